This is an optimization exercise on Yosys and OpenROAD, whose aim is small area, not a production implementation. Where RTL was checked, it was by simulation tests only, not by an equivalence proof against the original. The runs stand in the order in which they began. Some may have run side by side, so a run need not build on the results above it, and the first need not be the original design. The series may have gaps, and a smaller design here may also do less where the tests do not look. No functional check of the RTL was part of runs 3, 4, 8, 9, 13, 14 and 18. No driver is modelled on the clock port, so clocking that relies on it looks cheaper here than on a real chip.

<file path="flow/config.mk">
export PLATFORM = sky130hd
export DESIGN_NAME = mips_pipe
export DESIGN_NICKNAME = mips_pipe
export VERILOG_FILES = /design/flow/design.v
export SDC_FILE = /design/flow/constraint.sdc
export NUM_CORES = 4
export LEC_CHECK = 0
export CAP_MARGIN = 20
export CORE_MARGIN = 2
export CORE_UTILIZATION = 40
export SLEW_MARGIN = 20
</file>
<file path="flow/constraint.sdc">
create_clock -name core_clock -period 10.0 [get_ports {clk}]
set_input_delay 2.0000 -clock core_clock [delete_from_list [all_inputs] [get_ports {clk}]]
set_output_delay 2.0000 -clock core_clock [all_outputs]
set_load 0.01 [all_outputs]
</file>
<file path="flow/design.v">
module fetch_stage #(
   parameter [31:0] RESET_PC = 32'h0
) (
   input  logic        clk,
   input  logic        rst_n,
   input  logic        stall_i,
   input  logic        redirect_taken_i,
   input  logic [31:0] redirect_target_i,
   output logic [31:0] imem_addr_o,
   input  logic [31:0] imem_data_i,
   output logic [31:0] if_instr_o,
   output logic [31:0] if_pc_plus4_o
);
   logic [31:0] pc_q;
   logic [31:0] pc_plus4;
   assign pc_plus4    = pc_q + 32'd4;
   assign imem_addr_o = pc_q;
   always_ff @(posedge clk) begin
      if (!rst_n) begin
         pc_q <= RESET_PC;
      end else if (redirect_taken_i) begin
         pc_q <= redirect_target_i;
      end else if (!stall_i) begin
         pc_q <= pc_plus4;
      end
   end
   always_ff @(posedge clk) begin
      if (!rst_n || redirect_taken_i) begin
         if_instr_o <= 32'h0;
      end else if (!stall_i) begin
         if_instr_o <= imem_data_i;
      end
   end
   always_ff @(posedge clk) begin
      if (!stall_i) begin
         if_pc_plus4_o <= pc_plus4;
      end
   end
endmodule
module pipe_ctrl (
   input  logic [31:0] if_instr_i,
   input  logic [4:0]  idex_rs_i,
   input  logic [4:0]  idex_rt_i,
   input  logic        idex_mem_read_i,
   input  logic        exmem_reg_write_i,
   input  logic [4:0]  exmem_dest_i,
   input  logic        memwb_reg_write_i,
   input  logic [4:0]  memwb_dest_i,
   output logic [9:0]  id_ctrl_o,
   output logic        stall_o,
   output logic [1:0]  fwd_a_o,
   output logic [1:0]  fwd_b_o
);
   localparam [5:0] OP_RTYPE = 6'h00;
   localparam [5:0] OP_BEQ   = 6'h04;
   localparam [5:0] OP_ADDI  = 6'h08;
   localparam [5:0] OP_LW    = 6'h23;
   localparam [5:0] OP_SW    = 6'h2b;
   localparam [5:0] F_ADD = 6'h20;
   localparam [5:0] F_SUB = 6'h22;
   localparam [5:0] F_AND = 6'h24;
   localparam [5:0] F_OR  = 6'h25;
   localparam [5:0] F_SLT = 6'h2a;
   localparam [2:0] ALU_ADD = 3'd0;
   localparam [2:0] ALU_SUB = 3'd1;
   localparam [2:0] ALU_AND = 3'd2;
   localparam [2:0] ALU_OR  = 3'd3;
   localparam [2:0] ALU_SLT = 3'd4;
   localparam C_REG_WRITE  = 9;
   localparam C_MEM_READ   = 8;
   localparam C_MEM_WRITE  = 7;
   localparam C_MEM_TO_REG = 6;
   localparam C_ALU_SRC    = 5;
   localparam C_REG_DST    = 4;
   localparam C_BRANCH     = 3;
   localparam [1:0] FWD_RF    = 2'd0;
   localparam [1:0] FWD_EXMEM = 2'd1;
   localparam [1:0] FWD_MEMWB = 2'd2;
   logic [5:0] opcode;
   logic [5:0] funct;
   logic [4:0] rs;
   logic [4:0] rt;
   logic [9:0] dec;
   logic       uses_rt;
   assign opcode = if_instr_i[31:26];
   assign rs     = if_instr_i[25:21];
   assign rt     = if_instr_i[20:16];
   assign funct  = if_instr_i[5:0];
   always_comb begin
      dec = 10'h0;
      case (opcode)
         OP_RTYPE: begin
            dec[C_REG_WRITE] = 1'b1;
            dec[C_REG_DST]   = 1'b1;
            case (funct)
               F_ADD:   dec[2:0] = ALU_ADD;
               F_SUB:   dec[2:0] = ALU_SUB;
               F_AND:   dec[2:0] = ALU_AND;
               F_OR:    dec[2:0] = ALU_OR;
               F_SLT:   dec[2:0] = ALU_SLT;
               default: dec = 10'h0;
            endcase
         end
         OP_ADDI: begin
            dec[C_REG_WRITE] = 1'b1;
            dec[C_ALU_SRC]   = 1'b1;
         end
         OP_LW: begin
            dec[C_REG_WRITE]  = 1'b1;
            dec[C_MEM_READ]   = 1'b1;
            dec[C_MEM_TO_REG] = 1'b1;
            dec[C_ALU_SRC]    = 1'b1;
         end
         OP_SW: begin
            dec[C_MEM_WRITE] = 1'b1;
            dec[C_ALU_SRC]   = 1'b1;
         end
         OP_BEQ: begin
            dec[C_BRANCH] = 1'b1;
            dec[2:0]      = ALU_SUB;
         end
         default: dec = 10'h0;
      endcase
   end
   assign uses_rt = (opcode == OP_RTYPE) || (opcode == OP_SW) || (opcode == OP_BEQ);
   assign stall_o = idex_mem_read_i && idex_rt_i != 5'd0 &&
                    (idex_rt_i == rs || (uses_rt && idex_rt_i == rt));
   assign id_ctrl_o = stall_o ? 10'h0 : dec;
   assign fwd_a_o = (exmem_reg_write_i && exmem_dest_i != 5'd0 && exmem_dest_i == idex_rs_i) ? FWD_EXMEM :
                    (memwb_reg_write_i && memwb_dest_i != 5'd0 && memwb_dest_i == idex_rs_i) ? FWD_MEMWB :
                    FWD_RF;
   assign fwd_b_o = (exmem_reg_write_i && exmem_dest_i != 5'd0 && exmem_dest_i == idex_rt_i) ? FWD_EXMEM :
                    (memwb_reg_write_i && memwb_dest_i != 5'd0 && memwb_dest_i == idex_rt_i) ? FWD_MEMWB :
                    FWD_RF;
endmodule
module reg_file (
   input  logic        clk,
   input  logic        rst_n,
   input  logic [4:0]  rs_i,
   input  logic [4:0]  rt_i,
   input  logic        wb_reg_write_i,
   input  logic [4:0]  wb_dest_i,
   input  logic [31:0] wb_data_i,
   output logic [31:0] rs_data_o,
   output logic [31:0] rt_data_o
);
   logic [31:0] regs [0:31];
   always_ff @(posedge clk) begin
      if (rst_n && wb_reg_write_i && wb_dest_i != 5'd0) begin
         regs[wb_dest_i] <= wb_data_i;
      end
   end
   assign rs_data_o = (rs_i == 5'd0) ? 32'h0 :
                      (wb_reg_write_i && wb_dest_i == rs_i) ? wb_data_i : regs[rs_i];
   assign rt_data_o = (rt_i == 5'd0) ? 32'h0 :
                      (wb_reg_write_i && wb_dest_i == rt_i) ? wb_data_i : regs[rt_i];
endmodule
module exec_stage (
   input  logic        clk,
   input  logic        rst_n,
   input  logic [9:0]  id_ctrl_i,
   input  logic [31:0] if_instr_i,
   input  logic [31:0] if_pc_plus4_i,
   input  logic [31:0] rs_data_i,
   input  logic [31:0] rt_data_i,
   input  logic [1:0]  fwd_a_i,
   input  logic [1:0]  fwd_b_i,
   input  logic [31:0] wb_data_i,
   output logic [4:0]  idex_rs_o,
   output logic [4:0]  idex_rt_o,
   output logic        idex_mem_read_o,
   output logic        redirect_taken_o,
   output logic [31:0] redirect_target_o,
   output logic [9:0]  exmem_ctrl_o,
   output logic [31:0] exmem_alu_result_o,
   output logic [31:0] exmem_store_data_o,
   output logic [4:0]  exmem_dest_o
);
   localparam [5:0] OP_RTYPE = 6'h00;
   localparam [5:0] OP_BEQ   = 6'h04;
   localparam [5:0] OP_ADDI  = 6'h08;
   localparam [5:0] OP_LW    = 6'h23;
   localparam [5:0] OP_SW    = 6'h2b;
   localparam [5:0] F_ADD = 6'h20;
   localparam [5:0] F_SUB = 6'h22;
   localparam [5:0] F_AND = 6'h24;
   localparam [5:0] F_OR  = 6'h25;
   localparam [5:0] F_SLT = 6'h2a;
   localparam [2:0] ALU_ADD = 3'd0;
   localparam [2:0] ALU_SUB = 3'd1;
   localparam [2:0] ALU_AND = 3'd2;
   localparam [2:0] ALU_OR  = 3'd3;
   localparam [2:0] ALU_SLT = 3'd4;
   localparam C_REG_WRITE  = 9;
   localparam C_MEM_READ   = 8;
   localparam C_MEM_WRITE  = 7;
   localparam C_MEM_TO_REG = 6;
   localparam C_ALU_SRC    = 5;
   localparam C_REG_DST    = 4;
   localparam C_BRANCH     = 3;
   localparam [1:0] FWD_RF    = 2'd0;
   localparam [1:0] FWD_EXMEM = 2'd1;
   localparam [1:0] FWD_MEMWB = 2'd2;
   logic [9:0]  idex_ctrl;
   logic [31:0] idex_rs_data;
   logic [31:0] idex_rt_data;
   logic [31:0] idex_imm_ext;
   logic [31:0] idex_pc_plus4;
   logic [4:0]  idex_rs;
   logic [4:0]  idex_rt;
   logic [4:0]  idex_rd;
   logic [31:0] op_a;
   logic [31:0] op_b_reg;
   logic [31:0] op_b;
   logic [31:0] alu_y;
   always_ff @(posedge clk) begin
      if (!rst_n) begin
         idex_ctrl <= 10'h0;
      end else begin
         idex_ctrl     <= redirect_taken_o ? 10'h0 : id_ctrl_i;
         idex_rs_data  <= rs_data_i;
         idex_rt_data  <= rt_data_i;
         idex_imm_ext  <= {{16{if_instr_i[15]}}, if_instr_i[15:0]};
         idex_pc_plus4 <= if_pc_plus4_i;
         idex_rs       <= if_instr_i[25:21];
         idex_rt       <= if_instr_i[20:16];
         idex_rd       <= if_instr_i[15:11];
      end
   end
   assign op_a     = (fwd_a_i == FWD_EXMEM) ? exmem_alu_result_o :
                     (fwd_a_i == FWD_MEMWB) ? wb_data_i : idex_rs_data;
   assign op_b_reg = (fwd_b_i == FWD_EXMEM) ? exmem_alu_result_o :
                     (fwd_b_i == FWD_MEMWB) ? wb_data_i : idex_rt_data;
   assign op_b     = idex_ctrl[C_ALU_SRC] ? idex_imm_ext : op_b_reg;
   always_comb begin
      case (idex_ctrl[2:0])
         ALU_ADD: alu_y = op_a + op_b;
         ALU_SUB: alu_y = op_a - op_b;
         ALU_AND: alu_y = op_a & op_b;
         ALU_OR:  alu_y = op_a | op_b;
         ALU_SLT: alu_y = {31'h0, $signed(op_a) < $signed(op_b)};
         default: alu_y = 32'h0;
      endcase
   end
   assign redirect_taken_o  = idex_ctrl[C_BRANCH] && (op_a == op_b_reg);
   assign redirect_target_o = idex_pc_plus4 + {idex_imm_ext[29:0], 2'b00};
   always_ff @(posedge clk) begin
      if (!rst_n) begin
         exmem_ctrl_o <= 10'h0;
      end else begin
         exmem_ctrl_o       <= idex_ctrl;
         exmem_alu_result_o <= alu_y;
         exmem_store_data_o <= op_b_reg;
         exmem_dest_o       <= idex_ctrl[C_REG_DST] ? idex_rd : idex_rt;
      end
   end
   assign idex_rs_o       = idex_rs;
   assign idex_rt_o       = idex_rt;
   assign idex_mem_read_o = idex_ctrl[C_MEM_READ];
endmodule
module mem_wb_stage (
   input  logic        clk,
   input  logic        rst_n,
   input  logic [9:0]  exmem_ctrl_i,
   input  logic [31:0] exmem_alu_result_i,
   input  logic [31:0] exmem_store_data_i,
   input  logic [4:0]  exmem_dest_i,
   output logic        dmem_re_o,
   output logic        dmem_we_o,
   output logic [31:0] dmem_addr_o,
   output logic [31:0] dmem_wdata_o,
   input  logic [31:0] dmem_rdata_i,
   output logic        memwb_reg_write_o,
   output logic [4:0]  memwb_dest_o,
   output logic [31:0] wb_data_o
);
   localparam [5:0] OP_RTYPE = 6'h00;
   localparam [5:0] OP_BEQ   = 6'h04;
   localparam [5:0] OP_ADDI  = 6'h08;
   localparam [5:0] OP_LW    = 6'h23;
   localparam [5:0] OP_SW    = 6'h2b;
   localparam [5:0] F_ADD = 6'h20;
   localparam [5:0] F_SUB = 6'h22;
   localparam [5:0] F_AND = 6'h24;
   localparam [5:0] F_OR  = 6'h25;
   localparam [5:0] F_SLT = 6'h2a;
   localparam [2:0] ALU_ADD = 3'd0;
   localparam [2:0] ALU_SUB = 3'd1;
   localparam [2:0] ALU_AND = 3'd2;
   localparam [2:0] ALU_OR  = 3'd3;
   localparam [2:0] ALU_SLT = 3'd4;
   localparam C_REG_WRITE  = 9;
   localparam C_MEM_READ   = 8;
   localparam C_MEM_WRITE  = 7;
   localparam C_MEM_TO_REG = 6;
   localparam C_ALU_SRC    = 5;
   localparam C_REG_DST    = 4;
   localparam C_BRANCH     = 3;
   localparam [1:0] FWD_RF    = 2'd0;
   localparam [1:0] FWD_EXMEM = 2'd1;
   localparam [1:0] FWD_MEMWB = 2'd2;
   logic        memwb_mem_to_reg;
   logic [31:0] memwb_alu_result;
   logic [31:0] memwb_load_data;
   assign dmem_re_o    = exmem_ctrl_i[C_MEM_READ];
   assign dmem_we_o    = exmem_ctrl_i[C_MEM_WRITE];
   assign dmem_addr_o  = exmem_alu_result_i;
   assign dmem_wdata_o = exmem_store_data_i;
   always_ff @(posedge clk) begin
      if (!rst_n) begin
         memwb_reg_write_o <= 1'b0;
         memwb_mem_to_reg  <= 1'b0;
      end else begin
         memwb_reg_write_o <= exmem_ctrl_i[C_REG_WRITE];
         memwb_mem_to_reg  <= exmem_ctrl_i[C_MEM_TO_REG];
         memwb_alu_result  <= exmem_alu_result_i;
         memwb_load_data   <= dmem_rdata_i;
         memwb_dest_o      <= exmem_dest_i;
      end
   end
   assign wb_data_o = memwb_mem_to_reg ? memwb_load_data : memwb_alu_result;
endmodule
module mips_pipe #(
   parameter [31:0] RESET_PC = 32'h0
) (
   input  logic        clk,
   input  logic        rst_n,
   output logic [31:0] imem_addr_o,
   input  logic [31:0] imem_data_i,
   output logic        dmem_re_o,
   output logic        dmem_we_o,
   output logic [31:0] dmem_addr_o,
   output logic [31:0] dmem_wdata_o,
   input  logic [31:0] dmem_rdata_i
);
   logic [31:0] if_instr;
   logic [31:0] if_pc_plus4;
   logic [9:0]  id_ctrl;
   logic        stall;
   logic [1:0]  fwd_a;
   logic [1:0]  fwd_b;
   logic        redirect_taken;
   logic [31:0] redirect_target;
   logic [9:0]  exmem_ctrl;
   logic [31:0] exmem_alu_result;
   logic [31:0] exmem_store_data;
   logic [4:0]  exmem_dest;
   logic [4:0]  idex_rs;
   logic [4:0]  idex_rt;
   logic        idex_mem_read;
   logic        wb_reg_write;
   logic [4:0]  wb_dest;
   logic [31:0] wb_data;
   logic [31:0] rs_data;
   logic [31:0] rt_data;
   fetch_stage #(.RESET_PC(RESET_PC)) fetch_i (
      .clk               (clk),
      .rst_n             (rst_n),
      .stall_i           (stall),
      .redirect_taken_i  (redirect_taken),
      .redirect_target_i (redirect_target),
      .imem_addr_o       (imem_addr_o),
      .imem_data_i       (imem_data_i),
      .if_instr_o        (if_instr),
      .if_pc_plus4_o     (if_pc_plus4)
   );
   pipe_ctrl ctrl_i (
      .if_instr_i        (if_instr),
      .idex_rs_i         (idex_rs),
      .idex_rt_i         (idex_rt),
      .idex_mem_read_i   (idex_mem_read),
      .exmem_reg_write_i (exmem_ctrl[9]),
      .exmem_dest_i      (exmem_dest),
      .memwb_reg_write_i (wb_reg_write),
      .memwb_dest_i      (wb_dest),
      .id_ctrl_o         (id_ctrl),
      .stall_o           (stall),
      .fwd_a_o           (fwd_a),
      .fwd_b_o           (fwd_b)
   );
   reg_file regs_i (
      .clk            (clk),
      .rst_n          (rst_n),
      .rs_i           (if_instr[25:21]),
      .rt_i           (if_instr[20:16]),
      .wb_reg_write_i (wb_reg_write),
      .wb_dest_i      (wb_dest),
      .wb_data_i      (wb_data),
      .rs_data_o      (rs_data),
      .rt_data_o      (rt_data)
   );
   exec_stage exec_i (
      .clk                (clk),
      .rst_n              (rst_n),
      .id_ctrl_i          (id_ctrl),
      .if_instr_i         (if_instr),
      .if_pc_plus4_i      (if_pc_plus4),
      .rs_data_i          (rs_data),
      .rt_data_i          (rt_data),
      .fwd_a_i            (fwd_a),
      .fwd_b_i            (fwd_b),
      .wb_data_i          (wb_data),
      .idex_rs_o          (idex_rs),
      .idex_rt_o          (idex_rt),
      .idex_mem_read_o    (idex_mem_read),
      .redirect_taken_o   (redirect_taken),
      .redirect_target_o  (redirect_target),
      .exmem_ctrl_o       (exmem_ctrl),
      .exmem_alu_result_o (exmem_alu_result),
      .exmem_store_data_o (exmem_store_data),
      .exmem_dest_o       (exmem_dest)
   );
   mem_wb_stage mem_wb_i (
      .clk                (clk),
      .rst_n              (rst_n),
      .exmem_ctrl_i       (exmem_ctrl),
      .exmem_alu_result_i (exmem_alu_result),
      .exmem_store_data_i (exmem_store_data),
      .exmem_dest_i       (exmem_dest),
      .dmem_re_o          (dmem_re_o),
      .dmem_we_o          (dmem_we_o),
      .dmem_addr_o        (dmem_addr_o),
      .dmem_wdata_o       (dmem_wdata_o),
      .dmem_rdata_i       (dmem_rdata_i),
      .memwb_reg_write_o  (wb_reg_write),
      .memwb_dest_o       (wb_dest),
      .wb_data_o          (wb_data)
   );
endmodule
</file>
<file path="flow/run.sh">
#!/bin/bash
# synth_recipe.tcl (not shown) runs the flow's synth.tcl, then flattens the netlist and writes it again
# the make line also repeats each setting of config.mk as NAME=value (left out here)
make -C /OpenROAD-flow-scripts/flow DESIGN_CONFIG=/design/flow/config.mk WORK_HOME=/design/flow/orfs CLKGATE_MAP_FILE= SYNTH_SCRIPT=/design/flow/synth_recipe.tcl finish
</file>
==> impl_metrics.ini, run 1 <==
[outcome]
status = timing/DRC/antenna clean

[clocking]
ctsResizeCount = 0
clock_sinks = 1394
cts_setup_buffers = 0
cts_root_buffer = clkbuf_16
htree_num_levels = 4
cts_tree = built
insertion_delay_ns = 0.80
clk_pin_slew_worst_paths_ns = 0.06
cts_made_buffers = 151
clockBufferDepth = 3
hold_buffers = 0

[synth]
ys_warn_count = 5
synth_cell_type_count = 80
synth_compound_area_frac = 0.07167
synth_area_leaders = edfxtp_1, mux4_2, mux2i_1, ha_1, dfxtp_1
synth-xor-area-share = 0.02270
synth_comb_area_leader = multiplexers
synthArstFlopShare = 0
yosys.area_share.adder = 0.02558
synth-simple-area-share = 0.04738
synth-seq-area-share = 0.5881
synth_top_cell_area_share = 0.5658
ys_ff_latch = 1394
yosys-mux-area-fraction = 0.2188
syn_inst = 4479
yosysTopAreaCell = edfxtp_1
synth_ff_type = edfxtp_1
synth_edf_count = 1316
syn_area_um2 = 69850
synth_area_per_cell_um2 = 15.59

[setup_path]
crit_family = compound AO/OA/AOI/OAI gates
start_kind = flop
crit_slowest_cell = o311ai_4
setup.worst_path.class = flop to flop
r2r-start = mem_wb_i.memwb_dest_o[4]
setup.worst_path.end_class = flop
path_cells = or3_1 -> o311ai_4 -> nor2_4 -> buf_4 -> o21ai_0 -> o21ai_0 -> mux2_2 -> ha_1 -> nor2b_1 -> o31ai_1 -> a21oi_1 -> o41ai_1 -> o21a_1 -> o211ai_1 -> a41o_1 -> mux2i_1 -> xnor2_1 -> nor2_1 -> a211oi_1
path_buf_inv = 1
critPathMaxStageDelay_ns = 0.71
required_ns = 10.62
cpMostUsedCell = o21ai_0
arrival_ns = 7.15
crit_path_max_fanout = 19
crit_path_start = mem_wb_i.memwb_dest_o[4]

[worst_hold_path]
min_from = fetch_i.if_pc_plus4_o[10]
hold_path_class = flop to flop

[layout]
area_growth_pct = 13.54
top_register = regs_i.regs
drive_gt1_frac = 0.2195
largest_reg_flops = 1024
nets = 4815

[sta]
slew_headroom = 0.1633
setup_viol = 0
maxSlewViolCount = 0
hold_viol = 0
setup_tns_ns = 0
max_freq_ghz = 0.1532
fin_crit_sh = 0.6526
skew_ns = 0.02213
worstMarginPinSlew_ns = 1.242
post-route-min-period_ns = 6.526
rsz0062_at_grt = false

[route]
drt_iter0_markers = 5184
vias = 43820
drc_errors = 0
ant_nets = 0
wirelength_mm = 219.3
viasPerCell = 6.213
post_drt_wl_per_cell_um = 31.10
dr.pass1.iters = 7

[floorplan]
die_x_um = 421.9
dieHeight_um = 421.9
num_rows = 153
ios = 164
dieArea_um2 = 178000
fp.coreArea_um2 = 173600
start_util = 0.4023

[global_route]
grt_antenna_before_repair = 4
grt_max_degree = 139
grt_pass1_vias = 42810
gr-usage-all-layers = 0.2427
gr-total-overflow = 0
grt_pass1_wl_mm = 311.4

[place]
gp_congestion = 0.9399
hpwl_mm = 130.8
portBuffers = 163

[run]
maxCapViolations = 0
## logic make-up after synthesis
| group | Yosys count |
|---|---|
| muxes | 879 |
| and+or+nand+nor | 703 |
| other | 1 |
| DFF | 1394 |
| xor gates and xnor gates | 181 |
| adders and majority gates | 141 |
| buffers and inverters | 446 |
| AOI/OAI and AO/OA | 734 |
## path summary, 6_finish.rpt
kind                                                 endpoint  slack [ns]  cells past startpoint
worst min-delay path                 exec_i.idex_pc_plus4[10]        0.42                      0
worst max-delay path            exec_i.exmem_alu_result_o[28]        3.47                     19
worst min register to register       exec_i.idex_pc_plus4[10]        0.42                      0
worst max register to register  exec_i.exmem_alu_result_o[28]        3.47                     19
## stage by stage
step	cell area, µm²	util	hold WS, ns	std cells	setup WS (ns)
floorplan	69960	-	0.4003	4510	4.588
global placement	74410	0.4285	0.4006	6780	3.670
detailed placement	74410	0.4286	0.4052	6780	3.575
CTS	79290	0.4566	0.4168	7049	3.559
global route	79290	0.4567	0.4258	7049	2.961
finish	79300	0.4567	0.4155	7053	3.474
## Yosys cell counts (78+ instances only)
| master | n |
|---|---|
| edfxtp_1 | 1316 |
| mux4_2 | 507 |
| mux2i_1 | 269 |
| nor2_1 | 260 |
| clkbuf_1 | 206 |
| a21oi_1 | 154 |
| ha_1 | 138 |
| nand2_1 | 137 |
| o21ai_0 | 131 |
| inv_1 | 118 |
| mux2_2 | 101 |
| xnor2_1 | 94 |
| nor3_1 | 92 |
| xor2_1 | 87 |
| buf_1 | 78 |
| dfxtp_1 | 78 |
## layout by cell type (no fill, tap or decap), types with 40 or more instances in the layout
cell type | Yosys | routed
o22ai_1 | 67 | 67
mux4_2 | 507 | 507
nor3_1 | 92 | 88
nand3_1 | 49 | 47
clkbuf_16 | 0 | 154
inv_1 | 118 | 116
nand2_1 | 137 | 135
xor2_1 | 87 | 87
mux2_2 | 101 | 101
a211oi_1 | 65 | 65
mux2i_1 | 269 | 268
o21ai_0 | 131 | 131
edfxtp_1 | 1316 | 1316
a221oi_1 | 49 | 49
a21oi_1 | 154 | 153
xnor2_1 | 94 | 94
nor2_1 | 260 | 229
ha_1 | 138 | 138
buf_4 | 8 | 102
clkbuf_1 | 206 | 40
dfxtp_1 | 78 | 65
clkdlybuf4s50_1 | 0 | 162
## final cells by class
type,count,area (µm²)
Clock buffer,196,4031
Timing Repair Buffer,271,2522
Antenna cell,4,10.01
Clock inverter,73,845.8
Inverter,120,450.4
Sequential cell,1394,41120
Tap cell,2325,2909
Multi-Input combinational cell,2670,27410
Fill cell,14977,94330
## metal layers
layer	track usage	wire length, µm	share of wire
met3	0.04115	18380	0.084
met5	0	8	0.000036
met4	0.09253	8576	0.039
met1	0.3214	86200	0.39
met2	0.4003	106200	0.48
Power of run 1 is not shown: the default activity estimate is doubtful for this run.
==> run 2: changes to the inputs <==
==> flow/design.v (replaced) <==
module mips_pipe #(
   parameter [31:0] RESET_PC = 32'h0
) (
   input  logic        clk,
   input  logic        rst_n,
   output logic [31:0] imem_addr_o,
   input  logic [31:0] imem_data_i,
   output logic        dmem_re_o,
   output logic        dmem_we_o,
   output logic [31:0] dmem_addr_o,
   output logic [31:0] dmem_wdata_o,
   input  logic [31:0] dmem_rdata_i
);
   logic [2:0]  ph;         
   logic [29:0] pc;         
   logic        cy;         
   logic        eqf;        
   logic        wb_en;      
   logic [4:0]  wb_dest;
   logic [31:0] rsr;        
   logic [27:0] dsr;        
   wire ph0 = (ph == 3'd0);
   wire ph7 = (ph == 3'd7);
   wire [31:0] ins = imem_data_i;
   wire [5:0]  op  = ins[31:26];
   wire [5:0]  fn  = ins[5:0];
   wire [4:0]  rs  = ins[25:21];
   wire [4:0]  rt  = ins[20:16];
   wire [4:0]  rd  = ins[15:11];
   wire is_r    = (op == 6'h00);
   wire is_addi = (op == 6'h08);
   wire is_lw   = (op == 6'h23);
   wire is_sw   = (op == 6'h2b);
   wire is_beq  = (op == 6'h04);
   wire f_add   = (fn == 6'h20);
   wire f_sub   = (fn == 6'h22);
   wire f_and   = (fn == 6'h24);
   wire f_or    = (fn == 6'h25);
   wire f_slt   = (fn == 6'h2a);
   wire r_ok    = is_r & (f_add | f_sub | f_and | f_or | f_slt);
   wire do_sub  = is_r & (f_sub | f_slt);
   wire do_and  = is_r & f_and;
   wire do_or   = is_r & f_or;
   wire do_slt  = is_r & f_slt;
   wire use_imm = is_addi | is_lw | is_sw;
   wire [3:0] wb_d = rsr[3:0];
   logic [3:0] tap [0:31];
   assign tap[0] = 4'h0;
   genvar k;
   generate
      for (k = 1; k < 32; k++) begin : g_reg
         logic [31:0] r;
         wire we = wb_en && (wb_dest == k);
         assign tap[k] = we ? wb_d : r[3:0];
         always_ff @(posedge clk) r <= {tap[k], r[31:4]};
      end
   endgenerate
   wire [3:0] a  = tap[rs];
   wire [3:0] bt = tap[rt];
   logic [3:0] imm_c;
   always_comb begin
      case (ph)
         3'd0:    imm_c = ins[3:0];
         3'd1:    imm_c = ins[7:4];
         3'd2:    imm_c = ins[11:8];
         3'd3:    imm_c = ins[15:12];
         default: imm_c = {4{ins[15]}};
      endcase
   end
   wire [3:0] b   = use_imm ? imm_c : bt;
   wire       cin = ph0 ? do_sub : cy;
   wire [4:0] s   = {1'b0, a} + {1'b0, b ^ {4{do_sub}}} + {4'b0, cin};
   wire [3:0] y   = do_and ? (a & b) :
                    do_or  ? (a | b) :
                    do_slt ? 4'h0    : s[3:0];
   wire       lt  = (a[3] ^ b[3]) ? a[3] : s[3];
   wire       eq  = (ph0 | eqf) & (a == bt);
   wire       taken = is_beq & eq;
   always_ff @(posedge clk) begin
      cy  <= s[4];
      eqf <= eq;
      dsr <= {bt, dsr[27:4]};
      if (ph7 && is_lw) rsr <= dmem_rdata_i;
      else              rsr <= {y, rsr[31:5], (ph7 && do_slt) ? lt : rsr[4]};
   end
   always_ff @(posedge clk) begin
      if (!rst_n) begin
         ph    <= 3'd0;
         pc    <= RESET_PC[31:2];
         wb_en <= 1'b0;
      end else begin
         ph <= ph + 3'd1;
         if (ph7) begin
            pc    <= pc + 30'd1 + (taken ? {{14{ins[15]}}, ins[15:0]} : 30'd0);
            wb_en <= r_ok | is_addi | is_lw;
         end
      end
   end
   always_ff @(posedge clk) begin
      if (ph7) wb_dest <= is_r ? rd : rt;
   end
   assign imem_addr_o  = {pc, 2'b00};
   assign dmem_re_o    = ph7 & is_lw;
   assign dmem_we_o    = ph7 & is_sw;
   assign dmem_addr_o  = {y, rsr[31:4]};
   assign dmem_wdata_o = {bt, dsr};
endmodule
==> run 2 against run 1 <==
Still clean on timing, DRC and antenna; non-clock buffer count is 16 lower; clock skew is 0.025 ns higher; critical path depth is 5 lower; utilization is 2.6 points higher; global-route usage is 4.1 points higher; via count is 53% lower; critical path type is now input port to output port.
==> impl_metrics.ini, run 2 <==
[clocking]
clk_pin_slew_worst_paths_ns = 0.06
cts_tree = built
insertion_delay_ns = 0.68
cts_setup_buffers = 0
ctsResizeCount = 0
clock_sinks = 1093
cts_root_buffer = clkbuf_16
clockBufferDepth = 3
hold_buffers = 0
cts_made_buffers = 99
htree_num_levels = 3

[layout]
final_common_cell = dfxtp_1
area_growth_pct = 20.19
drive_gt1_frac = 0.1285
biggestRegsByFlops = g.r x992, rsr x32, pc x30
mostFrequentLayoutCells = dfxtp_1, nand2_1, o21ai_0
fin_area_um2 = 37210
top_register = g.r
fin_util = 0.4827
largest_reg_flops = 992
nets = 2837

[setup_path]
setup.worst_path.class = input port to output port
r2r_cells = 22
rrSetupSlack_ns = 1.60
arrival_ns = 7.24
start_kind = input port
setup.worst_path.end_class = output port
required_ns = 8.00
crit_path_max_fanout = 13

[worst_hold_path]
hold_path_class = flop to flop
hold_depth = 0

[floorplan]
die_x_um = 282.2
num_rows = 102
ios = 164
dieArea_um2 = 79640
fp.coreArea_um2 = 77080
start_util = 0.4016
dieHeight_um = 282.2

[synth]
syn_area_um2 = 30960
synthMostInstantiatedCell = dfxtp_1
ys_ff_latch = 1093
yosysTopAreaCell = dfxtp_1
synth_top_cell_area_share = 0.7035
synth_area_per_cell_um2 = 12.31
yosys-top-cells-count = dfxtp_1, nand2_1, o21ai_0
ys_warn_count = 2
synth_cell_type_count = 93
synth-seq-area-share = 0.7084
synth_ff_type = dfxtp_1
syn_inst = 2515
synth_area_leaders = dfxtp_1, o21ai_0, nand2_1, mux2_2, nand3_1
synth_edf_count = 5
synthArstFlopShare = 0

[sta]
skew_ns = 0.04706
hold_viol = 0
setup_viol = 0
fin_crit_sh = 0.9239
maxSlewViolCount = 0
rsz0062_at_grt = false
max_freq_ghz = 0.1082
setup_tns_ns = 0
post-route-min-period_ns = 9.239
worstMarginPinSlew_ns = 1.150
timing.final.ws_setup_ns = 0.7607
slew_headroom = 0.2251

[place]
hpwl_mm = 84.80
gp_congestion = 0.9792
pre_cts_slack_ns = 0.7624
portBuffers = 161
postPlaceCellArea_um2 = 33800

[global_route]
grt_pass1_vias = 20317
grt_max_degree = 49
grt_antenna_before_repair = 6
gr-total-overflow = 0
grt_pass1_wl_mm = 156.8
gr-usage-all-layers = 0.2836

[route]
dr.pass1.iters = 6
wirelength_mm = 113.7
drc_errors = 0
drt_iter0_markers = 1787
ant_nets = 0
post_drt_wl_per_cell_um = 29.52
vias = 20571
viasPerCell = 5.340

[outcome]
status = timing/DRC/antenna clean

[run]
maxCapViolations = 0
-- run 2: layer usage --
layer  track usage  up-vias  part of all wire
li1              -     9239                 -
met1        0.3790    10184              0.44
met2        0.4524      913              0.45
met3       0.05146      231             0.067
met4        0.1187        4             0.046
met5             0        -           0.00024
-- run 2: final cells by class --
cell class / instances / area, µm²
inverter: 33 / 123.9
antenna: 3 / 7.507
multi-input combinational: 1246 / 8124
sequential: 1093 / 21930
clock inverter: 46 / 646.9
tap: 1040 / 1301
timing repair buffer: 255 / 2317
fill: 6952 / 39870
clock buffer: 136 / 2756
-- run 2: path summary, 6_finish.rpt --
kind | to | startpoint
worst max register to register | pc[29] | wb_en
worst min-delay path | g_reg[21].r[24] | g_reg[21].r[28]
worst min register to register | g_reg[21].r[24] | g_reg[21].r[28]
worst max-delay path | dmem_addr_o[30] | imem_data_i[18]
-- run 2: cells by family after synthesis --
family          Yosys count  synth area share
fa+ha+maj                46           0.01908
compound gates          515            0.1082
other cells               1         0.0001211
flops                  1093            0.7084
simple gates            583            0.1004
mux                      69           0.02461
xor+xnor                 31          0.008770
buf+inv                 177           0.03047
-- run 2: metrics by stage --
step | hold WS [ns] | cells
final | 0.2891 | 3852
after CTS | 0.2811 | 3849
after global placement | 0.3096 | 3666
after global routing | 0.2878 | 3849
after detailed placement | 0.3121 | 3667
after floorplan | 0.3096 | 2516
-- run 2: worst max-delay path: stages --
cell	delay, ns
clkdlybuf4s50_1	0.78
nor3b_1	0.83
nand2_1	0.50
or2_2	0.43
o2111ai_1	0.12
or4_1	0.22
nor4_4	0.09
a21oi_1	0.24
xor2_1	0.12
fa_1	0.46
fa_1	0.48
xnor2_1	0.15
o22ai_1	0.20
clkdlybuf4s50_1	0.60
Power of run 2 is not shown: the default activity estimate is doubtful for this run.
==> run 3: changes to the inputs <==
==> flow/design.v (replaced) <==
module sel_aoi3 (
   input  logic [2:0] a,
   input  logic [2:0] b,
   output logic       y_n
);
   assign y_n = ~|(a & b);
endmodule
module nand_n #(parameter int N = 2) (
   input  logic [N-1:0] a,
   output logic         y
);
   assign y = ~&a;
endmodule
module sel31 (
   input  logic [30:0] s,
   input  logic [30:0] d,
   output logic        y
);
   logic [10:0] t_n;
   genvar i;
   generate
      for (i = 0; i < 10; i++) begin : g_t
         sel_aoi3 u (.a(s[3*i+2:3*i]), .b(d[3*i+2:3*i]), .y_n(t_n[i]));
      end
   endgenerate
   nand_n #(2) u_last (.a({s[30], d[30]}), .y(t_n[10]));
   logic [2:0] p;
   nand_n #(4) u_p0 (.a(t_n[3:0]),  .y(p[0]));
   nand_n #(4) u_p1 (.a(t_n[7:4]),  .y(p[1]));
   nand_n #(3) u_p2 (.a(t_n[10:8]), .y(p[2]));
   assign y = |p;
endmodule
module dec_reg (
   input  logic       en,
   input  logic [4:0] a,
   output logic [31:1] y
);
   always_comb
      for (int i = 1; i < 32; i++) y[i] = en && (a == i[4:0]);
endmodule
module mux2x4 (
   input  logic       s,
   input  logic [3:0] a,
   input  logic [3:0] b,
   output logic [3:0] y
);
   assign y = s ? b : a;
endmodule
module rd_port (
   input  logic [4:0]   sel,
   input  logic [123:0] taps,
   output logic [3:0]   y
);
   logic [31:1] s;
   dec_reg u_dec (.en(1'b1), .a(sel), .y(s));
   genvar b, i;
   generate
      for (b = 0; b < 4; b++) begin : g_b
         logic [30:0] d;
         for (i = 0; i < 31; i++) begin : g_i
            assign d[i] = taps[4*i+b];
         end
         sel31 u (.s(s), .d(d), .y(y[b]));
      end
   endgenerate
endmodule
module inc30 (
   input  logic [29:0] a,
   output logic [29:0] y
);
   logic [30:0] c;
   assign c[0] = 1'b1;
   genvar i;
   generate
      for (i = 0; i < 30; i++) begin : g_i
         assign y[i]   = a[i] ^ c[i];
         assign c[i+1] = a[i] & c[i];
      end
   endgenerate
endmodule
module mips_pipe #(
   parameter [31:0] RESET_PC = 32'h0
) (
   input  logic        clk,
   input  logic        rst_n,
   output logic [31:0] imem_addr_o,
   input  logic [31:0] imem_data_i,
   output logic        dmem_re_o,
   output logic        dmem_we_o,
   output logic [31:0] dmem_addr_o,
   output logic [31:0] dmem_wdata_o,
   input  logic [31:0] dmem_rdata_i
);
   logic [2:0]  ph;         
   logic [29:0] pc;         
   logic        cy;         
   logic        eqf;        
   logic        wb_en;      
   logic [4:0]  wb_dest;
   logic [31:0] rsr;        
   logic [27:0] dsr;        
   logic [7:0] phs;
   always_comb
      for (int i = 0; i < 8; i++) phs[i] = (ph == i[2:0]);
   wire [31:0] ins = imem_data_i;
   wire [5:0]  op  = ins[31:26];
   wire [5:0]  fn  = ins[5:0];
   wire [4:0]  rs  = ins[25:21];
   wire [4:0]  rt  = ins[20:16];
   wire [4:0]  rd  = ins[15:11];
   wire is_r    = (op == 6'h00);
   wire is_addi = (op == 6'h08);
   wire is_lw   = (op == 6'h23);
   wire is_sw   = (op == 6'h2b);
   wire is_beq  = (op == 6'h04);
   wire f_add   = (fn == 6'h20);
   wire f_sub   = (fn == 6'h22);
   wire f_and   = (fn == 6'h24);
   wire f_or    = (fn == 6'h25);
   wire f_slt   = (fn == 6'h2a);
   wire r_ok    = is_r & (f_add | f_sub | f_and | f_or | f_slt);
   wire do_sub  = is_r & (f_sub | f_slt);
   wire do_and  = is_r & f_and;
   wire do_or   = is_r & f_or;
   wire do_slt  = is_r & f_slt;
   wire use_imm = is_addi | is_lw | is_sw | is_beq;
   wire [3:0] wb_d = rsr[3:0];
   logic [31:1] we;
   logic [123:0] taps;
   dec_reg u_wdec (.en(wb_en), .a(wb_dest), .y(we));
   genvar k;
   generate
      for (k = 1; k < 32; k++) begin : g_reg
         logic [31:0] r;
         logic [3:0]  t;
         mux2x4 u_m (.s(we[k]), .a(r[3:0]), .b(wb_d), .y(t));
         assign taps[4*k-4 +: 4] = t;
         always_ff @(posedge clk) r <= {t, r[31:4]};
      end
   endgenerate
   logic [3:0] ra, bt;
   rd_port u_ra (.sel(rs), .taps(taps), .y(ra));
   rd_port u_rb (.sel(rt), .taps(taps), .y(bt));
   logic [3:0] imm_c, pc_c;
   wire [31:0] pc_w = {2'b00, pc};
   always_comb begin
      imm_c = {4{ins[15]}};
      pc_c  = 4'h0;
      for (int i = 0; i < 4; i++)
         if (phs[i]) imm_c = ins[4*i +: 4];
      for (int i = 0; i < 8; i++)
         if (phs[i]) pc_c = pc_w[4*i +: 4];
   end
   wire [3:0] a   = is_beq ? pc_c : ra;
   wire [3:0] b   = use_imm ? imm_c : bt;
   wire [3:0] bx  = b ^ {4{do_sub}};
   logic [4:0] c;
   logic [3:0] s;
   always_comb begin
      c[0] = phs[0] ? (do_sub | is_beq) : cy;
      for (int i = 0; i < 4; i++) begin
         s[i]   = a[i] ^ bx[i] ^ c[i];
         c[i+1] = (a[i] & bx[i]) | (c[i] & (a[i] ^ bx[i]));
      end
   end
   wire [3:0] y   = do_and ? (a & b) :
                    do_or  ? (a | b) :
                    do_slt ? 4'h0    : s;
   wire       lt  = (a[3] ^ b[3]) ? a[3] : s[3];
   wire       eq  = (phs[0] | eqf) & (ra == bt);
   wire       taken = is_beq & eq;
   logic [29:0] pc_inc;
   inc30 u_inc (.a(pc), .y(pc_inc));
   always_ff @(posedge clk) begin
      cy  <= c[4];
      eqf <= eq;
      dsr <= {bt, dsr[27:4]};
      if (phs[7] && is_lw) rsr <= dmem_rdata_i;
      else                 rsr <= {y, rsr[31:5], (phs[7] && do_slt) ? lt : rsr[4]};
   end
   always_ff @(posedge clk) begin
      if (!rst_n) begin
         ph    <= 3'd0;
         pc    <= RESET_PC[31:2];
         wb_en <= 1'b0;
      end else begin
         ph <= ph + 3'd1;
         if (phs[7]) begin
            pc    <= taken ? {y[1:0], rsr[31:4]} : pc_inc;
            wb_en <= r_ok | is_addi | is_lw;
         end
      end
   end
   always_ff @(posedge clk) begin
      if (phs[7]) wb_dest <= is_r ? rd : rt;
   end
   assign imem_addr_o  = {pc, 2'b00};
   assign dmem_re_o    = phs[7] & is_lw;
   assign dmem_we_o    = phs[7] & is_sw;
   assign dmem_addr_o  = {y, rsr[31:4]};
   assign dmem_wdata_o = {bt, dsr};
endmodule
--- a/flow/config.mk
+++ b/flow/config.mk
@@ -9,3 +9,4 @@
 export CORE_MARGIN = 2
 export CORE_UTILIZATION = 40
 export SLEW_MARGIN = 20
+export SYNTH_HIERARCHICAL = 1
==> run 3 against run 2 <==
Die area is 9.0% lower; routed wire length decreased by 46%; critical path type unchanged; non-clock buffer count down 88; first-iteration DRC count down 21%; clock skew shrank 0.022 ns.
==> impl_metrics.ini, run 3 <==
[synth]
synth-seq-area-share = 0.7791
synth_area_per_cell_um2 = 14.89
synthArstFlopShare = 0
synth_top_cell_area_share = 0.7738
ys_warn_count = 8
yosysTopAreaCell = dfxtp_1
syn_area_um2 = 28150
synth_area_leaders = dfxtp_1, mux2_2, a222oi_1, nor2_1, ha_1
synthMostInstantiatedCell = dfxtp_1
synth_edf_count = 5
ys_ff_latch = 1093
syn_inst = 1891
synth_ff_type = dfxtp_1
yosys-top-cells-count = dfxtp_1, mux2_2, nor2_1
synth_cell_type_count = 66

[clocking]
hold_buffers = 0
cts_tree = built
cts_made_buffers = 98
clk_pin_slew_worst_paths_ns = 0.06
cts_root_buffer = clkbuf_16
clock_sinks = 1093
cts_setup_buffers = 0
ctsResizeCount = 0
htree_num_levels = 3
clockBufferDepth = 3
insertion_delay_ns = 0.65

[sta]
rsz0062_at_grt = false
max_freq_ghz = 0.1077
hold_viol = 0
maxSlewViolCount = 0
setup_tns_ns = 0
post-route-min-period_ns = 9.283
skew_ns = 0.02501
slew_headroom = 0.3441
fin_crit_sh = 0.9283
worstMarginPinSlew_ns = 0.9838
setup_viol = 0

[worst_hold_path]
min_from = g_reg[29].r[9]
hold_depth = 0
hold_path_class = flop to flop
hold_path_end = g_reg[29].r[5]

[layout]
fillCellCount = 6114
largest_reg_flops = 992
final_common_cell = dfxtp_1
mostFrequentLayoutCells = dfxtp_1, clkdlybuf4s50_1, mux2_2
drive_gt1_frac = 0.1567
area_growth_pct = 20.56
nets = 2210
biggestRegsByFlops = g.r x992, rsr x32, pc x30
fin_area_um2 = 33940
top_register = g.r

[outcome]
status = timing/DRC/antenna clean

[setup_path]
rrSetupSlack_ns = 3.87
crit_path_max_fanout = 8
r2r_cells = 31
path_depth = 17
path_cells = clkdlybuf4s50_1 -> nand2b_1 -> nor2_1 -> a222oi_1 -> nand4_1 -> or3_1 -> nand2_1 -> nand2_1 -> xnor2_1 -> fa_1 -> inv_1 -> fa_1 -> fa_1 -> a21oi_1 -> o32ai_2 -> a211oi_2 -> clkdlybuf4s50_1
r2r-start = pc[0]
critPathMaxStageDelay_ns = 0.62
crit_family = simple AND/OR/NAND/NOR gates
crit_slowest_cell = clkdlybuf4s50_1
required_ns = 8.00
cpMostUsedCell = fa_1
reg2reg_to = pc[29]
setup.worst_path.class = input port to output port
start_kind = input port
arrival_ns = 7.28
setup.worst_path.end_class = output port
path_buf_inv = 3

[run]
maxCapViolations = 0

[global_route]
grt_antenna_before_repair = 2
gr-usage-all-layers = 0.1661
grt_max_degree = 53
gr-total-overflow = 0
grt_pass1_vias = 14598
grt_pass1_wl_mm = 90.82

[route]
drt_iter0_markers = 1417
drc_errors = 0
ant_nets = 0
wirelength_mm = 61.19
dr.pass1.iters = 9
post_drt_wl_per_cell_um = 19.59
viasPerCell = 4.703
vias = 14687

[floorplan]
die_x_um = 269.3
num_rows = 97
ios = 164
dieHeight_um = 269.3
fp.coreArea_um2 = 69910
start_util = 0.4027
dieArea_um2 = 72510

[place]
gp_congestion = 0.8476
postPlaceCellArea_um2 = 30650
portBuffers = 161
hpwl_mm = 41.62
run 3: cell count changes after synthesis, sizes merged, moves of 35 or more:
cell | before | now
nor2 | 62 | 146
mux2 | 57 | 158
nand2 | 203 | 40
nand3 | 104 | 16
clkbuf | 69 | 29
o2111ai | 44 | 0
a222oi | 4 | 80
buf | 75 | 40
a21oi | 69 | 16
o22ai | 43 | 0
o21ai | 196 | 11
run 3: worst max path at each step:
stage               startpoint         endpoint  slack [ns]
5_1_grt        imem_data_i[17]  dmem_addr_o[30]        0.40
3_5_place_dp   imem_data_i[17]  dmem_addr_o[30]        0.65
4_1_cts        imem_data_i[17]  dmem_addr_o[30]        0.65
6_report       imem_data_i[17]  dmem_addr_o[30]        0.72
2_1_floorplan  imem_data_i[16]  dmem_addr_o[31]        2.54
3_3_place_gp   imem_data_i[17]  dmem_addr_o[30]        0.74
run 3: area by class of cell:
type | count | area, µm² | share of cell area
Tap cell | 940 | 1176 | 0.03466
Antenna cell | 1 | 2.502 | 0.00007374
Inverter | 19 | 71.32 | 0.002102
Clock buffer | 137 | 2780 | 0.08193
Multi-Input combinational cell | 725 | 5808 | 0.1712
Sequential cell | 1093 | 21940 | 0.6464
Clock inverter | 41 | 504.2 | 0.01486
Timing Repair Buffer | 167 | 1657 | 0.04882
run 3: stage by stage:
| step | hold slack [ns] | utilization | cells | setup WS, ns |
|---|---|---|---|---|
| 2_1_floorplan | 0.3096 | - | 1906 | 2.539 |
| 3_3_place_gp | 0.3096 | 0.4384 | 2944 | 0.7390 |
| 3_5_place_dp | 0.3121 | 0.4384 | 2944 | 0.6484 |
| 4_1_cts | 0.3148 | 0.4854 | 3122 | 0.6488 |
| 5_1_grt | 0.3241 | 0.4854 | 3122 | 0.3998 |
| 6_report | 0.3119 | 0.4854 | 3123 | 0.7167 |
run 3: logic make-up (layout without fill, tap and decap cells):
kind of cell    count (synthesis)  after routing  synth area share
mux                           188            188           0.07414
flops                        1093           1093            0.7791
xor+xnor                       10             10          0.003112
buf+inv                        88            364           0.01685
other cells                     3             19         0.0004000
compound gates                179            179           0.05507
simple gates                  290            290           0.05245
fa+ha+maj                      40             40           0.01885
run 3: per-module statistics from Yosys (local to each module, per instance), a selection:
module     flip-flops and latches  times used  cells inside  area (µm²)
mips_pipe                    1093           1          1477       24670
inc30                           0           1            30       362.8
dec_reg                         0           3            46       230.2
mux2x4                          0          31             4       45.04
sel_aoi3                        0          80             1       10.01
sel31                           0           8             1       6.256
rd_port                         0           2             1       3.754
run 3: metal layers:
metal | track usage | up-vias | part of all wire
met1 | 0.2210 | 7050 | 0.46
met4 | 0.06038 | 2 | 0.028
met5 | 0 | - | 0.00015
met2 | 0.2560 | 520 | 0.44
li1 | - | 6993 | -
met3 | 0.04987 | 122 | 0.071
Power of run 3 is not shown: the default activity estimate is doubtful for this run.
==> run 4: changes to the inputs <==
--- a/flow/config.mk
+++ b/flow/config.mk
@@ -7,6 +7,7 @@
 export LEC_CHECK = 0
 export CAP_MARGIN = 20
 export CORE_MARGIN = 2
-export CORE_UTILIZATION = 40
+export CORE_UTILIZATION = 60
+export CTS_BUF_LIST = sky130_fd_sc_hd__clkbuf_4
 export SLEW_MARGIN = 20
 export SYNTH_HIERARCHICAL = 1
==> run 4 against run 3 <==
Count of clock-buffer cells in the layout grew 232; still clean; highest routed layer unchanged; via count grew 6.2%; maximum frequency grew 2.7%; sequential share of layout area grew 1.3 points; utilization grew 23 points; final area shrank 1.9%; largest cell class unchanged.
==> impl_metrics.ini, run 4 <==
[synth]
synth_cell_type_count = 66
synth-xor-area-share = 0.003112
synth_ff_type = dfxtp_1
synth_top_cell_area_share = 0.7738
yosys-top-cells-count = dfxtp_1, mux2_2, nor2_1
synthMostInstantiatedCell = dfxtp_1
yosys.area_share.adder = 0.01885
synth_area_leaders = dfxtp_1, mux2_2, a222oi_1, nor2_1, ha_1
synth_comb_area_leader = multiplexers
yosys-mux-area-fraction = 0.07414
synthArstFlopShare = 0
synth-seq-area-share = 0.7791
syn_area_um2 = 28150
ys_ff_latch = 1093
syn_inst = 1891
synth-simple-area-share = 0.05245
yosysTopAreaCell = dfxtp_1
synth_compound_area_frac = 0.05507
ys_warn_count = 8
synth_edf_count = 5
synth_area_per_cell_um2 = 14.89

[setup_path]
setup.worst_path.class = input port to output port
reg2reg_to = pc[29]
r2r_cells = 31
rrSetupSlack_ns = 3.90
crit_end = dmem_addr_o[30]
required_ns = 8.00
r2r-start = pc[0]
crit_path_start = imem_data_i[17]
crit_path_max_fanout = 8
setup.worst_path.end_class = output port
arrival_ns = 7.04
start_kind = input port

[clocking]
clock_sinks = 1093
cts_setup_buffers = 0
insertion_delay_ns = 1.02
clockBufferDepth = 3
ctsResizeCount = 0
cts_root_buffer = clkbuf_4
clk_pin_slew_worst_paths_ns = 0.06
cts_made_buffers = 237
cts_tree = built
htree_num_levels = 4
hold_buffers = 0

[layout]
drive_gt1_frac = 0.2342
nets = 2347
mostFrequentLayoutCells = dfxtp_1, clkbuf_4, clkdlybuf4s50_1
biggestRegsByFlops = g.r x992, rsr x32, pc x30
top_register = g.r
area_growth_pct = 18.26
fillCellCount = 3153
final_common_cell = dfxtp_1
largest_reg_flops = 992

[sta]
hold_viol = 0
rsz0062_at_grt = false
fin_crit_sh = 0.9037
post-route-min-period_ns = 9.037
maxSlewViolCount = 0
setup_viol = 0
skew_ns = 0.04092
setup_tns_ns = 0
worstMarginPinSlew_ns = 0.9991
max_freq_ghz = 0.1107
slew_headroom = 0.3298

[route]
wirelength_mm = 61.00
dr.pass1.iters = 10
post_drt_wl_per_cell_um = 20.15
drt_iter0_markers = 1594
ant_nets = 0
vias = 15592
viasPerCell = 5.149
drc_errors = 0

[place]
gp_congestion = 0.9025
hpwl_mm = 40.96
portBuffers = 161

[run]
maxCapViolations = 0

[global_route]
grt_pass1_vias = 15668
gr-usage-all-layers = 0.2539
grt_antenna_before_repair = 6
grt_pass1_wl_mm = 89.91
gr-total-overflow = 0
grt_max_degree = 43

[floorplan]
fp.coreArea_um2 = 46460
die_x_um = 220.6
num_rows = 79
dieHeight_um = 220.6
dieArea_um2 = 48660
ios = 164
start_util = 0.6059

[outcome]
status = timing/DRC/antenna clean

[worst_hold_path]
hold_path_class = flop to flop
run 4: cell count changes in the layout (fill, tap and decap cells not counted), sizes merged:
| cell | before | now |
|---|---|---|
| clkinv | 19 | 39 |
| diode | 1 | 4 |
| clkinvlp | 7 | 0 |
| buf | 6 | 4 |
| clkbuf | 137 | 369 |
| bufinv | 9 | 3 |
| inv | 25 | 23 |
run 4: Yosys stat by module (local to each module, per instance), a selection:
module	flip-flops and latches	area [µm²]	cells	times used
mips_pipe	1093	24670	1477	1
inc30	0	362.8	30	1
dec_reg	0	230.2	46	3
mux2x4	0	45.04	4	31
sel_aoi3	0	10.01	1	80
sel31	0	6.256	1	8
rd_port	0	3.754	1	2
run 4: logic make-up after synthesis:
| family | Yosys count |
|---|---|
| AO/OA/AOI/OAI | 179 |
| XOR/XNOR | 10 |
| adder cells (fa/ha/maj) | 40 |
| buffers and inverters | 88 |
| flip-flops | 1093 |
| multiplexers | 188 |
| other | 3 |
| AND/OR/NAND/NOR | 290 |
run 4: through the flow:
stage          setup WS [ns]  area, µm²  utilization  hold WS, ns  cells
2_1_floorplan          2.539      28200            -       0.3096   1906
3_3_place_gp           1.037      30220       0.6504       0.3095   2609
3_5_place_dp          0.9817      30220       0.6504       0.3121   2609
4_1_cts               0.9403      33280       0.7163       0.2823   3024
5_1_grt               0.6530      33290       0.7165       0.2843   3027
6_report              0.9631      33290       0.7165       0.2970   3028
run 4: cell type report:
cell class	count	area [µm²]	share of cell area
diodes	4	10.01	0.0003007
clock buffers	369	2770	0.08322
clock inverters	46	291.5	0.008758
inverters	19	71.32	0.002142
multi-input cells	725	5808	0.1745
flip-flops and latches	1093	21940	0.6590
well taps	607	759.5	0.02282
repair buffers	165	1642	0.04931
run 4: how the worst min path moves through the flow:
stage | from | endpoint | slack (ns) | cells past startpoint
after floorplan | g_reg[10].r[4] | g_reg[10].r[0] | 0.31 | 0
after global placement | g_reg[27].r[16] | g_reg[27].r[12] | 0.31 | 0
after detailed placement | g_reg[17].r[6] | g_reg[17].r[2] | 0.31 | 0
after CTS | g_reg[18].r[8] | g_reg[18].r[4] | 0.28 | 0
after global routing | g_reg[19].r[12] | g_reg[19].r[8] | 0.28 | 0
final | g_reg[19].r[12] | g_reg[19].r[8] | 0.30 | 0
run 4: critical path, stage by stage:
cell and delay [ns]:
clkdlybuf4s50_1 0.53, nand2b_1 0.39, nor2_1 0.18, a222oi_1 0.46, nand4_1 0.18, or3_1 0.46
nand2_1 0.10, nand2_1 0.08, xnor2_1 0.20, fa_1 0.20, inv_1 0.05, fa_1 0.45
fa_1 0.49, a21oi_1 0.21, o32ai_2 0.14, a211oi_2 0.31, clkdlybuf4s50_1 0.60
run 4: layer usage:
layer / GRT usage / wire [µm]
met4: 0.1151 / 1351
met3: 0.07973 / 4208
met5: 0 / 45
met1: 0.3308 / 27500
met2: 0.3894 / 27900
Power of run 4 is not shown: the default activity estimate is doubtful for this run.
==> run 5: changes to the inputs <==
--- a/flow/design.v
+++ b/flow/design.v
@@ -31,8 +31,15 @@
    assign y = |p;
 endmodule
 module dec_reg (
-   input  logic       en,
-   input  logic [4:0] a,
+   input  logic [4:0]  a,
+   output logic [31:1] y
+);
+   always_comb
+      for (int i = 1; i < 32; i++) y[i] = (a == i[4:0]);
+endmodule
+module dec_reg_en (
+   input  logic        en,
+   input  logic [4:0]  a,
    output logic [31:1] y
 );
    always_comb
@@ -52,7 +59,7 @@
    output logic [3:0]   y
 );
    logic [31:1] s;
-   dec_reg u_dec (.en(1'b1), .a(sel), .y(s));
+   dec_reg u_dec (.a(sel), .y(s));
    genvar b, i;
    generate
       for (b = 0; b < 4; b++) begin : g_b
@@ -64,23 +71,25 @@
       end
    endgenerate
 endmodule
-module inc30 (
-   input  logic [29:0] a,
+module pc_next (
+   input  logic        rst,
+   input  logic        ld,
+   input  logic        inc,
+   input  logic [29:0] pc,
+   input  logic [29:0] tgt,
    output logic [29:0] y
 );
    logic [30:0] c;
-   assign c[0] = 1'b1;
+   assign c[0] = inc;
    genvar i;
    generate
       for (i = 0; i < 30; i++) begin : g_i
-         assign y[i]   = a[i] ^ c[i];
-         assign c[i+1] = a[i] & c[i];
-      end
-   endgenerate
-endmodule
-module mips_pipe #(
-   parameter [31:0] RESET_PC = 32'h0
-) (
+         assign c[i+1] = pc[i] & c[i];
+         assign y[i]   = ~rst & (ld ? tgt[i] : (pc[i] ^ c[i]));
+      end
+   endgenerate
+endmodule
+module mips_pipe (
    input  logic        clk,
    input  logic        rst_n,
    output logic [31:0] imem_addr_o,
@@ -127,7 +136,7 @@
    wire [3:0] wb_d = rsr[3:0];
    logic [31:1] we;
    logic [123:0] taps;
-   dec_reg u_wdec (.en(wb_en), .a(wb_dest), .y(we));
+   dec_reg_en u_wdec (.en(wb_en), .a(wb_dest), .y(we));
    genvar k;
    generate
       for (k = 1; k < 32; k++) begin : g_reg
@@ -169,8 +178,9 @@
    wire       lt  = (a[3] ^ b[3]) ? a[3] : s[3];
    wire       eq  = (phs[0] | eqf) & (ra == bt);
    wire       taken = is_beq & eq;
-   logic [29:0] pc_inc;
-   inc30 u_inc (.a(pc), .y(pc_inc));
+   logic [29:0] pc_n;
+   pc_next u_pcn (.rst(!rst_n), .ld(phs[7] & taken), .inc(phs[7] & ~taken), .pc(pc),
+                  .tgt({y[1:0], rsr[31:4]}), .y(pc_n));
    always_ff @(posedge clk) begin
       cy  <= c[4];
       eqf <= eq;
@@ -181,16 +191,13 @@
    always_ff @(posedge clk) begin
       if (!rst_n) begin
          ph    <= 3'd0;
-         pc    <= RESET_PC[31:2];
          wb_en <= 1'b0;
       end else begin
          ph <= ph + 3'd1;
-         if (phs[7]) begin
-            pc    <= taken ? {y[1:0], rsr[31:4]} : pc_inc;
-            wb_en <= r_ok | is_addi | is_lw;
-         end
-      end
-   end
+         if (phs[7]) wb_en <= r_ok | is_addi | is_lw;
+      end
+   end
+   always_ff @(posedge clk) pc <= pc_n;
    always_ff @(posedge clk) begin
       if (phs[7]) wb_dest <= is_r ? rd : rt;
    end
--- a/flow/config.mk
+++ b/flow/config.mk
@@ -7,7 +7,9 @@
 export LEC_CHECK = 0
 export CAP_MARGIN = 20
 export CORE_MARGIN = 2
-export CORE_UTILIZATION = 60
-export CTS_BUF_LIST = sky130_fd_sc_hd__clkbuf_4
+export CORE_UTILIZATION = 70
+export CTS_BUF_LIST = sky130_fd_sc_hd__clkbuf_16
+export CTS_CLUSTER_DIAMETER = 100
+export CTS_CLUSTER_SIZE = 32
 export SLEW_MARGIN = 20
 export SYNTH_HIERARCHICAL = 1
==> run 5 against run 4 <==
Final area fell by 6.3%; synthesized cell count shrank 2.7%; critical path depth rose by 26; final cell count fell by 16%; die area decreased by 15%; sequential cell count did not move; utilization rose by 7.4 points; worst setup slack got worse by 0.67 ns; count of clock-buffer cells in the layout decreased by 327.
==> impl_metrics.ini, run 5 <==
[run]
maxCapViolations = 0

[outcome]
status = timing/DRC/antenna clean

[clocking]
hold_buffers = 0
clock_sinks = 1093
htree_num_levels = 2
cts_root_buffer = clkbuf_16
cts_tree = built
insertion_delay_ns = 0.61
clockBufferDepth = 3
cts_made_buffers = 40
clk_pin_slew_worst_paths_ns = 0.12

[setup_path]
start_kind = input port
rrSetupSlack_ns = 0.35
arrival_ns = 10.18
crit_slowest_cell = or3_4
critPathMaxStageDelay_ns = 0.43
cpMostUsedCell = ha_1
setup.worst_path.class = input port to flop
crit_path_max_fanout = 7
required_ns = 10.47
setup.worst_path.end_class = flop

[sta]
skew_ns = 0.03952
slew_headroom = 0.2779
worstMarginPinSlew_ns = 1.077
holdWs_ns = 0.2867
maxSlewViolCount = 0
setup_viol = 0
post-route-min-period_ns = 9.711
hold_viol = 0
timing.final.ws_setup_ns = 0.2892
fin_crit_sh = 0.9711
max_freq_ghz = 0.1030

[synth]
yosysTopAreaCell = dfxtp_1
ys_warn_count = 9
synth_area_leaders = dfxtp_1, mux2_2, a222oi_1, nor2_1, ha_1
syn_inst = 1839
ys_ff_latch = 1093
synth-seq-area-share = 0.7886
syn_area_um2 = 27810
synth_ff_type = dfxtp_1
synth_top_cell_area_share = 0.7832
yosys-top-cells-count = dfxtp_1, mux2_2, nor2_1
synth_edf_count = 5
synthArstFlopShare = 0
synth_cell_type_count = 68
synth_area_per_cell_um2 = 15.12
synthMostInstantiatedCell = dfxtp_1

[layout]
drive_gt1_frac = 0.1458
biggestRegsByFlops = g.r x992, rsr x32, pc x30
final_common_cell = dfxtp_1
ff_latch_area_um2 = 21940
area_growth_pct = 12.13
largest_reg_flops = 992
fillCellCount = 2024
multi_input_area_um2 = 5498
top_register = g.r
nets = 2132
mostFrequentLayoutCells = dfxtp_1, mux2_2, clkdlybuf4s50_1

[global_route]
grt_antenna_before_repair = 7
grt_pass1_wl_mm = 94.49
gr-total-overflow = 0
grt_max_degree = 36
gr-usage-all-layers = 0.3107
grt_pass1_vias = 15020

[route]
vias = 14532
drt_iter0_markers = 1897
post_drt_wl_per_cell_um = 25.07
met2_length_mm = 31.18
dr.pass1.iters = 9
drc_errors = 0
wirelength_mm = 64.09
routed.top_layer = met5
wl_met1_mm = 26.75
ant_nets = 0
viasPerCell = 5.683
dr_wl_met3_mm = 4.211

[floorplan]
fp.coreArea_um2 = 39460
die_x_um = 203.3
num_rows = 73
ios = 164
dieArea_um2 = 41340
dieHeight_um = 203.3
start_util = 0.7048

[place]
hpwl_mm = 42.72
gp_congestion = 0.8821
pre_cts_slack_ns = -0.7840
portBuffers = 161

[worst_hold_path]
hold_path_class = flop to flop
## run 5: final timing paths
path / from / endpoint / cells past startpoint
worst min-delay path: g_reg[27].r[19] / g_reg[27].r[15] / 0
worst min register to register: g_reg[27].r[19] / g_reg[27].r[15] / 0
worst max register to register: wb_dest[1] / pc[28] / 41
worst max-delay path: imem_data_i[23] / pc[28] / 43
## run 5: modules after synthesis (local to each module, per instance), excerpt
| module | cell area [µm²] | flops+latches | copies in the design | cells inside |
|---|---|---|---|---|
| sel_aoi3 | 10.01 | 0 | 80 | 1 |
| mux2x4 | 45.04 | 0 | 31 | 4 |
| mips_pipe | 23850 | 1093 | 1 | 1359 |
| pc_next | 878.3 | 0 | 1 | 98 |
| sel31 | 6.256 | 0 | 8 | 1 |
| dec_reg_en | 230.2 | 0 | 1 | 46 |
| dec_reg | 217.7 | 0 | 2 | 46 |
## run 5: layout make-up
type	instances	area share
Inverter	19	0.002287
Tap cell	525	0.02106
Clock buffer	42	0.03370
Multi-Input combinational cell	667	0.1763
Antenna cell	2	0.0001605
Clock inverter	5	0.001846
Timing Repair Buffer	204	0.06123
Sequential cell	1093	0.7034
## run 5: critical path, delay by kind of cell
family	cells	cell delay (ns)
buf+inv	3	0.52
fa+ha+maj	29	5.35
mux	1	0.16
xor+xnor	1	0.17
simple gates	6	1.39
compound gates	3	0.57
## run 5: kinds of logic after synthesis
family,count (synthesis),share of synthesized area
XOR/XNOR,10,0.003149
buffers and inverters,80,0.01687
other,1,0.0001348
multiplexers,190,0.07549
AO/OA/AOI/OAI,151,0.04715
AND/OR/NAND/NOR,273,0.04908
flip-flops,1093,0.7886
adder cells (fa/ha/maj),41,0.01953
## run 5: routing by layer
layer / vias up / track usage
met4: 4 / 0.1058
met5: - / 0
met1: 7076 / 0.4124
met2: 662 / 0.5256
met3: 144 / 0.04666
li1: 6646 / -
## run 5: repair_timing
| action | 4_1_cts | 5_1_grt |
|---|---|---|
| setup buffers | 1 | 1 |
| setup endpoints to repair | 3 | 4 |
| pin swaps | 8 | 24 |
| gates resized for setup | 17 | 29 |
## run 5: metrics by stage
stage,utilization,cells,area (µm²),TNS (ns)
finish,0.7903,2557,31180,0
global route,0.7903,2556,31180,-0.1402
CTS,0.7898,2554,31160,0
detailed placement,0.7608,2506,30020,-2.757
global placement,0.7608,2506,30020,-2.933
floorplan,-,1840,27810,0
Power of run 5 is not shown: the default activity estimate is doubtful for this run.
==> run 6: changes to the inputs <==
--- a/flow/config.mk
+++ b/flow/config.mk
@@ -7,9 +7,9 @@
 export LEC_CHECK = 0
 export CAP_MARGIN = 20
 export CORE_MARGIN = 2
-export CORE_UTILIZATION = 70
+export CORE_UTILIZATION = 60
 export CTS_BUF_LIST = sky130_fd_sc_hd__clkbuf_16
 export CTS_CLUSTER_DIAMETER = 100
-export CTS_CLUSTER_SIZE = 32
+export CTS_CLUSTER_SIZE = 30
 export SLEW_MARGIN = 20
 export SYNTH_HIERARCHICAL = 1
==> run 6 against run 5 <==
Still clean; maximum frequency increased by 1.7%; synthesized cell count unchanged; clock skew decreased by 0.0091 ns; die area increased by 16%; non-clock buffer count increased by 4; hold slack improved by 0.034 ns; sequential cell count unchanged; critical path depth decreased by 1; final cell count increased by 3.1%; first-iteration DRC count decreased by 24%; utilization decreased by 10 points; final area increased by 0.51%.
==> impl_metrics.ini, run 6 <==
[sta]
setup_viol = 0
rsz0062_at_grt = false
worstMarginPinSlew_ns = 0.9949
skew_ns = 0.03039
timing.final.ws_setup_ns = 0.4491
fin_crit_sh = 0.9551
hold_viol = 0
holdWs_ns = 0.3210
post-route-min-period_ns = 9.551
max_freq_ghz = 0.1047
slew_headroom = 0.3367
maxSlewViolCount = 0

[setup_path]
crit_slowest_cell = a222oi_1
r2r-start = wb_dest[0]
crit_family = adder cells
critPathMaxStageDelay_ns = 0.43
required_ns = 10.54
reg2reg_to = pc[29]
arrival_ns = 10.09
setup.worst_path.class = input port to flop
path_buf_inv = 3
setup.worst_path.end_class = flop
crit_path_max_fanout = 8
r2r_cells = 41
rrSetupSlack_ns = 0.46
cpMostUsedCell = ha_1
start_kind = input port

[clocking]
insertion_delay_ns = 0.61
cts_tree = built
htree_num_levels = 2
hold_buffers = 0
cts_made_buffers = 42
clock_sinks = 1093
clockBufferDepth = 3
cts_root_buffer = clkbuf_16
clk_pin_slew_worst_paths_ns = 0.11

[synth]
synth_area_per_cell_um2 = 15.12
synth_cell_type_count = 68
syn_area_um2 = 27810
synth_edf_count = 5
synth_top_cell_area_share = 0.7832
synthArstFlopShare = 0
ys_warn_count = 9
yosysTopAreaCell = dfxtp_1
synth_ff_type = dfxtp_1
synth-seq-area-share = 0.7886
synthMostInstantiatedCell = dfxtp_1
syn_inst = 1839
synth_area_leaders = dfxtp_1, mux2_2, a222oi_1, nor2_1, ha_1
yosys-top-cells-count = dfxtp_1, mux2_2, nor2_1
ys_ff_latch = 1093

[route]
dr.pass1.iters = 7
post_drt_wl_per_cell_um = 21.98
viasPerCell = 5.259
drt_iter0_markers = 1438
vias = 13863
drc_errors = 0
wirelength_mm = 57.94
ant_nets = 0

[layout]
nets = 2138
fin_area_um2 = 31340
drive_gt1_frac = 0.1465
biggestRegsByFlops = g.r x992, rsr x32, pc x30
fillCellCount = 3126
top_register = g.r
largest_reg_flops = 992
fin_util = 0.6877
area_growth_pct = 12.70
mostFrequentLayoutCells = dfxtp_1, mux2_2, clkdlybuf4s50_1
final_common_cell = dfxtp_1

[global_route]
gr-total-overflow = 0
grt_pass1_vias = 13851
grt_max_degree = 36
gr-usage-all-layers = 0.2406
grt_pass1_wl_mm = 85.24
grt_antenna_before_repair = 7

[floorplan]
dieHeight_um = 219.3
dieArea_um2 = 48090
start_util = 0.6102
ios = 164
die_x_um = 219.3
fp.coreArea_um2 = 45580
num_rows = 78

[place]
pre_cts_slack_ns = -0.7186
hpwl_mm = 40.41
portBuffers = 161
gp_congestion = 0.9326
postPlaceCellArea_um2 = 30090

[worst_hold_path]
hold_depth = 0
hold_path_class = flop to flop
hold_path_end = g_reg[17].r[2]
min_from = g_reg[17].r[6]

[run]
maxCapViolations = 0

[outcome]
status = timing/DRC/antenna clean
-- run 6: cell types whose count changed in the layout (fill, tap and decap cells not counted), sizes merged --
cell | previous run | this run
buf | 43 | 47
clkinv | 3 | 0
dlymetal6s2s | 1 | 4
inv | 21 | 23
clkbuf | 50 | 49
clkdlybuf4s15 | 1 | 0
-- run 6: modules after synthesis, one instance, submodules excluded, excerpt --
module	copies in the design	flops+latches	area [µm²]	cells inside
mips_pipe	1	1093	23850	1359
pc_next	1	0	878.3	98
sel_aoi3	80	0	10.01	1
dec_reg_en	1	0	230.2	46
dec_reg	2	0	217.7	46
sel31	8	0	6.256	1
mux2x4	31	0	45.04	4
-- run 6: how the worst max path moves through the flow --
stage              to            start  depth (start not counted)  slack (ns)
3_5_place_dp   pc[29]  imem_data_i[22]                         42       -0.72
3_3_place_gp   pc[29]  imem_data_i[22]                         41       -0.80
2_1_floorplan  pc[29]  imem_data_i[19]                         40        0.62
6_report       pc[29]  imem_data_i[18]                         42        0.45
5_1_grt        pc[29]       wb_dest[4]                         42        0.02
4_1_cts        pc[29]  imem_data_i[21]                         41       0.005
-- run 6: what timing repair did --
item                                    CTS  global route
setup buffers                             2             6
endpoints found under the setup margin    2             4
gates resized for setup                   0            33
hold endpoints to repair                  0             0
pin swaps                                 5            15
-- run 6: layout make-up --
class	instances	area, µm²	share of cell area
clock inverter	4	52.55	0.001677
multi-input combinational	667	5483	0.1749
inverter	19	71.32	0.002275
antenna	2	5.005	0.0001597
timing repair buffer	208	1968	0.06279
clock buffer	43	1076	0.03433
sequential	1093	21940	0.6999
tap	600	750.7	0.02395
-- run 6: cell families after synthesis --
kind of cell             count (synthesis)  synth area share
multiplexers                           190           0.07549
other                                    1         0.0001348
buffers and inverters                   80           0.01687
flip-flops                            1093            0.7886
adder cells (fa/ha/maj)                 41           0.01953
AO/OA/AOI/OAI                          151           0.04715
AND/OR/NAND/NOR                        273           0.04908
XOR/XNOR                                10          0.003149
-- run 6: per-stage QoR --
stage,instances,TNS (ns)
after floorplan,1840,0
after global placement,2578,-2.782
after detailed placement,2578,-2.489
after CTS,2627,0
after global routing,2635,0
final,2636,0
-- run 6: worst register-to-register path: cells and delay by family (launching register included) --
kind	cells	cell delay, ns
fa+ha+maj	29	5.28
simple gates	5	2.11
compound gates	3	0.68
mux	1	0.45
flops	1	0.43
xor+xnor	2	0.30
buf+inv	1	0.18
-- run 6: routing by layer --
metal / up-vias / track usage / part of all wire
met4: 6 / 0.06644 / 0.022
met5: - / 0 / 0.00067
met2: 373 / 0.3835 / 0.46
met1: 6721 / 0.3413 / 0.47
li1: 6667 / - / -
met3: 96 / 0.03964 / 0.051
Power of run 6 is not shown: the default activity estimate is doubtful for this run.
==> run 7: changes to the inputs <==
--- a/flow/design.v
+++ b/flow/design.v
@@ -30,20 +30,43 @@
    nand_n #(3) u_p2 (.a(t_n[10:8]), .y(p[2]));
    assign y = |p;
 endmodule
+module pdec2_n (
+   input  logic       en,
+   input  logic [1:0] a,
+   output logic [3:0] y_n
+);
+   always_comb
+      for (int i = 0; i < 4; i++) y_n[i] = ~(en && (a == i[1:0]));
+endmodule
+module pdec3_n (
+   input  logic [2:0] a,
+   output logic [7:0] y_n
+);
+   always_comb
+      for (int i = 0; i < 8; i++) y_n[i] = ~(a == i[2:0]);
+endmodule
+module nor2_g (
+   input  logic a,
+   input  logic b,
+   output logic y
+);
+   assign y = ~(a | b);
+endmodule
 module dec_reg (
-   input  logic [4:0]  a,
-   output logic [31:1] y
-);
-   always_comb
-      for (int i = 1; i < 32; i++) y[i] = (a == i[4:0]);
-endmodule
-module dec_reg_en (
    input  logic        en,
    input  logic [4:0]  a,
    output logic [31:1] y
 );
-   always_comb
-      for (int i = 1; i < 32; i++) y[i] = en && (a == i[4:0]);
+   logic [3:0] lo_n;
+   logic [7:0] hi_n;
+   pdec2_n u_lo (.en(en), .a(a[1:0]), .y_n(lo_n));
+   pdec3_n u_hi (.a(a[4:2]), .y_n(hi_n));
+   genvar i;
+   generate
+      for (i = 1; i < 32; i++) begin : g_i
+         nor2_g u (.a(lo_n[i % 4]), .b(hi_n[i / 4]), .y(y[i]));
+      end
+   endgenerate
 endmodule
 module mux2x4 (
    input  logic       s,
@@ -59,7 +82,7 @@
    output logic [3:0]   y
 );
    logic [31:1] s;
-   dec_reg u_dec (.a(sel), .y(s));
+   dec_reg u_dec (.en(1'b1), .a(sel), .y(s));
    genvar b, i;
    generate
       for (b = 0; b < 4; b++) begin : g_b
@@ -136,7 +159,7 @@
    wire [3:0] wb_d = rsr[3:0];
    logic [31:1] we;
    logic [123:0] taps;
-   dec_reg_en u_wdec (.en(wb_en), .a(wb_dest), .y(we));
+   dec_reg u_wdec (.en(wb_en), .a(wb_dest), .y(we));
    genvar k;
    generate
       for (k = 1; k < 32; k++) begin : g_reg
@@ -179,7 +202,7 @@
    wire       eq  = (phs[0] | eqf) & (ra == bt);
    wire       taken = is_beq & eq;
    logic [29:0] pc_n;
-   pc_next u_pcn (.rst(!rst_n), .ld(phs[7] & taken), .inc(phs[7] & ~taken), .pc(pc),
+   pc_next u_pcn (.rst(!rst_n), .ld(phs[7] & taken), .inc(phs[7]), .pc(pc),
                   .tgt({y[1:0], rsr[31:4]}), .y(pc_n));
    always_ff @(posedge clk) begin
       cy  <= c[4];
==> flow/flow/run.sh (new file) <==
#!/bin/bash
set -euo pipefail
bash standard.sh \
   "BUFFER_PORTS_ARGS=-buffer_cell sky130_fd_sc_hd__buf_1" \
   "CTS_ARGS=-sink_clustering_enable -repair_clock_nets -buf_list sky130_fd_sc_hd__clkbuf_16 -sink_clustering_size 30 -sink_clustering_max_diameter 100 -dont_use_dummy_load" \
   finish > standard.log 2>&1
==> flow/standard.sh (new file) <==
#!/bin/bash
# synth_recipe.tcl (not shown) runs the flow's synth.tcl, then flattens the netlist and writes it again
# the make line also repeats each setting of config.mk as NAME=value (left out here)
make -C /OpenROAD-flow-scripts/flow DESIGN_CONFIG=/design/flow/config.mk WORK_HOME=/design/flow/orfs CLKGATE_MAP_FILE= SYNTH_SCRIPT=/design/flow/synth_recipe.tcl "${@:-finish}"
--- a/flow/config.mk
+++ b/flow/config.mk
@@ -8,8 +8,5 @@
 export CAP_MARGIN = 20
 export CORE_MARGIN = 2
 export CORE_UTILIZATION = 60
-export CTS_BUF_LIST = sky130_fd_sc_hd__clkbuf_16
-export CTS_CLUSTER_DIAMETER = 100
-export CTS_CLUSTER_SIZE = 30
 export SLEW_MARGIN = 20
 export SYNTH_HIERARCHICAL = 1
removed: flow/run.sh
==> run 7 against run 6 <==
Still clean; first-iteration DRC count rose by 8.3%; via count up 0.14%; non-clock buffer count decreased by 44; count of clock-buffer cells in the layout fell by 1; final cell count shrank 1.3%; utilization decreased by 3.1 points; critical path depth down 25; maximum frequency increased by 14%; sequential share of layout area is 3.3 points higher; synthesized area hardly changed; worst setup slack better by 1.2 ns; final area is 4.5% lower; critical endpoint is now dmem_addr_o[31].
==> impl_metrics.ini, run 7 <==
[setup_path]
required_ns = 8.00
crit_path_start = imem_data_i[16]
crit_path_max_fanout = 8
setup.worst_path.end_class = output port
critPathMaxStageDelay_ns = 0.53
setup.worst_path.class = input port to output port
cpMostUsedCell = fa_1
path_cells = buf_1 -> nand3b_1 -> nor2_1 -> a222oi_1 -> nand4_1 -> or3_1 -> o22ai_1 -> xor2_1 -> fa_1 -> inv_1 -> fa_1 -> fa_1 -> inv_1 -> fa_1 -> nand3_1 -> o21ai_1 -> buf_1
start_kind = input port
arrival_ns = 6.36
r2r-start = ph[0]
crit_slowest_cell = or3_1

[floorplan]
fp.coreArea_um2 = 45580
dieArea_um2 = 48100
num_rows = 78
ios = 164
start_util = 0.6104
dieHeight_um = 219.3
die_x_um = 219.3

[clocking]
cts_setup_buffers = 0
htree_num_levels = 2
clockBufferDepth = 3
clk_pin_slew_worst_paths_ns = 0.11
hold_buffers = 0
cts_tree = built
cts_root_buffer = clkbuf_16
clock_sinks = 1093
ctsResizeCount = 0
insertion_delay_ns = 0.61
cts_made_buffers = 42

[synth]
synth_cell_type_count = 62
syn_inst = 1839
synth_ff_type = dfxtp_1
synth_top_cell_area_share = 0.7830
synth_edf_count = 5
ys_ff_latch = 1093
yosysTopAreaCell = dfxtp_1
yosys-top-cells-count = dfxtp_1, nor2_1, mux2_2
synth_area_leaders = dfxtp_1, mux2_2, a222oi_1, nor2_1, ha_1
ys_warn_count = 9
synthMostInstantiatedCell = dfxtp_1
synth-seq-area-share = 0.7884
synthArstFlopShare = 0
syn_area_um2 = 27820
synth_area_per_cell_um2 = 15.13

[route]
drt_iter0_markers = 1557
vias = 13883
drc_errors = 0
viasPerCell = 5.336
ant_nets = 0
post_drt_wl_per_cell_um = 21.88
dr.pass1.iters = 8
wirelength_mm = 56.93

[sta]
post-route-min-period_ns = 8.363
skew_ns = 0.04816
rsz0062_at_grt = false
setup_tns_ns = 0
maxSlewViolCount = 0
fin_crit_sh = 0.8363
max_freq_ghz = 0.1196
setup_viol = 0
slew_headroom = 0.3141
worstMarginPinSlew_ns = 1.029
hold_viol = 0

[layout]
fin_cells = 2602
drive_gt1_frac = 0.09660
largest_reg_flops = 992
mostFrequentLayoutCells = dfxtp_1, buf_1, nor2_1
biggestRegsByFlops = g.r x992, rsr x32, pc x30
top_register = g.r
area_growth_pct = 7.561
nets = 2107
final_common_cell = dfxtp_1

[run]
maxCapViolations = 0

[global_route]
grt_pass1_wl_mm = 82.50
grt_pass1_vias = 13533
gr-usage-all-layers = 0.2332
grt_antenna_before_repair = 6
grt_max_degree = 34
gr-total-overflow = 0

[place]
dp.cells = 2556
gp_congestion = 0.8825
portBuffers = 161
hpwl_mm = 39.59

[outcome]
status = timing/DRC/antenna clean

[worst_hold_path]
min_from = g_reg[30].r[8]
hold_path_class = flop to flop
[run 7: cell count changes in the layout (fill, tap and decap cells not counted), sizes merged, moves of 8 or more]
cell           before  now
buf                47  164
nand3b              8   22
conb                2   10
clkdlybuf4s50     151    0
[run 7: path summary, 6_finish.rpt]
check | slack [ns] | depth (start not counted) | to
worst max-delay path | 1.64 | 17 | dmem_addr_o[31]
worst min-delay path | 0.30 | 0 | g_reg[30].r[4]
worst max register to register | 2.90 | 33 | pc[29]
worst min register to register | 0.30 | 0 | g_reg[30].r[4]
[run 7: logic make-up after synthesis]
kind of cell / Yosys count / synth area share
xor gates and xnor gates: 10 / 0.003148
muxes: 190 / 0.07547
and+or+nand+nor: 270 / 0.04817
other: 3 / 0.0004048
AOI/OAI and AO/OA: 157 / 0.04844
buffers and inverters: 75 / 0.01646
adders and majority gates: 41 / 0.01952
DFF: 1093 / 0.7884
[run 7: per-module statistics from Yosys, one instance, submodules excluded, excerpt]
module     area, µm²  times used  cells inside
mips_pipe      23900           1          1366
pc_next        878.3           1            98
pdec3_n        60.06           3             8
mux2x4         45.04          31             4
pdec2_n        28.78           3             4
sel_aoi3       10.01          80             1
sel31          6.256           8             1
nor2_g         3.754          93             1
rd_port        3.754           2             1
[run 7: layout make-up]
type	instances	area, µm²
Sequential cell	1093	21940
Fill cell	3247	15660
Multi-Input combinational cell	678	5468
Clock buffer	42	1051
Tap cell	600	750.7
Timing Repair Buffer	164	626.9
Inverter	21	78.83
Antenna cell	4	10.01
[run 7: critical path, delay by kind of cell]
family          cells  cell delay, ns
xor+xnor            1            0.21
fa+ha+maj           4            1.37
buf+inv             4            0.54
simple gates        5            1.42
compound gates      3            0.82
[run 7: stage by stage]
| stage | setup slack (ns) | hold WS [ns] | util | area [µm²] |
|---|---|---|---|---|
| 4_1_cts | 1.656 | 0.2982 | 0.6563 | 29910 |
| 3_5_place_dp | 1.653 | 0.3121 | 0.6332 | 28860 |
| 3_3_place_gp | 1.722 | 0.3095 | 0.6332 | 28860 |
| 2_1_floorplan | 2.726 | 0.3096 | - | 27840 |
| 5_1_grt | 1.397 | 0.2974 | 0.6563 | 29910 |
| 6_report | 1.637 | 0.3046 | 0.6565 | 29920 |
[run 7: per-layer routing]
| metal | global-route usage | vias to the layer above | share of wire |
|---|---|---|---|
| met5 | 0 | - | 0 |
| met4 | 0.07387 | 0 | 0.028 |
| met3 | 0.03756 | 111 | 0.056 |
| met2 | 0.3726 | 435 | 0.45 |
| met1 | 0.3267 | 6725 | 0.46 |
| li1 | - | 6612 | - |
Power of run 7 is not shown: the default activity estimate is doubtful for this run.
==> run 8: changes to the inputs <==
--- a/flow/design.v
+++ b/flow/design.v
@@ -38,6 +38,13 @@
    always_comb
       for (int i = 0; i < 4; i++) y_n[i] = ~(en && (a == i[1:0]));
 endmodule
+module pdec2r_n (
+   input  logic [1:0] a,
+   output logic [3:0] y_n
+);
+   always_comb
+      for (int i = 0; i < 4; i++) y_n[i] = ~(a == i[1:0]);
+endmodule
 module pdec3_n (
    input  logic [2:0] a,
    output logic [7:0] y_n
@@ -53,14 +60,10 @@
    assign y = ~(a | b);
 endmodule
 module dec_reg (
-   input  logic        en,
-   input  logic [4:0]  a,
+   input  logic [3:0]  lo_n,
+   input  logic [7:0]  hi_n,
    output logic [31:1] y
 );
-   logic [3:0] lo_n;
-   logic [7:0] hi_n;
-   pdec2_n u_lo (.en(en), .a(a[1:0]), .y_n(lo_n));
-   pdec3_n u_hi (.a(a[4:2]), .y_n(hi_n));
    genvar i;
    generate
       for (i = 1; i < 32; i++) begin : g_i
@@ -76,13 +79,39 @@
 );
    assign y = s ? b : a;
 endmodule
+module xor4 (
+   input  logic       s,
+   input  logic [3:0] a,
+   output logic [3:0] y
+);
+   assign y = a ^ {4{s}};
+endmodule
+module entry_aoi (
+   input  logic       we,
+   input  logic       we_n,
+   input  logic [1:0] d,
+   input  logic [1:0] r,
+   output logic [1:0] y_n
+);
+   assign y_n = ~(({2{we}} & d) | ({2{we_n}} & r));
+endmodule
+module inv_g (
+   input  logic a,
+   output logic y
+);
+   assign y = ~a;
+endmodule
 module rd_port (
    input  logic [4:0]   sel,
    input  logic [123:0] taps,
    output logic [3:0]   y
 );
    logic [31:1] s;
-   dec_reg u_dec (.en(1'b1), .a(sel), .y(s));
+   logic [3:0]  lo_n;
+   logic [7:0]  hi_n;
+   pdec2r_n u_lo (.a(sel[1:0]), .y_n(lo_n));
+   pdec3_n  u_hi (.a(sel[4:2]), .y_n(hi_n));
+   dec_reg  u_dec (.lo_n(lo_n), .hi_n(hi_n), .y(s));
    genvar b, i;
    generate
       for (b = 0; b < 4; b++) begin : g_b
@@ -156,23 +185,35 @@
    wire do_or   = is_r & f_or;
    wire do_slt  = is_r & f_slt;
    wire use_imm = is_addi | is_lw | is_sw | is_beq;
-   wire [3:0] wb_d = rsr[3:0];
+   logic        sp;
+   logic [3:0]  wb_d;
+   xor4 u_wx (.s(sp), .a(rsr[3:0]), .y(wb_d));
    logic [31:1] we;
    logic [123:0] taps;
-   dec_reg u_wdec (.en(wb_en), .a(wb_dest), .y(we));
+   logic [3:0] wlo_n;
+   logic [7:0] whi_n;
+   pdec2_n u_wlo (.en(wb_en), .a(wb_dest[1:0]), .y_n(wlo_n));
+   pdec3_n u_whi (.a(wb_dest[4:2]), .y_n(whi_n));
+   dec_reg u_wdec (.lo_n(wlo_n), .hi_n(whi_n), .y(we));
    genvar k;
    generate
       for (k = 1; k < 32; k++) begin : g_reg
          logic [31:0] r;
          logic [3:0]  t;
-         mux2x4 u_m (.s(we[k]), .a(r[3:0]), .b(wb_d), .y(t));
+         logic        we_n;
+         inv_g u_i (.a(we[k]), .y(we_n));
+         entry_aoi u_m0 (.we(we[k]), .we_n(we_n), .d(wb_d[1:0]), .r(r[1:0]), .y_n(t[1:0]));
+         entry_aoi u_m1 (.we(we[k]), .we_n(we_n), .d(wb_d[3:2]), .r(r[3:2]), .y_n(t[3:2]));
          assign taps[4*k-4 +: 4] = t;
          always_ff @(posedge clk) r <= {t, r[31:4]};
       end
    endgenerate
+   logic [3:0] ra_x, bt_x;
+   rd_port u_ra (.sel(rs), .taps(taps), .y(ra_x));
+   rd_port u_rb (.sel(rt), .taps(taps), .y(bt_x));
    logic [3:0] ra, bt;
-   rd_port u_ra (.sel(rs), .taps(taps), .y(ra));
-   rd_port u_rb (.sel(rt), .taps(taps), .y(bt));
+   xor4 u_rax (.s(~sp & (rs != 5'd0)), .a(ra_x), .y(ra));
+   xor4 u_btx (.s(~sp & (rt != 5'd0)), .a(bt_x), .y(bt));
    logic [3:0] imm_c, pc_c;
    wire [31:0] pc_w = {2'b00, pc};
    always_comb begin
@@ -204,20 +245,39 @@
    logic [29:0] pc_n;
    pc_next u_pcn (.rst(!rst_n), .ld(phs[7] & taken), .inc(phs[7]), .pc(pc),
                   .tgt({y[1:0], rsr[31:4]}), .y(pc_n));
+   logic [31:0] rsr_n;
+   wire         rsr_ld = phs[7] & is_lw;
+   genvar q;
+   generate
+      for (q = 0; q < 8; q++) begin : g_rsr
+         logic [3:0] sh;
+         if (q == 7) begin : g_top
+            assign sh = y;
+         end else if (q == 0) begin : g_bot
+            assign sh = {rsr[7:5], (phs[7] && do_slt) ? lt : rsr[4]};
+         end else begin : g_mid
+            assign sh = rsr[4*q+7 : 4*q+4];
+         end
+         mux2x4 u (.s(rsr_ld), .a(sh), .b(dmem_rdata_i[4*q +: 4]), .y(rsr_n[4*q +: 4]));
+      end
+   endgenerate
    always_ff @(posedge clk) begin
       cy  <= c[4];
       eqf <= eq;
       dsr <= {bt, dsr[27:4]};
-      if (phs[7] && is_lw) rsr <= dmem_rdata_i;
-      else                 rsr <= {y, rsr[31:5], (phs[7] && do_slt) ? lt : rsr[4]};
+      rsr <= rsr_n;
    end
    always_ff @(posedge clk) begin
       if (!rst_n) begin
          ph    <= 3'd0;
+         sp    <= 1'b0;
          wb_en <= 1'b0;
       end else begin
          ph <= ph + 3'd1;
-         if (phs[7]) wb_en <= r_ok | is_addi | is_lw;
+         if (phs[7]) begin
+            sp    <= ~sp;
+            wb_en <= r_ok | is_addi | is_lw;
+         end
       end
    end
    always_ff @(posedge clk) pc <= pc_n;
==> run 8 against run 7 <==
Still clean on timing, DRC and antenna; worst setup slack worse by 0.29 ns; die area shrank 0.67%; routed wire length is 0.62% higher; first-iteration DRC count increased by 10%; sequential cell count up 1; maximum frequency is 3.3% lower; critical path depth is 2 higher; register-to-register slack improved by 0.52 ns; count of clock-buffer cells in the layout grew 1; clock skew is 0.0043 ns higher; hold slack lost 0.013 ns; non-clock buffer count rose by 7; critical endpoint unchanged.
==> impl_metrics.ini, run 8 <==
[floorplan]
fp.coreArea_um2 = 45380
num_rows = 78
dieHeight_um = 218.6
ios = 164
dieArea_um2 = 47780
start_util = 0.6088
die_x_um = 218.6

[sta]
rsz0062_at_grt = false
slew_headroom = 0.3416
setup_tns_ns = 0
post-route-min-period_ns = 8.651
worstMarginPinSlew_ns = 0.9877
timing.final.ws_setup_ns = 1.349
max_freq_ghz = 0.1156
setup_viol = 0
hold_viol = 0
skew_ns = 0.05242
fin_crit_sh = 0.8651
maxSlewViolCount = 0

[global_route]
gr-total-overflow = 0
grtUsageMet3 = 0.03758
grt_pass1_vias = 13800
gr-usage-met2 = 0.3691
grt_max_degree = 35
gr-usage-all-layers = 0.2377
grt_pass1_wl_mm = 83.72
grt_antenna_before_repair = 8
busiest_layer = met2
grt_use_met1 = 0.3417

[synth]
yosysTopAreaCell = dfxtp_1
syn_area_um2 = 27630
synthMostInstantiatedCell = dfxtp_1
yosys-top-cells-count = dfxtp_1, nor2_1, a22oi_1
synth_area_per_cell_um2 = 14.57
synth-seq-area-share = 0.7946
synth_top_cell_area_share = 0.7891
synth_area_leaders = dfxtp_1, a22oi_1, a222oi_1, nor2_1, ha_1
synth_ff_type = dfxtp_1
synthArstFlopShare = 0
synth_cell_type_count = 68
ys_ff_latch = 1094
ys_warn_count = 10
synth_edf_count = 5
syn_inst = 1896

[route]
drt_iter0_markers = 1718
vias = 14409
viasPerCell = 5.411
dr.pass1.iters = 10
ant_nets = 0
drc_errors = 0
post_drt_wl_per_cell_um = 21.51
wirelength_mm = 57.28

[clocking]
cts_setup_buffers = 0
htree_num_levels = 2
cts_tree = built
hold_buffers = 0
insertion_delay_ns = 0.61
ctsResizeCount = 0
clk_pin_slew_worst_paths_ns = 0.10
clockBufferDepth = 3
cts_made_buffers = 43
clock_sinks = 1094
cts_root_buffer = clkbuf_16

[setup_path]
crit_path_max_fanout = 8
path_cells = buf_1 -> nand2b_1 -> nor2_1 -> a222oi_1 -> nand4_1 -> or3_1 -> xor2_1 -> a21oi_1 -> xor2_1 -> fa_1 -> inv_1 -> fa_1 -> inv_1 -> fa_1 -> inv_1 -> fa_1 -> nand2b_1 -> o21ai_0 -> buf_1
critPathMaxStageDelay_ns = 0.43
arrival_ns = 6.65
setup.worst_path.class = input port to output port
setup.worst_path.end_class = output port
start_kind = input port
cpMostUsedCell = fa_1
crit_slowest_cell = a222oi_1
required_ns = 8.00

[layout]
biggestRegsByFlops = g.r x992, rsr x32, pc x30
final_common_cell = dfxtp_1
nets = 2172
fillCellCount = 3230
mostFrequentLayoutCells = dfxtp_1, buf_1, nor2_1
n_antenna_cell = 0
area_growth_pct = 8.057
drive_gt1_frac = 0.05090
largest_reg_flops = 992
top_register = g.r
fin_area_um2 = 29850

[place]
postPlaceCellArea_um2 = 28780
pre_cts_slack_ns = 1.351
portBuffers = 161
gp_congestion = 0.9370
hpwl_mm = 39.79

[run]
maxCapViolations = 0

[worst_hold_path]
hold_path_class = flop to flop

[outcome]
status = timing/DRC/antenna clean
## run 8: cell count changes after synthesis, moves of 5 or more
cell      previous run  this run
clkbuf_1            12         7
a221oi_1             8         3
mux2_1              25         0
inv_1               20        51
mux2_2             133        35
nand2_1             23        39
nand2b_1             1         9
a22oi_1              2       128
nand3b_1            21        14
xor2_1               4        18
## run 8: area by class of cell
type	count	area [µm²]	area share
clock buffer	43	1076	0.03605
inverter	53	198.9	0.006664
multi-input combinational	702	5196	0.1741
sequential	1094	21950	0.7353
tap	600	750.7	0.02515
timing repair buffer	171	679.4	0.02276
## run 8: routing by layer
metal	vias to the layer above	routed length, µm
li1	6884	-
met1	6953	26700
met2	451	25930
met3	113	3036
met4	8	1563
met5	-	52
## run 8: worst max-delay path, delay by kind of cell
family	cells	cell delay [ns]
and+or+nand+nor	5	1.35
AOI/OAI and AO/OA	3	0.71
adders and majority gates	4	1.32
xor gates and xnor gates	2	0.59
buffers and inverters	5	0.68
## run 8: worst paths after layout
| check | from | to | slack (ns) | cells after the start |
|---|---|---|---|---|
| max reg2reg | ph[0] | pc[29] | 3.42 | 33 |
| min reg2reg | g_reg[20].r[18] | g_reg[20].r[14] | 0.29 | 0 |
| min | g_reg[20].r[18] | g_reg[20].r[14] | 0.29 | 0 |
| max | imem_data_i[16] | dmem_addr_o[31] | 1.35 | 19 |
## run 8: Yosys stat by module (local to each module, per instance), a selection
module     copies in the design  flip-flops and latches  cells inside  area [µm²]
mips_pipe                     1                    1094          1350       23610
sel31                         8                       0             1       6.256
mux2x4                        8                       0             4       45.04
entry_aoi                    62                       0             2       15.01
pdec2r_n                      2                       0             4       22.52
pdec2_n                       1                       0             4       28.78
nor2_g                       93                       0             1       3.754
pc_next                       1                       0            98       878.3
inv_g                        31                       0             1       3.754
xor4                          3                       0             4       35.03
## run 8: through the flow
stage,utilization,cells,hold WS (ns)
2_1_floorplan,-,1897,0.3096
3_3_place_gp,0.6341,2620,0.3095
3_5_place_dp,0.6341,2620,0.3121
4_1_cts,0.6578,2663,0.2976
5_1_grt,0.6578,2663,0.2965
6_report,0.6578,2663,0.2918
## run 8: logic make-up (layout without fill, tap and decap cells)
group,Yosys count,after routing,synth area share
flops,1094,1094,0.7946
simple gates,295,295,0.05285
compound gates,275,275,0.07962
buf+inv,101,267,0.02033
mux,66,66,0.02550
fa+ha+maj,42,42,0.02002
xor+xnor,22,22,0.006974
other cells,1,2,0.0001357
Power of run 8 is not shown: the default activity estimate is doubtful for this run.
==> run 9: changes to the inputs <==
--- a/flow/design.v
+++ b/flow/design.v
@@ -93,7 +93,7 @@
    input  logic [1:0] r,
    output logic [1:0] y_n
 );
-   assign y_n = ~(({2{we}} & d) | ({2{we_n}} & r));
+   assign y_n = ~(({2{we_n}} | d) & ({2{we}} | r));
 endmodule
 module inv_g (
    input  logic a,
@@ -123,6 +123,18 @@
       end
    endgenerate
 endmodule
+module pc_bit (
+   input  logic rst,
+   input  logic ld,
+   input  logic ld_n,
+   input  logic tgt,
+   input  logic x,
+   output logic y
+);
+   logic y_n;
+   assign y_n = ~((ld_n | tgt) & (ld | x));
+   assign y   = ~(y_n | rst);
+endmodule
 module pc_next (
    input  logic        rst,
    input  logic        ld,
@@ -132,12 +144,15 @@
    output logic [29:0] y
 );
    logic [30:0] c;
+   logic [29:0] x;
+   wire         ld_n = ~ld;
    assign c[0] = inc;
    genvar i;
    generate
       for (i = 0; i < 30; i++) begin : g_i
          assign c[i+1] = pc[i] & c[i];
-         assign y[i]   = ~rst & (ld ? tgt[i] : (pc[i] ^ c[i]));
+         assign x[i]   = pc[i] ^ c[i];
+         pc_bit u (.rst(rst), .ld(ld), .ld_n(ld_n), .tgt(tgt[i]), .x(x[i]), .y(y[i]));
       end
    endgenerate
 endmodule
==> run 9 against run 8 <==
Synthesized cell count decreased by 1.2%; final area decreased by 1.2%; largest cell class unchanged; register-to-register slack about the same; sequential share of layout area increased by 0.88 points; final cell count decreased by 0.75%; worst setup slack improved by 0.097 ns; via count increased by 0.39%; still clean; critical endpoint unchanged; count of clock-buffer cells in the layout decreased by 1.
==> impl_metrics.ini, run 9 <==
[synth]
synth_ff_type = dfxtp_1
synthArstFlopShare = 0
synth-seq-area-share = 0.8055
syn_inst = 1874
synthMostInstantiatedCell = dfxtp_1
ys_ff_latch = 1094
synth_cell_type_count = 63
yosys-top-cells-count = dfxtp_1, o22ai_1, nor2_1
synth_area_per_cell_um2 = 14.54
yosysTopAreaCell = dfxtp_1
synth_area_leaders = dfxtp_1, o22ai_1, a222oi_1, nor2_1, ha_1
syn_area_um2 = 27250
ys_warn_count = 10
synth_top_cell_area_share = 0.8000
synth_edf_count = 5

[clocking]
cts_made_buffers = 42
hold_buffers = 0
cts_setup_buffers = 0
clk_pin_slew_worst_paths_ns = 0.10
clock_sinks = 1094
insertion_delay_ns = 0.60
cts_tree = built
htree_num_levels = 2
cts_root_buffer = clkbuf_16
ctsResizeCount = 0
clockBufferDepth = 3

[setup_path]
setup.worst_path.class = input port to output port
rrSetupSlack_ns = 3.41
setup.worst_path.end_class = output port
arrival_ns = 6.55
reg2reg_to = pc[29]
required_ns = 8.00
r2r_cells = 33
r2r-start = ph[2]
start_kind = input port
crit_path_max_fanout = 10

[worst_hold_path]
hold_depth = 0
hold_path_end = g_reg[30].r[22]
min_from = g_reg[30].r[26]
hold_path_class = flop to flop

[route]
drc_errors = 0
vias = 14465
wirelength_mm = 57.13
drt_iter0_markers = 1590
dr.pass1.iters = 9
viasPerCell = 5.473
post_drt_wl_per_cell_um = 21.61
ant_nets = 0

[sta]
slew_headroom = 0.2899
hold_viol = 0
post-route-min-period_ns = 8.555
skew_ns = 0.03817
rsz0062_at_grt = false
max_freq_ghz = 0.1169
maxSlewViolCount = 0
worstMarginPinSlew_ns = 1.064
fin_crit_sh = 0.8555
setup_viol = 0
setup_tns_ns = 0

[floorplan]
num_rows = 78
ios = 164
dieHeight_um = 217.1
dieArea_um2 = 47140
start_util = 0.6044
die_x_um = 217.1
fp.coreArea_um2 = 45090

[layout]
area_growth_pct = 8.255
final_common_cell = dfxtp_1
n_antenna_cell = 0
drive_gt1_frac = 0.04895
largest_reg_flops = 992
fin_util = 0.6543
nets = 2152
biggestRegsByFlops = g.r x992, rsr x32, pc x30
top_register = g.r
fin_area_um2 = 29500
mostFrequentLayoutCells = dfxtp_1, buf_1, o22ai_1

[place]
postPlaceCellArea_um2 = 28450
hpwl_mm = 39.54
gp_congestion = 0.8590
portBuffers = 161

[global_route]
grt_antenna_before_repair = 9
grt_pass1_vias = 13624
grt_pass1_wl_mm = 83.58
gr-usage-all-layers = 0.2397
grt_max_degree = 35
gr-total-overflow = 0

[outcome]
status = timing/DRC/antenna clean

[run]
maxCapViolations = 0
run 9: cell count changes after synthesis, sizes merged, moves of 5 or more:
cell   before  now
o22ai       0  155
a22oi     128    1
mux2i      31    4
nand2      40   31
a21oi      20   15
o21ai      16   11
run 9: modules after synthesis, one instance, submodules excluded, excerpt:
module / copies in the design / flops+latches / area, µm²
pc_next: 1 / 0 / 375.4
mux2x4: 8 / 0 / 45.04
xor4: 3 / 0 / 35.03
pdec2_n: 1 / 0 / 28.78
pdec2r_n: 2 / 0 / 22.52
entry_aoi: 62 / 0 / 12.51
pc_bit: 30 / 0 / 10.01
sel_aoi3: 80 / 0 / 10.01
sel31: 8 / 0 / 6.256
inv_g: 31 / 0 / 3.754
run 9: cells by family (layout without fill, tap and decap cells):
group / count (synthesis) / after routing / share of synthesized area
compound gates: 300 / 300 / 0.08159
xor+xnor: 22 / 22 / 0.007071
fa+ha+maj: 43 / 43 / 0.02071
buf+inv: 93 / 261 / 0.01781
flops: 1094 / 1094 / 0.8055
mux: 40 / 40 / 0.01648
other cells: 1 / 2 / 0.0001376
simple gates: 281 / 281 / 0.05069
run 9: area by class of cell:
cell class	instances	area [µm²]
clock buffer	42	1051
tap	600	750.7
inverter	50	187.7
timing repair buffer	169	664.4
fill	3249	15590
sequential	1094	21950
multi-input combinational	688	4896
run 9: worst max-delay path: stages:
cell and delay [ns]:
buf_1 0.42, nand3b_1 0.25, nor2_1 0.11, a222oi_1 0.44
nand4_1 0.16, or3_1 0.41, xor2_1 0.38, mux2i_1 0.19
xor2_1 0.19, fa_1 0.39, inv_1 0.08, fa_1 0.16
inv_1 0.05, fa_1 0.35, inv_1 0.08, fa_1 0.43
o22ai_1 0.27, buf_1 0.19
run 9: how the worst max path moves through the flow:
stage,cells after the start,endpoint,from
after floorplan,16,dmem_addr_o[31],imem_data_i[16]
after global routing,18,dmem_addr_o[31],imem_data_i[19]
after global placement,18,dmem_addr_o[31],imem_data_i[16]
after CTS,18,dmem_addr_o[31],imem_data_i[19]
after detailed placement,18,dmem_addr_o[31],imem_data_i[19]
final,18,dmem_addr_o[31],imem_data_i[19]
run 9: through the flow:
| step | std cells | setup slack [ns] | hold WS (ns) |
|---|---|---|---|
| after global placement | 2601 | 1.502 | 0.3095 |
| after detailed placement | 2601 | 1.400 | 0.3121 |
| after global routing | 2643 | 1.047 | 0.2977 |
| final | 2643 | 1.445 | 0.3105 |
| after CTS | 2643 | 1.388 | 0.3042 |
| after floorplan | 1875 | 2.421 | 0.3096 |
run 9: layer usage:
metal  vias to the layer above  share of wire  global-route usage
met2                       458           0.45              0.3740
li1                       6859              -                   -
met1                      7038           0.47              0.3477
met5                         -         0.0012                   0
met3                       100          0.057             0.03969
met4                        10          0.025             0.06781
Power of run 9 is not shown: the default activity estimate is doubtful for this run.
==> run 10: changes to the inputs <==
--- a/flow/design.v
+++ b/flow/design.v
@@ -156,6 +156,46 @@
       end
    endgenerate
 endmodule
+module phase_ctr (
+   input  logic       rst,
+   input  logic [2:0] ph,
+   output logic [2:0] ph_n,
+   output logic [7:0] phs
+);
+   assign ph_n[0] = ~(rst | ph[0]);
+   assign ph_n[1] = ~(rst | ~(ph[1] ^ ph[0]));
+   assign ph_n[2] = ~(rst | ~(ph[2] ^ (ph[1] & ph[0])));
+   always_comb
+      for (int i = 0; i < 8; i++) phs[i] = (ph == i[2:0]);
+endmodule
+module opa_sel (
+   input  logic        beq,
+   input  logic [7:0]  phs,
+   input  logic [29:0] pc,
+   input  logic [3:0]  ra,
+   output logic [3:0]  a
+);
+   wire [31:0] pw = {2'b00, pc};
+   always_comb begin
+      a = beq ? 4'h0 : ra;
+      for (int i = 0; i < 8; i++)
+         if (beq && phs[i]) a = a | pw[4*i +: 4];
+   end
+endmodule
+module opb_sel (
+   input  logic        imm,
+   input  logic [7:0]  phs,
+   input  logic [15:0] ins,
+   input  logic [3:0]  bt,
+   output logic [3:0]  b
+);
+   always_comb begin
+      b = imm ? 4'h0 : bt;
+      for (int i = 0; i < 4; i++)
+         if (imm && phs[i]) b = b | ins[4*i +: 4];
+      if (imm && (phs[4] | phs[5] | phs[6] | phs[7])) b = b | {4{ins[15]}};
+   end
+endmodule
 module mips_pipe (
    input  logic        clk,
    input  logic        rst_n,
@@ -176,8 +216,8 @@
    logic [31:0] rsr;        
    logic [27:0] dsr;        
    logic [7:0] phs;
-   always_comb
-      for (int i = 0; i < 8; i++) phs[i] = (ph == i[2:0]);
+   logic [2:0] ph_n;
+   phase_ctr u_ph (.rst(!rst_n), .ph(ph), .ph_n(ph_n), .phs(phs));
    wire [31:0] ins = imem_data_i;
    wire [5:0]  op  = ins[31:26];
    wire [5:0]  fn  = ins[5:0];
@@ -229,18 +269,9 @@
    logic [3:0] ra, bt;
    xor4 u_rax (.s(~sp & (rs != 5'd0)), .a(ra_x), .y(ra));
    xor4 u_btx (.s(~sp & (rt != 5'd0)), .a(bt_x), .y(bt));
-   logic [3:0] imm_c, pc_c;
-   wire [31:0] pc_w = {2'b00, pc};
-   always_comb begin
-      imm_c = {4{ins[15]}};
-      pc_c  = 4'h0;
-      for (int i = 0; i < 4; i++)
-         if (phs[i]) imm_c = ins[4*i +: 4];
-      for (int i = 0; i < 8; i++)
-         if (phs[i]) pc_c = pc_w[4*i +: 4];
-   end
-   wire [3:0] a   = is_beq ? pc_c : ra;
-   wire [3:0] b   = use_imm ? imm_c : bt;
+   logic [3:0] a, b;
+   opa_sel u_opa (.beq(is_beq), .phs(phs), .pc(pc), .ra(ra), .a(a));
+   opb_sel u_opb (.imm(use_imm), .phs(phs), .ins(ins[15:0]), .bt(bt), .b(b));
    wire [3:0] bx  = b ^ {4{do_sub}};
    logic [4:0] c;
    logic [3:0] s;
@@ -284,11 +315,9 @@
    end
    always_ff @(posedge clk) begin
       if (!rst_n) begin
-         ph    <= 3'd0;
          sp    <= 1'b0;
          wb_en <= 1'b0;
       end else begin
-         ph <= ph + 3'd1;
          if (phs[7]) begin
             sp    <= ~sp;
             wb_en <= r_ok | is_addi | is_lw;
@@ -296,6 +325,7 @@
       end
    end
    always_ff @(posedge clk) pc <= pc_n;
+   always_ff @(posedge clk) ph <= ph_n;
    always_ff @(posedge clk) begin
       if (phs[7]) wb_dest <= is_r ? rd : rt;
    end
--- a/flow/config.mk
+++ b/flow/config.mk
@@ -7,6 +7,6 @@
 export LEC_CHECK = 0
 export CAP_MARGIN = 20
 export CORE_MARGIN = 2
-export CORE_UTILIZATION = 60
+export CORE_UTILIZATION = 75
 export SLEW_MARGIN = 20
 export SYNTH_HIERARCHICAL = 1
==> run 10 against run 9 <==
Still clean on timing, DRC and antenna; final area is 1.2% lower; register-to-register slack got worse by 0.74 ns; first-iteration DRC count rose by 48%; clock skew grew 0.0010 ns; die area shrank 20%; routed wire length increased by 17%; synthesized area is 0.96% lower; sequential cell count did not move; critical endpoint unchanged.
==> impl_metrics.ini, run 10 <==
[outcome]
status = timing/DRC/antenna clean

[clocking]
clk_pin_slew_worst_paths_ns = 0.10
insertion_delay_ns = 0.63
cts_root_buffer = clkbuf_16
clockBufferDepth = 3
hold_buffers = 0
cts_tree = built
ctsResizeCount = 0
htree_num_levels = 2
clock_sinks = 1094
cts_setup_buffers = 0
cts_made_buffers = 42

[sta]
max_freq_ghz = 0.1127
maxSlewViolCount = 0
rsz0062_at_grt = false
post-route-min-period_ns = 8.874
holdWs_ns = 0.2865
hold_viol = 0
fin_crit_sh = 0.8874
slew_headroom = 0.1920
setup_viol = 0
worstMarginPinSlew_ns = 1.211
setup_tns_ns = 0
skew_ns = 0.03921

[setup_path]
r2r-start = ph[0]
setup.worst_path.end_class = output port
start_kind = flop
crit_family = adder cells
required_ns = 8.00
arrival_ns = 6.87
crit_slowest_cell = dfxtp_1
rrSetupSlack_ns = 2.67
critPathMaxStageDelay_ns = 1.04
reg2reg_to = pc[29]
r2r_cells = 34
path_buf_inv = 6
crit_path_max_fanout = 12
path_cells = xor2_4 -> buf_4 -> o22ai_1 -> a222oi_1 -> nand4_1 -> or3_1 -> xor2_1 -> nor2_1 -> a31oi_1 -> or2_1 -> xnor2_1 -> fa_1 -> inv_1 -> fa_1 -> inv_1 -> fa_1 -> inv_1 -> fa_1 -> inv_1 -> a22oi_1 -> a21oi_1 -> buf_1
setup.worst_path.class = flop to output port

[global_route]
gr-total-overflow = 0
grt_pass1_vias = 15410
gr-usage-all-layers = 0.3511
grt_antenna_before_repair = 5
grt_pass1_wl_mm = 96.89
grt_max_degree = 35

[worst_hold_path]
min_from = g_reg[24].r[23]
hold_path_class = flop to flop
hold_depth = 0
hold_path_end = g_reg[24].r[19]

[synth]
synth_area_per_cell_um2 = 14.87
yosysTopAreaCell = dfxtp_1
ys_ff_latch = 1094
synth_edf_count = 5
syn_area_um2 = 26990
syn_inst = 1815
synthArstFlopShare = 0
synth-seq-area-share = 0.8134
synth_top_cell_area_share = 0.8078
synth_area_leaders = dfxtp_1, o22ai_1, a222oi_1, nor2_1, ha_1
synth_ff_type = dfxtp_1
synthMostInstantiatedCell = dfxtp_1
ys_warn_count = 13
yosys-top-cells-count = dfxtp_1, o22ai_1, nor2_1
synth_cell_type_count = 50

[layout]
final_common_cell = dfxtp_1
n_antenna_cell = 0
ff_latch_area_um2 = 21950
nets = 2105
drive_gt1_frac = 0.05210
top_register = g.r
area_growth_pct = 7.969
biggestRegsByFlops = g.r x992, rsr x32, pc x30
largest_reg_flops = 992
fillCellCount = 1700
multi_input_area_um2 = 4705
mostFrequentLayoutCells = dfxtp_1, buf_1, o22ai_1

[floorplan]
start_util = 0.7606
dieHeight_um = 193.7
num_rows = 69
fp.coreArea_um2 = 35480
ios = 164
dieArea_um2 = 37520
die_x_um = 193.7

[route]
drc_errors = 0
post_drt_wl_per_cell_um = 27.18
vias = 15329
dr.pass1.iters = 13
drt_iter0_markers = 2357
wirelength_mm = 66.78
ant_nets = 0
viasPerCell = 6.239

[place]
hpwl_mm = 43.27
gp_congestion = 0.9528
portBuffers = 161

[run]
maxCapViolations = 0
==> run 10: cell count changes in the layout (fill, tap and decap cells not counted), sizes merged, moves of 5 or more <==
cell / previous run / this run
a21oi: 15 / 3
nand2: 31 / 16
o21ai: 11 / 3
a22o: 2 / 7
a22oi: 1 / 14
a211oi: 5 / 0
==> run 10: logic make-up (layout without fill, tap and decap cells) <==
group                    count (synthesis)  after routing  synth area share
XOR/XNOR                                23             23          0.007464
buffers and inverters                   80            260           0.01539
other                                    1              2         0.0001389
adder cells (fa/ha/maj)                 44             44           0.02123
AO/OA/AOI/OAI                          278            278           0.07849
flip-flops                            1094           1094            0.8134
AND/OR/NAND/NOR                        255            255           0.04729
multiplexers                            40             40           0.01664
==> run 10: final cells by class <==
type / count / area share
inverters: 47 / 0.006054
flip-flops and latches: 1094 / 0.7533
repair buffers: 171 / 0.02332
clock buffers: 42 / 0.03607
multi-input cells: 642 / 0.1614
well taps: 461 / 0.01979
==> run 10: stage by stage <==
stage               area, µm²  worst slack [ns]  instances    util
global placement        28090             1.359       2415  0.7916
global route            29140            0.7939       2457  0.8212
CTS                     29140             1.162       2457  0.8212
floorplan               26990             2.282       1816       -
detailed placement      28090             1.268       2415  0.7916
finish                  29140             1.126       2457  0.8212
==> run 10: Yosys stat by module (local to each module, per instance), excerpt <==
module / flip-flops and latches / cells inside / cell area [µm²]
inv_g: 0 / 1 / 3.754
pc_next: 0 / 31 / 375.4
opa_sel: 0 / 23 / 193.9
pdec3_n: 0 / 8 / 60.06
sel31: 0 / 1 / 6.256
pc_bit: 0 / 2 / 10.01
sel_aoi3: 0 / 1 / 10.01
pdec2r_n: 0 / 4 / 22.52
==> run 10: worst max path at each step <==
stage | startpoint | endpoint | cells after the start
after global routing | sp | dmem_addr_o[31] | 22
final | sp | dmem_addr_o[31] | 22
after floorplan | imem_data_i[16] | dmem_addr_o[31] | 20
after CTS | sp | dmem_addr_o[31] | 22
after detailed placement | imem_data_i[20] | dmem_addr_o[31] | 22
after global placement | imem_data_i[17] | dmem_addr_o[31] | 22
==> run 10: layer usage <==
metal	part of all wire	routed length [µm]	GRT usage	vias to the layer above
li1	-	-	-	6676
met3	0.097	6480	0.07723	274
met1	0.37	24680	0.4387	7331
met5	0.00037	25	0	-
met4	0.058	3852	0.1708	4
met2	0.48	31740	0.5840	1044
Power of run 10 is not shown: the default activity estimate is doubtful for this run.
==> run 11: changes to the inputs <==
--- a/flow/config.mk
+++ b/flow/config.mk
@@ -7,6 +7,6 @@
 export LEC_CHECK = 0
 export CAP_MARGIN = 20
 export CORE_MARGIN = 2
-export CORE_UTILIZATION = 75
+export CORE_UTILIZATION = 60
 export SLEW_MARGIN = 20
 export SYNTH_HIERARCHICAL = 1
==> run 11 against run 10 <==
Non-clock buffer count down 1; utilization down 16 points; still clean on timing, DRC and antenna; die area up 24%; worst setup slack worse by 0.017 ns; register-to-register slack better by 0.40 ns; critical endpoint unchanged; global-route usage down 11 points; final area up 0.57%.
==> impl_metrics.ini, run 11 <==
[route]
drt_iter0_markers = 1662
viasPerCell = 5.491
wl_met1_mm = 26.37
wirelength_mm = 58.02
dr.pass1.iters = 12
ant_nets = 0
post_drt_wl_per_cell_um = 22.41
vias = 14217
dr_wl_met3_mm = 3.383
routed.top_layer = met5
met2_length_mm = 26.50
drc_errors = 0

[clocking]
clock_sinks = 1094
clk_pin_slew_worst_paths_ns = 0.11
hold_buffers = 0
cts_made_buffers = 42
clockBufferDepth = 3
htree_num_levels = 2
cts_setup_buffers = 0
ctsResizeCount = 0
insertion_delay_ns = 0.59
cts_root_buffer = clkbuf_16
cts_tree = built

[sta]
rsz0062_at_grt = false
maxSlewViolCount = 0
skew_ns = 0.03836
hold_viol = 0
fin_crit_sh = 0.8890
slew_headroom = 0.3424
worstMarginPinSlew_ns = 0.9853
max_freq_ghz = 0.1125
post-route-min-period_ns = 8.890
setup_tns_ns = 0
timing.final.ws_setup_ns = 1.110
setup_viol = 0

[synth]
synth_cell_type_count = 50
syn_inst = 1815
synthArstFlopShare = 0
synth_area_per_cell_um2 = 14.87
synth_area_leaders = dfxtp_1, o22ai_1, a222oi_1, nor2_1, ha_1
syn_area_um2 = 26990
yosysTopAreaCell = dfxtp_1
yosys-top-cells-count = dfxtp_1, o22ai_1, nor2_1
synth_edf_count = 5
synth_top_cell_area_share = 0.8078
synthMostInstantiatedCell = dfxtp_1
synth-seq-area-share = 0.8134
ys_ff_latch = 1094
ys_warn_count = 13
synth_ff_type = dfxtp_1

[layout]
top_register = g.r
biggestRegsByFlops = g.r x992, rsr x32, pc x30
nets = 2104
fin_util = 0.6612
final_common_cell = dfxtp_1
fillCellCount = 3145
fin_cells = 2589
area_growth_pct = 8.582
multi_input_area_um2 = 4708
ff_latch_area_um2 = 21950
largest_reg_flops = 992
mostFrequentLayoutCells = dfxtp_1, buf_1, o22ai_1
drive_gt1_frac = 0.05113

[outcome]
status = timing/DRC/antenna clean

[setup_path]
arrival_ns = 6.89
crit_path_max_fanout = 8
setup.worst_path.end_class = output port
start_kind = input port
required_ns = 8.00
path_buf_inv = 6
setup.worst_path.class = input port to output port
path_cells = buf_1 -> nand2b_1 -> nor2_1 -> a222oi_1 -> nand4_1 -> or3_1 -> xor2_1 -> nor2_1 -> a31oi_1 -> or2_1 -> xnor2_1 -> fa_1 -> inv_1 -> fa_1 -> inv_1 -> fa_1 -> inv_1 -> fa_1 -> inv_1 -> a22oi_1 -> a21oi_1 -> buf_1
rrSetupSlack_ns = 3.07
crit_family = simple AND/OR/NAND/NOR gates
critPathMaxStageDelay_ns = 0.46
crit_slowest_cell = nand2b_1

[floorplan]
fp.coreArea_um2 = 44320
dieHeight_um = 216.1
start_util = 0.6090
dieArea_um2 = 46690
num_rows = 77
die_x_um = 216.1
ios = 164

[global_route]
gr-usage-all-layers = 0.2457
grt_pass1_wl_mm = 84.53
grt_pass1_vias = 13512
gr-total-overflow = 0
grt_max_degree = 35
grt_antenna_before_repair = 6

[worst_hold_path]
hold_path_class = flop to flop

[place]
gp_congestion = 0.8888
hpwl_mm = 39.57
pre_cts_slack_ns = 1.170
dp.cells = 2545
portBuffers = 161

[run]
maxCapViolations = 0
## run 11: cell families (layout without fill, tap and decap cells)
family / after synthesis / in the layout / share of synthesized area
other: 1 / 4 / 0.0001389
DFF: 1094 / 1094 / 0.8134
adders and majority gates: 44 / 44 / 0.02123
xor gates and xnor gates: 23 / 23 / 0.007464
and+or+nand+nor: 255 / 255 / 0.04729
buffers and inverters: 80 / 259 / 0.01539
AOI/OAI and AO/OA: 278 / 278 / 0.07849
muxes: 40 / 40 / 0.01664
## run 11: final cells by class
type                    count  area share
diodes                      2   0.0001708
clock buffers              42     0.03587
inverters                  47    0.006020
multi-input cells         642      0.1607
flip-flops and latches   1094      0.7491
well taps                 592     0.02528
repair buffers            170     0.02293
## run 11: final timing paths
| check | from | endpoint | cells past startpoint |
|---|---|---|---|
| min reg2reg | g_reg[23].r[27] | g_reg[23].r[23] | 0 |
| max reg2reg | ph[0] | pc[29] | 34 |
| max | imem_data_i[17] | dmem_addr_o[31] | 22 |
| min | g_reg[23].r[27] | g_reg[23].r[23] | 0 |
## run 11: modules after synthesis, one instance, submodules excluded, a selection
module | cells inside | flops+latches | cell area [µm²] | times used
xor4 | 4 | 0 | 35.03 | 3
inv_g | 1 | 0 | 3.754 | 31
mux2x4 | 4 | 0 | 45.04 | 8
mips_pipe | 1211 | 1094 | 22850 | 1
nor2_g | 1 | 0 | 3.754 | 93
sel31 | 1 | 0 | 6.256 | 8
pc_next | 31 | 0 | 375.4 | 1
entry_aoi | 2 | 0 | 12.51 | 62
pc_bit | 2 | 0 | 10.01 | 30
phase_ctr | 18 | 0 | 137.6 | 1
pdec2_n | 4 | 0 | 28.78 | 1
pdec3_n | 8 | 0 | 60.06 | 3
pdec2r_n | 4 | 0 | 22.52 | 2
opa_sel | 23 | 0 | 193.9 | 1
## run 11: metal layers
layer	up-vias	track usage
met1	6921	0.3476
li1	6688	-
met4	4	0.08196
met2	502	0.3899
met5	-	0
met3	102	0.03888
## run 11: stage by stage
stage          area, µm²  hold WS, ns
2_1_floorplan      26990       0.3096
3_3_place_gp       28250       0.3095
3_5_place_dp       28250       0.3121
4_1_cts            29300       0.2987
5_1_grt            29300       0.3042
6_report           29300       0.3042
Power of run 11 is not shown: the default activity estimate is doubtful for this run.
==> run 12: changes to the inputs <==
--- a/flow/config.mk
+++ b/flow/config.mk
@@ -5,8 +5,8 @@
 export SDC_FILE = /design/flow/constraint.sdc
 export NUM_CORES = 4
 export LEC_CHECK = 0
-export CAP_MARGIN = 20
+export CAP_MARGIN = 0
 export CORE_MARGIN = 2
 export CORE_UTILIZATION = 60
-export SLEW_MARGIN = 20
+export SLEW_MARGIN = 0
 export SYNTH_HIERARCHICAL = 1
==> run 12 against run 11 <==
Still clean; sequential cell count did not move; sequential share of layout area did not move; routed wire length barely moved; critical path depth stayed put; register-to-register slack got worse by 0.03 ns; maximum frequency is essentially flat; non-clock buffer count stayed put; final cell count unchanged; final area did not move; count of clock-buffer cells in the layout did not move; hold slack unchanged.
==> impl_metrics.ini, run 12 <==
[floorplan]
num_rows = 77
fp.coreArea_um2 = 44320
dieHeight_um = 216.1
dieArea_um2 = 46690
ios = 164
die_x_um = 216.1
start_util = 0.6090

[synth]
syn_area_um2 = 26990
synth_top_cell_area_share = 0.8078
synthMostInstantiatedCell = dfxtp_1
ys_ff_latch = 1094
synth_ff_type = dfxtp_1
synth-seq-area-share = 0.8134
synthArstFlopShare = 0
ys_warn_count = 13
synth_cell_type_count = 50
synth_area_leaders = dfxtp_1, o22ai_1, a222oi_1, nor2_1, ha_1
synth_edf_count = 5
synth_area_per_cell_um2 = 14.87
yosys-top-cells-count = dfxtp_1, o22ai_1, nor2_1
syn_inst = 1815
yosysTopAreaCell = dfxtp_1

[clocking]
cts_tree = built
cts_made_buffers = 42
clockBufferDepth = 3
cts_root_buffer = clkbuf_16
htree_num_levels = 2
hold_buffers = 0
cts_setup_buffers = 0
clock_sinks = 1094
clk_pin_slew_worst_paths_ns = 0.11
insertion_delay_ns = 0.59
ctsResizeCount = 0

[sta]
hold_viol = 0
slew_headroom = 0.2753
maxSlewViolCount = 0
post-route-min-period_ns = 8.888
worstMarginPinSlew_ns = 1.086
fin_crit_sh = 0.8888
setup_tns_ns = 0
rsz0062_at_grt = false
max_freq_ghz = 0.1125
setup_viol = 0
skew_ns = 0.03808

[layout]
biggestRegsByFlops = g.r x992, rsr x32, pc x30
top_register = g.r
nets = 2104
fillCellCount = 3145
area_growth_pct = 8.582
drive_gt1_frac = 0.05113
mostFrequentLayoutCells = dfxtp_1, buf_1, o22ai_1
largest_reg_flops = 992
final_common_cell = dfxtp_1

[worst_hold_path]
min_from = g_reg[23].r[27]
hold_path_class = flop to flop

[route]
vias = 14192
drt_iter0_markers = 1651
dr.pass1.iters = 8
post_drt_wl_per_cell_um = 22.42
ant_nets = 0
viasPerCell = 5.482
wirelength_mm = 58.05
drc_errors = 0

[outcome]
status = timing/DRC/antenna clean

[global_route]
gr-usage-all-layers = 0.2457
grt_pass1_vias = 13512
gr-total-overflow = 0
grt_pass1_wl_mm = 84.53
grt_antenna_before_repair = 6
grt_max_degree = 35

[setup_path]
path_buf_inv = 6
r2r_cells = 34
crit_family = simple AND/OR/NAND/NOR gates
required_ns = 8.00
start_kind = input port
crit_end = dmem_addr_o[31]
crit_path_start = imem_data_i[17]
critPathMaxStageDelay_ns = 0.46
path_depth = 22
arrival_ns = 6.89
setup.worst_path.class = input port to output port
r2r-start = ph[0]
crit_path_max_fanout = 8
rrSetupSlack_ns = 3.04
path_cells = buf_1 -> nand2b_1 -> nor2_1 -> a222oi_1 -> nand4_1 -> or3_1 -> xor2_1 -> nor2_1 -> a31oi_1 -> or2_1 -> xnor2_1 -> fa_1 -> inv_1 -> fa_1 -> inv_1 -> fa_1 -> inv_1 -> fa_1 -> inv_1 -> a22oi_1 -> a21oi_1 -> buf_1
setup.worst_path.end_class = output port
reg2reg_to = pc[29]
crit_slowest_cell = nand2b_1

[place]
gp_congestion = 0.8888
hpwl_mm = 39.57
portBuffers = 161

[run]
maxCapViolations = 0
-- run 12: cell count changes in the layout (fill, tap and decap cells not counted) --
cell / before / now
clkinv_1: 1 / 0
inv_1: 46 / 47
-- run 12: cell families after synthesis --
| kind of cell | synth area share |
|---|---|
| adder cells (fa/ha/maj) | 0.02123 |
| other | 0.0001389 |
| buffers and inverters | 0.01539 |
| flip-flops | 0.8134 |
| AND/OR/NAND/NOR | 0.04729 |
| AO/OA/AOI/OAI | 0.07849 |
| XOR/XNOR | 0.007464 |
| multiplexers | 0.01664 |
-- run 12: Yosys stat by module (local to each module, per instance), a selection --
module     area, µm²  copies in the design
opb_sel        150.1                     1
pc_bit         10.01                    30
nor2_g         3.754                    93
inv_g          3.754                    31
pdec2_n        28.78                     1
pc_next        375.4                     1
mips_pipe      22850                     1
phase_ctr      137.6                     1
sel31          6.256                     8
xor4           35.03                     3
opa_sel        193.9                     1
pdec2r_n       22.52                     2
entry_aoi      12.51                    62
-- run 12: how the worst min path moves through the flow --
| stage | to | cells after the start | slack, ns |
|---|---|---|---|
| after detailed placement | g_reg[13].r[3] | 0 | 0.31 |
| after floorplan | g_reg[10].r[0] | 0 | 0.31 |
| after CTS | g_reg[21].r[15] | 0 | 0.30 |
| after global routing | g_reg[21].r[15] | 0 | 0.30 |
| after global placement | g_reg[7].r[11] | 0 | 0.31 |
| final | g_reg[23].r[23] | 0 | 0.30 |
-- run 12: routing by layer --
layer / vias to the layer above / wire length [µm] / GRT usage
met4: 4 / 1730 / 0.08196
li1: 6688 / - / -
met3: 97 / 3484 / 0.03888
met5: - / 34 / 0
met2: 519 / 26490 / 0.3899
met1: 6884 / 26310 / 0.3476
-- run 12: area by class of cell --
type	instances	area, µm²	area share
sequential	1094	21950	0.7491
tap	592	740.7	0.02528
timing repair buffer	170	671.9	0.02293
inverter	47	176.4	0.006020
antenna	2	5.005	0.0001708
multi-input combinational	642	4708	0.1607
clock buffer	42	1051	0.03587
-- run 12: metrics by stage --
| stage | cells | hold WS (ns) | instance area (µm²) | utilization | setup slack, ns |
|---|---|---|---|---|---|
| 2_1_floorplan | 1816 | 0.3096 | 26990 | - | 2.282 |
| 3_3_place_gp | 2545 | 0.3095 | 28250 | 0.6374 | 1.300 |
| 3_5_place_dp | 2545 | 0.3121 | 28250 | 0.6374 | 1.170 |
| 4_1_cts | 2587 | 0.2987 | 29300 | 0.6611 | 1.152 |
| 5_1_grt | 2587 | 0.3042 | 29300 | 0.6611 | 0.8430 |
| 6_report | 2589 | 0.3042 | 29300 | 0.6612 | 1.112 |
Power of run 12 is not shown: the default activity estimate is doubtful for this run.
==> run 13: changes to the inputs <==
--- a/flow/design.v
+++ b/flow/design.v
@@ -156,17 +156,52 @@
       end
    endgenerate
 endmodule
+module and3_g (
+   input  logic a,
+   input  logic b,
+   input  logic c,
+   output logic y
+);
+   assign y = a & b & c;
+endmodule
+module nand2_g (
+   input  logic a,
+   input  logic b,
+   output logic y
+);
+   assign y = ~(a & b);
+endmodule
+module xor2_g (
+   input  logic a,
+   input  logic b,
+   output logic y
+);
+   assign y = a ^ b;
+endmodule
 module phase_ctr (
    input  logic       rst,
    input  logic [2:0] ph,
    output logic [2:0] ph_n,
    output logic [7:0] phs
 );
-   assign ph_n[0] = ~(rst | ph[0]);
-   assign ph_n[1] = ~(rst | ~(ph[1] ^ ph[0]));
-   assign ph_n[2] = ~(rst | ~(ph[2] ^ (ph[1] & ph[0])));
-   always_comb
-      for (int i = 0; i < 8; i++) phs[i] = (ph == i[2:0]);
+   logic [2:0] phb;
+   logic       x1, t01, x2;
+   inv_g   u_i0 (.a(ph[0]), .y(phb[0]));
+   inv_g   u_i1 (.a(ph[1]), .y(phb[1]));
+   inv_g   u_i2 (.a(ph[2]), .y(phb[2]));
+   nor2_g  u_n0 (.a(rst), .b(ph[0]), .y(ph_n[0]));
+   xor2_g  u_x1 (.a(ph[1]), .b(phb[0]), .y(x1));
+   nor2_g  u_n1 (.a(rst), .b(x1), .y(ph_n[1]));
+   nand2_g u_c1 (.a(ph[1]), .b(ph[0]), .y(t01));
+   xor2_g  u_x2 (.a(ph[2]), .b(t01), .y(x2));
+   nor2_g  u_n2 (.a(rst), .b(x2), .y(ph_n[2]));
+   genvar i;
+   generate
+      for (i = 0; i < 8; i++) begin : g_d
+         and3_g u (.a(i[0] ? ph[0] : phb[0]), .b(i[1] ? ph[1] : phb[1]),
+                   .c(i[2] ? ph[2] : phb[2]), .y(phs[i]));
+      end
+   endgenerate
 endmodule
 module opa_sel (
    input  logic        beq,
==> flow/flow/run.sh (replaced) <==
#!/bin/bash
set -euo pipefail
bash standard.sh \
   "BUFFER_PORTS_ARGS=-buffer_cell sky130_fd_sc_hd__buf_1" \
   "CTS_ARGS=-sink_clustering_enable -repair_clock_nets -buf_list sky130_fd_sc_hd__clkbuf_16 -root_buf sky130_fd_sc_hd__clkbuf_4 -sink_clustering_size 31 -sink_clustering_max_diameter 90 -dont_use_dummy_load" \
   finish > standard.log 2>&1
--- a/flow/config.mk
+++ b/flow/config.mk
@@ -5,8 +5,8 @@
 export SDC_FILE = /design/flow/constraint.sdc
 export NUM_CORES = 4
 export LEC_CHECK = 0
-export CAP_MARGIN = 0
+export CAP_MARGIN = 20
 export CORE_MARGIN = 2
 export CORE_UTILIZATION = 60
-export SLEW_MARGIN = 0
+export SLEW_MARGIN = 20
 export SYNTH_HIERARCHICAL = 1
==> run 13 against run 12 <==
Still clean; final cell count rose by 0.19%; register-to-register slack improved by 0.27 ns; maximum frequency rose by 1.2%; die area barely moved; count of clock-buffer cells in the layout did not move.
==> impl_metrics.ini, run 13 <==
[synth]
synth_top_cell_area_share = 0.8084
synth_compound_area_frac = 0.08072
yosys.area_share.adder = 0.01735
yosys-mux-area-fraction = 0.01614
synth_comb_area_leader = compound AO/OA/AOI/OAI gates
yosys-top-cells-count = dfxtp_1, o22ai_1, nor2_1
synth-simple-area-share = 0.04811
synth_ff_type = dfxtp_1
synth_area_leaders = dfxtp_1, o22ai_1, a222oi_1, nor2_1, ha_1
yosysTopAreaCell = dfxtp_1
syn_inst = 1822
synthMostInstantiatedCell = dfxtp_1
synthArstFlopShare = 0
ys_ff_latch = 1094
syn_area_um2 = 26970
synth_edf_count = 5
ys_warn_count = 12
synth_cell_type_count = 51
synth_area_per_cell_um2 = 14.80
synth-seq-area-share = 0.8139
synth-xor-area-share = 0.007794

[floorplan]
dieArea_um2 = 46660
dieHeight_um = 216.0
fp.coreArea_um2 = 44320
ios = 164
num_rows = 77
start_util = 0.6086
die_x_um = 216.0

[clocking]
cts_setup_buffers = 0
cts_root_buffer = clkbuf_4
ctsResizeCount = 0
cts_made_buffers = 42
cts_tree = built
clock_sinks = 1094
insertion_delay_ns = 0.90
clk_pin_slew_worst_paths_ns = 0.10
htree_num_levels = 2
hold_buffers = 0
clockBufferDepth = 3

[layout]
fillCellCount = 3306
nets = 2102
largest_reg_flops = 992
ff_latch_area_um2 = 21950
mostFrequentLayoutCells = dfxtp_1, buf_1, o22ai_1
drive_gt1_frac = 0.05003
fin_cells = 2594
area_growth_pct = 8.207
multi_input_area_um2 = 4679
top_register = g.r
fin_area_um2 = 29180
final_common_cell = dfxtp_1
biggestRegsByFlops = g.r x992, rsr x32, pc x30

[global_route]
gr-usage-all-layers = 0.2377
grtUsageMet3 = 0.03467
grt_antenna_before_repair = 7
busiest_layer = met2
grt_use_met1 = 0.3417
grt_max_degree = 35
gr-usage-met2 = 0.3700
grt_pass1_vias = 13592
grt_pass1_wl_mm = 82.39
gr-total-overflow = 0

[place]
postPlaceCellArea_um2 = 28200
portBuffers = 161
dp.cells = 2548
hpwl_mm = 39.15
gp_congestion = 0.8864

[setup_path]
crit_slowest_cell = nand3_1
setup.worst_path.end_class = output port
rrSetupSlack_ns = 3.31
path_depth = 21
critPathMaxStageDelay_ns = 0.65
path_buf_inv = 4
arrival_ns = 6.78
required_ns = 8.00
crit_path_max_fanout = 8
start_kind = flop
r2r_cells = 33
cpMostUsedCell = fa_1
setup.worst_path.class = flop to output port
path_cells = nand3_1 -> nor2_1 -> o22ai_1 -> a222oi_1 -> nand4_1 -> or3_1 -> xor2_1 -> nor2_1 -> a31oi_1 -> or2_1 -> xnor2_1 -> fa_1 -> inv_1 -> fa_1 -> inv_1 -> fa_1 -> inv_1 -> fa_1 -> nor2b_1 -> o32a_1 -> buf_1
crit_family = simple AND/OR/NAND/NOR gates

[route]
dr.pass1.iters = 11
drc_errors = 0
wirelength_mm = 56.05
vias = 14070
ant_nets = 0
drt_iter0_markers = 1661
post_drt_wl_per_cell_um = 21.61
viasPerCell = 5.424

[worst_hold_path]
hold_path_class = flop to flop
hold_depth = 0

[sta]
skew_ns = 0.06782
setup_viol = 0
setup_tns_ns = 0
worstMarginPinSlew_ns = 1.045
rsz0062_at_grt = false
maxSlewViolCount = 0
slew_headroom = 0.3029
holdWs_ns = 0.2993
fin_crit_sh = 0.8784
hold_viol = 0
post-route-min-period_ns = 8.784
max_freq_ghz = 0.1138

[run]
maxCapViolations = 0

[outcome]
status = timing/DRC/antenna clean
[run 13: cell count changes after synthesis, moves of 4 or more]
cell     previous run  this run
a21oi_1             3         9
and3_1              2        10
ha_1               37        31
mux2_2             36        32
mux2_4              0         5
nand2_1            15        19
nor2b_1             5         1
[run 13: cell type report]
cell class / count / share of cell area
well taps: 592 / 0.02538
clock buffers: 42 / 0.03301
diodes: 3 / 0.0002572
inverters: 47 / 0.006045
repair buffers: 168 / 0.02277
flip-flops and latches: 1094 / 0.7522
multi-input cells: 648 / 0.1603
[run 13: metal layers]
layer,part of all wire,wire (µm)
met5,0.00045,25
met4,0.032,1792
met3,0.058,3248
met2,0.45,25050
met1,0.46,25940
[run 13: logic make-up (layout without fill, tap and decap cells)]
logic type / count (synthesis) / count (layout)
AND/OR/NAND/NOR: 262 / 262
buffers and inverters: 81 / 257
multiplexers: 37 / 37
other: 1 / 5
XOR/XNOR: 24 / 24
flip-flops: 1094 / 1094
AO/OA/AOI/OAI: 288 / 288
adder cells (fa/ha/maj): 35 / 35
[run 13: final timing paths]
path | endpoint | startpoint
hold reg to reg | g_reg[12].r[20] | g_reg[12].r[24]
setup / recovery | dmem_addr_o[31] | wb_en
hold / removal | g_reg[12].r[20] | g_reg[12].r[24]
setup reg to reg | pc[29] | ph[0]
[run 13: worst reg2reg max path: cells and delay by family (launching register included)]
| family | cells | cell delay (ns) |
|---|---|---|
| and+or+nand+nor | 2 | 0.51 |
| adders and majority gates | 29 | 5.44 |
| AOI/OAI and AO/OA | 1 | 0.13 |
| xor gates and xnor gates | 1 | 0.16 |
| DFF | 1 | 0.37 |
[run 13: stage by stage]
stage | worst slack (ns) | utilization
6_report | 1.216 | 0.6585
5_1_grt | 0.8775 | 0.6585
4_1_cts | 1.076 | 0.6580
3_5_place_dp | 1.284 | 0.6363
3_3_place_gp | 1.353 | 0.6362
2_1_floorplan | 2.321 | -
[run 13: Yosys stat by module, one instance, submodules excluded, excerpt]
module	cells inside	times used
pc_next	31	1
opb_sel	24	1
pdec3_n	8	3
mux2x4	4	8
xor4	4	3
pdec2_n	4	1
pdec2r_n	4	2
sel_aoi3	1	80
pc_bit	2	30
xor2_g	1	2
and3_g	1	8
sel31	1	8
nor2_g	1	96
nand2_g	1	1
inv_g	1	34
Power of run 13 is not shown: the default activity estimate is doubtful for this run.
==> run 14: changes to the inputs <==
--- a/flow/design.v
+++ b/flow/design.v
@@ -49,8 +49,17 @@
    input  logic [2:0] a,
    output logic [7:0] y_n
 );
-   always_comb
-      for (int i = 0; i < 8; i++) y_n[i] = ~(a == i[2:0]);
+   logic [2:0] ab;
+   inv_g u_i0 (.a(a[0]), .y(ab[0]));
+   inv_g u_i1 (.a(a[1]), .y(ab[1]));
+   inv_g u_i2 (.a(a[2]), .y(ab[2]));
+   genvar i;
+   generate
+      for (i = 0; i < 8; i++) begin : g_i
+         nand_n #(3) u (.a({i[2] ? a[2] : ab[2], i[1] ? a[1] : ab[1], i[0] ? a[0] : ab[0]}),
+                        .y(y_n[i]));
+      end
+   endgenerate
 endmodule
 module nor2_g (
    input  logic a,
==> run 14 against run 13 <==
Still clean on timing, DRC and antenna; routed wire length up 0.99%; synthesized area about the same; worst setup slack worse by 0.33 ns; non-clock buffer count up 2; clock skew up 0.034 ns; maximum frequency down 3.7%; die area about the same; final area down 0.18%; via count up 1.0%; utilization down 0.12 points; register-to-register slack worse by 0.11 ns; final cell count up 0.35%; critical endpoint unchanged.
==> impl_metrics.ini, run 14 <==
[outcome]
status = timing/DRC/antenna clean

[clocking]
hold_buffers = 0
htree_num_levels = 2
cts_root_buffer = clkbuf_4
clockBufferDepth = 3
ctsResizeCount = 0
clock_sinks = 1094
insertion_delay_ns = 0.92
cts_setup_buffers = 0
cts_made_buffers = 41
clk_pin_slew_worst_paths_ns = 0.12
cts_tree = built

[route]
viasPerCell = 5.459
drt_iter0_markers = 1935
post_drt_wl_per_cell_um = 21.75
wirelength_mm = 56.61
dr.pass1.iters = 9
drc_errors = 0
ant_nets = 0
vias = 14210

[floorplan]
start_util = 0.6080
fp.coreArea_um2 = 44320
ios = 164
num_rows = 77
dieHeight_um = 215.9
dieArea_um2 = 46620
die_x_um = 215.9

[global_route]
grt_antenna_before_repair = 4
grtUsageMet3 = 0.04919
gr-total-overflow = 0
grt_use_met1 = 0.3526
grt_pass1_wl_mm = 82.68
gr-usage-all-layers = 0.2393
gr-usage-met2 = 0.3581
busiest_layer = met2
grt_max_degree = 35
grt_pass1_vias = 13399

[setup_path]
setup.worst_path.class = flop to output port
setup.worst_path.end_class = output port
arrival_ns = 7.12
start_kind = flop
crit_path_max_fanout = 8
required_ns = 8.00

[place]
portBuffers = 161
hpwl_mm = 39.78
gp_congestion = 0.8722
dp.cells = 2560

[synth]
synth_edf_count = 5
synth_area_per_cell_um2 = 14.72
ys_warn_count = 11
syn_inst = 1831
synthMostInstantiatedCell = dfxtp_1
synth_cell_type_count = 51
yosys-top-cells-count = dfxtp_1, o22ai_1, nor2_1
synth_area_leaders = dfxtp_1, o22ai_1, a222oi_1, nor2_1, ha_1
syn_area_um2 = 26940
synthArstFlopShare = 0
ys_ff_latch = 1094
synth_ff_type = dfxtp_1
synth_top_cell_area_share = 0.8091
synth-seq-area-share = 0.8147
yosysTopAreaCell = dfxtp_1

[layout]
nets = 2112
final_common_cell = dfxtp_1
top_register = g.r
drive_gt1_frac = 0.05027
largest_reg_flops = 992
biggestRegsByFlops = g.r x992, rsr x32, pc x30
fin_cells = 2603
area_growth_pct = 8.122
mostFrequentLayoutCells = dfxtp_1, buf_1, o22ai_1

[sta]
setup_tns_ns = 0
slew_headroom = 0.2748
maxSlewViolCount = 0
holdWs_ns = 0.2482
skew_ns = 0.1016
hold_viol = 0
setup_viol = 0
post-route-min-period_ns = 9.117
max_freq_ghz = 0.1097
fin_crit_sh = 0.9117
rsz0062_at_grt = false
worstMarginPinSlew_ns = 1.087

[worst_hold_path]
hold_path_class = flop to flop

[run]
maxCapViolations = 0
[run 14: changes by cell type in the layout (fill, tap and decap cells not counted), sizes merged]
cell / before / now
or3b: 10 / 1
diode: 3 / 2
nand3: 15 / 36
clkinv: 1 / 0
nand3b: 11 / 2
clkbuf: 42 / 41
or3: 12 / 9
buf: 168 / 170
inv: 46 / 56
[run 14: final timing paths]
check	cells after the start	slack (ns)	endpoint	from
setup reg to reg	33	3.20	pc[29]	ph[2]
setup / recovery	21	0.88	dmem_addr_o[31]	wb_dest[0]
hold reg to reg	0	0.25	g_reg[8].r[1]	g_reg[8].r[5]
hold / removal	0	0.25	g_reg[8].r[1]	g_reg[8].r[5]
[run 14: cells by family (layout without fill, tap and decap cells)]
logic type | after synthesis | count (layout) | share of synthesized area
simple gates | 262 | 262 | 0.04593
other cells | 1 | 4 | 0.0001392
mux | 37 | 37 | 0.01616
fa+ha+maj | 35 | 35 | 0.01737
compound gates | 288 | 288 | 0.08080
buf+inv | 90 | 267 | 0.01709
xor+xnor | 24 | 24 | 0.007802
flops | 1094 | 1094 | 0.8147
[run 14: through the flow]
stage	util	setup slack, ns	instance area [µm²]
4_1_cts	0.6572	0.8702	29130
6_report	0.6573	0.8833	29130
3_3_place_gp	0.6360	1.253	28190
2_1_floorplan	-	2.321	26950
3_5_place_dp	0.6360	1.125	28190
5_1_grt	0.6573	0.6662	29130
[run 14: routing by layer]
metal | up-vias | wire length [µm] | share of wire
li1 | 6730 | - | -
met1 | 6814 | 27060 | 0.48
met2 | 566 | 24120 | 0.43
met3 | 98 | 3989 | 0.070
met4 | 2 | 1419 | 0.025
met5 | - | 10 | 0.00018
[run 14: modules after synthesis (local to each module, per instance), a selection]
module / flops+latches / times used
mips_pipe: 1094 / 1
mux2x4: 0 / 8
nand2_g: 0 / 1
nor2_g: 0 / 96
opa_sel: 0 / 1
opb_sel: 0 / 1
pc_next: 0 / 1
pdec2_n: 0 / 1
pdec2r_n: 0 / 2
sel31: 0 / 8
sel_aoi3: 0 / 80
xor2_g: 0 / 2
xor4: 0 / 3
[run 14: critical path: stages, from the launching register on]
cell and delay [ns]:
edfxtp_1 0.46, nand3b_1 0.85, nor2_1 0.60, o22ai_1 0.30, a222oi_1 0.44, nand4_1 0.16, or3_1 0.41, xor2_1 0.43
nor2_1 0.07, a31oi_1 0.16, or2_1 0.17, xnor2_1 0.11, fa_1 0.40, inv_1 0.08, fa_1 0.16, inv_1 0.05
fa_1 0.35, inv_1 0.07, fa_1 0.44, nor2b_1 0.13, o32a_1 0.20, buf_1 0.19
[run 14: area by class of cell]
| type | count | area [µm²] |
|---|---|---|
| antenna | 2 | 5.005 |
| clock buffer | 41 | 938.4 |
| fill | 3246 | 15190 |
| inverter | 56 | 210.2 |
| multi-input combinational | 648 | 4614 |
| sequential | 1094 | 21950 |
| tap | 592 | 740.7 |
| timing repair buffer | 170 | 671.9 |
Power of run 14 is not shown: the default activity estimate is doubtful for this run.
==> run 15: changes to the inputs <==
--- a/flow/design.v
+++ b/flow/design.v
@@ -11,6 +11,17 @@
 );
    assign y = ~&a;
 endmodule
+module dest_bit (
+   input  logic sel_rd,
+   input  logic sel_rt,
+   input  logic hold,
+   input  logic rd,
+   input  logic rt,
+   input  logic q,
+   output logic y_n
+);
+   assign y_n = ~((sel_rd & rd) | (sel_rt & rt) | (hold & q));
+endmodule
 module sel31 (
    input  logic [30:0] s,
    input  logic [30:0] d,
@@ -256,6 +267,7 @@
    logic        cy;         
    logic        eqf;        
    logic        wb_en;      
+   logic [4:0]  wb_dest_n;   
    logic [4:0]  wb_dest;
    logic [31:0] rsr;        
    logic [27:0] dsr;        
@@ -370,8 +382,18 @@
    end
    always_ff @(posedge clk) pc <= pc_n;
    always_ff @(posedge clk) ph <= ph_n;
+   logic [4:0] wb_dest_d;
+   wire        sel_rd = phs[7] & is_r;
+   wire        sel_rt = phs[7] & ~is_r;
+   generate
+      for (q = 0; q < 5; q++) begin : g_dest
+         inv_g    u_i (.a(wb_dest_n[q]), .y(wb_dest[q]));
+         dest_bit u_d (.sel_rd(sel_rd), .sel_rt(sel_rt), .hold(~phs[7]), .rd(rd[q]), .rt(rt[q]),
+                       .q(wb_dest[q]), .y_n(wb_dest_d[q]));
+      end
+   endgenerate
    always_ff @(posedge clk) begin
-      if (phs[7]) wb_dest <= is_r ? rd : rt;
+      wb_dest_n <= wb_dest_d;
    end
    assign imem_addr_o  = {pc, 2'b00};
    assign dmem_re_o    = phs[7] & is_lw;
==> flow/flow/run.sh (replaced) <==
#!/bin/bash
set -euo pipefail
bash standard.sh \
   "BUFFER_PORTS_ARGS=-buffer_cell sky130_fd_sc_hd__buf_1" \
   "CTS_ARGS=-sink_clustering_enable -repair_clock_nets -buf_list sky130_fd_sc_hd__clkbuf_8 -root_buf sky130_fd_sc_hd__clkbuf_2 -sink_clustering_size 20 -sink_clustering_max_diameter 60 -dont_use_dummy_load" \
   finish > standard.log 2>&1
==> run 15 against run 14 <==
Utilization fell by 0.080 points; worst setup slack lost 0.31 ns; global-route usage is 0.55 points higher; count of clock-buffer cells in the layout increased by 26; critical path depth stayed put; critical path type unchanged; sequential share of layout area is 0.084 points higher; via count increased by 2.4%; still clean; register-to-register slack improved by 0.16 ns; critical endpoint unchanged; final cell count is 1.6% higher; first-iteration DRC count down 5.9%.
==> impl_metrics.ini, run 15 <==
[setup_path]
crit_path_max_fanout = 8
required_ns = 8.00
setup.worst_path.end_class = output port
r2r-start = ph[2]
setup.worst_path.class = flop to output port
start_kind = flop
arrival_ns = 7.43
crit_path_start = wb_en

[clocking]
cts_root_buffer = clkbuf_2
clock_sinks = 1094
clk_pin_slew_worst_paths_ns = 0.11
htree_num_levels = 3
clockBufferDepth = 3
cts_tree = built
hold_buffers = 0
cts_setup_buffers = 0
cts_made_buffers = 67
insertion_delay_ns = 1.08
ctsResizeCount = 0

[place]
hpwl_mm = 39.77
dp.cells = 2569
portBuffers = 161
gp_congestion = 0.8699
pre_cts_slack_ns = 0.8872

[layout]
biggestRegsByFlops = g.r x992, rsr x32, pc x30
final_common_cell = dfxtp_1
mostFrequentLayoutCells = dfxtp_1, buf_1, o22ai_1
top_register = g.r
drive_gt1_frac = 0.06015
area_growth_pct = 7.870
fin_cells = 2644
fillCellCount = 3164
largest_reg_flops = 992
nets = 2148

[floorplan]
fp.coreArea_um2 = 44220
die_x_um = 215.8
dieHeight_um = 215.8
dieArea_um2 = 46570
ios = 164
num_rows = 77
start_util = 0.6086

[route]
drt_iter0_markers = 1821
ant_nets = 0
dr.pass1.iters = 9
drc_errors = 0
viasPerCell = 5.502
post_drt_wl_per_cell_um = 21.42
vias = 14548
wirelength_mm = 56.62

[worst_hold_path]
min_from = g_reg[2].r[23]
hold_path_class = flop to flop

[synth]
synth_cell_type_count = 48
ys_ff_latch = 1094
synth_area_per_cell_um2 = 14.62
synth_top_cell_area_share = 0.8137
synthMostInstantiatedCell = dfxtp_1
syn_area_um2 = 26910
synth_ff_type = dfxtp_1
yosys-top-cells-count = dfxtp_1, o22ai_1, nor2_1
synthArstFlopShare = 0
synth_edf_count = 0
synth_area_leaders = dfxtp_1, o22ai_1, a222oi_1, nor2_1, ha_1
synth-seq-area-share = 0.8137
syn_inst = 1841
yosysTopAreaCell = dfxtp_1
ys_warn_count = 11

[sta]
holdWs_ns = 0.2639
hold_viol = 0
worstMarginPinSlew_ns = 1.023
post-route-min-period_ns = 9.425
skew_ns = 0.1059
slew_headroom = 0.3159
setup_viol = 0
maxSlewViolCount = 0
rsz0062_at_grt = false
timing.final.ws_setup_ns = 0.5747
setup_tns_ns = 0
max_freq_ghz = 0.1061
fin_crit_sh = 0.9425

[outcome]
status = timing/DRC/antenna clean

[global_route]
gr-total-overflow = 0
grt_antenna_before_repair = 5
grt_pass1_vias = 13951
grt_max_degree = 35
gr-usage-all-layers = 0.2448
grt_pass1_wl_mm = 84.59

[run]
maxCapViolations = 0
run 15: cell types whose count changed after synthesis, sizes merged, moves of 3 or more:
| cell | delta |
|---|---|
| a211oi | +3 |
| dfxtp | +5 |
| edfxtp | -5 |
| inv | +6 |
| nor3 | +4 |
| a21oi | +4 |
| a222oi | +5 |
| mux2 | -4 |
| nand2 | -3 |
run 15: path summary, 6_finish.rpt:
check / slack [ns] / end / cells after the start
max reg2reg: 3.36 / pc[29] / 33
min reg2reg: 0.26 / g_reg[2].r[19] / 0
min: 0.26 / g_reg[2].r[19] / 0
max: 0.57 / dmem_addr_o[31] / 21
run 15: modules after synthesis (local to each module, per instance), excerpt:
module,flip-flops and latches,cells inside,copies in the design
pc_next,0,31,1
xor2_g,0,1,2
sel31,0,1,8
nor2_g,0,1,96
and3_g,0,1,8
mux2x4,0,4,8
dest_bit,0,1,5
opa_sel,0,23,1
mips_pipe,1094,1219,1
sel_aoi3,0,1,80
nand2_g,0,1,1
xor4,0,4,3
run 15: cells by family after synthesis:
| group | after synthesis | synth area share |
|---|---|---|
| AOI/OAI and AO/OA | 294 | 0.08270 |
| xor gates and xnor gates | 24 | 0.007810 |
| adders and majority gates | 35 | 0.01739 |
| buffers and inverters | 95 | 0.01748 |
| DFF | 1094 | 0.8137 |
| muxes | 34 | 0.01418 |
| other | 1 | 0.0001393 |
| and+or+nand+nor | 264 | 0.04658 |
run 15: area by class of cell:
cell class,instances,area [µm²],share of cell area
flip-flops and latches,1094,21900,0.7544
multi-input cells,653,4626,0.1593
clock buffers,67,843.3,0.02905
well taps,592,740.7,0.02551
repair buffers,169,671.9,0.02314
inverters,62,232.7,0.008016
diodes,7,17.52,0.0006033
run 15: critical path, cell delays in order (launching register included):
cell and delay [ns]:
dfxtp_1 0.44, nand3_1 0.75, nor2_1 0.58, o22ai_1 0.29
a222oi_1 0.50, nand4_1 0.20, or3_1 0.45, xor2_1 0.39
nor2_1 0.08, a31oi_1 0.15, or2_1 0.18, xnor2_1 0.13
fa_1 0.41, inv_1 0.08, fa_1 0.16, inv_1 0.05
fa_1 0.36, inv_1 0.08, fa_1 0.43, nand2b_1 0.16
a21oi_1 0.28, buf_1 0.20
run 15: through the flow:
step	cell area, µm²	util
global placement	28160	0.6367
floorplan	26920	-
finish	29030	0.6565
detailed placement	28160	0.6367
global route	29030	0.6565
CTS	29000	0.6558
run 15: routing by layer:
layer | vias up | track usage | routed length, µm
li1 | 6821 | - | -
met1 | 6998 | 0.3601 | 26760
met2 | 606 | 0.3641 | 24080
met3 | 123 | 0.04595 | 4038
met4 | 0 | 0.08782 | 1747
met5 | - | 0 | 0
Power of run 15 is not shown: the default activity estimate is doubtful for this run.
==> run 16: changes to the inputs <==
--- a/flow/design.v
+++ b/flow/design.v
@@ -297,8 +297,7 @@
    wire do_slt  = is_r & f_slt;
    wire use_imm = is_addi | is_lw | is_sw | is_beq;
    logic        sp;
-   logic [3:0]  wb_d;
-   xor4 u_wx (.s(sp), .a(rsr[3:0]), .y(wb_d));
+   wire  [3:0]  wb_d = rsr[3:0];
    logic [31:1] we;
    logic [123:0] taps;
    logic [3:0] wlo_n;
@@ -363,11 +362,13 @@
          mux2x4 u (.s(rsr_ld), .a(sh), .b(dmem_rdata_i[4*q +: 4]), .y(rsr_n[4*q +: 4]));
       end
    endgenerate
+   logic [3:0] rsr_n0;
+   xor4 u_wx (.s(sp ^ phs[7]), .a(rsr_n[3:0]), .y(rsr_n0));
    always_ff @(posedge clk) begin
       cy  <= c[4];
       eqf <= eq;
       dsr <= {bt, dsr[27:4]};
-      rsr <= rsr_n;
+      rsr <= {rsr_n[31:4], rsr_n0};
    end
    always_ff @(posedge clk) begin
       if (!rst_n) begin
==> run 16 against run 15 <==
Count of clock-buffer cells in the layout unchanged; register-to-register slack improved by 0.04 ns; hold slack got worse by 0.088 ns; clock skew increased by 0.082 ns; global-route usage increased by 0.20 points; utilization decreased by 0.20 points; first-iteration DRC count decreased by 1.0%; sequential cell count unchanged; synthesized cell count unchanged; via count decreased by 0.92%; final cell count about the same; highest routed layer unchanged.
==> impl_metrics.ini, run 16 <==
[synth]
synthArstFlopShare = 0
syn_inst = 1841
synth_area_per_cell_um2 = 14.62
synth_top_cell_area_share = 0.8136
synth_cell_type_count = 48
ys_warn_count = 11
synth_area_leaders = dfxtp_1, o22ai_1, a222oi_1, nor2_1, ha_1
synthMostInstantiatedCell = dfxtp_1
synth-seq-area-share = 0.8136
synth_ff_type = dfxtp_1
ys_ff_latch = 1094
yosys-top-cells-count = dfxtp_1, o22ai_1, nor2_1
syn_area_um2 = 26920
synth_edf_count = 0
yosysTopAreaCell = dfxtp_1

[sta]
max_freq_ghz = 0.1079
setup_tns_ns = 0
hold_viol = 0
slew_headroom = 0.2652
post-route-min-period_ns = 9.269
rsz0062_at_grt = false
maxSlewViolCount = 0
skew_ns = 0.1883
setup_viol = 0
fin_crit_sh = 0.9269
worstMarginPinSlew_ns = 1.099

[clocking]
htree_num_levels = 3
clock_sinks = 1094
cts_setup_buffers = 0
cts_made_buffers = 67
clockBufferDepth = 3
hold_buffers = 0
ctsResizeCount = 0
insertion_delay_ns = 1.11
cts_tree = built
clk_pin_slew_worst_paths_ns = 0.11
cts_root_buffer = clkbuf_2

[floorplan]
dieArea_um2 = 46570
num_rows = 77
dieHeight_um = 215.8
fp.coreArea_um2 = 44220
die_x_um = 215.8
ios = 164
start_util = 0.6087

[layout]
top_register = g.r
final_common_cell = dfxtp_1
area_growth_pct = 7.540
fin_util = 0.6546
largest_reg_flops = 992
mostFrequentLayoutCells = dfxtp_1, buf_1, o22ai_1
nets = 2148
fillCellCount = 3210
drive_gt1_frac = 0.05770
biggestRegsByFlops = g.r x992, rsr x32, pc x30

[setup_path]
crit_path_max_fanout = 8
arrival_ns = 7.27
setup.worst_path.class = flop to output port
setup.worst_path.end_class = output port
rrSetupSlack_ns = 3.40
required_ns = 8.00
r2r_cells = 33
start_kind = flop
reg2reg_to = pc[29]
r2r-start = ph[2]

[worst_hold_path]
min_from = g_reg[31].r[4]
hold_depth = 0
hold_path_class = flop to flop
hold_path_end = g_reg[31].r[0]

[global_route]
grt_pass1_vias = 13741
grt_antenna_before_repair = 4
grt_pass1_wl_mm = 84.73
grt_max_degree = 34
gr-usage-all-layers = 0.2468
gr-total-overflow = 0

[place]
hpwl_mm = 40.23
gp_congestion = 0.8826
portBuffers = 161

[route]
dr.pass1.iters = 8
viasPerCell = 5.456
drt_iter0_markers = 1802
ant_nets = 0
drc_errors = 0
wirelength_mm = 57.44
vias = 14414
post_drt_wl_per_cell_um = 21.74

[outcome]
status = timing/DRC/antenna clean

[run]
maxCapViolations = 0
## run 16: changes by cell type after synthesis, sizes merged
| cell | change |
|---|---|
| and2 | +1 |
| nor2 | -1 |
| xnor2 | -1 |
| xor2 | +1 |
## run 16: how the worst max path moves through the flow
stage	slack (ns)	to	depth (start not counted)	startpoint
CTS	0.59	dmem_addr_o[31]	22	wb_dest_n[0]
global placement	1.15	dmem_addr_o[31]	21	imem_data_i[16]
floorplan	2.24	dmem_addr_o[31]	19	imem_data_i[16]
global route	0.30	dmem_addr_o[31]	22	wb_dest_n[0]
detailed placement	1.03	dmem_addr_o[31]	21	imem_data_i[16]
finish	0.73	dmem_addr_o[31]	22	wb_dest_n[1]
## run 16: final cells by class
class	count	area, µm²	share of cell area
Multi-Input combinational cell	653	4552	0.1573
Sequential cell	1094	21900	0.7566
Antenna cell	5	12.51	0.0004322
Clock buffer	67	843.3	0.02913
Timing Repair Buffer	169	664.4	0.02295
Tap cell	592	740.7	0.02559
Inverter	62	232.7	0.008040
## run 16: layer usage
metal / global-route usage / part of all wire / vias to the layer above / wire length [µm]
met5: 0 / 0 / - / 0
met4: 0.06437 / 0.021 / 0 / 1188
met3: 0.05736 / 0.079 / 84 / 4543
met2: 0.3662 / 0.43 / 602 / 24450
met1: 0.3657 / 0.47 / 6914 / 27250
li1: - / - / 6814 / -
## run 16: per-stage QoR
| step | instances | area [µm²] | hold WS, ns | worst slack [ns] |
|---|---|---|---|---|
| finish | 2642 | 28950 | 0.1757 | 0.7313 |
| global route | 2639 | 28940 | 0.1673 | 0.3019 |
| CTS | 2637 | 28930 | 0.1663 | 0.5904 |
| detailed placement | 2570 | 28090 | 0.3121 | 1.029 |
| global placement | 2570 | 28090 | 0.3096 | 1.151 |
| floorplan | 1842 | 26920 | 0.3096 | 2.243 |
## run 16: cell families after synthesis
logic type / count (synthesis) / share of synthesized area
xor+xnor: 24 / 0.007809
simple gates: 264 / 0.04667
fa+ha+maj: 35 / 0.01738
other cells: 1 / 0.0001393
flops: 1094 / 0.8136
buf+inv: 95 / 0.01748
compound gates: 294 / 0.08269
mux: 34 / 0.01418
## run 16: modules after synthesis, one instance, submodules excluded, excerpt
module | flops+latches | cell area, µm² | cells inside | copies in the design
sel31 | 0 | 6.256 | 1 | 8
opa_sel | 0 | 193.9 | 23 | 1
pdec2r_n | 0 | 22.52 | 4 | 2
dest_bit | 0 | 10.01 | 1 | 5
entry_aoi | 0 | 12.51 | 2 | 62
opb_sel | 0 | 150.1 | 24 | 1
inv_g | 0 | 3.754 | 1 | 48
## run 16: critical path: stages (launching register included)
cell	delay (ns)
dfxtp_1	0.32
inv_1	0.07
nand3b_1	0.84
nor2_1	0.60
o22ai_1	0.29
a222oi_1	0.45
nand4_1	0.17
or3_1	0.41
xor2_1	0.37
nor2_1	0.08
a31oi_1	0.18
or2_1	0.19
xnor2_1	0.11
fa_1	0.39
inv_1	0.08
fa_1	0.15
inv_1	0.05
fa_1	0.34
inv_1	0.07
fa_1	0.43
nand2b_1	0.16
a21oi_1	0.28
buf_1	0.19
Power of run 16 is not shown: the default activity estimate is doubtful for this run.
==> run 17: changes to the inputs <==
--- a/flow/config.mk
+++ b/flow/config.mk
@@ -8,5 +8,6 @@
 export CAP_MARGIN = 20
 export CORE_MARGIN = 2
 export CORE_UTILIZATION = 60
+export PLACE_DENSITY = 0.8
 export SLEW_MARGIN = 20
 export SYNTH_HIERARCHICAL = 1
==> run 17 against run 16 <==
Non-clock buffer count down 3; via count is 1.2% higher; final cell count shrank 0.19%; die area is the same; first-iteration DRC count shrank 3.2%; synthesized cell count did not move; critical path depth unchanged; hold slack improved by 0.072 ns; count of clock-buffer cells in the layout stayed put; sequential cell count did not move.
==> impl_metrics.ini, run 17 <==
[outcome]
status = timing/DRC/antenna clean

[floorplan]
dieArea_um2 = 46570
start_util = 0.6087
num_rows = 77
fp.coreArea_um2 = 44220
ios = 164
dieHeight_um = 215.8
die_x_um = 215.8

[synth]
syn_area_um2 = 26920
ys_warn_count = 11
synth_area_per_cell_um2 = 14.62
synth-simple-area-share = 0.04667
synth_comb_area_leader = compound AO/OA/AOI/OAI gates
synth_area_leaders = dfxtp_1, o22ai_1, a222oi_1, nor2_1, ha_1
synth_top_cell_area_share = 0.8136
synth_cell_type_count = 48
synth-seq-area-share = 0.8136
synthMostInstantiatedCell = dfxtp_1
synth_compound_area_frac = 0.08269
synth_ff_type = dfxtp_1
yosys.area_share.adder = 0.01738
yosys-top-cells-count = dfxtp_1, o22ai_1, nor2_1
syn_inst = 1841
synth_edf_count = 0
ys_ff_latch = 1094
yosys-mux-area-fraction = 0.01418
synth-xor-area-share = 0.007809
yosysTopAreaCell = dfxtp_1
synthArstFlopShare = 0

[sta]
post-route-min-period_ns = 9.133
max_freq_ghz = 0.1095
maxSlewViolCount = 0
hold_viol = 0
setup_viol = 0
worstMarginPinSlew_ns = 1.088
fin_crit_sh = 0.9133
setup_tns_ns = 0
rsz0062_at_grt = false
slew_headroom = 0.2738
skew_ns = 0.1288
holdWs_ns = 0.2480

[place]
gp_congestion = 0.9276
hpwl_mm = 43.23
portBuffers = 161

[clocking]
hold_buffers = 0
insertion_delay_ns = 1.07
cts_setup_buffers = 0
cts_made_buffers = 67
ctsResizeCount = 0
clock_sinks = 1094
htree_num_levels = 3
cts_tree = built
clk_pin_slew_worst_paths_ns = 0.11
cts_root_buffer = clkbuf_2
clockBufferDepth = 3

[worst_hold_path]
hold_path_class = flop to flop
hold_depth = 0
min_from = dsr[26]
hold_path_end = dsr[22]

[global_route]
gr-usage-all-layers = 0.2571
grt_max_degree = 34
grt_pass1_wl_mm = 88.15
gr-total-overflow = 0
grt_antenna_before_repair = 1
grt_pass1_vias = 14627

[setup_path]
crit_path_max_fanout = 8
reg2reg_to = pc[29]
start_kind = flop
arrival_ns = 7.13
r2r_cells = 33
required_ns = 8.00
setup.worst_path.end_class = output port
rrSetupSlack_ns = 3.17
setup.worst_path.class = flop to output port
r2r-start = ph[2]

[layout]
area_growth_pct = 7.442
nets = 2145
final_common_cell = dfxtp_1
biggestRegsByFlops = g.r x992, rsr x32, pc x30
largest_reg_flops = 992
drive_gt1_frac = 0.05681
mostFrequentLayoutCells = dfxtp_1, buf_1, o22ai_1
top_register = g.r

[route]
wirelength_mm = 60.53
vias = 14582
ant_nets = 0
post_drt_wl_per_cell_um = 22.95
dr.pass1.iters = 8
drt_iter0_markers = 1744
drc_errors = 0
viasPerCell = 5.530

[run]
maxCapViolations = 0
run 17: cell counts after synthesis:
No cell type changed its count.
run 17: routing by layer:
layer / up-vias / global-route usage / part of all wire
met5: - / 0 / 0
met2: 634 / 0.4265 / 0.47
li1: 6800 / - / -
met1: 7007 / 0.3306 / 0.43
met3: 141 / 0.05215 / 0.065
met4: 0 / 0.1064 / 0.040
run 17: final cells by class:
class	instances	area, µm²
multi-input combinational	653	4552
fill	3132	15300
antenna	3	7.507
tap	592	740.7
inverter	62	232.7
timing repair buffer	166	641.9
sequential	1094	21900
clock buffer	67	843.3
run 17: worst max path at each step:
stage | startpoint | to | slack (ns)
2_1_floorplan | imem_data_i[16] | dmem_addr_o[31] | 2.24
3_3_place_gp | imem_data_i[17] | dmem_addr_o[31] | 1.23
3_5_place_dp | imem_data_i[17] | dmem_addr_o[31] | 1.15
4_1_cts | wb_dest_n[1] | dmem_addr_o[31] | 0.88
5_1_grt | wb_dest_n[1] | dmem_addr_o[31] | 0.57
6_report | wb_dest_n[1] | dmem_addr_o[31] | 0.87
run 17: worst max-delay path, stage by stage (launching register included):
cell      delay [ns]
dfxtp_1         0.32
inv_1           0.07
nand3b_1        0.79
nor2_1          0.56
o22ai_1         0.27
a222oi_1        0.50
nand4_1         0.19
or3_1           0.44
xor2_1          0.36
nor2_1          0.07
a31oi_1         0.15
or2_1           0.18
xnor2_1         0.11
fa_1            0.40
inv_1           0.08
fa_1            0.16
inv_1           0.05
fa_1            0.36
inv_1           0.07
fa_1            0.42
nand2b_1        0.16
a21oi_1         0.24
buf_1           0.19
run 17: stage by stage:
step           cells  worst slack (ns)    util  instance area (µm²)
3_3_place_gp    2567             1.226  0.6348                28070
3_5_place_dp    2567             1.145  0.6348                28070
2_1_floorplan   1842             2.243       -                26920
6_report        2637            0.8666  0.6540                28920
4_1_cts         2634            0.8811  0.6538                28910
5_1_grt         2635            0.5739  0.6539                28920
run 17: modules after synthesis (local to each module, per instance), a selection:
module | flip-flops and latches | cell area, µm²
inv_g | 0 | 3.754
sel31 | 0 | 6.256
entry_aoi | 0 | 12.51
pdec2r_n | 0 | 22.52
and3_g | 0 | 6.256
xor2_g | 0 | 8.758
xor4 | 0 | 35.03
pdec2_n | 0 | 28.78
nor2_g | 0 | 3.754
opa_sel | 0 | 193.9
pc_bit | 0 | 10.01
nand2_g | 0 | 3.754
mux2x4 | 0 | 45.04
mips_pipe | 1094 | 22780
pc_next | 0 | 375.4
run 17: kinds of logic after synthesis:
kind of cell    count (synthesis)
compound gates                294
mux                            34
other cells                     1
fa+ha+maj                      35
xor+xnor                       24
simple gates                  264
buf+inv                        95
flops                        1094
Power of run 17 is not shown: the default activity estimate is doubtful for this run.
==> run 18: changes to the inputs <==
--- a/flow/design.v
+++ b/flow/design.v
@@ -41,14 +41,6 @@
    nand_n #(3) u_p2 (.a(t_n[10:8]), .y(p[2]));
    assign y = |p;
 endmodule
-module pdec2_n (
-   input  logic       en,
-   input  logic [1:0] a,
-   output logic [3:0] y_n
-);
-   always_comb
-      for (int i = 0; i < 4; i++) y_n[i] = ~(en && (a == i[1:0]));
-endmodule
 module pdec2r_n (
    input  logic [1:0] a,
    output logic [3:0] y_n
@@ -237,19 +229,38 @@
          if (beq && phs[i]) a = a | pw[4*i +: 4];
    end
 endmodule
+module and2_g (
+   input  logic a,
+   input  logic b,
+   output logic y
+);
+   assign y = a & b;
+endmodule
 module opb_sel (
    input  logic        imm,
    input  logic [7:0]  phs,
+   input  logic        ph2,
    input  logic [15:0] ins,
    input  logic [3:0]  bt,
    output logic [3:0]  b
 );
-   always_comb begin
-      b = imm ? 4'h0 : bt;
-      for (int i = 0; i < 4; i++)
-         if (imm && phs[i]) b = b | ins[4*i +: 4];
-      if (imm && (phs[4] | phs[5] | phs[6] | phs[7])) b = b | {4{ins[15]}};
-   end
+   logic [5:0] s;
+   genvar i;
+   generate
+      for (i = 0; i < 4; i++) begin : g_s
+         and2_g u (.a(imm), .b(phs[i]), .y(s[i]));
+      end
+   endgenerate
+   and2_g u_s4 (.a(imm), .b(ph2), .y(s[4]));
+   inv_g  u_s5 (.a(imm), .y(s[5]));
+   generate
+      for (i = 0; i < 4; i++) begin : g_b
+         logic [1:0] t_n;
+         sel_aoi3 u0 (.a(s[2:0]), .b({ins[8+i], ins[4+i], ins[i]}), .y_n(t_n[0]));
+         sel_aoi3 u1 (.a(s[5:3]), .b({bt[i], ins[15], ins[12+i]}), .y_n(t_n[1]));
+         nand_n #(2) u_o (.a(t_n), .y(b[i]));
+      end
+   endgenerate
 endmodule
 module mips_pipe (
    input  logic        clk,
@@ -266,7 +277,6 @@
    logic [29:0] pc;         
    logic        cy;         
    logic        eqf;        
-   logic        wb_en;      
    logic [4:0]  wb_dest_n;   
    logic [4:0]  wb_dest;
    logic [31:0] rsr;        
@@ -302,7 +312,7 @@
    logic [123:0] taps;
    logic [3:0] wlo_n;
    logic [7:0] whi_n;
-   pdec2_n u_wlo (.en(wb_en), .a(wb_dest[1:0]), .y_n(wlo_n));
+   pdec2r_n u_wlo (.a(wb_dest[1:0]), .y_n(wlo_n));
    pdec3_n u_whi (.a(wb_dest[4:2]), .y_n(whi_n));
    dec_reg u_wdec (.lo_n(wlo_n), .hi_n(whi_n), .y(we));
    genvar k;
@@ -326,7 +336,7 @@
    xor4 u_btx (.s(~sp & (rt != 5'd0)), .a(bt_x), .y(bt));
    logic [3:0] a, b;
    opa_sel u_opa (.beq(is_beq), .phs(phs), .pc(pc), .ra(ra), .a(a));
-   opb_sel u_opb (.imm(use_imm), .phs(phs), .ins(ins[15:0]), .bt(bt), .b(b));
+   opb_sel u_opb (.imm(use_imm), .phs(phs), .ph2(ph[2]), .ins(ins[15:0]), .bt(bt), .b(b));
    wire [3:0] bx  = b ^ {4{do_sub}};
    logic [4:0] c;
    logic [3:0] s;
@@ -371,25 +381,19 @@
       rsr <= {rsr_n[31:4], rsr_n0};
    end
    always_ff @(posedge clk) begin
-      if (!rst_n) begin
-         sp    <= 1'b0;
-         wb_en <= 1'b0;
-      end else begin
-         if (phs[7]) begin
-            sp    <= ~sp;
-            wb_en <= r_ok | is_addi | is_lw;
-         end
-      end
+      if (!rst_n)      sp <= 1'b0;
+      else if (phs[7]) sp <= ~sp;
    end
    always_ff @(posedge clk) pc <= pc_n;
    always_ff @(posedge clk) ph <= ph_n;
    logic [4:0] wb_dest_d;
-   wire        sel_rd = phs[7] & is_r;
-   wire        sel_rt = phs[7] & ~is_r;
+   wire        sel_rd = rst_n & phs[7] & r_ok;
+   wire        sel_rt = rst_n & phs[7] & (is_addi | is_lw);
+   wire        hold   = rst_n & ~phs[7];
    generate
       for (q = 0; q < 5; q++) begin : g_dest
          inv_g    u_i (.a(wb_dest_n[q]), .y(wb_dest[q]));
-         dest_bit u_d (.sel_rd(sel_rd), .sel_rt(sel_rt), .hold(~phs[7]), .rd(rd[q]), .rt(rt[q]),
+         dest_bit u_d (.sel_rd(sel_rd), .sel_rt(sel_rt), .hold(hold), .rd(rd[q]), .rt(rt[q]),
                        .q(wb_dest[q]), .y_n(wb_dest_d[q]));
       end
    endgenerate
--- a/flow/config.mk
+++ b/flow/config.mk
@@ -8,6 +8,5 @@
 export CAP_MARGIN = 20
 export CORE_MARGIN = 2
 export CORE_UTILIZATION = 60
-export PLACE_DENSITY = 0.8
 export SLEW_MARGIN = 20
 export SYNTH_HIERARCHICAL = 1
==> run 18 against run 17 <==
Still clean; worst setup slack improved by 0.30 ns; routed wire length fell by 5.3%; register-to-register slack improved by 0.23 ns; largest cell class unchanged.
==> impl_metrics.ini, run 18 <==
[setup_path]
path_cells = inv_1 -> nand2b_1 -> nor2_1 -> o22ai_1 -> a222oi_1 -> nand4_1 -> or3_1 -> xor2_1 -> a222oi_1 -> nand2_1 -> xnor2_1 -> fa_1 -> inv_1 -> fa_1 -> inv_1 -> fa_1 -> inv_1 -> fa_1 -> nor2b_1 -> o22a_1 -> buf_1
required_ns = 8.00
arrival_ns = 6.83
crit_path_max_fanout = 8
setup.worst_path.end_class = output port
critPathMaxStageDelay_ns = 0.52
path_buf_inv = 5
setup.worst_path.class = flop to output port
crit_slowest_cell = nand2b_1
start_kind = flop
crit_family = simple AND/OR/NAND/NOR gates

[layout]
mostFrequentLayoutCells = dfxtp_1, buf_1, o22ai_1
nets = 2143
final_common_cell = dfxtp_1
area_growth_pct = 7.753
ff_latch_area_um2 = 21880
drive_gt1_frac = 0.05980
top_register = g.r
largest_reg_flops = 992
multi_input_area_um2 = 4506
biggestRegsByFlops = g.r x992, rsr x32, pc x30
fin_util = 0.6540
fillCellCount = 3224

[synth]
synth_area_leaders = dfxtp_1, o22ai_1, a222oi_1, nor2_1, ha_1
synth_edf_count = 0
synth_area_per_cell_um2 = 14.67
yosys.area_share.adder = 0.01744
synthMostInstantiatedCell = dfxtp_1
yosys-top-cells-count = dfxtp_1, o22ai_1, nor2_1
synth_ff_type = dfxtp_1
ys_ff_latch = 1093
synth-seq-area-share = 0.8153
syn_area_um2 = 26840
syn_inst = 1829
synth-xor-area-share = 0.007832
yosysTopAreaCell = dfxtp_1
synth_top_cell_area_share = 0.8153
ys_warn_count = 9
synth-simple-area-share = 0.04643
synthArstFlopShare = 0
synth_comb_area_leader = compound AO/OA/AOI/OAI gates
synth_compound_area_frac = 0.08210
synth_cell_type_count = 46
yosys-mux-area-fraction = 0.01343

[floorplan]
die_x_um = 215.5
fp.coreArea_um2 = 44220
start_util = 0.6069
dieArea_um2 = 46440
ios = 164
num_rows = 77
dieHeight_um = 215.5

[global_route]
grt_pass1_vias = 13725
grt_pass1_wl_mm = 83.97
gr-usage-all-layers = 0.2445
grt_antenna_before_repair = 8
grt_max_degree = 35
gr-total-overflow = 0

[sta]
fin_crit_sh = 0.8829
post-route-min-period_ns = 8.829
setup_viol = 0
max_freq_ghz = 0.1133
setup_tns_ns = 0
skew_ns = 0.2206
slew_headroom = 0.2923
hold_viol = 0
rsz0062_at_grt = false
worstMarginPinSlew_ns = 1.060
maxSlewViolCount = 0

[clocking]
cts_made_buffers = 67
cts_tree = built
clockBufferDepth = 3
insertion_delay_ns = 1.12
clk_pin_slew_worst_paths_ns = 0.13
hold_buffers = 0
cts_root_buffer = clkbuf_2
ctsResizeCount = 0
clock_sinks = 1093
htree_num_levels = 3
cts_setup_buffers = 0

[route]
drt_iter0_markers = 2126
post_drt_wl_per_cell_um = 21.74
vias = 14317
dr.pass1.iters = 13
viasPerCell = 5.431
wirelength_mm = 57.31
ant_nets = 0
drc_errors = 0

[place]
gp_congestion = 0.9346
portBuffers = 161
hpwl_mm = 40.24

[outcome]
status = timing/DRC/antenna clean

[run]
maxCapViolations = 0

[worst_hold_path]
hold_path_class = flop to flop
-- run 18: cell types whose count changed after synthesis, moves of 2 or more --
cell,previous run,this run
or2_1,6,3
nand2_1,16,20
a22oi_1,12,4
and3_1,12,10
a31oi_1,7,4
nand3b_1,2,0
a211oi_1,3,0
a21oi_1,13,8
a222oi_1,87,95
and2_1,2,6
-- run 18: path summary, 6_finish.rpt --
path | from | endpoint | slack (ns) | depth (start not counted)
setup / recovery | wb_dest_n[0] | dmem_addr_o[31] | 1.17 | 21
hold / removal | g_reg[2].r[23] | g_reg[2].r[19] | 0.21 | 0
setup reg to reg | ph[2] | pc[28] | 3.40 | 32
hold reg to reg | g_reg[2].r[23] | g_reg[2].r[19] | 0.21 | 0
-- run 18: cell type report --
| type | instances | share of cell area |
|---|---|---|
| flip-flops and latches | 1093 | 0.7566 |
| multi-input cells | 643 | 0.1558 |
| clock buffers | 67 | 0.02916 |
| well taps | 592 | 0.02561 |
| repair buffers | 174 | 0.02427 |
| inverters | 63 | 0.008177 |
| diodes | 4 | 0.0003461 |
-- run 18: kinds of logic after synthesis --
| logic type | after synthesis |
|---|---|
| AND/OR/NAND/NOR | 264 |
| AO/OA/AOI/OAI | 286 |
| XOR/XNOR | 24 |
| buffers and inverters | 94 |
| flip-flops | 1093 |
| other | 1 |
| adder cells (fa/ha/maj) | 35 |
| multiplexers | 32 |
-- run 18: per-layer routing --
metal	track usage	wire length, µm
met5	0.003125	26
met4	0.08345	1448
met3	0.04806	3568
met2	0.3753	25150
met1	0.3493	27110
-- run 18: worst register-to-register path: cells and delay by family, from the launching register on --
family	cells	cell delay [ns]
AO/OA/AOI/OAI	1	0.13
adder cells (fa/ha/maj)	29	5.42
flip-flops	1	0.40
AND/OR/NAND/NOR	2	0.42
-- run 18: metrics by stage --
stage / cells / hold slack (ns) / setup slack, ns / area [µm²]
after detailed placement: 2565 / 0.3121 / 1.307 / 28070
after global routing: 2633 / 0.1995 / 0.7427 / 28910
final: 2636 / 0.2112 / 1.171 / 28920
after floorplan: 1830 / 0.3096 / 2.309 / 26840
after CTS: 2632 / 0.1879 / 1.069 / 28910
after global placement: 2565 / 0.3095 / 1.388 / 28060
-- run 18: per-module statistics from Yosys (local to each module, per instance), excerpt --
| module | area [µm²] | times used | flops+latches | cells inside |
|---|---|---|---|---|
| mips_pipe | 22730 | 1 | 1093 | 1213 |
| and2_g | 6.256 | 5 | 0 | 1 |
| entry_aoi | 12.51 | 62 | 0 | 2 |
| xor4 | 35.03 | 3 | 0 | 4 |
| xor2_g | 8.758 | 2 | 0 | 1 |
| sel31 | 6.256 | 8 | 0 | 1 |
| nand2_g | 3.754 | 1 | 0 | 1 |
| pc_next | 375.4 | 1 | 0 | 31 |
| dest_bit | 10.01 | 5 | 0 | 1 |
| nor2_g | 3.754 | 96 | 0 | 1 |
Power of run 18 is not shown: the default activity estimate is doubtful for this run.

## port drivers added, routing unchanged
The flow's constraints put no driver on any port. The routed layouts listed below were extracted and timed again, unchanged, in two steps. Step 1 sets driving cells, clkbuf_16 on the clock port and buf_2 on the other inputs (assumed; they add their load-dependent delay and slew). Step 2 moves the port delays by t, midway between the first and last clock arrival at a register: inputs arrive t later, outputs are due t later. That takes back most of the time a late clock gives input paths. a / b / c = no drivers / after step 1 / after step 2; a / b = the first two.
run | shift t [ns] | slack for setup (ns) | worst hold slack (ns)
run 1 | 0.883 | 3.474 / 3.474 / 3.474 | 0.416 / 0.416 / 0.416
run 2 | 0.721 | 0.761 / 0.696 / 0.696 | 0.289 / 0.289 / 0.289
run 3 | 0.702 | 0.717 / 0.647 / 0.647 | 0.312 / 0.312 / 0.312
run 4 | 1.055 | 0.963 / 0.869 / 0.869 | 0.297 / 0.297 / 0.297
run 5 | 0.653 | 0.289 / 0.305 / -0.348 | 0.287 / 0.287 / 0.287
run 6 | 0.655 | 0.449 / 0.440 / -0.215 | 0.321 / 0.321 / 0.321
run 7 | 0.645 | 1.637 / 1.615 / 1.615 | 0.305 / 0.305 / 0.305
run 8 | 0.647 | 1.349 / 1.321 / 1.321 | 0.292 / 0.292 / 0.292
run 9 | 0.648 | 1.445 / 1.375 / 1.375 | 0.310 / 0.310 / 0.310
run 10 | 0.667 | 1.126 / 1.068 / 1.124 | 0.287 / 0.287 / 0.287
run 11 | 0.637 | 1.110 / 1.087 / 1.087 | 0.304 / 0.304 / 0.304
run 12 | 0.639 | 1.112 / 1.090 / 1.090 | 0.304 / 0.304 / 0.304
run 13 | 0.924 | 1.216 / 1.159 / 1.241 | 0.299 / 0.299 / 0.299
run 14 | 0.928 | 0.883 / 0.828 / 0.991 | 0.248 / 0.248 / 0.248
run 15 | 1.089 | 0.575 / 0.521 / 0.741 | 0.264 / 0.264 / 0.264
run 16 | 1.076 | 0.731 / 0.675 / 0.922 | 0.176 / 0.176 / 0.176
run 17 | 1.059 | 0.867 / 0.810 / 0.948 | 0.248 / 0.248 / 0.248
run 18 | 1.060 | 1.171 / 1.120 / 1.144 | 0.211 / 0.211 / 0.211
Met with ideal ports but missed after step 2: setup timing in run 5 and run 6. The setup slack of run 6, which loses most, moves by -0.009 ns with the drivers and by -0.664 ns with both steps.
